Source: an optimization exercise on an open RTL-to-GDS flow (aim: small area and a short achievable clock period). Production flows keep margins and buffers that such runs may drop. RTL that was checked went through simulation tests only; none was proved equivalent to the original. Runs are listed by start time; runs that overlapped did not see each other's results, and the first one shown may already differ from the original design. Some runs may be left out. An edit can pass the tests and still lose a function that they never use. Function not checked in runs 4, 5, 9 to 11, 18 and 20: the RTL went through the layout flow alone. Power and IR drop assume default switching activity. The clock port is modelled as an ideal driver; clocking choices that lean on that would not hold on a real chip.

## flow/design.v

```verilog
module mic_pdm_core #(
  parameter int CLK_DIV = 4,
  parameter int DECIM   = 128,
  parameter int FIFO_AW = 9
) (
  input  logic        clk,
  input  logic        reset,
  input  logic        cs,
  input  logic        read,
  input  logic        write,
  input  logic [4:0]  addr,
  input  logic [31:0] wr_data,
  output logic [31:0] rd_data,
  output logic        mic_clk,
  input  logic        mic_data,
  output logic        mic_lrsel
);
  localparam int W     = $clog2(DECIM + 1);
  localparam int DW    = $clog2(CLK_DIV + 1);
  localparam int DEPTH = 2 ** FIFO_AW;
  localparam int CW    = FIFO_AW + 1;
  localparam logic [DW-1:0] DIV_LAST = DW'(CLK_DIV - 1);
  localparam logic [W-1:0]  BIT_LAST = W'(DECIM - 1);
  logic          en;
  logic          clk_q;
  logic [DW-1:0] div;
  logic          sync1;
  logic          sync2;
  logic [W-1:0]  bit_cnt;
  logic [W-1:0]  ones_cnt;
  logic               ovf;
  logic [FIFO_AW-1:0] wr_ptr;
  logic [FIFO_AW-1:0] rd_ptr;
  logic [CW-1:0]      count;
  logic [W-1:0]       mem [DEPTH];
  logic         sel_w;
  logic         pop_req;
  logic         ctl_wr;
  logic         clr_fifo;
  logic         clr_ovf;
  logic         wrap;
  logic         capture;
  logic         push;
  logic [W-1:0] sample;
  logic         empty;
  logic         full;
  logic         do_pop;
  logic         do_push;
  logic         ovf_evt;
  logic [W-1:0] head;
  logic         unused;
  assign unused    = &{1'b0, read, addr[4:2], wr_data[31:3]};
  assign mic_lrsel = 1'b0;
  assign mic_clk   = clk_q;
  assign sel_w    = cs & write;
  assign pop_req  = sel_w & (addr[1:0] == 2'd2);
  assign ctl_wr   = sel_w & (addr[1:0] == 2'd3);
  assign clr_fifo = ctl_wr & wr_data[1];
  assign clr_ovf  = ctl_wr & wr_data[2];
  always_ff @(posedge clk or posedge reset) begin
    if (reset) begin
      en <= 1'b0;
    end else if (ctl_wr) begin
      en <= wr_data[0];
    end
  end
  assign wrap    = en && (div == DIV_LAST);
  assign capture = wrap && clk_q;
  always_ff @(posedge clk or posedge reset) begin
    if (reset) begin
      div   <= '0;
      clk_q <= 1'b0;
    end else if (!en) begin
      div   <= '0;
      clk_q <= 1'b0;
    end else if (wrap) begin
      div   <= '0;
      clk_q <= ~clk_q;
    end else begin
      div   <= div + DW'(1);
    end
  end
  always_ff @(posedge clk or posedge reset) begin
    if (reset) begin
      sync1 <= 1'b0;
      sync2 <= 1'b0;
    end else begin
      sync1 <= mic_data;
      sync2 <= sync1;
    end
  end
  assign push   = capture && (bit_cnt == BIT_LAST);
  assign sample = ones_cnt + W'(sync2);
  always_ff @(posedge clk or posedge reset) begin
    if (reset) begin
      bit_cnt  <= '0;
      ones_cnt <= '0;
    end else if (!en) begin
      bit_cnt  <= '0;
      ones_cnt <= '0;
    end else if (capture) begin
      if (bit_cnt == BIT_LAST) begin
        bit_cnt  <= '0;
        ones_cnt <= '0;
      end else begin
        bit_cnt  <= bit_cnt + W'(1);
        ones_cnt <= sample;
      end
    end
  end
  assign empty   = (count == '0);
  assign full    = (count == CW'(DEPTH));
  assign do_pop  = pop_req & ~empty;
  assign do_push = push & (~full | do_pop);
  assign ovf_evt = push & full & ~do_pop;
  always_ff @(posedge clk or posedge reset) begin
    if (reset) begin
      wr_ptr <= '0;
      rd_ptr <= '0;
      count  <= '0;
    end else if (clr_fifo) begin
      wr_ptr <= '0;
      rd_ptr <= '0;
      count  <= '0;
    end else begin
      if (do_push) wr_ptr <= wr_ptr + FIFO_AW'(1);
      if (do_pop)  rd_ptr <= rd_ptr + FIFO_AW'(1);
      unique case ({do_push, do_pop})
        2'b10:   count <= count + CW'(1);
        2'b01:   count <= count - CW'(1);
        default: count <= count;
      endcase
    end
  end
  always_ff @(posedge clk) begin
    if (do_push) mem[wr_ptr] <= sample;
  end
  always_ff @(posedge clk or posedge reset) begin
    if (reset) begin
      ovf <= 1'b0;
    end else if (ovf_evt) begin
      ovf <= 1'b1;
    end else if (clr_ovf) begin
      ovf <= 1'b0;
    end
  end
  assign head = empty ? '0 : mem[rd_ptr];
  always_comb begin
    rd_data = '0;
    unique case (addr[1:0])
      2'd0: rd_data[W-1:0] = head;
      2'd1: begin
        rd_data[0]            = empty;
        rd_data[1]            = full;
        rd_data[2]            = ovf;
        rd_data[3]            = en;
        rd_data[8+FIFO_AW:8]  = count;
      end
      default: rd_data[0] = en;
    endcase
  end
endmodule
```

## flow/run.sh

```bash
#!/bin/bash
# synth_recipe.tcl (not shown) runs the flow's synth.tcl, then flattens the netlist and writes it again
# the make line also repeats each setting of config.mk as NAME=value (left out here)
make -C /OpenROAD-flow-scripts/flow DESIGN_CONFIG=/design/flow/config.mk WORK_HOME=/design/flow/orfs CLKGATE_MAP_FILE= SYNTH_SCRIPT=/design/flow/synth_recipe.tcl finish
```

## flow/config.mk

```make
export PLATFORM = sky130hd
export DESIGN_NAME = mic_pdm_core
export DESIGN_NICKNAME = mic_pdm_core
export VERILOG_FILES = /design/flow/design.v
export SDC_FILE = /design/flow/constraint.sdc
export NUM_CORES = 4
export LEC_CHECK = 0
export CAP_MARGIN = 20
export CORE_MARGIN = 2
export CORE_UTILIZATION = 35
export SETUP_SLACK_MARGIN = 0.4
export SLEW_MARGIN = 20
```

## flow/constraint.sdc

```tcl
create_clock -name core_clock -period 7.5 [get_ports {clk}]
set_input_delay 1.5000 -clock core_clock [delete_from_list [all_inputs] [get_ports {clk}]]
set_output_delay 1.5000 -clock core_clock [all_outputs]
set_load 0.01 [all_outputs]
```

==> impl_metrics.env, run 1 <==
export IMPL_status="no timing/DRC/antenna violations"
export IMPL_dpl_cell_count=13700
export IMPL_drive_above_1_share_pct=24.3
export IMPL_rows=250
export IMPL_synth_top_area_share_pct=75.8
export IMPL_htreeDepth=5
export IMPL_end_kind="output port"
export IMPL_netlist_area_um2=162000
export IMPL_hold_buffers=0
export IMPL_critPathArrivalTime_ns=5.79
export IMPL_clk_pin_slew_ns=0.07
export IMPL_synthTopCellsByCount="edfxtp_1, mux4_2, nor2_1, mux2i_1, clkbuf_1"
export IMPL_clk_path_buf_depth=4
export IMPL_initial_core_util_pct=35.1
export IMPL_hold_depth=0
export IMPL_synth_seq_cells=4148
export IMPL_fin_skew_ns=0.0752
export IMPL_fin_nets=8069
export IMPL_holdPathEnd="sync2"
export IMPL_min_period_over_period_pct=97.1
export IMPL_cts_buffers=422
export IMPL_worst_pin_slew_ns=1.19
export IMPL_yosysMostFrequentCell="edfxtp_1"
export IMPL_gr_total_overflow=0
export IMPL_wirelength_um=470000
export IMPL_yosys_warnings=1
export IMPL_min_from="sync1"
export IMPL_worst_path_max_fanout=27
export IMPL_ctsRootBufferMaster="clkbuf_16"
export IMPL_finalSetupViolCount=0
export IMPL_crit_path_start_kind="flop"
export IMPL_clk_insertion_delay_late_ns=1.00
export IMPL_drtAntennaViolNets=0
export IMPL_grt_antenna_before_repair=34
export IMPL_peakVddDrop_mv=0.275
export IMPL_cts_sinks=4148
export IMPL_met3_usage_pct=3.74
export IMPL_power_density_nw_per_um2=308
export IMPL_synth_distinct_cells=84
export IMPL_cts_tree="done"
export IMPL_hold_violations=0
export IMPL_drt_iter0_markers=11900
export IMPL_synth_edf_count=4096
export IMPL_hpwl_um=288000
export IMPL_synthTopCellsByArea="edfxtp_1, mux4_2, mux2i_1"
export IMPL_portBuffers=28
export IMPL_reg2reg_slack_ns=2.85
export IMPL_clock_fmax_mhz=137
export IMPL_drv_cap=0
export IMPL_p_total_mw=57.0
export IMPL_area_delta_synth_final_pct=14.2
export IMPL_drc_errors=0
export IMPL_busiest_layer="met2"
export IMPL_fin_cells=14500
export IMPL_die_x_um=685
export IMPL_synth_cells=7697
export IMPL_slew_violations=0
export IMPL_syn_area_per_cell_um2=21.1
export IMPL_ys_seq_area_share_pct=76.6
export IMPL_r2r_start="en"
export IMPL_r2r_end="mem[422][1]"
export IMPL_relSlewSlack_pct=20.1
export IMPL_synth_ff_type="edfxtp_1"
export IMPL_cp_required_ns=6.00
export IMPL_die_area_um2=469000
export IMPL_via_count=82800
export IMPL_period_minus_slack_ns=7.29
export IMPL_netlist_top_cell_by_area="edfxtp_1"
export IMPL_reg2regPathDepth=8
export IMPL_grt_max_degree=228
export IMPL_dr_pass1_iters=6
export IMPL_grt_pass1_vias=82100
export IMPL_viasPerCell=5.69
export IMPL_grt_use_met1_pct=26.7
export IMPL_grt_pass1_wl_um=652000
export IMPL_async_reset_ff_share_pct=1.25
export IMPL_grt_use_met2_pct=30.6
export IMPL_wl_per_cell_um=32.3
export IMPL_gp_congestion=0.880
export IMPL_power_leakage_nw=63.1
export IMPL_rsz0062_at_grt="yes"
export IMPL_coreArea_um2=463000
export IMPL_critPathKind="reg -> out"
export IMPL_io_pins=77
export IMPL_hold_class="reg -> reg"
export IMPL_die_h_um=685
export IMPL_grt_usage_pct=19.5
[worst max-delay path, cell delays in order (launching register included)]
cell and delay, ns:
dfrtp_4 0.69, buf_4 0.36, nor2_4 0.82, a22oi_1 0.22, a21oi_1 0.49, nor4_4 0.15, buf_4 0.20, nor3_1 0.14
buf_4 0.18, a21oi_1 0.09, a32oi_1 0.38, buf_4 0.27, buf_4 0.13, clkdlybuf4s50_1 0.53
[stage by stage]
step / hold slack [ns] / TNS, ns / area [um^2] / setup slack (ns) / util, %
after floorplan: 0.331 / -4803.71 / 162000 / -3.07 / -
after global placement: 0.346 / 0 / 171000 / 0.104 / 37.0
after detailed placement: 0.362 / 0 / 171000 / 0.379 / 37.0
after CTS: 0.387 / 0 / 185000 / 0.214 / 40.0
after global routing: 0.392 / 0 / 185000 / 0.338 / 40.0
final: 0.379 / 0 / 185000 / 0.215 / 40.0
[area by class of cell]
| type | count | area [um^2] |
|---|---|---|
| antenna | 8 | 20.0 |
| clock buffer | 525 | 11000 |
| clock inverter | 250 | 2640 |
| fill | 40400 | 277000 |
| inverter | 16 | 75.1 |
| multi-input combinational | 3054 | 35600 |
| sequential | 4148 | 124000 |
| tap | 6174 | 7720 |
| timing repair buffer | 374 | 3830 |
[how the worst max path moves through the flow]
| stage | startpoint | end | slack [ns] | cells past startpoint |
|---|---|---|---|---|
| 2_1_floorplan | ones_cnt[0] | mem[0][3] | -3.07 | 3 |
| 6_report | rd_ptr[2] | rd_data[7] | 0.21 | 13 |
| 3_3_place_gp | rd_ptr[0] | rd_data[7] | 0.10 | 14 |
| 4_1_cts | rd_ptr[0] | rd_data[7] | 0.21 | 15 |
| 3_5_place_dp | rd_ptr[0] | rd_data[7] | 0.38 | 15 |
| 5_1_grt | rd_ptr[0] | rd_data[7] | 0.34 | 13 |
[routing by layer]
metal | routed length (um) | up-vias
li1 | - | 32800
met1 | 182000 | 44400
met2 | 218000 | 4720
met3 | 47600 | 900
met4 | 23100 | 18
met5 | 130 | -
[cell usage in the layout, fill, tap and decap left out, drive strengths merged, types with 24 or more instances in the layout]
cell and instances:
edfxtp 4096, o22ai 62, mux4 984, and2 33, nor3 33, clkinv 174
o221ai 83, dfrtp 52, a22oi 69, xnor2 24, inv 30, mux2i 344
a21oi 111, buf 349, nand3 64, a31oi 24, o21ai 76, nand2 173
a211oi 24, clkbuf 527, nor2 611, bufinv 44, a221oi 38, nor2b 24
[registers in the layout, summed over array words and instances, names as in the netlist]
name,flops
wr_ptr,9
clk_q,1
rd_ptr,9
mem,4096
sync2,1
count,10
div,3
en,1
ovf,1
bit_cnt,8
ones_cnt,8
sync1,1
[report_power, final]
part	internal, mW	total, mW	switching [mW]	leakage (nW)
clock network	12.0	20.9	8.96	6.64
logic	3.94	10.7	6.76	11.9
registers	25.2	25.4	0.214	44.6
[cells by family after synthesis]
family          after synthesis  share of synthesized area (%)
other cells                   1                        0.00231
xor+xnor                     35                          0.189
buf+inv                     509                           1.81
simple gates               1030                           2.72
compound gates              624                           2.73
mux                        1340                           15.9
fa+ha+maj                    10                         0.0771
flops                      4148                           76.6
[repair_timing]
item	in CTS	in global routing
resized for setup	17	2
gates cloned	1	2
pin swaps	1	0
setup buffers	21	1
endpoints found under the setup margin	8	3
endpoints found under the hold margin	0	0
==> run 2: changes to the inputs <==
==> flow/design.v (replaced) <==
module mic_pdm_core #(
  parameter int CLK_DIV = 4,
  parameter int DECIM   = 128,
  parameter int FIFO_AW = 9
) (
  input  logic        clk,
  input  logic        reset,
  input  logic        cs,
  input  logic        read,
  input  logic        write,
  input  logic [4:0]  addr,
  input  logic [31:0] wr_data,
  output logic [31:0] rd_data,
  output logic        mic_clk,
  input  logic        mic_data,
  output logic        mic_lrsel
);
  localparam int W     = $clog2(DECIM + 1);
  localparam int BW    = $clog2(DECIM);
  localparam int DW    = $clog2(CLK_DIV);
  localparam int DEPTH = 2 ** FIFO_AW;
  localparam int CW    = FIFO_AW + 1;
  localparam int NTAP  = 32;
  localparam int TAPSP = DEPTH / NTAP;
  localparam logic [DW-1:0] DIV_LAST = DW'(CLK_DIV - 1);
  localparam logic [BW-1:0] BIT_LAST = BW'(DECIM - 1);
  logic          en;
  logic          clk_q;
  logic [DW-1:0] div;
  logic          sync1;
  logic          sync2;
  logic [BW-1:0] bit_cnt;
  logic [W-1:0]  ones_cnt;
  logic               ovf;
  logic [CW-1:0]      count;
  logic               empty_q;
  logic               full_q;
  logic [FIFO_AW-1:0] xidx;      
  logic [FIFO_AW-1:0] tidx;      
  logic [FIFO_AW-1:0] ph;        
  logic [W-1:0]       tail_q;    
  logic [W-1:0]       h0_q;      
  logic [W-1:0]       h1_q;      
  logic [W-1:0]       ring [DEPTH];
  logic [W-1:0]       buf0 [NTAP];
  logic [W-1:0]       buf1 [NTAP];
  logic [4:0]         rot0, rot1;    
  logic [5:0]         bsel;          
  logic         sel_w;
  logic         pop_req;
  logic         ctl_wr;
  logic         clr_fifo;
  logic         clr_ovf;
  logic         wrap;
  logic         capture;
  logic         push;
  logic [W-1:0] sample;
  logic         do_pop;
  logic         do_push;
  logic         ovf_evt;
  logic [W-1:0] buf_rd;
  logic [W-1:0] third;
  logic         ins;
  logic         ld0, ld1;
  logic [3:0]   tgt0, tgt1;
  logic [3:0]   blk_nx;
  logic [4:0]   rot0_nx, rot1_nx;
  logic [FIFO_AW-1:0] xidx_inc;
  logic [5:0]   bsel_a, bsel_b;
  logic         c_is0, c_is1, c_is2, c_is3;
  logic [CW-1:0] count_nx;
  logic         unused;
  assign unused    = &{1'b0, read, addr[4:2], wr_data[31:3]};
  assign mic_lrsel = 1'b0;
  assign mic_clk   = clk_q;
  assign sel_w    = cs & write;
  assign pop_req  = sel_w & (addr[1:0] == 2'd2);
  assign ctl_wr   = sel_w & (addr[1:0] == 2'd3);
  assign clr_fifo = ctl_wr & wr_data[1];
  assign clr_ovf  = ctl_wr & wr_data[2];
  always_ff @(posedge clk or posedge reset) begin
    if (reset) begin
      en <= 1'b0;
    end else if (ctl_wr) begin
      en <= wr_data[0];
    end
  end
  assign wrap    = en && (div == DIV_LAST);
  assign capture = wrap && clk_q;
  always_ff @(posedge clk or posedge reset) begin
    if (reset) begin
      div   <= '0;
      clk_q <= 1'b0;
    end else if (!en) begin
      div   <= '0;
      clk_q <= 1'b0;
    end else begin
      div <= div + DW'(1);
      if (wrap) clk_q <= ~clk_q;
    end
  end
  always_ff @(posedge clk or posedge reset) begin
    if (reset) begin
      sync1 <= 1'b0;
      sync2 <= 1'b0;
    end else begin
      sync1 <= mic_data;
      sync2 <= sync1;
    end
  end
  assign push   = capture && (bit_cnt == BIT_LAST);
  assign sample = ones_cnt + W'(sync2);
  always_ff @(posedge clk or posedge reset) begin
    if (reset) begin
      bit_cnt  <= '0;
      ones_cnt <= '0;
    end else if (!en) begin
      bit_cnt  <= '0;
      ones_cnt <= '0;
    end else if (capture) begin
      bit_cnt <= bit_cnt + BW'(1);
      if (bit_cnt == BIT_LAST) begin
        ones_cnt <= '0;
      end else begin
        ones_cnt <= sample;
      end
    end
  end
  assign do_pop  = pop_req & ~empty_q;
  assign do_push = push & (~full_q | do_pop);
  assign ovf_evt = push & full_q & ~do_pop;
  assign c_is0 = empty_q;
  assign c_is1 = (count == CW'(1));
  assign c_is2 = (count == CW'(2));
  assign c_is3 = (count == CW'(3));
  always_comb begin
    count_nx = count;
    if (clr_fifo) count_nx = '0;
    else if (do_push & ~do_pop) count_nx = count + CW'(1);
    else if (do_pop & ~do_push) count_nx = count - CW'(1);
  end
  always_ff @(posedge clk or posedge reset) begin
    if (reset) begin
      count   <= '0;
      empty_q <= 1'b1;
      full_q  <= 1'b0;
      xidx    <= FIFO_AW'(2);
      tidx    <= '1;
    end else begin
      count   <= count_nx;
      empty_q <= (count_nx == '0);
      full_q  <= (count_nx == CW'(DEPTH));
      if (clr_fifo) begin
        xidx <= FIFO_AW'(2);
        tidx <= '1;
      end else begin
        if (do_pop)  xidx <= xidx + FIFO_AW'(1);
        if (do_push) tidx <= tidx + FIFO_AW'(1);
      end
    end
  end
  always_ff @(posedge clk or posedge reset) begin
    if (reset) ph <= '0;
    else       ph <= ph + FIFO_AW'(1);
  end
  assign ins = (ph == {tidx[4:0], tidx[8:5]});
  always_ff @(posedge clk) begin
    ring[DEPTH-1] <= ins ? tail_q : ring[0];
    for (int p = 0; p < DEPTH - 1; p++) ring[p] <= ring[p+1];
  end
  always_ff @(posedge clk) begin
    if (do_push) tail_q <= sample;
  end
  assign blk_nx = xidx[8:5] + 4'd1;
  assign tgt0   = xidx[5] ? blk_nx : xidx[8:5];
  assign tgt1   = xidx[5] ? xidx[8:5] : blk_nx;
  assign ld0    = (ph[3:0] == tgt0);
  assign ld1    = (ph[3:0] == tgt1);
  always_ff @(posedge clk) begin
    for (int j = 0; j < NTAP; j++) begin
      if (ld0) buf0[j] <= ring[TAPSP*j];
      if (ld1) buf1[j] <= ring[TAPSP*j];
    end
  end
  assign rot0_nx = ld0 ? ph[8:4] : rot0;
  assign rot1_nx = ld1 ? ph[8:4] : rot1;
  always_ff @(posedge clk or posedge reset) begin
    if (reset) begin
      rot0 <= '0;
      rot1 <= '0;
    end else begin
      rot0 <= rot0_nx;
      rot1 <= rot1_nx;
    end
  end
  assign xidx_inc = xidx + FIFO_AW'(1);
  assign bsel_a = {xidx[5], xidx[4:0] - (xidx[5] ? rot1_nx : rot0_nx)};
  assign bsel_b = {xidx_inc[5], xidx_inc[4:0] - (xidx_inc[5] ? rot1_nx : rot0_nx)};
  always_ff @(posedge clk or posedge reset) begin
    if (reset) begin
      bsel <= '0;
    end else if (clr_fifo) begin
      bsel <= {1'b0, 5'd2 - rot0_nx};
    end else begin
      bsel <= do_pop ? bsel_b : bsel_a;
    end
  end
  assign buf_rd = bsel[5] ? buf1[bsel[4:0]] : buf0[bsel[4:0]];
  assign third = c_is3 ? tail_q : buf_rd;
  always_ff @(posedge clk or posedge reset) begin
    if (reset) begin
      h0_q <= '0;
    end else if (clr_fifo) begin
      h0_q <= '0;
    end else if (do_pop) begin
      if (c_is1) h0_q <= do_push ? sample : '0;
      else       h0_q <= h1_q;
    end else if (do_push && c_is0) begin
      h0_q <= sample;
    end
  end
  always_ff @(posedge clk) begin
    if (do_pop) begin
      h1_q <= (c_is2 & do_push) ? sample : third;
    end else if (do_push && (c_is0 | c_is1)) begin
      h1_q <= sample;
    end
  end
  always_ff @(posedge clk or posedge reset) begin
    if (reset) begin
      ovf <= 1'b0;
    end else if (ovf_evt) begin
      ovf <= 1'b1;
    end else if (clr_ovf) begin
      ovf <= 1'b0;
    end
  end
  always_comb begin
    rd_data = '0;
    unique case (addr[1:0])
      2'd0: rd_data[W-1:0] = h0_q;
      2'd1: begin
        rd_data[0]            = empty_q;
        rd_data[1]            = full_q;
        rd_data[2]            = ovf;
        rd_data[3]            = en;
        rd_data[8+FIFO_AW:8]  = count;
      end
      default: rd_data[0] = en;
    endcase
  end
endmodule
--- a/flow/config.mk
+++ b/flow/config.mk
@@ -7,6 +7,6 @@
 export LEC_CHECK = 0
 export CAP_MARGIN = 20
 export CORE_MARGIN = 2
-export CORE_UTILIZATION = 35
-export SETUP_SLACK_MARGIN = 0.4
+export CORE_UTILIZATION = 50
+export SETUP_SLACK_MARGIN = 3.6
 export SLEW_MARGIN = 20
==> run 2 against run 1 <==
Compared with the run above: still clean on timing, DRC and antenna; power fell by 14%; synthesized area fell by 34%; core utilization rose by 19 points; wire length fell by 63%; global-route usage fell by 3.3 points; design area fell by 32%; non-clock buffer count fell by 280; worst hold slack got worse by 0.13 ns; largest power group unchanged; highest routed layer is now met4.
==> impl_metrics.env, run 2 <==
export IMPL_status="no timing/DRC/antenna violations"
export IMPL_setup_ws_ns=3.67
export IMPL_grt_antenna_before_repair=35
export IMPL_switchingPower_mw=10.3
export IMPL_wl_per_cell_um=18.8
export IMPL_max_flop_register="ring"
export IMPL_power_frac_seq_pct=52.3
export IMPL_ctsRootBufferMaster="clkbuf_16"
export IMPL_netlist_area_um2=107000
export IMPL_fin_hold_ws_ns=0.246
export IMPL_coreArea_um2=213000
export IMPL_gr_total_overflow=0
export IMPL_fin_nets=6300
export IMPL_end_kind="output port"
export IMPL_worst_path_max_fanout=9
export IMPL_clk_insertion_delay_late_ns=0.96
export IMPL_slew_violations=0
export IMPL_power_density_nw_per_um2=391
export IMPL_drv_cap=0
export IMPL_hold_violations=0
export IMPL_via_count=42500
export IMPL_ys_seq_area_share_pct=93.4
export IMPL_relSlewSlack_pct=31.5
export IMPL_power_internal_mw=38.7
export IMPL_power_share_combinational_pct=4.4
export IMPL_period_minus_slack_ns=3.83
export IMPL_tns_ns=0
export IMPL_netlist_top_cell_by_area="dfxtp_1"
export IMPL_grt_pass1_wl_um=261000
export IMPL_die_h_um=467
export IMPL_final_common_cell="dfxtp_1"
export IMPL_clk_pin_slew_ns=0.06
export IMPL_reg_top3="ring x4096, buf0 x256, buf1 x256"
export IMPL_viasPerCell=4.52
export IMPL_cts_buffers=423
export IMPL_synthTopCellsByCount="dfxtp_1, edfxtp_1, a22oi_1, nand2_1, nor2_1"
export IMPL_synthTopCellsByArea="dfxtp_1, edfxtp_1, dfrtp_1"
export IMPL_initial_core_util_pct=50.4
export IMPL_crit_path_start_kind="primary input"
export IMPL_drc_errors=0
export IMPL_dpl_cell_count=8626
export IMPL_min_period_over_period_pct=51.1
export IMPL_fin_cells=9405
export IMPL_gp_congestion=0.840
export IMPL_hpwl_um=106000
export IMPL_htreeDepth=5
export IMPL_synth_edf_count=528
export IMPL_largest_reg_flops=4096
export IMPL_dr_pass1_iters=7
export IMPL_hold_class="reg -> reg"
export IMPL_synth_distinct_cells=83
export IMPL_critPathArrivalTime_ns=2.33
export IMPL_pre_cts_slack_ns=2.56
export IMPL_rows=169
export IMPL_worst_pin_slew_ns=1.03
export IMPL_area_delta_synth_final_pct=17.1
export IMPL_critPathKind="in -> out"
export IMPL_drt_iter0_markers=3644
export IMPL_finalSetupViolCount=0
export IMPL_cts_tree="done"
export IMPL_wirelength_um=176000
export IMPL_syn_area_per_cell_um2=18.5
export IMPL_yosysMostFrequentCell="dfxtp_1"
export IMPL_peakVddDrop_mv=0.258
export IMPL_die_area_um2=218000
export IMPL_grt_pass1_vias=41700
export IMPL_drive_above_1_share_pct=12.7
export IMPL_p_sw_share_pct=21.1
export IMPL_grt_usage_pct=16.2
export IMPL_yosys_warnings=4
export IMPL_io_pins=77
export IMPL_hold_depth=0
export IMPL_p_total_mw=49.0
export IMPL_fin_skew_ns=0.0866
export IMPL_clock_fmax_mhz=261
export IMPL_clockPowerShare_pct=43.4
export IMPL_grt_max_degree=146
export IMPL_drtAntennaViolNets=0
export IMPL_rsz0062_at_grt="yes"
export IMPL_synth_ff_type="dfxtp_1"
export IMPL_final_cell_mix="dfxtp_1, edfxtp_1, clkbuf_16"
export IMPL_cp_required_ns=6.00
export IMPL_synth_cells=5794
export IMPL_async_reset_ff_share_pct=1.81
export IMPL_clk_path_buf_depth=4
export IMPL_cts_sinks=4709
export IMPL_power_leakage_nw=49.2
export IMPL_synth_top_area_share_pct=76.6
export IMPL_synth_seq_cells=4709
export IMPL_reg2regPathDepth=8
export IMPL_portBuffers=28
export IMPL_die_x_um=467
-- run 2: final timing paths --
path / slack, ns / end / startpoint
max: 3.67 / rd_data[16] / addr[1]
min: 0.25 / ring[261][5] / ring[262][5]
max reg2reg: 3.71 / h1_q[6] / bsel[1]
min reg2reg: 0.25 / ring[261][5] / ring[262][5]
max in group asynchronous: 5.33 / xidx[5] / reset
min in group asynchronous: 0.88 / ovf / reset
-- run 2: through the flow --
step | util, % | cell area [um^2]
global placement | 52.3 | 111000
global route | 59.0 | 125000
CTS | 59.0 | 125000
detailed placement | 52.3 | 111000
floorplan | - | 107000
finish | 59.0 | 125000
-- run 2: cell families after synthesis --
| group | Yosys count | share of synthesized area (%) |
|---|---|---|
| AOI/OAI and AO/OA | 369 | 2.51 |
| other | 1 | 0.00350 |
| xor gates and xnor gates | 65 | 0.531 |
| and+or+nand+nor | 440 | 2.16 |
| adders and majority gates | 23 | 0.283 |
| buffers and inverters | 125 | 0.557 |
| DFF | 4709 | 93.4 |
| muxes | 62 | 0.609 |
-- run 2: power groups by stage --
stage	clock [mW]	combinational (mW)	sequential, mW
after global routing	22.8	2.22	25.6
after detailed placement	0	2.03	26.2
final	21.3	2.14	25.6
after global placement	0	2.03	26.2
after floorplan	0	1.09	26.1
after CTS	21.7	2.09	25.6
-- run 2: repair_timing --
action | in CTS | in global routing
setup endpoints to repair | 27 | 8
pin swaps | 1 | 1
gates resized for setup | 46 | 13
setup buffers | 3 | 0
hold buffers | 0 | 0
hold endpoints to repair | 0 | 0
gates cloned | 1 | 0
-- run 2: final cells by class --
| cell class | count | area [um^2] |
|---|---|---|
| clock inverters | 121 | 1350 |
| inverters | 31 | 125 |
| well taps | 2821 | 3530 |
| multi-input cells | 975 | 6790 |
| repair buffers | 94 | 810 |
| clock buffers | 637 | 12800 |
| fillers | 15400 | 87100 |
| flip-flops and latches | 4709 | 100000 |
| diodes | 17 | 42.5 |
-- run 2: worst max-delay path: stages --
cell and delay, ns:
clkbuf_4 0.18, nor2b_4 0.15, buf_4 0.12, and2_1 0.11
dlygate4sd2_1 0.27
-- run 2: metal layers --
layer / wire length, um / track usage (%) / vias up
met1: 84800 / 23.7 / 20600
met2: 74000 / 23.3 / 1303
met3: 11900 / 4.00 / 373
li1: - / - / 20300
met5: 0 / 0 / -
met4: 5650 / 6.12 / 0
==> run 3: changes to the inputs <==
--- a/flow/config.mk
+++ b/flow/config.mk
@@ -5,8 +5,9 @@
 export SDC_FILE = /design/flow/constraint.sdc
 export NUM_CORES = 4
 export LEC_CHECK = 0
+export ABC_CLOCK_PERIOD_IN_PS = 4000
 export CAP_MARGIN = 20
 export CORE_MARGIN = 2
-export CORE_UTILIZATION = 50
-export SETUP_SLACK_MARGIN = 3.6
+export CORE_UTILIZATION = 40
+export SETUP_SLACK_MARGIN = 3.0
 export SLEW_MARGIN = 20
==> run 3 against run 2 <==
Compared with the run above: clock power about the same; sequential power about the same; clock skew about the same; still clean; global-route usage decreased by 3.5 points; via count about the same; die area increased by 25%; synthesized area unchanged; design area increased by 0.60%; final cell count increased by 7.3%; flip-flop and latch count unchanged; power about the same; sequential share of layout area decreased by 0.48 points.
==> impl_metrics.env, run 3 <==
export IMPL_synth_seq_cells=4709
export IMPL_peakVddDrop_mv=0.252
export IMPL_r2r_end="h1_q[7]"
export IMPL_rsz0062_at_grt="no"
export IMPL_wl_met1_um=83100
export IMPL_switchingPower_mw=10.3
export IMPL_top_layer="met5"
export IMPL_power_frac_seq_pct=52.2
export IMPL_power_internal_mw=38.8
export IMPL_drive_above_1_share_pct=12.4
export IMPL_power_density_nw_per_um2=389
export IMPL_die_area_um2=272000
export IMPL_netlist_top_cell_by_area="dfxtp_1"
export IMPL_postCtsSetupBuffers=0
export IMPL_critPathKind="reg -> reg"
export IMPL_final_cell_mix="dfxtp_1, edfxtp_1, clkbuf_16"
export IMPL_post_route_cell_area_um2=126000
export IMPL_min_period_over_period_pct=57.3
export IMPL_syn_area_per_cell_um2=18.5
export IMPL_die_h_um=521
export IMPL_hold_buffers=0
export IMPL_crit_path_start_kind="flop"
export IMPL_cts_sinks=4709
export IMPL_cts_tree="done"
export IMPL_reg2regPathDepth=9
export IMPL_grt_pass1_wl_um=259000
export IMPL_clockPowerShare_pct=43.6
export IMPL_fin_skew_ns=0.0867
export IMPL_critPathArrivalTime_ns=5.03
export IMPL_reg_top3="ring x4096, buf0 x256, buf1 x256"
export IMPL_dr_pass1_iters=6
export IMPL_p_sw_share_pct=21.0
export IMPL_async_reset_ff_share_pct=1.81
export IMPL_path_cells="buf_4 -> or3_1 -> nor2_1 -> buf_4 -> a22oi_1 -> nand4_1 -> a221oi_1 -> a21oi_1 -> a221o_1"
export IMPL_gp_congestion=0.827
export IMPL_grt_max_degree=155
export IMPL_grt_usage_pct=12.7
export IMPL_wl_per_cell_um=17.3
export IMPL_rows=189
export IMPL_relSlewSlack_pct=22.6
export IMPL_io_pins=77
export IMPL_min_from="ring[425][0]"
export IMPL_coreArea_um2=266000
export IMPL_initial_core_util_pct=40.3
export IMPL_dr_wl_met3_um=12800
export IMPL_clk_path_buf_depth=4
export IMPL_via_count=42600
export IMPL_synth_simple_area_share_pct=2.16
export IMPL_portBuffers=28
export IMPL_end_kind="flop"
export IMPL_clk_pin_slew_ns=0.06
export IMPL_final_common_cell="dfxtp_1"
export IMPL_slew_violations=0
export IMPL_clock_fmax_mhz=233
export IMPL_die_x_um=521
export IMPL_gr_total_overflow=0
export IMPL_synth_top_area_share_pct=76.6
export IMPL_power_leakage_nw=49.1
export IMPL_yosys_warnings=4
export IMPL_hold_depth=0
export IMPL_wirelength_um=174000
export IMPL_wl_met2_um=72900
export IMPL_finalSetupViolCount=0
export IMPL_synth_distinct_cells=83
export IMPL_regArea_um2=100000
export IMPL_fillerInstances=22000
export IMPL_cp_required_ns=8.23
export IMPL_synthTopCellsByArea="dfxtp_1, edfxtp_1, dfrtp_1"
export IMPL_synthTopCellsByCount="dfxtp_1, edfxtp_1, a22oi_1, nand2_1, nor2_1"
export IMPL_drtAntennaViolNets=0
export IMPL_synth_compound_area_share_pct=2.51
export IMPL_hold_class="reg -> reg"
export IMPL_ys_seq_area_share_pct=93.4
export IMPL_clk_insertion_delay_late_ns=0.96
export IMPL_largest_reg_flops=4096
export IMPL_ctsRootBufferMaster="clkbuf_16"
export IMPL_crit_slowest_cell="a221oi_1"
export IMPL_synthAdderAreaFrac_pct=0.283
export IMPL_viasPerCell=4.22
export IMPL_htreeDepth=5
export IMPL_cp_common_cell="buf_4"
export IMPL_holdPathEnd="ring[424][0]"
export IMPL_synth_comb_area_leader="compound AO/OA/AOI/OAI gates"
export IMPL_drv_cap=0
export IMPL_area_delta_synth_final_pct=17.8
export IMPL_hpwl_um=106000
export IMPL_synth_xor_area_share_pct=0.531
export IMPL_max_flop_register="ring"
export IMPL_drc_errors=0
export IMPL_power_share_combinational_pct=4.2
export IMPL_synth_ff_type="dfxtp_1"
export IMPL_drt_iter0_markers=3466
export IMPL_multi_input_area_um2=6690
export IMPL_worst_path_max_fanout=23
export IMPL_status="no timing/DRC/antenna violations"
export IMPL_fin_nets=6288
export IMPL_grt_pass1_vias=42200
export IMPL_netlist_area_um2=107000
export IMPL_synth_cells=5794
export IMPL_tns_ns=0
export IMPL_critical_path_max_stage_delay_ns=0.83
export IMPL_muxShareOfSynthArea_pct=0.609
export IMPL_place_area_um2=112000
export IMPL_cts_buffers=419
export IMPL_synth_edf_count=528
export IMPL_worst_pin_slew_ns=1.16
export IMPL_reg2reg_slack_ns=3.20
export IMPL_r2r_start="bsel[3]"
export IMPL_period_minus_slack_ns=4.30
export IMPL_yosysMostFrequentCell="dfxtp_1"
export IMPL_hold_violations=0
export IMPL_grt_antenna_before_repair=29
run 3: cell types whose count changed in the layout (fill, tap and decap cells not counted), sizes merged:
| cell | before | now |
|---|---|---|
| clkbuf | 639 | 603 |
| clkinv | 67 | 86 |
| clkinvlp | 14 | 11 |
| dlygate4sd2 | 16 | 1 |
| diode | 17 | 7 |
| buf | 67 | 59 |
| clkdlybuf4s50 | 8 | 26 |
| inv | 48 | 47 |
| nor2b | 12 | 11 |
| dlymetal6s2s | 1 | 0 |
| bufinv | 23 | 32 |
run 3: stage by stage:
step | hold slack (ns) | utilization [%] | total power, mW | setup WS (ns) | instances
after floorplan | 0.310 | - | 27.2 | 2.13 | 5808
after global placement | 0.310 | 42.1 | 28.2 | 2.63 | 9333
after detailed placement | 0.312 | 42.1 | 28.2 | 2.57 | 9334
after CTS | 0.255 | 47.5 | 49.6 | 3.01 | 10100
after global routing | 0.260 | 47.5 | 50.7 | 3.10 | 10100
final | 0.256 | 47.5 | 49.1 | 3.20 | 10100
run 3: final cells by class:
| class | count | area share (%) |
|---|---|---|
| flip-flops and latches | 4709 | 79.2 |
| multi-input cells | 974 | 5.30 |
| clock inverters | 145 | 1.36 |
| diodes | 7 | 0.0139 |
| repair buffers | 87 | 0.588 |
| well taps | 3533 | 3.50 |
| inverters | 31 | 0.0991 |
| clock buffers | 602 | 9.90 |
run 3: how the worst max path moves through the flow:
stage / slack [ns] / cells after the start / startpoint / endpoint
detailed placement: 2.57 / 4 / addr[0] / rd_data[15]
global placement: 2.63 / 4 / addr[0] / rd_data[17]
floorplan: 2.13 / 5 / xidx[6] / buf0[0][0]
global route: 3.10 / 8 / bsel[3] / h1_q[6]
finish: 3.20 / 9 / bsel[3] / h1_q[7]
CTS: 3.01 / 4 / addr[0] / rd_data[15]
run 3: kinds of logic after synthesis:
| group | Yosys count |
|---|---|
| fa+ha+maj | 23 |
| mux | 62 |
| buf+inv | 125 |
| xor+xnor | 65 |
| other cells | 1 |
| compound gates | 369 |
| flops | 4709 |
| simple gates | 440 |
run 3: power by group through the flow:
stage / registers [mW] / clock network, mW / logic, mW
4_1_cts: 25.6 / 21.9 / 2.04
2_1_floorplan: 26.1 / 0 / 1.09
3_5_place_dp: 26.2 / 0 / 2.04
5_1_grt: 25.6 / 22.9 / 2.16
6_report: 25.6 / 21.4 / 2.07
3_3_place_gp: 26.2 / 0 / 2.03
run 3: routing by layer:
metal	global-route usage, %	vias to the layer above
met5	0	-
met1	18.1	20600
li1	-	20200
met2	18.4	1304
met3	3.62	383
met4	5.07	2
run 3: what timing repair did:
action / CTS / global route
pin swaps: 0 / 0
gates resized for setup: 6 / 1
endpoints found under the setup margin: 18 / 11
run 3: worst max-delay path: cells and delay by family, from the launching register on:
kind	cells	cell delay, ns
compound gates	4	1.66
buf+inv	2	0.69
flops	1	0.79
simple gates	3	0.89
==> run 4: changes to the inputs <==
--- a/flow/design.v
+++ b/flow/design.v
@@ -22,6 +22,8 @@
   localparam int CW    = FIFO_AW + 1;
   localparam int NTAP  = 32;
   localparam int TAPSP = DEPTH / NTAP;
+  localparam int QAW   = 4;
+  localparam int QD    = 2 ** QAW;
   localparam logic [DW-1:0] DIV_LAST = DW'(CLK_DIV - 1);
   localparam logic [BW-1:0] BIT_LAST = BW'(DECIM - 1);
   logic          en;
@@ -35,17 +37,16 @@
   logic [CW-1:0]      count;
   logic               empty_q;
   logic               full_q;
-  logic [FIFO_AW-1:0] xidx;      
   logic [FIFO_AW-1:0] tidx;      
+  logic [FIFO_AW-1:0] fpos;      
+  logic [QAW:0]       qcnt;      
+  logic [QAW-1:0]     qwp, qrp;
+  logic [W-1:0]       qmem [QD];
   logic [FIFO_AW-1:0] ph;        
   logic [W-1:0]       tail_q;    
   logic [W-1:0]       h0_q;      
   logic [W-1:0]       h1_q;      
   logic [W-1:0]       ring [DEPTH];
-  logic [W-1:0]       buf0 [NTAP];
-  logic [W-1:0]       buf1 [NTAP];
-  logic [4:0]         rot0, rot1;    
-  logic [5:0]         bsel;          
   logic         sel_w;
   logic         pop_req;
   logic         ctl_wr;
@@ -58,15 +59,12 @@
   logic         do_pop;
   logic         do_push;
   logic         ovf_evt;
-  logic [W-1:0] buf_rd;
   logic [W-1:0] third;
   logic         ins;
-  logic         ld0, ld1;
-  logic [3:0]   tgt0, tgt1;
-  logic [3:0]   blk_nx;
-  logic [4:0]   rot0_nx, rot1_nx;
-  logic [FIFO_AW-1:0] xidx_inc;
-  logic [5:0]   bsel_a, bsel_b;
+  logic [CW-1:0] ahead;
+  logic         f_exists, f_is_tail, f_at_tap;
+  logic         fetch, deq, fadv;
+  logic [W-1:0] fdata;
   logic         c_is0, c_is1, c_is2, c_is3;
   logic [CW-1:0] count_nx;
   logic         unused;
@@ -144,26 +142,22 @@
       count   <= '0;
       empty_q <= 1'b1;
       full_q  <= 1'b0;
-      xidx    <= FIFO_AW'(2);
       tidx    <= '1;
+      ph      <= '0;
     end else begin
       count   <= count_nx;
       empty_q <= (count_nx == '0);
       full_q  <= (count_nx == CW'(DEPTH));
       if (clr_fifo) begin
-        xidx <= FIFO_AW'(2);
         tidx <= '1;
+        ph   <= '0;
       end else begin
-        if (do_pop)  xidx <= xidx + FIFO_AW'(1);
         if (do_push) tidx <= tidx + FIFO_AW'(1);
+        ph <= ph + FIFO_AW'(1);
       end
     end
   end
-  always_ff @(posedge clk or posedge reset) begin
-    if (reset) ph <= '0;
-    else       ph <= ph + FIFO_AW'(1);
-  end
-  assign ins = (ph == {tidx[4:0], tidx[8:5]});
+  assign ins = (ph == tidx);
   always_ff @(posedge clk) begin
     ring[DEPTH-1] <= ins ? tail_q : ring[0];
     for (int p = 0; p < DEPTH - 1; p++) ring[p] <= ring[p+1];
@@ -171,42 +165,37 @@
   always_ff @(posedge clk) begin
     if (do_push) tail_q <= sample;
   end
-  assign blk_nx = xidx[8:5] + 4'd1;
-  assign tgt0   = xidx[5] ? blk_nx : xidx[8:5];
-  assign tgt1   = xidx[5] ? xidx[8:5] : blk_nx;
-  assign ld0    = (ph[3:0] == tgt0);
-  assign ld1    = (ph[3:0] == tgt1);
-  always_ff @(posedge clk) begin
-    for (int j = 0; j < NTAP; j++) begin
-      if (ld0) buf0[j] <= ring[TAPSP*j];
-      if (ld1) buf1[j] <= ring[TAPSP*j];
-    end
-  end
-  assign rot0_nx = ld0 ? ph[8:4] : rot0;
-  assign rot1_nx = ld1 ? ph[8:4] : rot1;
-  always_ff @(posedge clk or posedge reset) begin
-    if (reset) begin
-      rot0 <= '0;
-      rot1 <= '0;
-    end else begin
-      rot0 <= rot0_nx;
-      rot1 <= rot1_nx;
-    end
-  end
-  assign xidx_inc = xidx + FIFO_AW'(1);
-  assign bsel_a = {xidx[5], xidx[4:0] - (xidx[5] ? rot1_nx : rot0_nx)};
-  assign bsel_b = {xidx_inc[5], xidx_inc[4:0] - (xidx_inc[5] ? rot1_nx : rot0_nx)};
-  always_ff @(posedge clk or posedge reset) begin
-    if (reset) begin
-      bsel <= '0;
+  assign ahead     = count - CW'(qcnt);
+  assign f_exists  = (ahead >= CW'(3));
+  assign f_is_tail = (ahead == CW'(3));
+  assign f_at_tap  = (fpos[3:0] == 4'd0);
+  assign fetch     = f_exists & (f_is_tail | f_at_tap) &
+                     ((qcnt != (QAW+1)'(QD)) | do_pop) & ~clr_fifo;
+  assign deq       = do_pop & ((qcnt != '0) | fetch);
+  assign fadv      = fetch | (do_pop & (qcnt == '0));
+  assign fdata     = f_is_tail ? tail_q : ring[TAPSP * fpos[8:4]];
+  always_ff @(posedge clk) begin
+    if (fetch) qmem[qwp] <= fdata;
+  end
+  always_ff @(posedge clk or posedge reset) begin
+    if (reset) begin
+      qcnt <= '0;
+      qwp  <= '0;
+      qrp  <= '0;
+      fpos <= FIFO_AW'(2);
     end else if (clr_fifo) begin
-      bsel <= {1'b0, 5'd2 - rot0_nx};
-    end else begin
-      bsel <= do_pop ? bsel_b : bsel_a;
-    end
-  end
-  assign buf_rd = bsel[5] ? buf1[bsel[4:0]] : buf0[bsel[4:0]];
-  assign third = c_is3 ? tail_q : buf_rd;
+      qcnt <= '0;
+      qwp  <= '0;
+      qrp  <= '0;
+      fpos <= FIFO_AW'(2);
+    end else begin
+      qcnt <= qcnt + (QAW+1)'(fetch) - (QAW+1)'(deq);
+      if (fetch) qwp <= qwp + QAW'(1);
+      if (deq)   qrp <= qrp + QAW'(1);
+      fpos <= fadv ? fpos : fpos - FIFO_AW'(1);
+    end
+  end
+  assign third = c_is3 ? tail_q : qmem[qrp];
   always_ff @(posedge clk or posedge reset) begin
     if (reset) begin
       h0_q <= '0;
==> flow/config.mk (replaced) <==
export PLATFORM = sky130hd
export DESIGN_NAME = mic_pdm_core
export DESIGN_NICKNAME = mic_pdm_core
export VERILOG_FILES = /design/flow/design.v
export SDC_FILE = /design/flow/constraint.sdc
export NUM_CORES = 4
export LEC_CHECK = 0
export CAP_MARGIN = 20
export CORE_MARGIN = 2
export CORE_UTILIZATION = 55
export CTS_BUF_LIST = sky130_fd_sc_hd__clkbuf_8 sky130_fd_sc_hd__clkbuf_4
export CTS_CLUSTER_SIZE = 30
export SETUP_SLACK_MARGIN = 3.9
export SLEW_MARGIN = 20
==> run 4 against run 3 <==
Compared with the run above: power is 9.6% lower; critical path depth grew 8; core utilization increased by 17 points; wire length is 18% lower; flip-flop and latch count decreased by 387; sequential power shrank 7%; via count decreased by 12%; global-route usage up 3.8 points; setup slack better by 0.45 ns; final cell count down 16%; critical path type unchanged; largest power group unchanged; highest routed layer is now met4.
==> impl_metrics.env, run 4 <==
export IMPL_synth_distinct_cells=71
export IMPL_multi_input_area_um2=6190
export IMPL_hpwl_um=79600
export IMPL_fin_nets=5877
export IMPL_cp_required_ns=8.43
export IMPL_slew_violations=0
export IMPL_die_x_um=418
export IMPL_clk_insertion_delay_late_ns=1.03
export IMPL_clock_fmax_mhz=260
export IMPL_regArea_um2=88400
export IMPL_htreeDepth=6
export IMPL_cts_buffers=622
export IMPL_critical_path_max_stage_delay_ns=0.39
export IMPL_synth_top_area_share_pct=86.8
export IMPL_end_kind="flop"
export IMPL_grt_pass1_wl_um=216000
export IMPL_grt_pass1_vias=37600
export IMPL_hold_class="reg -> reg"
export IMPL_final_cell_mix="dfxtp_1, clkbuf_8, clkbuf_4"
export IMPL_netlist_top_cell_by_area="dfxtp_1"
export IMPL_gp_congestion=0.745
export IMPL_cts_sinks=4322
export IMPL_ys_seq_area_share_pct=93.6
export IMPL_final_common_cell="dfxtp_1"
export IMPL_synthTopCellsByCount="dfxtp_1, edfxtp_1, nor2_1, dfrtp_1, nand2_1"
export IMPL_busiest_layer="met1"
export IMPL_die_h_um=418
export IMPL_drt_iter0_markers=1779
export IMPL_synth_cells=5137
export IMPL_reg2reg_slack_ns=3.65
export IMPL_drc_errors=0
export IMPL_grt_antenna_before_repair=19
export IMPL_power_leakage_nw=44.9
export IMPL_cts_tree="done"
export IMPL_grt_use_met2_pct=22.8
export IMPL_initial_core_util_pct=55.2
export IMPL_setup_ws_ns=3.65
export IMPL_drv_cap=0
export IMPL_synthTopCellsByArea="dfxtp_1, edfxtp_1, dfrtp_1"
export IMPL_crit_path_start_kind="flop"
export IMPL_p_total_mw=44.4
export IMPL_portBuffers=28
export IMPL_met3_usage_pct=4.73
export IMPL_ctsRootBufferMaster="clkbuf_8"
export IMPL_worst_pin_slew_ns=1.06
export IMPL_path_cells="clkinv_4 -> ha_4 -> fa_2 -> nand2b_4 -> a21oi_4 -> mux2_4 -> o221ai_4 -> a21oi_4 -> o31a_1 -> ha_1 -> inv_1 -> ha_2 -> fa_2 -> a21oi_2 -> nor2_1 -> or3_1 -> a21oi_2"
export IMPL_rows=152
export IMPL_viasPerCell=4.39
export IMPL_netlist_area_um2=94400
export IMPL_pre_cts_slack_ns=2.60
export IMPL_fin_skew_ns=0.0615
export IMPL_finalSetupViolCount=0
export IMPL_crit_slowest_cell="dfrtp_2"
export IMPL_dr_pass1_iters=4
export IMPL_drtAntennaViolNets=0
export IMPL_gr_total_overflow=0
export IMPL_relSlewSlack_pct=29.4
export IMPL_tns_ns=0
export IMPL_area_delta_synth_final_pct=17.7
export IMPL_async_reset_ff_share_pct=1.90
export IMPL_grt_use_met1_pct=24.1
export IMPL_syn_area_per_cell_um2=18.4
export IMPL_hold_depth=0
export IMPL_fillerInstances=11900
export IMPL_critPathArrivalTime_ns=4.78
export IMPL_reg_top3="ring x4096, qmem x128, count x10"
export IMPL_drive_above_1_share_pct=21.2
export IMPL_rsz0062_at_grt="yes"
export IMPL_reg2regPathDepth=17
export IMPL_wirelength_um=143000
export IMPL_synth_seq_cells=4322
export IMPL_critPathKind="reg -> reg"
export IMPL_yosys_warnings=2
export IMPL_clk_path_buf_depth=4
export IMPL_wl_per_cell_um=16.8
export IMPL_peakVddDrop_mv=0.203
export IMPL_clk_pin_slew_ns=0.06
export IMPL_status="no timing/DRC/antenna violations"
export IMPL_via_count=37300
export IMPL_grt_usage_pct=16.6
export IMPL_period_minus_slack_ns=3.85
export IMPL_hold_violations=0
export IMPL_die_area_um2=175000
export IMPL_min_period_over_period_pct=51.3
export IMPL_power_density_nw_per_um2=399
export IMPL_yosysMostFrequentCell="dfxtp_1"
export IMPL_coreArea_um2=171000
export IMPL_max_flop_register="ring"
export IMPL_grt_max_degree=83
export IMPL_synth_ff_type="dfxtp_1"
export IMPL_worst_path_max_fanout=4
export IMPL_largest_reg_flops=4096
export IMPL_synth_edf_count=144
export IMPL_io_pins=77
==> run 4: cell count changes in the layout (fill, tap and decap cells not counted), moves of 28 or more <==
cell,delta
mux4_2,+40
nor2_4,+29
clkbuf_1,-80
clkinv_2,-31
a22oi_1,-122
edfxtp_1,-384
clkbuf_8,+699
clkbuf_16,-446
nand2_1,-36
mux2i_1,-28
a221oi_1,+34
clkbuf_4,+226
==> run 4: power breakdown <==
group	switching (mW)	internal (mW)	total, mW
logic	1.28	0.860	2.14
registers	0.273	23.4	23.7
clock network	7.91	10.6	18.5
==> run 4: what timing repair did <==
item | CTS | global route
hold buffers | 0 | 0
setup buffers | 18 | 15
pin swaps | 10 | 11
gates cloned | 2 | 0
resized for setup | 118 | 38
setup endpoints to repair | 77 | 97
==> run 4: final timing paths <==
kind / from / end
hold / removal: ring[465][6] / ring[464][6]
min in group asynchronous: reset / count[7]
max in group asynchronous: reset / qrp[0]
setup reg to reg: count[0] / qcnt[4]
hold reg to reg: ring[465][6] / ring[464][6]
setup / recovery: count[0] / qcnt[4]
==> run 4: area by class of cell <==
type	instances	area share [%]
flip-flops and latches	4322	79.5
clock buffers	1000	11.1
multi-input cells	752	5.57
well taps	2233	2.51
repair buffers	80	0.647
clock inverters	74	0.561
inverters	26	0.0934
diodes	8	0.0180
==> run 4: metrics by stage <==
| step | area (um^2) | hold WS [ns] | util [%] | std cells |
|---|---|---|---|---|
| 3_5_place_dp | 97700 | 0.312 | 57.1 | 7378 |
| 5_1_grt | 111000 | 0.280 | 65.0 | 8490 |
| 2_1_floorplan | 94600 | 0.310 | - | 5151 |
| 6_report | 111000 | 0.267 | 65.0 | 8495 |
| 4_1_cts | 111000 | 0.260 | 64.8 | 8472 |
| 3_3_place_gp | 97700 | 0.310 | 57.1 | 7378 |
==> run 4: routing by layer <==
metal | routed length (um) | share of wire [%]
met4 | 4850 | 3.4
met5 | 0 | 0
met2 | 58300 | 41
met1 | 71700 | 50
met3 | 7870 | 5.5
==> run 4: kinds of logic (layout without fill, tap and decap cells) <==
kind of cell	count (synthesis)	count (layout)	synth area share (%)
AO/OA/AOI/OAI	228	228	1.83
buffers and inverters	78	1180	0.407
multiplexers	73	73	1.34
AND/OR/NAND/NOR	357	358	1.98
XOR/XNOR	48	48	0.445
other	1	23	0.00397
flip-flops	4322	4322	93.6
adder cells (fa/ha/maj)	30	30	0.413
==> run 4: worst max-delay path: cells and delay by family (launching register included) <==
kind | cells | cell delay, ns
adder cells (fa/ha/maj) | 5 | 1.32
flip-flops | 1 | 0.39
AO/OA/AOI/OAI | 6 | 1.06
multiplexers | 1 | 0.33
AND/OR/NAND/NOR | 3 | 0.58
buffers and inverters | 2 | 0.11
==> run 5: changes to the inputs <==
--- a/flow/config.mk
+++ b/flow/config.mk
@@ -8,7 +8,5 @@
 export CAP_MARGIN = 20
 export CORE_MARGIN = 2
 export CORE_UTILIZATION = 55
-export CTS_BUF_LIST = sky130_fd_sc_hd__clkbuf_8 sky130_fd_sc_hd__clkbuf_4
-export CTS_CLUSTER_SIZE = 30
 export SETUP_SLACK_MARGIN = 3.9
 export SLEW_MARGIN = 20
==> run 5 against run 4 <==
Compared with the run above: design area down 0.11%; critical path depth is 1 higher; non-clock buffer count decreased by 2; final cell count shrank 4.6%; core utilization is 0.073 points lower; sequential share of layout area up 0.085 points; fmax is essentially flat; clock-buffer cell count shrank 461; combinational power barely moved.
==> impl_metrics.env, run 5 <==
export IMPL_min_period_over_period_pct=51.3
export IMPL_pre_cts_slack_ns=2.60
export IMPL_clk_path_buf_depth=4
export IMPL_grt_max_degree=83
export IMPL_dr_wl_met3_um=6190
export IMPL_grt_usage_pct=16.3
export IMPL_die_h_um=418
export IMPL_drive_above_1_share_pct=14.8
export IMPL_cts_sinks=4322
export IMPL_synth_seq_cells=4322
export IMPL_regArea_um2=88400
export IMPL_async_reset_ff_share_pct=1.90
export IMPL_synth_edf_count=144
export IMPL_netlist_area_um2=94400
export IMPL_clk_insertion_delay_late_ns=0.93
export IMPL_synthTopCellsByCount="dfxtp_1, edfxtp_1, nor2_1, dfrtp_1, nand2_1"
export IMPL_period_minus_slack_ns=3.85
export IMPL_multi_input_area_um2=6200
export IMPL_worst_pin_slew_ns=1.06
export IMPL_synthTopCellsByArea="dfxtp_1, edfxtp_1, dfrtp_1"
export IMPL_die_x_um=418
export IMPL_reg2regPathDepth=18
export IMPL_wl_met1_um=72000
export IMPL_area_delta_synth_final_pct=17.6
export IMPL_fin_skew_ns=0.0608
export IMPL_htreeDepth=5
export IMPL_portBuffers=28
export IMPL_critPathKind="reg -> reg"
export IMPL_final_cell_mix="dfxtp_1, clkbuf_16, edfxtp_1"
export IMPL_synth_distinct_cells=71
export IMPL_r2r_start="count[0]"
export IMPL_wl_per_cell_um=17.5
export IMPL_worstSetupStartpoint="count[0]"
export IMPL_max_flop_register="ring"
export IMPL_power_density_nw_per_um2=407
export IMPL_die_area_um2=175000
export IMPL_hold_violations=0
export IMPL_gp_congestion=0.745
export IMPL_synth_cells=5137
export IMPL_gr_total_overflow=0
export IMPL_clock_fmax_mhz=260
export IMPL_dr_pass1_iters=5
export IMPL_hold_class="reg -> reg"
export IMPL_io_pins=77
export IMPL_final_common_cell="dfxtp_1"
export IMPL_wl_met2_um=58400
export IMPL_grt_pass1_vias=35700
export IMPL_end_kind="flop"
export IMPL_syn_area_per_cell_um2=18.4
export IMPL_worst_path_max_fanout=4
export IMPL_top_layer="met4"
export IMPL_reg_top3="ring x4096, qmem x128, count x10"
export IMPL_yosysMostFrequentCell="dfxtp_1"
export IMPL_wirelength_um=142000
export IMPL_initial_core_util_pct=55.2
export IMPL_holdPathEnd="ring[148][1]"
export IMPL_hold_buffers=0
export IMPL_status="no timing/DRC/antenna violations"
export IMPL_p_total_mw=45.2
export IMPL_drv_cap=0
export IMPL_viasPerCell=4.46
export IMPL_largest_reg_flops=4096
export IMPL_crit_path_start_kind="flop"
export IMPL_setup_ws_ns=3.65
export IMPL_yosys_warnings=2
export IMPL_fin_nets=5641
export IMPL_power_leakage_nw=44.4
export IMPL_rows=152
export IMPL_grt_pass1_wl_um=213000
export IMPL_drt_iter0_markers=2030
export IMPL_peakVddDrop_mv=0.243
export IMPL_ctsRootBufferMaster="clkbuf_16"
export IMPL_netlist_top_cell_by_area="dfxtp_1"
export IMPL_cp_required_ns=8.34
export IMPL_hpwl_um=79600
export IMPL_drc_errors=0
export IMPL_synth_ff_type="dfxtp_1"
export IMPL_reg2reg_slack_ns=3.65
export IMPL_fillerInstances=11800
export IMPL_rsz0062_at_grt="yes"
export IMPL_grt_antenna_before_repair=15
export IMPL_slew_violations=0
export IMPL_finalSetupViolCount=0
export IMPL_critPathArrivalTime_ns=4.69
export IMPL_drtAntennaViolNets=0
export IMPL_tns_ns=0
export IMPL_ys_seq_area_share_pct=93.6
export IMPL_min_from="ring[149][1]"
export IMPL_r2r_end="qcnt[4]"
export IMPL_via_count=36100
export IMPL_hold_depth=0
export IMPL_synth_top_area_share_pct=86.8
export IMPL_coreArea_um2=171000
export IMPL_cts_buffers=388
export IMPL_cts_tree="done"
export IMPL_clk_pin_slew_ns=0.06
export IMPL_relSlewSlack_pct=29.3
==> run 5: cell types whose count changed in the layout (fill, tap and decap cells not counted), sizes merged <==
cell      change
buf           -2
bufinv       +22
clkbuf      -461
clkinv       +52
clkinvlp      -6
diode         -3
inv           +6
==> run 5: final cells by class <==
type / count / share of cell area [%]
timing repair buffer: 78 / 0.636
clock inverter: 148 / 1.40
clock buffer: 539 / 10.2
multi-input combinational: 752 / 5.58
antenna: 5 / 0.0113
tap: 2233 / 2.52
inverter: 26 / 0.0935
sequential: 4322 / 79.6
==> run 5: worst max-delay path by stage <==
stage                   end  slack [ns]  cells past startpoint
global placement    qcnt[4]        2.61                     15
global route        qcnt[4]        3.52                     18
detailed placement  qcnt[4]        2.60                     15
CTS                 qcnt[4]        3.69                     16
finish              qcnt[4]        3.65                     18
floorplan           qcnt[4]        3.67                     19
==> run 5: metrics by stage <==
step | cell area, um^2 | cells | utilization, % | hold slack (ns)
2_1_floorplan | 94600 | 5151 | - | 0.310
3_3_place_gp | 97700 | 7378 | 57.1 | 0.310
3_5_place_dp | 97700 | 7378 | 57.1 | 0.312
4_1_cts | 111000 | 8085 | 64.7 | 0.276
5_1_grt | 111000 | 8098 | 64.9 | 0.281
6_report | 111000 | 8103 | 64.9 | 0.283
==> run 5: cells by family after synthesis <==
kind of cell	Yosys count	share of synthesized area, %
other	1	0.00397
muxes	73	1.34
DFF	4322	93.6
and+or+nand+nor	357	1.98
buffers and inverters	78	0.407
adders and majority gates	30	0.413
AOI/OAI and AO/OA	228	1.83
xor gates and xnor gates	48	0.445
==> run 5: where the power goes <==
part	leakage (nW)	internal [mW]	total [mW]	switching [mW]
clock network	6.40	11.5	19.4	7.89
registers	35.3	23.4	23.7	0.269
logic	2.67	0.858	2.13	1.27
total	44.4	35.8	45.2	9.43
==> run 5: critical path, stage by stage, from the launching register on <==
cell and delay (ns):
dfrtp_2 0.39, clkinv_4 0.07, ha_4 0.17, fa_2 0.36, nand2b_4 0.16, a21oi_4 0.16, mux2_4 0.19, o221ai_4 0.13
and2_4 0.22, buf_6 0.11, o31a_1 0.33, ha_4 0.29, inv_2 0.04, ha_4 0.15, fa_2 0.35, a21oi_2 0.12
nor2_1 0.05, or3_1 0.36, a21oi_2 0.15
==> run 5: metal layers <==
layer / global-route usage, % / vias to the layer above
met5: 0 / -
met4: 6.87 / 0
met3: 3.59 / 323
met2: 23.1 / 663
met1: 24.4 / 17500
li1: - / 17600
==> run 5: what timing repair did <==
action                                 4_1_cts  5_1_grt
setup endpoints to repair                   70      100
setup buffers                               18       13
gates resized for setup                    108       44
endpoints found under the hold margin        0        0
pin swaps                                   11        7
cloned                                       2        0
==> run 6: changes to the inputs <==
--- a/flow/design.v
+++ b/flow/design.v
@@ -35,8 +35,13 @@
   logic [W-1:0]  ones_cnt;
   logic               ovf;
   logic [CW-1:0]      count;
-  logic               empty_q;
-  logic               full_q;
+  logic               empty_q;   
+  logic               full_q;    
+  logic               c1_q, c2_q, c3_q;    
+  logic [CW-1:0]      ahead;     
+  logic               a_eq3, a_ge3;        
+  logic               q_empty, q_full;     
+  logic               at_tap;    
   logic [FIFO_AW-1:0] tidx;      
   logic [FIFO_AW-1:0] fpos;      
   logic [QAW:0]       qcnt;      
@@ -61,12 +66,9 @@
   logic         ovf_evt;
   logic [W-1:0] third;
   logic         ins;
-  logic [CW-1:0] ahead;
-  logic         f_exists, f_is_tail, f_at_tap;
   logic         fetch, deq, fadv;
   logic [W-1:0] fdata;
-  logic         c_is0, c_is1, c_is2, c_is3;
-  logic [CW-1:0] count_nx;
+  logic         inc_c, dec_c, inc_a, dec_a, inc_q, dec_q;
   logic         unused;
   assign unused    = &{1'b0, read, addr[4:2], wr_data[31:3]};
   assign mic_lrsel = 1'b0;
@@ -127,34 +129,49 @@
   assign do_pop  = pop_req & ~empty_q;
   assign do_push = push & (~full_q | do_pop);
   assign ovf_evt = push & full_q & ~do_pop;
-  assign c_is0 = empty_q;
-  assign c_is1 = (count == CW'(1));
-  assign c_is2 = (count == CW'(2));
-  assign c_is3 = (count == CW'(3));
-  always_comb begin
-    count_nx = count;
-    if (clr_fifo) count_nx = '0;
-    else if (do_push & ~do_pop) count_nx = count + CW'(1);
-    else if (do_pop & ~do_push) count_nx = count - CW'(1);
-  end
+  assign inc_c = do_push & ~do_pop;
+  assign dec_c = do_pop & ~do_push;
   always_ff @(posedge clk or posedge reset) begin
     if (reset) begin
       count   <= '0;
       empty_q <= 1'b1;
       full_q  <= 1'b0;
-      tidx    <= '1;
-      ph      <= '0;
-    end else begin
-      count   <= count_nx;
-      empty_q <= (count_nx == '0);
-      full_q  <= (count_nx == CW'(DEPTH));
-      if (clr_fifo) begin
-        tidx <= '1;
-        ph   <= '0;
-      end else begin
-        if (do_push) tidx <= tidx + FIFO_AW'(1);
-        ph <= ph + FIFO_AW'(1);
-      end
+      c1_q    <= 1'b0;
+      c2_q    <= 1'b0;
+      c3_q    <= 1'b0;
+    end else if (clr_fifo) begin
+      count   <= '0;
+      empty_q <= 1'b1;
+      full_q  <= 1'b0;
+      c1_q    <= 1'b0;
+      c2_q    <= 1'b0;
+      c3_q    <= 1'b0;
+    end else if (inc_c) begin
+      count   <= count + CW'(1);
+      empty_q <= 1'b0;
+      full_q  <= (count == CW'(DEPTH - 1));
+      c1_q    <= empty_q;
+      c2_q    <= c1_q;
+      c3_q    <= c2_q;
+    end else if (dec_c) begin
+      count   <= count - CW'(1);
+      empty_q <= c1_q;
+      full_q  <= 1'b0;
+      c1_q    <= c2_q;
+      c2_q    <= c3_q;
+      c3_q    <= (count == CW'(4));
+    end
+  end
+  always_ff @(posedge clk or posedge reset) begin
+    if (reset) begin
+      tidx <= '1;
+      ph   <= '0;
+    end else if (clr_fifo) begin
+      tidx <= '1;
+      ph   <= '0;
+    end else begin
+      if (do_push) tidx <= tidx + FIFO_AW'(1);
+      ph <= ph + FIFO_AW'(1);
     end
   end
   assign ins = (ph == tidx);
@@ -165,53 +182,92 @@
   always_ff @(posedge clk) begin
     if (do_push) tail_q <= sample;
   end
-  assign ahead     = count - CW'(qcnt);
-  assign f_exists  = (ahead >= CW'(3));
-  assign f_is_tail = (ahead == CW'(3));
-  assign f_at_tap  = (fpos[3:0] == 4'd0);
-  assign fetch     = f_exists & (f_is_tail | f_at_tap) &
-                     ((qcnt != (QAW+1)'(QD)) | do_pop) & ~clr_fifo;
-  assign deq       = do_pop & ((qcnt != '0) | fetch);
-  assign fadv      = fetch | (do_pop & (qcnt == '0));
-  assign fdata     = f_is_tail ? tail_q : ring[TAPSP * fpos[8:4]];
+  assign fetch = a_ge3 & (a_eq3 | at_tap) & (~q_full | do_pop) & ~clr_fifo;
+  assign deq   = do_pop & (~q_empty | fetch);
+  assign fadv  = fetch | (do_pop & q_empty);
+  assign fdata = a_eq3 ? tail_q : ring[TAPSP * fpos[8:4]];
+  assign inc_a = do_push & ~fadv;
+  assign dec_a = fadv & ~do_push;
+  assign inc_q = fetch & ~deq;
+  assign dec_q = deq & ~fetch;
   always_ff @(posedge clk) begin
     if (fetch) qmem[qwp] <= fdata;
   end
   always_ff @(posedge clk or posedge reset) begin
     if (reset) begin
-      qcnt <= '0;
-      qwp  <= '0;
-      qrp  <= '0;
-      fpos <= FIFO_AW'(2);
-    end else if (clr_fifo) begin
-      qcnt <= '0;
-      qwp  <= '0;
-      qrp  <= '0;
-      fpos <= FIFO_AW'(2);
-    end else begin
-      qcnt <= qcnt + (QAW+1)'(fetch) - (QAW+1)'(deq);
+      qwp    <= '0;
+      qrp    <= '0;
+      fpos   <= FIFO_AW'(2);
+      at_tap <= 1'b0;
+    end else if (clr_fifo) begin
+      qwp    <= '0;
+      qrp    <= '0;
+      fpos   <= FIFO_AW'(2);
+      at_tap <= 1'b0;
+    end else begin
       if (fetch) qwp <= qwp + QAW'(1);
       if (deq)   qrp <= qrp + QAW'(1);
-      fpos <= fadv ? fpos : fpos - FIFO_AW'(1);
-    end
-  end
-  assign third = c_is3 ? tail_q : qmem[qrp];
+      if (!fadv) begin
+        fpos   <= fpos - FIFO_AW'(1);
+        at_tap <= (fpos[3:0] == 4'd1);
+      end
+    end
+  end
+  always_ff @(posedge clk or posedge reset) begin
+    if (reset) begin
+      qcnt    <= '0;
+      q_empty <= 1'b1;
+      q_full  <= 1'b0;
+    end else if (clr_fifo) begin
+      qcnt    <= '0;
+      q_empty <= 1'b1;
+      q_full  <= 1'b0;
+    end else if (inc_q) begin
+      qcnt    <= qcnt + (QAW+1)'(1);
+      q_empty <= 1'b0;
+      q_full  <= (qcnt == (QAW+1)'(QD - 1));
+    end else if (dec_q) begin
+      qcnt    <= qcnt - (QAW+1)'(1);
+      q_empty <= (qcnt == (QAW+1)'(1));
+      q_full  <= 1'b0;
+    end
+  end
+  always_ff @(posedge clk or posedge reset) begin
+    if (reset) begin
+      ahead <= '0;
+      a_eq3 <= 1'b0;
+      a_ge3 <= 1'b0;
+    end else if (clr_fifo) begin
+      ahead <= '0;
+      a_eq3 <= 1'b0;
+      a_ge3 <= 1'b0;
+    end else if (inc_a) begin
+      ahead <= ahead + CW'(1);
+      a_eq3 <= (ahead == CW'(2));
+      a_ge3 <= a_ge3 | (ahead == CW'(2));
+    end else if (dec_a) begin
+      ahead <= ahead - CW'(1);
+      a_eq3 <= (ahead == CW'(4));
+      a_ge3 <= a_ge3 & ~a_eq3;
+    end
+  end
+  assign third = c3_q ? tail_q : qmem[qrp];
   always_ff @(posedge clk or posedge reset) begin
     if (reset) begin
       h0_q <= '0;
     end else if (clr_fifo) begin
       h0_q <= '0;
     end else if (do_pop) begin
-      if (c_is1) h0_q <= do_push ? sample : '0;
+      if (c1_q) h0_q <= do_push ? sample : '0;
       else       h0_q <= h1_q;
-    end else if (do_push && c_is0) begin
+    end else if (do_push && empty_q) begin
       h0_q <= sample;
     end
   end
   always_ff @(posedge clk) begin
     if (do_pop) begin
-      h1_q <= (c_is2 & do_push) ? sample : third;
-    end else if (do_push && (c_is0 | c_is1)) begin
+      h1_q <= (c2_q & do_push) ? sample : third;
+    end else if (do_push && (empty_q | c1_q)) begin
       h1_q <= sample;
     end
   end
--- a/flow/config.mk
+++ b/flow/config.mk
@@ -8,5 +8,5 @@
 export CAP_MARGIN = 20
 export CORE_MARGIN = 2
 export CORE_UTILIZATION = 55
-export SETUP_SLACK_MARGIN = 3.9
+export SETUP_SLACK_MARGIN = 4.1
 export SLEW_MARGIN = 20
==> run 6 against run 5 <==
Compared with the run above: setup slack better by 0.19 ns; clock skew up 0.014 ns; sequential share of layout area decreased by 1.2 points; still clean on timing, DRC and antenna; critical endpoint is now rd_data[17]; largest power group unchanged.
==> impl_metrics.env, run 6 <==
export IMPL_wirelength_um=149000
export IMPL_die_area_um2=178000
export IMPL_peakVddDrop_mv=0.238
export IMPL_initial_core_util_pct=55.4
export IMPL_drive_above_1_share_pct=14.9
export IMPL_grt_pass1_wl_um=226000
export IMPL_gr_total_overflow=0
export IMPL_async_reset_ff_share_pct=2.30
export IMPL_muxShareOfSynthArea_pct=1.52
export IMPL_clk_insertion_delay_late_ns=0.94
export IMPL_finalSetupViolCount=0
export IMPL_synth_comb_area_leader="simple AND/OR/NAND/NOR gates"
export IMPL_cp_required_ns=6.00
export IMPL_fin_skew_ns=0.0752
export IMPL_gp_congestion=0.763
export IMPL_reg_top3="ring x4096, qmem x128"
export IMPL_grt_usage_pct=16.8
export IMPL_drv_cap=0
export IMPL_end_kind="output port"
export IMPL_post_route_cell_area_um2=113000
export IMPL_slew_violations=0
export IMPL_dr_pass1_iters=5
export IMPL_synth_seq_cells=4340
export IMPL_place_area_um2=99600
export IMPL_clock_fmax_mhz=273
export IMPL_ys_seq_area_share_pct=92.3
export IMPL_final_cell_mix="dfxtp_1, clkbuf_16, edfxtp_1"
export IMPL_synthTopCellsByArea="dfxtp_1, edfxtp_1, dfrtp_1"
export IMPL_grt_pass1_vias=37700
export IMPL_critPathKind="in -> out"
export IMPL_synth_xor_area_share_pct=0.582
export IMPL_synth_ff_type="dfxtp_1"
export IMPL_viasPerCell=4.47
export IMPL_setup_ws_ns=3.84
export IMPL_die_h_um=422
export IMPL_synthTopCellsByCount="dfxtp_1, edfxtp_1, nand2_1, dfrtp_1, nor2_1"
export IMPL_grt_max_degree=57
export IMPL_cts_tree="done"
export IMPL_ctsRootBufferMaster="clkbuf_16"
export IMPL_worst_path_max_fanout=9
export IMPL_worst_pin_slew_ns=0.932
export IMPL_critPathArrivalTime_ns=2.16
export IMPL_via_count=37800
export IMPL_netlist_area_um2=96300
export IMPL_final_common_cell="dfxtp_1"
export IMPL_relSlewSlack_pct=37.7
export IMPL_cts_sinks=4340
export IMPL_hpwl_um=87600
export IMPL_synth_simple_area_share_pct=2.49
export IMPL_tns_ns=0
export IMPL_drt_iter0_markers=2181
export IMPL_power_density_nw_per_um2=406
export IMPL_grt_antenna_before_repair=24
export IMPL_power_leakage_nw=45.2
export IMPL_drtAntennaViolNets=0
export IMPL_synth_edf_count=144
export IMPL_yosys_warnings=2
export IMPL_hold_violations=0
export IMPL_reg2regPathDepth=12
export IMPL_cts_buffers=390
export IMPL_status="no timing/DRC/antenna violations"
export IMPL_clk_path_buf_depth=4
export IMPL_crit_path_start_kind="primary input"
export IMPL_htreeDepth=5
export IMPL_hold_buffers=0
export IMPL_netlist_top_cell_by_area="dfxtp_1"
export IMPL_max_flop_register="ring"
export IMPL_p_total_mw=46.1
export IMPL_reg2reg_slack_ns=4.17
export IMPL_largest_reg_flops=4096
export IMPL_area_delta_synth_final_pct=17.8
export IMPL_endpoint="rd_data[17]"
export IMPL_yosysMostFrequentCell="dfxtp_1"
export IMPL_rsz0062_at_grt="yes"
export IMPL_min_period_over_period_pct=48.8
export IMPL_coreArea_um2=174000
export IMPL_worstSetupStartpoint="addr[0]"
export IMPL_die_x_um=422
export IMPL_period_minus_slack_ns=3.66
export IMPL_synth_top_area_share_pct=85.2
export IMPL_synth_distinct_cells=85
export IMPL_wl_per_cell_um=17.6
export IMPL_io_pins=77
export IMPL_synthAdderAreaFrac_pct=0.470
export IMPL_drc_errors=0
export IMPL_syn_area_per_cell_um2=17.8
export IMPL_portBuffers=28
export IMPL_synth_compound_area_share_pct=2.04
export IMPL_r2r_end="count[8]"
export IMPL_synth_cells=5409
export IMPL_rows=153
export IMPL_r2r_start="div[0]"
export IMPL_clk_pin_slew_ns=0.06
export IMPL_pre_cts_slack_ns=2.27
export IMPL_hold_class="reg -> reg"
export IMPL_fin_nets=5921
## run 6: where the power goes
part,internal [mW],total [mW],switching [mW]
clock network,11.7,19.7,7.95
registers,23.4,23.7,0.286
logic,0.958,2.67,1.71
## run 6: stage by stage
step           utilization, %  hold slack (ns)  instances
6_report                 65.2            0.254       8462
5_1_grt                  65.2            0.265       8454
4_1_cts                  65.0            0.259       8426
3_5_place_dp             57.3            0.312       7727
3_3_place_gp             57.3            0.310       7726
2_1_floorplan               -            0.310       5423
## run 6: final cells by class
class,instances,area [um^2]
sequential,4340,88900
fill,12000,60400
clock inverter,138,1760
antenna,8,20.0
timing repair buffer,120,1010
multi-input combinational,956,7490
tap,2325,2910
inverter,34,144
timing repair inverter,1,6.26
clock buffer,540,11200
## run 6: cells by family (layout without fill, tap and decap cells)
kind of cell / Yosys count / count (layout)
compound gates: 279 / 279
xor+xnor: 64 / 64
fa+ha+maj: 35 / 35
buf+inv: 129 / 833
flops: 4340 / 4340
mux: 91 / 91
other cells: 1 / 23
simple gates: 470 / 472
## run 6: worst min path at each step
| stage | endpoint | startpoint | cells after the start | slack [ns] |
|---|---|---|---|---|
| 4_1_cts | ring[286][7] | ring[287][7] | 0 | 0.26 |
| 5_1_grt | ring[61][7] | ring[62][7] | 0 | 0.26 |
| 3_5_place_dp | ring[126][7] | ring[127][7] | 0 | 0.31 |
| 6_report | ring[395][7] | ring[396][7] | 0 | 0.25 |
| 3_3_place_gp | ring[64][7] | ring[65][7] | 0 | 0.31 |
| 2_1_floorplan | ring[0][0] | ring[1][0] | 0 | 0.31 |
## run 6: critical path: stages
cell and delay [ns]:
buf_12 0.12, nor2b_4 0.13, buf_6 0.12, and2_1 0.14
buf_2 0.13
## run 6: metal layers
layer	global-route usage [%]	vias to the layer above	part of all wire, %
li1	-	18500	-
met1	24.7	18300	50
met2	24.6	732	43
met3	3.64	327	4.6
met4	6.19	2	2.8
met5	0	-	0.0087
## run 6: timing repair
item | in CTS | in global routing
endpoints found under the setup margin | 291 | 126
pin swaps | 10 | 24
resized for setup | 156 | 39
setup buffers | 19 | 27
cloned | 2 | 1
==> run 7: changes to the inputs <==
==> flow/flow/run.sh (new file) <==
#!/bin/bash
# Standard ORFS layout; only the clock tree synthesis arguments differ:
# larger sink clusters and no dummy loads.
set -euo pipefail
export CTS_ARGS="-sink_clustering_enable -repair_clock_nets -dont_use_dummy_load -sink_clustering_size 30 -sink_clustering_max_diameter 60"
bash standard.sh > standard.log 2>&1
==> flow/standard.sh (new file) <==
#!/bin/bash
# synth_recipe.tcl (not shown) runs the flow's synth.tcl, then flattens the netlist and writes it again
# the make line also repeats each setting of config.mk as NAME=value (left out here)
make -C /OpenROAD-flow-scripts/flow DESIGN_CONFIG=/design/flow/config.mk WORK_HOME=/design/flow/orfs CLKGATE_MAP_FILE= SYNTH_SCRIPT=/design/flow/synth_recipe.tcl "${@:-finish}"
removed: flow/run.sh
==> run 7 against run 6 <==
Compared with the run above: still clean on timing, DRC and antenna; power decreased by 20%; non-clock buffer count decreased by 1; die area unchanged; synthesized cell count unchanged; clock-buffer cell count decreased by 355; core utilization decreased by 4.8 points.
==> impl_metrics.env, run 7 <==
export IMPL_wirelength_um=142000
export IMPL_via_count=36200
export IMPL_synth_cells=5409
export IMPL_endpoint="rd_data[15]"
export IMPL_wl_met2_um=60000
export IMPL_power_share_combinational_pct=7.3
export IMPL_crit_path_start_kind="primary input"
export IMPL_drc_errors=0
export IMPL_synthTopCellsByArea="dfxtp_1, edfxtp_1, dfrtp_1"
export IMPL_portBuffers=28
export IMPL_hold_buffers=0
export IMPL_hold_class="reg -> reg"
export IMPL_r2r_end="count[8]"
export IMPL_synth_edf_count=144
export IMPL_rows=153
export IMPL_die_area_um2=178000
export IMPL_crit_slowest_cell="nor2b_4"
export IMPL_drive_above_1_share_pct=8.77
export IMPL_synth_distinct_cells=85
export IMPL_drt_iter0_markers=2337
export IMPL_muxShareOfSynthArea_pct=1.52
export IMPL_fin_nets=5714
export IMPL_syn_area_per_cell_um2=17.8
export IMPL_clockPowerShare_pct=28.8
export IMPL_worst_pin_slew_ns=0.927
export IMPL_die_x_um=422
export IMPL_drv_cap=0
export IMPL_synthAdderAreaFrac_pct=0.470
export IMPL_reg2reg_slack_ns=4.20
export IMPL_final_cell_mix="dfxtp_1, clkbuf_16, edfxtp_1"
export IMPL_grt_usage_pct=16.0
export IMPL_worst_path_max_fanout=8
export IMPL_drtAntennaViolNets=0
export IMPL_power_internal_mw=28.8
export IMPL_wl_met1_um=72600
export IMPL_cts_buffers=185
export IMPL_top_layer="met4"
export IMPL_clk_insertion_delay_late_ns=0.82
export IMPL_gp_congestion=0.763
export IMPL_ys_seq_area_share_pct=92.3
export IMPL_netlist_area_um2=96300
export IMPL_synth_ff_type="dfxtp_1"
export IMPL_path_cells="buf_12 -> nor2b_4 -> buf_6 -> and2_4 -> buf_2"
export IMPL_status="no timing/DRC/antenna violations"
export IMPL_reg_top3="ring x4096, qmem x128"
export IMPL_rsz0062_at_grt="yes"
export IMPL_fillerInstances=13000
export IMPL_relSlewSlack_pct=37.7
export IMPL_synth_xor_area_share_pct=0.582
export IMPL_worstSetupStartpoint="addr[0]"
export IMPL_gr_total_overflow=0
export IMPL_critPathArrivalTime_ns=2.17
export IMPL_synth_compound_area_share_pct=2.04
export IMPL_grt_pass1_wl_um=214000
export IMPL_netlist_top_cell_by_area="dfxtp_1"
export IMPL_finalSetupViolCount=0
export IMPL_viasPerCell=4.54
export IMPL_cp_required_ns=6.00
export IMPL_min_period_over_period_pct=48.9
export IMPL_largest_reg_flops=4096
export IMPL_yosys_warnings=2
export IMPL_ctsRootBufferMaster="clkbuf_16"
export IMPL_fin_cells=7967
export IMPL_async_reset_ff_share_pct=2.30
export IMPL_htreeDepth=4
export IMPL_synth_top_area_share_pct=85.2
export IMPL_clock_fmax_mhz=273
export IMPL_synth_comb_area_leader="simple AND/OR/NAND/NOR gates"
export IMPL_reg2regPathDepth=13
export IMPL_synthTopCellsByCount="dfxtp_1, edfxtp_1, nand2_1, dfrtp_1, nor2_1"
export IMPL_area_delta_synth_final_pct=9.07
export IMPL_coreArea_um2=174000
export IMPL_r2r_start="bit_cnt[1]"
export IMPL_fin_skew_ns=0.0925
export IMPL_grt_pass1_vias=35000
export IMPL_peakVddDrop_mv=0.275
export IMPL_clk_pin_slew_ns=0.10
export IMPL_dr_pass1_iters=6
export IMPL_yosysMostFrequentCell="dfxtp_1"
export IMPL_io_pins=77
export IMPL_end_kind="output port"
export IMPL_grt_antenna_before_repair=21
export IMPL_cts_sinks=4340
export IMPL_power_leakage_nw=41.1
export IMPL_wl_per_cell_um=17.9
export IMPL_synth_simple_area_share_pct=2.49
export IMPL_synth_seq_cells=4340
export IMPL_tns_ns=0
export IMPL_die_h_um=422
export IMPL_slew_violations=0
export IMPL_hold_violations=0
export IMPL_power_density_nw_per_um2=353
export IMPL_hpwl_um=87600
export IMPL_grt_max_degree=57
export IMPL_power_frac_seq_pct=64.0
export IMPL_final_common_cell="dfxtp_1"
export IMPL_clk_path_buf_depth=3
export IMPL_p_sw_share_pct=22.3
export IMPL_critPathKind="in -> out"
export IMPL_dr_wl_met3_um=6160
export IMPL_cts_tree="done"
export IMPL_switchingPower_mw=8.25
export IMPL_max_flop_register="ring"
export IMPL_initial_core_util_pct=55.4
export IMPL_dpl_cell_count=7727
export IMPL_period_minus_slack_ns=3.67
export IMPL_critical_path_max_stage_delay_ns=0.16
## run 7: cell types whose count changed in the layout (fill, tap and decap cells not counted), sizes merged
cell           delta
clkbuf          -355
clkinv           -81
bufinv           -38
clkinvlp         -12
inv               -7
buf               -1
clkdlybuf4s50     +1
dlygate4sd2       -1
nand2             -1
## run 7: how the worst min path moves through the flow
stage | to | from | slack [ns] | cells past startpoint
4_1_cts | ring[121][7] | ring[122][7] | 0.24 | 0
6_report | ring[121][7] | ring[122][7] | 0.24 | 0
5_1_grt | ring[121][7] | ring[122][7] | 0.23 | 0
3_3_place_gp | ring[64][7] | ring[65][7] | 0.31 | 0
2_1_floorplan | ring[0][0] | ring[1][0] | 0.31 | 0
3_5_place_dp | ring[126][7] | ring[127][7] | 0.31 | 0
## run 7: metrics by stage
step / cell area [um^2] / worst slack [ns] / hold slack (ns) / util, % / total power [mW]
floorplan: 96500 / 3.44 / 0.310 / - / 25.5
global placement: 99600 / 2.23 / 0.310 / 57.3 / 26.7
detailed placement: 99600 / 2.27 / 0.312 / 57.3 / 26.7
CTS: 105000 / 3.82 / 0.240 / 60.2 / 37.3
global route: 105000 / 3.80 / 0.234 / 60.4 / 38.4
finish: 105000 / 3.83 / 0.236 / 60.4 / 37.1
## run 7: critical path, delay by kind of cell
kind / cells / cell delay (ns)
and+or+nand+nor: 2 / 0.30
buffers and inverters: 3 / 0.36
## run 7: power groups by stage
stage          Sequential, mW  Clock, mW  Combinational [mW]
6_report                 23.7       10.7                2.69
5_1_grt                  23.7       11.8                2.85
4_1_cts                  23.7       11.0                2.61
3_5_place_dp             24.3          0                2.42
3_3_place_gp             24.3          0                2.40
2_1_floorplan            24.1          0                1.45
## run 7: layout make-up
class / count / area [um^2] / share of cell area [%]
inverters: 34 / 148 / 0.141
repair buffers: 119 / 1010 / 0.966
well taps: 2325 / 2910 / 2.77
diodes: 8 / 20.0 / 0.0191
repair inverters: 1 / 6.26 / 0.00596
multi-input cells: 955 / 7440 / 7.08
flip-flops and latches: 4340 / 88900 / 84.6
clock buffers: 185 / 4630 / 4.41
## run 7: layer usage
metal	track usage, %	up-vias
li1	-	17800
met1	24.3	17600
met2	23.5	566
met3	2.99	220
met4	4.68	0
met5	0	-
## run 7: cell families after synthesis
logic type | count (synthesis)
buffers and inverters | 129
and+or+nand+nor | 470
DFF | 4340
adders and majority gates | 35
xor gates and xnor gates | 64
muxes | 91
AOI/OAI and AO/OA | 279
other | 1
## run 7: what timing repair did
item,in CTS,in global routing
cloned,2,0
setup endpoints to repair,291,135
setup buffers,25,20
pin swaps,18,14
resized for setup,160,35
==> run 8: changes to the inputs <==
==> flow/flow/run.sh (replaced) <==
#!/bin/bash
# Standard ORFS layout; only the clock tree synthesis arguments differ:
# larger sink clusters and no dummy loads.
set -euo pipefail
export CTS_ARGS="-sink_clustering_enable -repair_clock_nets -dont_use_dummy_load -sink_clustering_size 32 -sink_clustering_max_diameter 100"
bash standard.sh > standard.log 2>&1
==> run 8 against run 7 <==
Compared with the run above: power is 2.2% lower; first-iteration DRC count is 4.6% lower; design area is 0.61% lower; register-to-register slack worse by 0.03 ns; still clean; sequential power hardly changed.
==> impl_metrics.env, run 8 <==
export IMPL_gr_total_overflow=0
export IMPL_p_sw_share_pct=22.3
export IMPL_wl_per_cell_um=17.8
export IMPL_cts_sinks=4340
export IMPL_wirelength_um=141000
export IMPL_fin_hold_ws_ns=0.256
export IMPL_cts_buffers=155
export IMPL_grt_usage_pct=15.9
export IMPL_via_count=36000
export IMPL_max_flop_register="ring"
export IMPL_area_delta_synth_final_pct=8.40
export IMPL_netlist_top_cell_by_area="dfxtp_1"
export IMPL_cts_tree="done"
export IMPL_synth_top_area_share_pct=85.2
export IMPL_end_kind="output port"
export IMPL_synth_distinct_cells=85
export IMPL_gp_congestion=0.763
export IMPL_reg_top3="ring x4096, qmem x128"
export IMPL_drv_cap=0
export IMPL_setup_ws_ns=3.83
export IMPL_hpwl_um=87600
export IMPL_min_period_over_period_pct=48.9
export IMPL_cp_required_ns=6.00
export IMPL_drc_errors=0
export IMPL_power_frac_seq_pct=65.4
export IMPL_netlist_area_um2=96300
export IMPL_hold_class="reg -> reg"
export IMPL_viasPerCell=4.53
export IMPL_fin_nets=5691
export IMPL_synthTopCellsByArea="dfxtp_1, edfxtp_1, dfrtp_1"
export IMPL_io_pins=77
export IMPL_grt_max_degree=57
export IMPL_tns_ns=0
export IMPL_synth_cells=5409
export IMPL_finalSetupViolCount=0
export IMPL_power_internal_mw=28.1
export IMPL_grt_antenna_before_repair=22
export IMPL_grt_pass1_vias=34600
export IMPL_largest_reg_flops=4096
export IMPL_slew_violations=0
export IMPL_power_density_nw_per_um2=347
export IMPL_r2r_start="fpos[6]"
export IMPL_fin_skew_ns=0.0757
export IMPL_status="no timing/DRC/antenna violations"
export IMPL_clockPowerShare_pct=27.2
export IMPL_synth_seq_cells=4340
export IMPL_min_from="ring[311][5]"
export IMPL_clock_fmax_mhz=273
export IMPL_p_total_mw=36.2
export IMPL_period_minus_slack_ns=3.67
export IMPL_clk_insertion_delay_late_ns=0.81
export IMPL_die_area_um2=178000
export IMPL_rows=153
export IMPL_worstSetupStartpoint="addr[0]"
export IMPL_dr_pass1_iters=7
export IMPL_drtAntennaViolNets=0
export IMPL_pre_cts_slack_ns=2.27
export IMPL_final_cell_mix="dfxtp_1, clkbuf_16, edfxtp_1"
export IMPL_ys_seq_area_share_pct=92.3
export IMPL_synth_ff_type="dfxtp_1"
export IMPL_relSlewSlack_pct=38.1
export IMPL_synth_edf_count=144
export IMPL_worst_pin_slew_ns=0.923
export IMPL_portBuffers=28
export IMPL_drt_iter0_markers=2229
export IMPL_async_reset_ff_share_pct=2.30
export IMPL_final_common_cell="dfxtp_1"
export IMPL_power_leakage_nw=40.8
export IMPL_clk_path_buf_depth=3
export IMPL_critPathArrivalTime_ns=2.17
export IMPL_die_h_um=422
export IMPL_drive_above_1_share_pct=8.47
export IMPL_power_share_combinational_pct=7.4
export IMPL_initial_core_util_pct=55.4
export IMPL_peakVddDrop_mv=0.250
export IMPL_coreArea_um2=174000
export IMPL_critPathKind="in -> out"
export IMPL_switchingPower_mw=8.09
export IMPL_worst_path_max_fanout=4
export IMPL_grt_pass1_wl_um=212000
export IMPL_synthTopCellsByCount="dfxtp_1, edfxtp_1, nand2_1, dfrtp_1, nor2_1"
export IMPL_htreeDepth=4
export IMPL_yosys_warnings=2
export IMPL_syn_area_per_cell_um2=17.8
export IMPL_clk_pin_slew_ns=0.11
export IMPL_hold_buffers=0
export IMPL_rsz0062_at_grt="yes"
export IMPL_ctsRootBufferMaster="clkbuf_16"
export IMPL_hold_violations=0
export IMPL_crit_path_start_kind="primary input"
export IMPL_yosysMostFrequentCell="dfxtp_1"
export IMPL_die_x_um=422
==> run 8: cell counts after synthesis <==
Identical to the previous run, type by type.
==> run 8: critical path, stage by stage <==
cell and delay (ns):
buf_12 0.11, buf_4 0.13, mux2i_1 0.12, nor2_2 0.15, buf_2 0.15
==> run 8: cell type report <==
cell class,instances,area [um^2]
repair inverters,1,6.26
flip-flops and latches,4340,88900
multi-input cells,956,7480
well taps,2325,2910
clock buffers,155,3880
inverters,34,144
diodes,15,37.5
repair buffers,125,1070
fillers,13000,69400
==> run 8: cell families after synthesis <==
kind of cell / Yosys count / synth area share (%)
multiplexers: 91 / 1.52
buffers and inverters: 129 / 0.641
other: 1 / 0.00389
AO/OA/AOI/OAI: 279 / 2.04
adder cells (fa/ha/maj): 35 / 0.470
AND/OR/NAND/NOR: 470 / 2.49
flip-flops: 4340 / 92.3
XOR/XNOR: 64 / 0.582
==> run 8: what timing repair did <==
| action | CTS | global route |
|---|---|---|
| resized for setup | 163 | 40 |
| cloned | 3 | 1 |
| pin swaps | 15 | 27 |
| endpoints found under the setup margin | 290 | 105 |
| setup buffers | 22 | 28 |
==> run 8: final timing paths <==
| check | endpoint | slack [ns] | depth (start not counted) |
|---|---|---|---|
| setup / recovery | rd_data[1] | 3.83 | 5 |
| setup reg to reg | qmem[15][0] | 4.17 | 10 |
| min in group asynchronous | ahead[6] | 1.08 | 2 |
| max in group asynchronous | en | 5.24 | 3 |
| hold / removal | ring[310][5] | 0.26 | 0 |
| hold reg to reg | ring[310][5] | 0.26 | 0 |
==> run 8: stage by stage <==
stage	instance area (um^2)	utilization, %	std cells
floorplan	96500	-	5423
global placement	99600	57.3	7726
detailed placement	99600	57.3	7727
CTS	104000	59.8	7907
global route	104000	60.0	7936
finish	104000	60.1	7951
==> run 8: power by group through the flow <==
stage | Combinational (mW) | Clock, mW | Sequential [mW]
floorplan | 1.45 | 0 | 24.1
global placement | 2.40 | 0 | 24.3
detailed placement | 2.42 | 0 | 24.3
CTS | 2.59 | 10.2 | 23.7
global route | 2.84 | 11.0 | 23.8
finish | 2.68 | 9.84 | 23.7
==> run 8: layer usage <==
metal / vias to the layer above / global-route usage [%] / wire length (um)
met5: - / 0 / 0
met4: 0 / 4.42 / 3380
met3: 192 / 2.89 / 6190
met2: 536 / 23.4 / 59700
met1: 17600 / 24.1 / 72100
li1: 17700 / - / -
==> run 9: changes to the inputs <==
--- a/flow/design.v
+++ b/flow/design.v
@@ -20,9 +20,10 @@
   localparam int DW    = $clog2(CLK_DIV);
   localparam int DEPTH = 2 ** FIFO_AW;
   localparam int CW    = FIFO_AW + 1;
-  localparam int NTAP  = 32;
+  localparam int NTAP  = 64;
   localparam int TAPSP = DEPTH / NTAP;
-  localparam int QAW   = 4;
+  localparam int TB    = $clog2(TAPSP);
+  localparam int QAW   = TB;
   localparam int QD    = 2 ** QAW;
   localparam logic [DW-1:0] DIV_LAST = DW'(CLK_DIV - 1);
   localparam logic [BW-1:0] BIT_LAST = BW'(DECIM - 1);
@@ -185,7 +186,7 @@
   assign fetch = a_ge3 & (a_eq3 | at_tap) & (~q_full | do_pop) & ~clr_fifo;
   assign deq   = do_pop & (~q_empty | fetch);
   assign fadv  = fetch | (do_pop & q_empty);
-  assign fdata = a_eq3 ? tail_q : ring[TAPSP * fpos[8:4]];
+  assign fdata = a_eq3 ? tail_q : ring[TAPSP * fpos[FIFO_AW-1:TB]];
   assign inc_a = do_push & ~fadv;
   assign dec_a = fadv & ~do_push;
   assign inc_q = fetch & ~deq;
@@ -209,7 +210,7 @@
       if (deq)   qrp <= qrp + QAW'(1);
       if (!fadv) begin
         fpos   <= fpos - FIFO_AW'(1);
-        at_tap <= (fpos[3:0] == 4'd1);
+        at_tap <= (fpos[TB-1:0] == TB'(1));
       end
     end
   end
==> run 9 against run 8 <==
Compared with the run above: still clean; clock skew up 0.0019 ns; flip-flop and latch count down 67; synthesized cell count down 1.3%; die area down 2.3%; final cell count down 1.1%; via count up 3.3%; combinational power down 23%; first-iteration DRC count up 39%; wire length up 21%; fmax up 1.4%; sequential power down 2%.
==> impl_metrics.env, run 9 <==
export IMPL_status="no timing/DRC/antenna violations"
export IMPL_die_h_um=418
export IMPL_critical_path_max_stage_delay_ns=0.15
export IMPL_reg_top3="ring x4096, qmem x64"
export IMPL_min_from="ring[338][3]"
export IMPL_ys_seq_area_share_pct=92.3
export IMPL_p_total_mw=35.1
export IMPL_coreArea_um2=170000
export IMPL_synthTopCellsByCount="dfxtp_1, nor2_1, a22oi_1, nand2_1, dfrtp_1"
export IMPL_synth_top_area_share_pct=87.1
export IMPL_reg2reg_slack_ns=4.12
export IMPL_wl_per_cell_um=21.8
export IMPL_largest_reg_flops=4096
export IMPL_period_minus_slack_ns=3.62
export IMPL_htreeDepth=4
export IMPL_dr_pass1_iters=8
export IMPL_critPathArrivalTime_ns=2.12
export IMPL_fin_hold_ws_ns=0.262
export IMPL_r2r_start="fpos[5]"
export IMPL_min_period_over_period_pct=48.2
export IMPL_netlist_top_cell_by_area="dfxtp_1"
export IMPL_rsz0062_at_grt="yes"
export IMPL_ctsRootBufferMaster="clkbuf_16"
export IMPL_worstSetupStartpoint="addr[0]"
export IMPL_final_common_cell="dfxtp_1"
export IMPL_critPathBufInv=3
export IMPL_rows=151
export IMPL_drc_errors=0
export IMPL_tns_ns=0
export IMPL_hpwl_um=111000
export IMPL_grt_max_degree=65
export IMPL_via_count=37200
export IMPL_synth_edf_count=80
export IMPL_fillerInstances=12500
export IMPL_path_cells="buf_12 -> nor2b_4 -> buf_6 -> and2_4 -> buf_6"
export IMPL_relSlewSlack_pct=30.2
export IMPL_area_delta_synth_final_pct=9.48
export IMPL_cts_tree="done"
export IMPL_max_flop_register="ring"
export IMPL_end_kind="output port"
export IMPL_clock_fmax_mhz=276
export IMPL_fin_skew_ns=0.0776
export IMPL_io_pins=77
export IMPL_initial_core_util_pct=55.5
export IMPL_clk_insertion_delay_late_ns=0.83
export IMPL_drive_above_1_share_pct=9.24
export IMPL_clk_path_buf_depth=3
export IMPL_gp_congestion=0.804
export IMPL_fin_cells=7861
export IMPL_synth_seq_cells=4273
export IMPL_cp_common_cell="buf_6"
export IMPL_cts_buffers=153
export IMPL_grt_antenna_before_repair=26
export IMPL_grt_pass1_wl_um=240000
export IMPL_synth_cells=5341
export IMPL_cpLargestDelayFamily="buffers and inverters"
export IMPL_syn_area_per_cell_um2=17.6
export IMPL_fin_nets=5712
export IMPL_yosys_warnings=2
export IMPL_final_cell_mix="dfxtp_1, clkbuf_16, buf_4"
export IMPL_peakVddDrop_mv=0.232
export IMPL_post_route_cell_area_um2=103000
export IMPL_netlist_area_um2=94100
export IMPL_async_reset_ff_share_pct=2.27
export IMPL_drtAntennaViolNets=0
export IMPL_hold_class="reg -> reg"
export IMPL_dpl_cell_count=7612
export IMPL_r2r_end="qmem[0][1]"
export IMPL_place_area_um2=97700
export IMPL_grt_pass1_vias=35100
export IMPL_cp_required_ns=6.00
export IMPL_yosysMostFrequentCell="dfxtp_1"
export IMPL_drv_cap=0
export IMPL_wirelength_um=171000
export IMPL_worst_pin_slew_ns=1.04
export IMPL_worst_path_max_fanout=8
export IMPL_hold_depth=0
export IMPL_grt_usage_pct=19.5
export IMPL_crit_cells=5
export IMPL_critPathKind="in -> out"
export IMPL_endpoint="rd_data[15]"
export IMPL_synth_ff_type="dfxtp_1"
export IMPL_slew_violations=0
export IMPL_drt_iter0_markers=3104
export IMPL_synthTopCellsByArea="dfxtp_1, edfxtp_1, dfrtp_1"
export IMPL_die_area_um2=174000
export IMPL_crit_path_start_kind="primary input"
export IMPL_gr_total_overflow=0
export IMPL_cts_sinks=4273
export IMPL_power_density_nw_per_um2=340
export IMPL_power_leakage_nw=40.4
export IMPL_crit_slowest_cell="and2_4"
export IMPL_clk_pin_slew_ns=0.11
export IMPL_hold_violations=0
export IMPL_synth_distinct_cells=66
export IMPL_finalSetupViolCount=0
export IMPL_die_x_um=418
export IMPL_viasPerCell=4.73
export IMPL_portBuffers=28
export IMPL_reg2regPathDepth=9
==> run 9: kinds of logic after synthesis <==
kind of cell,share of synthesized area [%]
DFF,92.3
and+or+nand+nor,2.47
buffers and inverters,0.496
adders and majority gates,0.428
xor gates and xnor gates,0.558
AOI/OAI and AO/OA,3.10
muxes,0.650
other,0.00399
==> run 9: worst min path at each step <==
stage	to	slack [ns]
after floorplan	ring[0][0]	0.31
after global placement	ring[24][5]	0.31
after detailed placement	ring[139][1]	0.31
after CTS	ring[337][3]	0.27
after global routing	ring[107][3]	0.26
final	ring[337][3]	0.26
==> run 9: cell type report <==
type	count	area [um^2]	share of cell area [%]
Sequential cell	4273	86900	84.3
Antenna cell	7	17.5	0.0170
Clock buffer	153	3830	3.72
Inverter	22	98.8	0.0960
Multi-Input combinational cell	996	7690	7.47
Tap cell	2218	2780	2.69
Timing Repair Buffer	192	1740	1.69
==> run 9: power by group <==
group	switching, mW	leakage (nW)	internal (mW)
logic	1.20	3.58	0.865
clock network	6.09	1.89	3.70
registers	0.247	34.9	23.0
total	7.53	40.4	27.5
==> run 9: what timing repair did <==
action / 4_1_cts / 5_1_grt
hold buffers: 0 / 0
pin swaps: 32 / 27
gates cloned: 3 / 0
setup buffers: 56 / 29
gates resized for setup: 197 / 49
setup endpoints to repair: 184 / 77
==> run 9: metrics by stage <==
step / worst slack, ns / util (%)
floorplan: 3.43 / -
global placement: 1.98 / 57.6
detailed placement: 2.01 / 57.6
CTS: 3.87 / 60.4
global route: 3.86 / 60.7
finish: 3.88 / 60.7
==> run 9: per-layer routing <==
metal	vias up	GRT usage, %	part of all wire (%)
met4	0	6.98	3.4
met3	267	3.15	4.9
met5	-	0	0
met2	775	29.0	43
met1	18300	28.9	49
li1	17900	-	-
==> run 10: changes to the inputs <==
--- a/flow/design.v
+++ b/flow/design.v
@@ -20,10 +20,9 @@
   localparam int DW    = $clog2(CLK_DIV);
   localparam int DEPTH = 2 ** FIFO_AW;
   localparam int CW    = FIFO_AW + 1;
-  localparam int NTAP  = 64;
+  localparam int NTAP  = 32;
   localparam int TAPSP = DEPTH / NTAP;
-  localparam int TB    = $clog2(TAPSP);
-  localparam int QAW   = TB;
+  localparam int QAW   = 4;
   localparam int QD    = 2 ** QAW;
   localparam logic [DW-1:0] DIV_LAST = DW'(CLK_DIV - 1);
   localparam logic [BW-1:0] BIT_LAST = BW'(DECIM - 1);
@@ -186,7 +185,7 @@
   assign fetch = a_ge3 & (a_eq3 | at_tap) & (~q_full | do_pop) & ~clr_fifo;
   assign deq   = do_pop & (~q_empty | fetch);
   assign fadv  = fetch | (do_pop & q_empty);
-  assign fdata = a_eq3 ? tail_q : ring[TAPSP * fpos[FIFO_AW-1:TB]];
+  assign fdata = a_eq3 ? tail_q : ring[TAPSP * fpos[8:4]];
   assign inc_a = do_push & ~fadv;
   assign dec_a = fadv & ~do_push;
   assign inc_q = fetch & ~deq;
@@ -210,7 +209,7 @@
       if (deq)   qrp <= qrp + QAW'(1);
       if (!fadv) begin
         fpos   <= fpos - FIFO_AW'(1);
-        at_tap <= (fpos[TB-1:0] == TB'(1));
+        at_tap <= (fpos[3:0] == 4'd1);
       end
     end
   end
@@ -281,18 +280,52 @@
       ovf <= 1'b0;
     end
   end
-  always_comb begin
-    rd_data = '0;
-    unique case (addr[1:0])
-      2'd0: rd_data[W-1:0] = h0_q;
-      2'd1: begin
-        rd_data[0]            = empty_q;
-        rd_data[1]            = full_q;
-        rd_data[2]            = ovf;
-        rd_data[3]            = en;
-        rd_data[8+FIFO_AW:8]  = count;
-      end
-      default: rd_data[0] = en;
-    endcase
+  mic_pdm_rd_b0 u_rd0 (
+    .a0(addr[0]), .a1(addr[1]), .h(h0_q[0]), .s(empty_q), .e(en), .y(rd_data[0])
+  );
+  mic_pdm_rd_lo u_rd1 (.a0(addr[0]), .a1(addr[1]), .h(h0_q[1]), .s(full_q), .y(rd_data[1]));
+  mic_pdm_rd_lo u_rd2 (.a0(addr[0]), .a1(addr[1]), .h(h0_q[2]), .s(ovf),    .y(rd_data[2]));
+  mic_pdm_rd_lo u_rd3 (.a0(addr[0]), .a1(addr[1]), .h(h0_q[3]), .s(en),     .y(rd_data[3]));
+  for (genvar k = 4; k < W; k++) begin : g_rdh
+    mic_pdm_rd_head u_rd (.a0(addr[0]), .a1(addr[1]), .d(h0_q[k]), .y(rd_data[k]));
+  end
+  for (genvar k = 0; k < CW; k++) begin : g_rdc
+    mic_pdm_rd_cnt u_rd (.a0(addr[0]), .a1(addr[1]), .d(count[k]), .y(rd_data[8+k]));
   end
+  assign rd_data[31:8+CW] = '0;
+endmodule
+module mic_pdm_rd_b0 (
+  input  logic a0,
+  input  logic a1,
+  input  logic h,
+  input  logic s,
+  input  logic e,
+  output logic y
+);
+  assign y = a1 ? e : (a0 ? s : h);
+endmodule
+module mic_pdm_rd_lo (
+  input  logic a0,
+  input  logic a1,
+  input  logic h,
+  input  logic s,
+  output logic y
+);
+  assign y = ~a1 & (a0 ? s : h);
+endmodule
+module mic_pdm_rd_head (
+  input  logic a0,
+  input  logic a1,
+  input  logic d,
+  output logic y
+);
+  assign y = d & ~a0 & ~a1;
+endmodule
+module mic_pdm_rd_cnt (
+  input  logic a0,
+  input  logic a1,
+  input  logic d,
+  output logic y
+);
+  assign y = d & a0 & ~a1;
 endmodule
--- a/flow/config.mk
+++ b/flow/config.mk
@@ -10,3 +10,5 @@
 export CORE_UTILIZATION = 55
 export SETUP_SLACK_MARGIN = 4.1
 export SLEW_MARGIN = 20
+export SYNTH_HIERARCHICAL = 1
+export SYNTH_MINIMUM_KEEP_SIZE = 0
==> run 10 against run 9 <==
Compared with the run above: still clean; critical path depth fell by 1; combinational power is 12% higher; final cell count increased by 0.36%; synthesized area up 2.2%; design area increased by 0.85%; global-route usage decreased by 3.7 points; clock power rose by 0.6%; clock skew is 0.0093 ns lower; critical endpoint is now rd_data[1]; largest power group unchanged; highest routed layer unchanged.
==> impl_metrics.env, run 10 <==
export IMPL_portBuffers=28
export IMPL_cts_sinks=4340
export IMPL_power_density_nw_per_um2=344
export IMPL_dr_pass1_iters=7
export IMPL_netlist_top_cell_by_area="dfxtp_1"
export IMPL_hold_class="reg -> reg"
export IMPL_path_cells="buf_16 -> mux2i_1 -> nor2_1 -> buf_2"
export IMPL_grt_pass1_wl_um=210000
export IMPL_synth_top_area_share_pct=85.3
export IMPL_initial_core_util_pct=55.3
export IMPL_wirelength_um=140000
export IMPL_worst_path_max_fanout=6
export IMPL_clk_insertion_delay_late_ns=0.84
export IMPL_muxShareOfSynthArea_pct=1.36
export IMPL_cpLargestDelayFamily="buffers and inverters"
export IMPL_peakVddDrop_mv=0.247
export IMPL_coreArea_um2=174000
export IMPL_synthAdderAreaFrac_pct=0.471
export IMPL_wl_per_cell_um=17.8
export IMPL_synth_distinct_cells=87
export IMPL_final_cell_mix="dfxtp_1, clkbuf_16, edfxtp_1"
export IMPL_ctsRootBufferMaster="clkbuf_16"
export IMPL_async_reset_ff_share_pct=2.30
export IMPL_synthTopCellsByArea="dfxtp_1, edfxtp_1, dfrtp_1"
export IMPL_synth_seq_cells=4340
export IMPL_p_total_mw=35.8
export IMPL_holdPathEnd="ring[389][3]"
export IMPL_synthTopCellsByCount="dfxtp_1, edfxtp_1, nor2_1, dfrtp_1, nand2_1"
export IMPL_cp_required_ns=6.00
export IMPL_grt_antenna_before_repair=17
export IMPL_die_h_um=422
export IMPL_grt_pass1_vias=34600
export IMPL_area_delta_synth_final_pct=8.07
export IMPL_netlist_area_um2=96100
export IMPL_post_route_cell_area_um2=104000
export IMPL_synth_simple_area_share_pct=2.70
export IMPL_cts_tree="done"
export IMPL_grt_usage_pct=15.7
export IMPL_die_x_um=422
export IMPL_clk_pin_slew_ns=0.10
export IMPL_synth_edf_count=144
export IMPL_drive_above_1_share_pct=7.26
export IMPL_fin_nets=5633
export IMPL_clk_path_buf_depth=3
export IMPL_yosysMostFrequentCell="dfxtp_1"
export IMPL_crit_slowest_cell="mux2i_1"
export IMPL_drt_iter0_markers=2524
export IMPL_max_flop_register="ring"
export IMPL_drc_errors=0
export IMPL_end_kind="output port"
export IMPL_synth_compound_area_share_pct=1.94
export IMPL_min_period_over_period_pct=47.0
export IMPL_viasPerCell=4.55
export IMPL_synth_xor_area_share_pct=0.536
export IMPL_r2r_start="fpos[8]"
export IMPL_drtAntennaViolNets=0
export IMPL_clock_fmax_mhz=283
export IMPL_power_leakage_nw=40.8
export IMPL_reg_top3="ring x4096, qmem x128"
export IMPL_hold_violations=0
export IMPL_fillerInstances=13000
export IMPL_rows=153
export IMPL_critPathKind="in -> out"
export IMPL_r2r_end="qmem[12][6]"
export IMPL_via_count=35900
export IMPL_synth_cells=5367
export IMPL_rsz0062_at_grt="yes"
export IMPL_critPathBufInv=2
export IMPL_fin_skew_ns=0.0683
export IMPL_status="no timing/DRC/antenna violations"
export IMPL_yosys_warnings=8
export IMPL_critPathArrivalTime_ns=2.03
export IMPL_worst_pin_slew_ns=0.968
export IMPL_final_common_cell="dfxtp_1"
export IMPL_place_area_um2=99400
export IMPL_relSlewSlack_pct=35.3
export IMPL_drv_cap=0
export IMPL_grt_max_degree=66
export IMPL_htreeDepth=4
export IMPL_synth_comb_area_leader="simple AND/OR/NAND/NOR gates"
export IMPL_hold_depth=0
export IMPL_slew_violations=0
export IMPL_hpwl_um=86600
export IMPL_gr_total_overflow=0
export IMPL_finalSetupViolCount=0
export IMPL_synth_ff_type="dfxtp_1"
export IMPL_reg2reg_slack_ns=4.14
export IMPL_crit_path_start_kind="primary input"
export IMPL_die_area_um2=178000
export IMPL_reg2regPathDepth=8
export IMPL_syn_area_per_cell_um2=17.9
export IMPL_largest_reg_flops=4096
export IMPL_critical_path_max_stage_delay_ns=0.21
export IMPL_gp_congestion=0.761
export IMPL_ys_seq_area_share_pct=92.4
export IMPL_io_pins=77
export IMPL_cts_buffers=155
export IMPL_period_minus_slack_ns=3.53
export IMPL_min_from="ring[390][3]"
export IMPL_tns_ns=0
==> run 10: cell types whose count changed after synthesis, sizes merged, moves of 22 or more <==
cell	previous run	this run
a32oi	0	29
nand3	35	65
nor2	143	97
edfxtp	80	144
a22o	74	8
mux4	16	40
a22oi	99	21
nand4	49	27
a221oi	74	6
and3	8	50
==> run 10: cells by family after synthesis <==
| family | after synthesis |
|---|---|
| other | 1 |
| XOR/XNOR | 58 |
| buffers and inverters | 110 |
| adder cells (fa/ha/maj) | 35 |
| flip-flops | 4340 |
| AND/OR/NAND/NOR | 479 |
| multiplexers | 78 |
| AO/OA/AOI/OAI | 266 |
==> run 10: modules after synthesis (local to each module, per instance) <==
module,copies in the design,cell area (um^2),flops+latches,cells
mic_pdm_core,1,95900,4340,5344
mic_pdm_rd_b0,1,18.8,0,3
mic_pdm_rd_lo,3,13.8,0,2
mic_pdm_rd_head,4,12.5,0,1
mic_pdm_rd_cnt,10,8.76,0,1
==> run 10: final cells by class <==
cell class                 instances  area [um^2]  area share, %
antenna                           11         27.5         0.0265
clock buffer                     155         3880           3.73
inverter                          28          115          0.111
multi-input combinational        933         7190           6.92
sequential                      4340        88900           85.5
tap                             2325         2910           2.80
timing repair buffer              97          917          0.883
==> run 10: worst reg2reg max path, cell delays in order, from the launching register on <==
cell,delay (ns)
dfrtp_4,0.58
buf_12,0.23
nor3b_4,0.25
buf_6,0.22
a22o_1,0.26
or4_1,0.56
nor4_4,0.60
o31ai_1,0.19
buf_4,0.23
==> run 10: per-layer routing <==
| layer | share of wire [%] | global-route usage (%) |
|---|---|---|
| met1 | 51 | 23.8 |
| met2 | 42 | 22.8 |
| met3 | 4.6 | 3.03 |
| met4 | 2.8 | 5.26 |
| met5 | 0 | 0 |
==> run 10: how the worst max path moves through the flow <==
stage,to,startpoint,slack (ns),cells after the start
final,rd_data[1],addr[0],3.97,4
after global routing,rd_data[0],addr[0],3.95,4
after CTS,rd_data[3],addr[0],3.97,4
after detailed placement,count[6],addr[0],1.82,11
after global placement,ahead[8],addr[0],1.82,13
after floorplan,ahead[8],addr[1],3.61,13
==> run 10: through the flow <==
step / hold WS, ns / std cells / worst slack, ns / utilization [%]
2_1_floorplan: 0.310 / 5381 / 3.61 / -
3_3_place_gp: 0.310 / 7692 / 1.82 / 57.2
3_5_place_dp: 0.312 / 7692 / 1.82 / 57.2
4_1_cts: 0.282 / 7871 / 3.97 / 59.6
5_1_grt: 0.289 / 7878 / 3.95 / 59.8
6_report: 0.283 / 7889 / 3.97 / 59.8
==> run 10: where the power goes <==
group,internal [mW],switching (mW),leakage [nW]
logic,0.730,1.58,3.26
clock network,3.75,6.11,1.91
registers,23.4,0.183,35.6
==> run 10: timing repair <==
| action | 4_1_cts | 5_1_grt |
|---|---|---|
| endpoints found under the setup margin | 319 | 123 |
| pin swaps | 15 | 5 |
| hold buffers | 0 | 0 |
| setup buffers | 20 | 3 |
| endpoints found under the hold margin | 0 | 0 |
| cloned | 4 | 3 |
| gates resized for setup | 139 | 26 |
==> run 11: changes to the inputs <==
--- a/flow/design.v
+++ b/flow/design.v
@@ -20,9 +20,10 @@
   localparam int DW    = $clog2(CLK_DIV);
   localparam int DEPTH = 2 ** FIFO_AW;
   localparam int CW    = FIFO_AW + 1;
-  localparam int NTAP  = 32;
+  localparam int NTAP  = 64;
   localparam int TAPSP = DEPTH / NTAP;
-  localparam int QAW   = 4;
+  localparam int TB    = $clog2(TAPSP);
+  localparam int QAW   = TB;
   localparam int QD    = 2 ** QAW;
   localparam logic [DW-1:0] DIV_LAST = DW'(CLK_DIV - 1);
   localparam logic [BW-1:0] BIT_LAST = BW'(DECIM - 1);
@@ -185,7 +186,7 @@
   assign fetch = a_ge3 & (a_eq3 | at_tap) & (~q_full | do_pop) & ~clr_fifo;
   assign deq   = do_pop & (~q_empty | fetch);
   assign fadv  = fetch | (do_pop & q_empty);
-  assign fdata = a_eq3 ? tail_q : ring[TAPSP * fpos[8:4]];
+  assign fdata = a_eq3 ? tail_q : ring[TAPSP * fpos[FIFO_AW-1:TB]];
   assign inc_a = do_push & ~fadv;
   assign dec_a = fadv & ~do_push;
   assign inc_q = fetch & ~deq;
@@ -209,7 +210,7 @@
       if (deq)   qrp <= qrp + QAW'(1);
       if (!fadv) begin
         fpos   <= fpos - FIFO_AW'(1);
-        at_tap <= (fpos[3:0] == 4'd1);
+        at_tap <= (fpos[TB-1:0] == TB'(1));
       end
     end
   end
==> flow/flow/run.sh (replaced) <==
#!/bin/bash
# Standard ORFS layout; only the clock tree synthesis arguments differ:
# larger sink clusters and no dummy loads.
set -euo pipefail
export CTS_ARGS="-sink_clustering_enable -repair_clock_nets -dont_use_dummy_load -sink_clustering_size 30 -sink_clustering_max_diameter 60"
bash standard.sh > standard.log 2>&1
==> run 11 against run 10 <==
Compared with the run above: critical path depth rose by 1; final cell count up 3.5%; register-to-register slack about the same; first-iteration DRC count is 5.7% lower; critical endpoint is now rd_data[3]; design area shrank 0.25%; clock power increased by 7%; non-clock buffer count increased by 2; combinational power increased by 2%; highest routed layer unchanged; clock skew is 0.018 ns higher; fmax down 2.9%; synthesized cell count rose by 6.3%.
==> impl_metrics.env, run 11 <==
export IMPL_portBuffers=28
export IMPL_htreeDepth=4
export IMPL_p_sw_share_pct=22.5
export IMPL_cts_buffers=181
export IMPL_grt_max_degree=106
export IMPL_drtAntennaViolNets=0
export IMPL_critPathArrivalTime_ns=2.13
export IMPL_drc_errors=0
export IMPL_hpwl_um=88200
export IMPL_grt_antenna_before_repair=13
export IMPL_rows=152
export IMPL_synth_top_area_share_pct=85.9
export IMPL_power_density_nw_per_um2=348
export IMPL_rsz0062_at_grt="yes"
export IMPL_synth_distinct_cells=74
export IMPL_yosys_warnings=8
export IMPL_largest_reg_flops=4096
export IMPL_fin_skew_ns=0.0864
export IMPL_tns_ns=0
export IMPL_drv_cap=0
export IMPL_hold_buffers=0
export IMPL_period_minus_slack_ns=3.63
export IMPL_gr_total_overflow=0
export IMPL_fin_hold_ws_ns=0.247
export IMPL_min_from="ring[126][1]"
export IMPL_via_count=38300
export IMPL_wl_per_cell_um=18.6
export IMPL_final_common_cell="dfxtp_1"
export IMPL_synthTopCellsByArea="dfxtp_1, nand3_1, edfxtp_1"
export IMPL_critPathBufInv=3
export IMPL_netlist_area_um2=95400
export IMPL_clock_fmax_mhz=275
export IMPL_coreArea_um2=172000
export IMPL_peakVddDrop_mv=0.241
export IMPL_dr_pass1_iters=5
export IMPL_max_flop_register="ring"
export IMPL_cp_required_ns=6.00
export IMPL_clk_pin_slew_ns=0.10
export IMPL_wirelength_um=152000
export IMPL_synth_ff_type="dfxtp_1"
export IMPL_cpLargestDelayFamily="buffers and inverters"
export IMPL_power_frac_seq_pct=64.4
export IMPL_grt_usage_pct=17.3
export IMPL_worst_path_max_fanout=6
export IMPL_critical_path_max_stage_delay_ns=0.21
export IMPL_path_cells="buf_12 -> buf_12 -> mux2i_1 -> nor2_1 -> buf_2"
export IMPL_cp_common_cell="buf_12"
export IMPL_clk_path_buf_depth=3
export IMPL_final_cell_mix="dfxtp_1, nand3_1, clkbuf_16"
export IMPL_synth_cells=5704
export IMPL_die_x_um=421
export IMPL_async_reset_ff_share_pct=2.27
export IMPL_clk_insertion_delay_late_ns=0.84
export IMPL_crit_path_start_kind="primary input"
export IMPL_viasPerCell=4.70
export IMPL_cts_sinks=4273
export IMPL_hold_violations=0
export IMPL_netlist_top_cell_by_area="dfxtp_1"
export IMPL_drt_iter0_markers=2379
export IMPL_synth_edf_count=80
export IMPL_finalCoreUtilization_pct=60.3
export IMPL_p_total_mw=36.1
export IMPL_worstSetupStartpoint="addr[0]"
export IMPL_synth_seq_cells=4273
export IMPL_io_pins=77
export IMPL_hold_class="reg -> reg"
export IMPL_drive_above_1_share_pct=7.00
export IMPL_grt_pass1_vias=37100
export IMPL_slew_violations=0
export IMPL_ys_seq_area_share_pct=91.0
export IMPL_clockPowerShare_pct=29.1
export IMPL_initial_core_util_pct=55.5
export IMPL_r2r_start="fpos[5]"
export IMPL_power_leakage_nw=40.6
export IMPL_ctsRootBufferMaster="clkbuf_16"
export IMPL_fin_nets=5922
export IMPL_min_period_over_period_pct=48.4
export IMPL_cts_tree="done"
export IMPL_power_internal_mw=28.0
export IMPL_relSlewSlack_pct=26.3
export IMPL_power_share_combinational_pct=6.5
export IMPL_crit_slowest_cell="mux2i_1"
export IMPL_gp_congestion=0.763
export IMPL_die_area_um2=177000
export IMPL_finalSetupViolCount=0
export IMPL_reg_top3="ring x4096, qmem x64"
export IMPL_die_h_um=421
export IMPL_syn_area_per_cell_um2=16.7
export IMPL_synthTopCellsByCount="dfxtp_1, nand3_1, nand4_1, nand2_1, dfrtp_1"
export IMPL_area_delta_synth_final_pct=8.60
export IMPL_yosysMostFrequentCell="dfxtp_1"
export IMPL_end_kind="output port"
export IMPL_grt_pass1_wl_um=226000
export IMPL_switchingPower_mw=8.10
export IMPL_worst_pin_slew_ns=1.10
export IMPL_critPathKind="in -> out"
export IMPL_status="no timing/DRC/antenna violations"
run 11: changes by cell type after synthesis, sizes merged, moves of 19 or more:
cell / change
nand3: +442
nand4: +99
edfxtp: -64
clkbuf: +48
and3: -31
a32oi: -29
mux4: -24
buf: +23
nor2: -20
o21ai: -20
nor4: +19
run 11: cell type report:
type / instances / area [um^2]
flip-flops and latches: 4273 / 86900
fillers: 12900 / 68300
multi-input cells: 1267 / 8320
clock buffers: 181 / 4530
well taps: 2310 / 2890
repair buffers: 99 / 896
inverters: 25 / 110
diodes: 7 / 17.5
repair inverters: 1 / 8.76
run 11: per-module statistics from Yosys, one instance, submodules excluded:
module / times used / cells inside / flops+latches
mic_pdm_rd_b0: 1 / 3 / 0
mic_pdm_rd_lo: 3 / 2 / 0
mic_pdm_core: 1 / 5681 / 4273
mic_pdm_rd_head: 4 / 1 / 0
mic_pdm_rd_cnt: 10 / 1 / 0
run 11: worst reg2reg max path, cell delays in order (launching register included):
cell and delay, ns:
dfrtp_4 0.60, and4bb_2 0.66, buf_4 0.58, nand3_1 0.22, o211ai_1 0.25, nor4_1 0.10
nand4_1 0.46, o221a_4 0.37
run 11: per-layer routing:
metal	GRT usage (%)	up-vias	share of wire (%)
li1	-	18800	-
met1	26.1	18800	51
met2	25.4	600	42
met3	3.13	230	4.7
met4	5.12	0	2.3
met5	0	-	0
run 11: stage by stage:
| step | instances | worst slack, ns | area, um^2 |
|---|---|---|---|
| after floorplan | 5718 | 3.52 | 95600 |
| after global placement | 7945 | 1.80 | 98500 |
| after detailed placement | 7945 | 1.86 | 98500 |
| after CTS | 8140 | 3.86 | 103000 |
| after global routing | 8156 | 3.81 | 104000 |
| final | 8163 | 3.87 | 104000 |
run 11: path summary, 6_finish.rpt:
kind	slack, ns	end	cells past startpoint
max	3.87	rd_data[3]	5
min	0.25	ring[125][1]	0
max reg2reg	4.14	qmem[6][5]	7
min reg2reg	0.25	ring[125][1]	0
max in group asynchronous	4.90	fpos[6]	3
min in group asynchronous	1.14	h0_q[4]	2
run 11: kinds of logic (layout without fill, tap and decap cells):
kind of cell	count (synthesis)	after routing	share of synthesized area, %
other cells	1	22	0.00393
buf+inv	178	306	0.831
fa+ha+maj	31	31	0.422
xor+xnor	64	64	0.587
compound gates	160	160	1.12
simple gates	947	947	5.26
mux	50	50	0.758
flops	4273	4273	91.0
run 11: power groups by stage:
stage | clock [mW] | combinational, mW | sequential [mW]
after floorplan | 0 | 1.34 | 23.6
after global placement | 0 | 2.23 | 23.7
after detailed placement | 0 | 2.25 | 23.7
after CTS | 10.8 | 2.29 | 23.2
after global routing | 11.6 | 2.52 | 23.3
final | 10.5 | 2.36 | 23.2
run 11: what timing repair did:
item,CTS,global route
gates resized for setup,142,31
endpoints found under the setup margin,209,115
pin swaps,11,15
cloned,3,1
setup buffers,11,15
==> run 12: changes to the inputs <==
--- a/flow/design.v
+++ b/flow/design.v
@@ -20,11 +20,12 @@
   localparam int DW    = $clog2(CLK_DIV);
   localparam int DEPTH = 2 ** FIFO_AW;
   localparam int CW    = FIFO_AW + 1;
-  localparam int NTAP  = 64;
-  localparam int TAPSP = DEPTH / NTAP;
-  localparam int TB    = $clog2(TAPSP);
-  localparam int QAW   = TB;
-  localparam int QD    = 2 ** QAW;
+  localparam int GAW   = FIFO_AW - 2;          
+  localparam int NG    = 2 ** GAW;             
+  localparam int CODEW = 29;                   
+  localparam int TB    = 3;                    
+  localparam int NTAP  = NG >> TB;
+  localparam int QG    = 3;                    
   localparam logic [DW-1:0] DIV_LAST = DW'(CLK_DIV - 1);
   localparam logic [BW-1:0] BIT_LAST = BW'(DECIM - 1);
   logic          en;
@@ -39,20 +40,21 @@
   logic               empty_q;   
   logic               full_q;    
   logic               c1_q, c2_q, c3_q;    
-  logic [CW-1:0]      ahead;     
-  logic               a_eq3, a_ge3;        
-  logic               q_empty, q_full;     
-  logic               at_tap;    
   logic [FIFO_AW-1:0] tidx;      
-  logic [FIFO_AW-1:0] fpos;      
-  logic [QAW:0]       qcnt;      
-  logic [QAW-1:0]     qwp, qrp;
-  logic [W-1:0]       qmem [QD];
-  logic [FIFO_AW-1:0] ph;        
-  logic [W-1:0]       tail_q;    
+  logic [FIFO_AW-1:0] xidx;      
+  logic [GAW-1:0]     ph;        
+  logic [W-1:0]       stage_q [4];         
   logic [W-1:0]       h0_q;      
   logic [W-1:0]       h1_q;      
-  logic [W-1:0]       ring [DEPTH];
+  logic [CODEW-1:0]   ring [NG];
+  logic [CODEW-1:0]   gq [QG];   
+  logic [1:0]         gwp, grp;  
+  logic [1:0]         gcnt;      
+  logic               g_empty, g_full;
+  logic [GAW-1:0]     fpos;      
+  logic               at_tap;    
+  logic [GAW:0]       na;        
+  logic               na_eq1, na_ge2;
   logic         sel_w;
   logic         pop_req;
   logic         ctl_wr;
@@ -65,12 +67,50 @@
   logic         do_pop;
   logic         do_push;
   logic         ovf_evt;
-  logic [W-1:0] third;
+  logic         inc_c, dec_c;
+  logic         complete;
+  logic         newgrp;
   logic         ins;
-  logic         fetch, deq, fadv;
-  logic [W-1:0] fdata;
-  logic         inc_c, dec_c, inc_a, dec_a, inc_q, dec_q;
+  logic [CODEW-1:0] stage_code;
+  logic [CODEW-1:0] tap_code;
+  logic         fetch_ring, fetch_stage, fetch;
+  logic         xcross, deq, fadv;
+  logic         inc_na, dec_na, inc_g, dec_g;
+  logic [W-1:0] qval;
+  logic [W-1:0] third;
   logic         unused;
+  function automatic logic [CODEW-1:0] enc(input logic [W-1:0] v0, input logic [W-1:0] v1,
+                                           input logic [W-1:0] v2, input logic [W-1:0] v3);
+    logic [3:0] m;
+    logic       any;
+    logic       mv1, mv2, mv3;
+    m   = {v3[7], v2[7], v1[7], v0[7]};
+    any = |m;
+    mv1 = any & ~m[0] & m[1];
+    mv2 = any & ~m[0] & ~m[1] & m[2];
+    mv3 = any & ~m[0] & ~m[1] & ~m[2];
+    enc = {any,
+           mv3 ? v0[6:0] : v3[6:0],
+           mv2 ? v0[6:0] : v2[6:0],
+           mv1 ? v0[6:0] : v1[6:0],
+           any ? {3'b000, m} : v0[6:0]};
+  endfunction
+  function automatic logic [W-1:0] dec(input logic [CODEW-1:0] c, input logic [1:0] lane);
+    logic       any;
+    logic [3:0] m;
+    logic [6:0] f0;
+    any = c[28];
+    m   = c[3:0];
+    if (lane == 2'd0) begin
+      if (!any)      f0 = c[6:0];
+      else if (m[1]) f0 = c[13:7];
+      else if (m[2]) f0 = c[20:14];
+      else           f0 = c[27:21];
+      dec = (any & m[0]) ? 8'd128 : {1'b0, f0};
+    end else begin
+      dec = (any & m[lane]) ? 8'd128 : {1'b0, c[7*lane +: 7]};
+    end
+  endfunction
   assign unused    = &{1'b0, read, addr[4:2], wr_data[31:3]};
   assign mic_lrsel = 1'b0;
   assign mic_clk   = clk_q;
@@ -163,96 +203,108 @@
       c3_q    <= (count == CW'(4));
     end
   end
+  assign complete = (tidx[1:0] == 2'd3);
+  assign newgrp   = do_push & complete;
   always_ff @(posedge clk or posedge reset) begin
     if (reset) begin
       tidx <= '1;
+      xidx <= FIFO_AW'(2);
       ph   <= '0;
     end else if (clr_fifo) begin
       tidx <= '1;
+      xidx <= FIFO_AW'(2);
       ph   <= '0;
     end else begin
       if (do_push) tidx <= tidx + FIFO_AW'(1);
-      ph <= ph + FIFO_AW'(1);
+      if (do_pop)  xidx <= xidx + FIFO_AW'(1);
+      ph <= ph + GAW'(1);
     end
   end
-  assign ins = (ph == tidx);
   always_ff @(posedge clk) begin
-    ring[DEPTH-1] <= ins ? tail_q : ring[0];
-    for (int p = 0; p < DEPTH - 1; p++) ring[p] <= ring[p+1];
+    for (int l = 0; l < 4; l++) begin
+      if (do_push && (tidx[1:0] == 2'(l - 1))) stage_q[l] <= sample;
+    end
   end
+  assign stage_code = enc(stage_q[0], stage_q[1], stage_q[2], stage_q[3]);
+  assign ins = complete & (ph == tidx[FIFO_AW-1:2]);
   always_ff @(posedge clk) begin
-    if (do_push) tail_q <= sample;
+    ring[NG-1] <= ins ? stage_code : ring[0];
+    for (int p = 0; p < NG - 1; p++) ring[p] <= ring[p+1];
   end
-  assign fetch = a_ge3 & (a_eq3 | at_tap) & (~q_full | do_pop) & ~clr_fifo;
-  assign deq   = do_pop & (~q_empty | fetch);
-  assign fadv  = fetch | (do_pop & q_empty);
-  assign fdata = a_eq3 ? tail_q : ring[TAPSP * fpos[FIFO_AW-1:TB]];
-  assign inc_a = do_push & ~fadv;
-  assign dec_a = fadv & ~do_push;
-  assign inc_q = fetch & ~deq;
-  assign dec_q = deq & ~fetch;
+  assign xcross      = do_pop & (xidx[1:0] == 2'd3);
+  assign fetch_ring  = na_ge2 & at_tap;
+  assign fetch_stage = na_eq1 & complete;
+  assign fetch       = (fetch_ring | fetch_stage) & (~g_full | xcross) & ~clr_fifo;
+  assign deq         = xcross & (~g_empty | fetch);
+  assign fadv        = fetch | (xcross & g_empty);
+  assign tap_code    = ring[(2 ** TB) * fpos[GAW-1:TB]];
+  assign inc_na      = newgrp & ~fadv;
+  assign dec_na      = fadv & ~newgrp;
+  assign inc_g       = fetch & ~deq;
+  assign dec_g       = deq & ~fetch;
   always_ff @(posedge clk) begin
-    if (fetch) qmem[qwp] <= fdata;
+    if (fetch) gq[gwp] <= na_ge2 ? tap_code : stage_code;
   end
   always_ff @(posedge clk or posedge reset) begin
     if (reset) begin
-      qwp    <= '0;
-      qrp    <= '0;
-      fpos   <= FIFO_AW'(2);
-      at_tap <= 1'b0;
+      gwp    <= '0;
+      grp    <= '0;
+      fpos   <= '0;
+      at_tap <= 1'b1;
     end else if (clr_fifo) begin
-      qwp    <= '0;
-      qrp    <= '0;
-      fpos   <= FIFO_AW'(2);
-      at_tap <= 1'b0;
+      gwp    <= '0;
+      grp    <= '0;
+      fpos   <= '0;
+      at_tap <= 1'b1;
     end else begin
-      if (fetch) qwp <= qwp + QAW'(1);
-      if (deq)   qrp <= qrp + QAW'(1);
+      if (fetch) gwp <= (gwp == 2'(QG - 1)) ? 2'd0 : gwp + 2'd1;
+      if (deq)   grp <= (grp == 2'(QG - 1)) ? 2'd0 : grp + 2'd1;
       if (!fadv) begin
-        fpos   <= fpos - FIFO_AW'(1);
+        fpos   <= fpos - GAW'(1);
         at_tap <= (fpos[TB-1:0] == TB'(1));
       end
     end
   end
   always_ff @(posedge clk or posedge reset) begin
     if (reset) begin
-      qcnt    <= '0;
-      q_empty <= 1'b1;
-      q_full  <= 1'b0;
-    end else if (clr_fifo) begin
-      qcnt    <= '0;
-      q_empty <= 1'b1;
-      q_full  <= 1'b0;
-    end else if (inc_q) begin
-      qcnt    <= qcnt + (QAW+1)'(1);
-      q_empty <= 1'b0;
-      q_full  <= (qcnt == (QAW+1)'(QD - 1));
-    end else if (dec_q) begin
-      qcnt    <= qcnt - (QAW+1)'(1);
-      q_empty <= (qcnt == (QAW+1)'(1));
-      q_full  <= 1'b0;
+      gcnt    <= '0;
+      g_empty <= 1'b1;
+      g_full  <= 1'b0;
+    end else if (clr_fifo) begin
+      gcnt    <= '0;
+      g_empty <= 1'b1;
+      g_full  <= 1'b0;
+    end else if (inc_g) begin
+      gcnt    <= gcnt + 2'd1;
+      g_empty <= 1'b0;
+      g_full  <= (gcnt == 2'(QG - 1));
+    end else if (dec_g) begin
+      gcnt    <= gcnt - 2'd1;
+      g_empty <= (gcnt == 2'd1);
+      g_full  <= 1'b0;
     end
   end
   always_ff @(posedge clk or posedge reset) begin
     if (reset) begin
-      ahead <= '0;
-      a_eq3 <= 1'b0;
-      a_ge3 <= 1'b0;
-    end else if (clr_fifo) begin
-      ahead <= '0;
-      a_eq3 <= 1'b0;
-      a_ge3 <= 1'b0;
-    end else if (inc_a) begin
-      ahead <= ahead + CW'(1);
-      a_eq3 <= (ahead == CW'(2));
-      a_ge3 <= a_ge3 | (ahead == CW'(2));
-    end else if (dec_a) begin
-      ahead <= ahead - CW'(1);
-      a_eq3 <= (ahead == CW'(4));
-      a_ge3 <= a_ge3 & ~a_eq3;
+      na     <= '0;
+      na_eq1 <= 1'b0;
+      na_ge2 <= 1'b0;
+    end else if (clr_fifo) begin
+      na     <= '0;
+      na_eq1 <= 1'b0;
+      na_ge2 <= 1'b0;
+    end else if (inc_na) begin
+      na     <= na + (GAW+1)'(1);
+      na_eq1 <= (na == '0);
+      na_ge2 <= na_ge2 | na_eq1;
+    end else if (dec_na) begin
+      na     <= na - (GAW+1)'(1);
+      na_eq1 <= (na == (GAW+1)'(2));
+      na_ge2 <= na_ge2 & (na != (GAW+1)'(2));
     end
   end
-  assign third = c3_q ? tail_q : qmem[qrp];
+  assign qval  = dec(gq[grp], xidx[1:0]);
+  assign third = g_empty ? stage_q[xidx[1:0]] : qval;
   always_ff @(posedge clk or posedge reset) begin
     if (reset) begin
       h0_q <= '0;
@@ -260,7 +312,7 @@
       h0_q <= '0;
     end else if (do_pop) begin
       if (c1_q) h0_q <= do_push ? sample : '0;
-      else       h0_q <= h1_q;
+      else      h0_q <= h1_q;
     end else if (do_push && empty_q) begin
       h0_q <= sample;
     end
--- a/flow/config.mk
+++ b/flow/config.mk
@@ -7,7 +7,7 @@
 export LEC_CHECK = 0
 export CAP_MARGIN = 20
 export CORE_MARGIN = 2
-export CORE_UTILIZATION = 55
+export CORE_UTILIZATION = 70
 export SETUP_SLACK_MARGIN = 4.1
 export SLEW_MARGIN = 20
 export SYNTH_HIERARCHICAL = 1
==> run 12 against run 11 <==
Compared with the run above: clock power decreased by 9.7%; synthesized cell count down 8.2%; flip-flop and latch count fell by 345; clock-buffer cell count down 22; global-route usage up 6.8 points; design area decreased by 7.4%; final cell count decreased by 13%; largest power group unchanged; highest routed layer unchanged.
==> impl_metrics.env, run 12 <==
export IMPL_status="no timing/DRC/antenna violations"
export IMPL_wirelength_um=156000
export IMPL_end_kind="output port"
export IMPL_finalSetupViolCount=0
export IMPL_fin_cells=7071
export IMPL_pre_cts_slack_ns=2.06
export IMPL_cts_sinks=3928
export IMPL_crit_path_start_kind="primary input"
export IMPL_die_area_um2=130000
export IMPL_power_internal_mw=25.8
export IMPL_grt_usage_pct=24.0
export IMPL_fin_nets=5498
export IMPL_dr_pass1_iters=8
export IMPL_viasPerCell=5.14
export IMPL_grt_pass1_vias=36000
export IMPL_critPathArrivalTime_ns=2.02
export IMPL_synth_seq_cells=3928
export IMPL_synth_edf_count=127
export IMPL_peakVddDrop_mv=0.299
export IMPL_drc_errors=0
export IMPL_coreArea_um2=126000
export IMPL_netlist_area_um2=89000
export IMPL_power_density_nw_per_um2=350
export IMPL_synth_distinct_cells=75
export IMPL_via_count=36400
export IMPL_min_period_over_period_pct=46.9
export IMPL_wl_per_cell_um=22.0
export IMPL_clock_fmax_mhz=284
export IMPL_netlist_top_cell_by_area="dfxtp_1"
export IMPL_power_leakage_nw=37.7
export IMPL_synth_top_area_share_pct=83.5
export IMPL_initial_core_util_pct=70.7
export IMPL_hold_class="reg -> reg"
export IMPL_largest_reg_flops=3712
export IMPL_hpwl_um=92600
export IMPL_die_h_um=361
export IMPL_portBuffers=28
export IMPL_rsz0062_at_grt="yes"
export IMPL_ys_seq_area_share_pct=90.3
export IMPL_cts_buffers=159
export IMPL_drtAntennaViolNets=0
export IMPL_drive_above_1_share_pct=7.71
export IMPL_tns_ns=0
export IMPL_ctsRootBufferMaster="clkbuf_16"
export IMPL_slew_violations=0
export IMPL_synth_ff_type="dfxtp_1"
export IMPL_worst_path_max_fanout=6
export IMPL_grt_max_degree=59
export IMPL_final_common_cell="dfxtp_1"
export IMPL_switchingPower_mw=7.75
export IMPL_clk_pin_slew_ns=0.10
export IMPL_cp_required_ns=6.00
export IMPL_reg_top3="ring x3712, gq x87, stage_q x32"
export IMPL_grt_antenna_before_repair=6
export IMPL_rows=130
export IMPL_power_frac_seq_pct=64.2
export IMPL_finalCoreUtilization_pct=76.3
export IMPL_synth_cells=5237
export IMPL_hold_violations=0
export IMPL_power_share_combinational_pct=7.6
export IMPL_fin_skew_ns=0.0718
export IMPL_relSlewSlack_pct=16.7
export IMPL_worst_pin_slew_ns=1.24
export IMPL_drt_iter0_markers=2831
export IMPL_synthTopCellsByArea="dfxtp_1, edfxtp_1, dfrtp_1"
export IMPL_clk_insertion_delay_late_ns=0.81
export IMPL_clockPowerShare_pct=28.2
export IMPL_setup_ws_ns=3.98
export IMPL_io_pins=77
export IMPL_async_reset_ff_share_pct=2.27
export IMPL_area_delta_synth_final_pct=7.90
export IMPL_grt_pass1_wl_um=229000
export IMPL_yosysMostFrequentCell="dfxtp_1"
export IMPL_yosys_warnings=9
export IMPL_dpl_cell_count=6862
export IMPL_drv_cap=0
export IMPL_synthTopCellsByCount="dfxtp_1, nor2_1, edfxtp_1, nand2_1, a21oi_1"
export IMPL_htreeDepth=4
export IMPL_max_flop_register="ring"
export IMPL_p_sw_share_pct=23.1
export IMPL_period_minus_slack_ns=3.52
export IMPL_syn_area_per_cell_um2=17.0
export IMPL_cts_tree="done"
export IMPL_final_cell_mix="dfxtp_1, clkbuf_16, nor2_1"
export IMPL_gr_total_overflow=0
export IMPL_clk_path_buf_depth=3
export IMPL_die_x_um=361
export IMPL_critPathKind="in -> out"
export IMPL_gp_congestion=0.868
export IMPL_hold_buffers=0
-- run 12: cell count changes after synthesis, moves of 28 or more --
cell | previous run | this run
edfxtp_1 | 80 | 127
dfxtp_1 | 4096 | 3712
a21oi_1 | 36 | 97
a22oi_1 | 8 | 85
nor4_1 | 34 | 5
nand3_1 | 507 | 52
nand4_1 | 126 | 14
mux2i_1 | 16 | 81
o21ai_0 | 36 | 87
nor2_1 | 77 | 149
a221oi_1 | 0 | 30
a22o_1 | 0 | 29
nand2_1 | 88 | 116
-- run 12: final timing paths --
kind / endpoint / from / slack [ns] / depth (start not counted)
hold reg to reg: ring[27][11] / ring[28][11] / 0.27 / 0
min in group asynchronous: ph[1] / reset / 1.25 / 2
setup / recovery: rd_data[0] / addr[0] / 3.98 / 4
max in group asynchronous: en / reset / 5.03 / 3
hold / removal: ring[27][11] / ring[28][11] / 0.27 / 0
setup reg to reg: gq[0][25] / fpos[4] / 4.18 / 9
-- run 12: through the flow --
stage	hold WS (ns)	total power, mW	area, um^2
after floorplan	0.310	23.1	89100
after global placement	0.309	24.4	91400
after detailed placement	0.312	24.4	91400
after CTS	0.270	33.7	95800
after global routing	0.273	34.6	96000
final	0.268	33.6	96000
-- run 12: layer usage --
metal / routed length, um / part of all wire [%] / track usage, % / up-vias
met5: 0 / 0 / 0 / -
met4: 4320 / 2.8 / 6.95 / 0
met3: 6240 / 4.0 / 3.25 / 230
met2: 70300 / 45 / 37.5 / 641
met1: 74900 / 48 / 35.7 / 18100
li1: - / - / - / 17400
-- run 12: cells by family after synthesis --
family / Yosys count / synth area share (%)
mux: 130 / 1.64
simple gates: 455 / 2.42
compound gates: 480 / 3.80
flops: 3928 / 90.3
fa+ha+maj: 33 / 0.481
xor+xnor: 54 / 0.532
buf+inv: 156 / 0.795
other cells: 1 / 0.00421
-- run 12: critical path, stage by stage --
cell     delay (ns)
buf_16         0.11
mux2i_1        0.11
o21ai_1        0.14
buf_2          0.15
-- run 12: modules after synthesis (local to each module, per instance) --
module | copies in the design | flops+latches | cells inside
mic_pdm_rd_cnt | 10 | 0 | 1
mic_pdm_rd_lo | 3 | 0 | 2
mic_pdm_rd_b0 | 1 | 0 | 3
mic_pdm_core | 1 | 3928 | 5214
mic_pdm_rd_head | 4 | 0 | 1
-- run 12: area by class of cell --
cell class | instances | area [um^2]
repair buffers | 124 | 1080
clock buffers | 159 | 3980
well taps | 1650 | 2060
fillers | 7220 | 29900
multi-input cells | 1170 | 8340
diodes | 1 | 2.50
inverters | 39 | 154
flip-flops and latches | 3928 | 80400
-- run 12: power by group through the flow --
stage	Clock, mW	Sequential, mW	Combinational [mW]
final	9.48	21.6	2.55
after global routing	10.3	21.6	2.65
after detailed placement	0	22.0	2.39
after floorplan	0	21.9	1.23
after CTS	9.65	21.6	2.48
after global placement	0	22.0	2.37
-- run 12: timing repair --
| action | CTS | global route |
|---|---|---|
| gates cloned | 7 | 1 |
| resized for setup | 130 | 20 |
| setup buffers | 28 | 13 |
| endpoints found under the setup margin | 228 | 51 |
| pin swaps | 18 | 9 |
==> run 13: changes to the inputs <==
--- a/flow/config.mk
+++ b/flow/config.mk
@@ -7,7 +7,7 @@
 export LEC_CHECK = 0
 export CAP_MARGIN = 20
 export CORE_MARGIN = 2
-export CORE_UTILIZATION = 70
+export CORE_UTILIZATION = 55
 export SETUP_SLACK_MARGIN = 4.1
 export SLEW_MARGIN = 20
 export SYNTH_HIERARCHICAL = 1
==> run 13 against run 12 <==
Compared with the run above: still clean on timing, DRC and antenna; wire length decreased by 2.8%; clock skew increased by 0.012 ns; sequential power about the same; critical path depth increased by 1; global-route usage decreased by 5.6 points; setup slack got worse by 0.18 ns; clock power increased by 2.8%; register-to-register slack got worse by 0.14 ns; synthesized area unchanged; via count decreased by 1.3%; flip-flop and latch count unchanged; synthesized cell count unchanged; largest cell class unchanged; highest routed layer is now met5.
==> impl_metrics.env, run 13 <==
export IMPL_status="no timing/DRC/antenna violations"
export IMPL_clk_path_buf_depth=3
export IMPL_grt_antenna_before_repair=11
export IMPL_cpLargestDelayFamily="buffers and inverters"
export IMPL_viasPerCell=4.72
export IMPL_slew_violations=0
export IMPL_synth_comb_area_leader="compound AO/OA/AOI/OAI gates"
export IMPL_end_kind="output port"
export IMPL_muxShareOfSynthArea_pct=1.64
export IMPL_gr_total_overflow=0
export IMPL_reg_top3="ring x3712, gq x87, stage_q x32"
export IMPL_cts_sinks=3928
export IMPL_area_delta_synth_final_pct=9.13
export IMPL_cp_required_ns=6.00
export IMPL_yosysMostFrequentCell="dfxtp_1"
export IMPL_largest_reg_flops=3712
export IMPL_clock_fmax_mhz=271
export IMPL_clockPowerShare_pct=28.7
export IMPL_power_internal_mw=26.2
export IMPL_yosys_warnings=9
export IMPL_via_count=35900
export IMPL_hold_violations=0
export IMPL_period_minus_slack_ns=3.70
export IMPL_drv_cap=0
export IMPL_synth_cells=5237
export IMPL_pre_cts_slack_ns=1.96
export IMPL_synth_top_area_share_pct=83.5
export IMPL_synth_seq_cells=3928
export IMPL_clk_insertion_delay_late_ns=0.82
export IMPL_hold_class="reg -> reg"
export IMPL_synth_compound_area_share_pct=3.80
export IMPL_critPathKind="in -> out"
export IMPL_rows=147
export IMPL_cts_buffers=170
export IMPL_critPathArrivalTime_ns=2.20
export IMPL_finalSetupViolCount=0
export IMPL_p_sw_share_pct=23.1
export IMPL_worst_path_max_fanout=6
export IMPL_die_area_um2=165000
export IMPL_power_density_nw_per_um2=350
export IMPL_synthTopCellsByCount="dfxtp_1, nor2_1, edfxtp_1, nand2_1, a21oi_1"
export IMPL_hold_buffers=0
export IMPL_portBuffers=28
export IMPL_synth_xor_area_share_pct=0.532
export IMPL_cts_tree="done"
export IMPL_grt_pass1_wl_um=223000
export IMPL_htreeDepth=4
export IMPL_netlist_top_cell_by_area="dfxtp_1"
export IMPL_switchingPower_mw=7.85
export IMPL_setup_ws_ns=3.80
export IMPL_synth_edf_count=127
export IMPL_synth_ff_type="dfxtp_1"
export IMPL_drive_above_1_share_pct=8.18
export IMPL_async_reset_ff_share_pct=2.27
export IMPL_cp_common_cell="buf_12"
export IMPL_rsz0062_at_grt="yes"
export IMPL_finalCoreUtilization_pct=60.5
export IMPL_ctsRootBufferMaster="clkbuf_16"
export IMPL_relSlewSlack_pct=24.1
export IMPL_critical_path_max_stage_delay_ns=0.18
export IMPL_max_flop_register="ring"
export IMPL_worst_pin_slew_ns=1.14
export IMPL_reg2reg_slack_ns=4.04
export IMPL_tns_ns=0
export IMPL_ys_seq_area_share_pct=90.3
export IMPL_wirelength_um=151000
export IMPL_dr_pass1_iters=7
export IMPL_clk_pin_slew_ns=0.10
export IMPL_critPathBufInv=3
export IMPL_syn_area_per_cell_um2=17.0
export IMPL_wl_per_cell_um=19.9
export IMPL_initial_core_util_pct=55.4
export IMPL_hpwl_um=91600
export IMPL_grt_max_degree=59
export IMPL_synthAdderAreaFrac_pct=0.481
export IMPL_peakVddDrop_mv=0.283
export IMPL_netlist_area_um2=89000
export IMPL_synth_simple_area_share_pct=2.42
export IMPL_crit_path_start_kind="primary input"
export IMPL_final_common_cell="dfxtp_1"
export IMPL_grt_usage_pct=18.5
export IMPL_die_h_um=406
export IMPL_path_cells="buf_12 -> buf_12 -> mux2i_4 -> o21ai_2 -> buf_2"
export IMPL_synth_distinct_cells=75
export IMPL_min_period_over_period_pct=49.3
export IMPL_grt_pass1_vias=34800
export IMPL_gp_congestion=0.857
export IMPL_drc_errors=0
export IMPL_crit_slowest_cell="mux2i_4"
export IMPL_drtAntennaViolNets=0
export IMPL_coreArea_um2=161000
export IMPL_final_cell_mix="dfxtp_1, clkbuf_16, nor2_1"
export IMPL_power_leakage_nw=37.9
export IMPL_synthTopCellsByArea="dfxtp_1, edfxtp_1, dfrtp_1"
export IMPL_die_x_um=406
export IMPL_fin_nets=5516
export IMPL_power_share_combinational_pct=8.1
export IMPL_drt_iter0_markers=2452
export IMPL_fin_skew_ns=0.0836
export IMPL_power_frac_seq_pct=63.3
export IMPL_io_pins=77
==> run 13: cell counts after synthesis <==
No cell type changed its count.
==> run 13: cell families after synthesis <==
group / after synthesis
buf+inv: 156
flops: 3928
compound gates: 480
fa+ha+maj: 33
mux: 130
other cells: 1
simple gates: 455
xor+xnor: 54
==> run 13: timing repair <==
item                                    4_1_cts  5_1_grt
endpoints found under the setup margin      183       53
pin swaps                                    24        8
setup buffers                                40        7
gates resized for setup                     143       18
cloned                                        4        0
==> run 13: per-stage QoR <==
step / std cells / power [mW] / hold slack [ns] / instance area [um^2]
floorplan: 5251 / 23.1 / 0.310 / 89100
global placement: 7377 / 24.5 / 0.309 / 92100
detailed placement: 7377 / 24.5 / 0.312 / 92100
CTS: 7591 / 34.3 / 0.261 / 97000
global route: 7598 / 35.2 / 0.268 / 97100
finish: 7601 / 34.0 / 0.281 / 97100
==> run 13: area by class of cell <==
type / instances / area, um^2
diodes: 3 / 7.51
clock buffers: 170 / 4250
fillers: 12000 / 63500
inverters: 39 / 158
multi-input cells: 1169 / 8380
flip-flops and latches: 3928 / 80400
well taps: 2160 / 2700
repair buffers: 132 / 1210
==> run 13: metal layers <==
metal | up-vias | wire, um | global-route usage (%)
met1 | 17600 | 76000 | 27.5
met4 | 2 | 3510 | 5.04
met5 | - | 14 | 0
met3 | 213 | 5820 | 2.77
li1 | 17500 | - | -
met2 | 599 | 66100 | 28.2
==> run 13: final timing paths <==
| kind | from | to | cells after the start |
|---|---|---|---|
| max | addr[0] | rd_data[0] | 5 |
| min | ring[102][22] | ring[101][22] | 0 |
| max reg2reg | xidx[0] | na[7] | 12 |
| min reg2reg | ring[102][22] | ring[101][22] | 0 |
| max in group asynchronous | reset | grp[1] | 3 |
| min in group asynchronous | reset | na[2] | 2 |
==> run 13: modules after synthesis, one instance, submodules excluded <==
module / cells / cell area [um^2]
mic_pdm_core: 5214 / 88800
mic_pdm_rd_b0: 3 / 18.8
mic_pdm_rd_lo: 2 / 13.8
mic_pdm_rd_head: 1 / 12.5
mic_pdm_rd_cnt: 1 / 8.76
==> run 13: power by group through the flow <==
stage                     clock network, mW  registers [mW]  logic [mW]
after floorplan                           0            21.9        1.23
after global placement                    0            22.0        2.54
after detailed placement                  0            22.0        2.54
after CTS                              10.0            21.5        2.74
after global routing                   10.8            21.6        2.86
final                                  9.75            21.5        2.74
==> run 13: worst register-to-register path: stages, from the launching register on <==
cell and delay [ns]:
dfrtp_1 0.76, ha_2 0.54, a31oi_4 0.17, o31ai_4 0.27, nand2b_4 0.25, ha_4 0.22
a21oi_2 0.12, nor2b_1 0.06, o31a_1 0.27, o41ai_2 0.25, mux2i_1 0.25, xnor2_1 0.14
nor2_1 0.05
==> run 14: changes to the inputs <==
--- a/flow/design.v
+++ b/flow/design.v
@@ -39,13 +39,12 @@
   logic [CW-1:0]      count;
   logic               empty_q;   
   logic               full_q;    
-  logic               c1_q, c2_q, c3_q;    
+  logic               c1_q;      
   logic [FIFO_AW-1:0] tidx;      
   logic [FIFO_AW-1:0] xidx;      
   logic [GAW-1:0]     ph;        
   logic [W-1:0]       stage_q [4];         
   logic [W-1:0]       h0_q;      
-  logic [W-1:0]       h1_q;      
   logic [CODEW-1:0]   ring [NG];
   logic [CODEW-1:0]   gq [QG];   
   logic [1:0]         gwp, grp;  
@@ -77,7 +76,7 @@
   logic         xcross, deq, fadv;
   logic         inc_na, dec_na, inc_g, dec_g;
   logic [W-1:0] qval;
-  logic [W-1:0] third;
+  logic [W-1:0] second;
   logic         unused;
   function automatic logic [CODEW-1:0] enc(input logic [W-1:0] v0, input logic [W-1:0] v1,
                                            input logic [W-1:0] v2, input logic [W-1:0] v3);
@@ -178,29 +177,21 @@
       empty_q <= 1'b1;
       full_q  <= 1'b0;
       c1_q    <= 1'b0;
-      c2_q    <= 1'b0;
-      c3_q    <= 1'b0;
     end else if (clr_fifo) begin
       count   <= '0;
       empty_q <= 1'b1;
       full_q  <= 1'b0;
       c1_q    <= 1'b0;
-      c2_q    <= 1'b0;
-      c3_q    <= 1'b0;
     end else if (inc_c) begin
       count   <= count + CW'(1);
       empty_q <= 1'b0;
       full_q  <= (count == CW'(DEPTH - 1));
       c1_q    <= empty_q;
-      c2_q    <= c1_q;
-      c3_q    <= c2_q;
     end else if (dec_c) begin
       count   <= count - CW'(1);
       empty_q <= c1_q;
       full_q  <= 1'b0;
-      c1_q    <= c2_q;
-      c2_q    <= c3_q;
-      c3_q    <= (count == CW'(4));
+      c1_q    <= (count == CW'(2));
     end
   end
   assign complete = (tidx[1:0] == 2'd3);
@@ -208,11 +199,11 @@
   always_ff @(posedge clk or posedge reset) begin
     if (reset) begin
       tidx <= '1;
-      xidx <= FIFO_AW'(2);
+      xidx <= FIFO_AW'(1);
       ph   <= '0;
     end else if (clr_fifo) begin
       tidx <= '1;
-      xidx <= FIFO_AW'(2);
+      xidx <= FIFO_AW'(1);
       ph   <= '0;
     end else begin
       if (do_push) tidx <= tidx + FIFO_AW'(1);
@@ -303,8 +294,8 @@
       na_ge2 <= na_ge2 & (na != (GAW+1)'(2));
     end
   end
-  assign qval  = dec(gq[grp], xidx[1:0]);
-  assign third = g_empty ? stage_q[xidx[1:0]] : qval;
+  assign qval   = dec(gq[grp], xidx[1:0]);
+  assign second = g_empty ? stage_q[xidx[1:0]] : qval;
   always_ff @(posedge clk or posedge reset) begin
     if (reset) begin
       h0_q <= '0;
@@ -312,18 +303,11 @@
       h0_q <= '0;
     end else if (do_pop) begin
       if (c1_q) h0_q <= do_push ? sample : '0;
-      else      h0_q <= h1_q;
+      else      h0_q <= second;
     end else if (do_push && empty_q) begin
       h0_q <= sample;
     end
   end
-  always_ff @(posedge clk) begin
-    if (do_pop) begin
-      h1_q <= (c2_q & do_push) ? sample : third;
-    end else if (do_push && (empty_q | c1_q)) begin
-      h1_q <= sample;
-    end
-  end
   always_ff @(posedge clk or posedge reset) begin
     if (reset) begin
       ovf <= 1'b0;
--- a/flow/config.mk
+++ b/flow/config.mk
@@ -7,7 +7,7 @@
 export LEC_CHECK = 0
 export CAP_MARGIN = 20
 export CORE_MARGIN = 2
-export CORE_UTILIZATION = 55
+export CORE_UTILIZATION = 82
 export SETUP_SLACK_MARGIN = 4.1
 export SLEW_MARGIN = 20
 export SYNTH_HIERARCHICAL = 1
==> run 14 against run 13 <==
Compared with the run above: the run now fails in clock tree synthesis; synthesized cell count shrank 0.31%; synthesized area is essentially flat.
==> impl_metrics.env, run 14 <==
export IMPL_synth_ff_type="dfxtp_1"
export IMPL_synth_edf_count=119
export IMPL_synth_distinct_cells=93
export IMPL_synth_seq_cells=3918
export IMPL_netlist_top_cell_by_area="dfxtp_1"
export IMPL_hpwl_um=121000
export IMPL_syn_area_per_cell_um2=17.0
export IMPL_htreeDepth=4
export IMPL_clk_path_buf_depth=3
export IMPL_rows=120
export IMPL_die_x_um=333
export IMPL_synthTopCellsByArea="dfxtp_1, edfxtp_1, dfrtp_1"
export IMPL_die_h_um=333
export IMPL_yosysMostFrequentCell="dfxtp_1"
export IMPL_cts_sinks=3918
export IMPL_synthTopCellsByCount="dfxtp_1, edfxtp_1, nand2_1, nor2_1, a21oi_1"
export IMPL_ys_seq_area_share_pct=90.1
export IMPL_initial_core_util_pct=82.8
export IMPL_stop_stage="clock tree synthesis"
export IMPL_async_reset_ff_share_pct=2.22
export IMPL_place_area_um2=91100
export IMPL_yosys_warnings=9
export IMPL_io_pins=77
export IMPL_cts_buffers=153
export IMPL_synth_cells=5221
export IMPL_postCtsSetupBuffers=37
export IMPL_cts_resized=185
export IMPL_portBuffers=28
export IMPL_ctsRootBufferMaster="clkbuf_16"
export IMPL_synth_top_area_share_pct=83.6
export IMPL_stop_error="[ERROR DPL-0033] detailed placement checks failed during check placement."
export IMPL_netlist_area_um2=88900
export IMPL_status="stopped before the end"
export IMPL_hold_buffers=0
export IMPL_gp_congestion=0.891
[run 14: worst min path at each step]
stage,end,slack (ns),start
floorplan,ring[0][0],0.31,ring[1][0]
global placement,ring[125][24],0.31,ring[126][24]
detailed placement,ring[34][10],0.31,ring[35][10]
[run 14: power groups by stage]
| stage | clock network (mW) | logic (mW) | registers [mW] |
|---|---|---|---|
| 3_3_place_gp | 0 | 2.47 | 22.3 |
| 2_1_floorplan | 0 | 1.31 | 22.1 |
| 3_5_place_dp | 0 | 2.57 | 22.3 |
[run 14: per-module statistics from Yosys (local to each module, per instance)]
| module | flip-flops and latches | copies in the design | area (um^2) |
|---|---|---|---|
| mic_pdm_core | 3918 | 1 | 88700 |
| mic_pdm_rd_b0 | 0 | 1 | 18.8 |
| mic_pdm_rd_lo | 0 | 3 | 13.8 |
| mic_pdm_rd_head | 0 | 4 | 12.5 |
| mic_pdm_rd_cnt | 0 | 10 | 8.76 |
[run 14: metrics by stage]
stage / std cells / setup slack (ns) / hold WS [ns] / utilization, %
after floorplan: 5235 / 3.64 / 0.310 / -
after global placement: 6593 / 2.17 / 0.310 / 84.8
after detailed placement: 6593 / 2.02 / 0.312 / 84.8
[run 14: cell families after synthesis]
kind of cell,after synthesis,share of synthesized area [%]
mux,129,1.63
buf+inv,164,0.825
xor+xnor,48,0.490
fa+ha+maj,33,0.481
other cells,1,0.00422
flops,3918,90.1
compound gates,495,3.96
simple gates,433,2.56
==> run 15: changes to the inputs <==
--- a/flow/config.mk
+++ b/flow/config.mk
@@ -7,7 +7,7 @@
 export LEC_CHECK = 0
 export CAP_MARGIN = 20
 export CORE_MARGIN = 2
-export CORE_UTILIZATION = 82
+export CORE_UTILIZATION = 70
 export SETUP_SLACK_MARGIN = 4.1
 export SLEW_MARGIN = 20
 export SYNTH_HIERARCHICAL = 1
==> run 15 against run 14 <==
Compared with the run above: now clean on timing, DRC and antenna; synthesized cell count did not move; synthesized area did not move.
==> impl_metrics.env, run 15 <==
export IMPL_synth_ff_type="dfxtp_1"
export IMPL_hpwl_um=95200
export IMPL_hold_class="reg -> reg"
export IMPL_die_x_um=360
export IMPL_min_period_over_period_pct=47.0
export IMPL_max_flop_register="ring"
export IMPL_gr_total_overflow=0
export IMPL_fin_hold_ws_ns=0.259
export IMPL_worstSetupStartpoint="addr[0]"
export IMPL_drv_cap=0
export IMPL_min_from="ring[102][4]"
export IMPL_clockPowerShare_pct=27.8
export IMPL_fin_nets=5462
export IMPL_path_cells="buf_16 -> mux2i_2 -> nor2_1 -> buf_2"
export IMPL_status="no timing/DRC/antenna violations"
export IMPL_gp_congestion=0.846
export IMPL_dr_pass1_iters=6
export IMPL_drtAntennaViolNets=0
export IMPL_netlist_area_um2=88900
export IMPL_synthTopCellsByCount="dfxtp_1, edfxtp_1, nand2_1, nor2_1, a21oi_1"
export IMPL_grt_usage_pct=24.6
export IMPL_power_internal_mw=26.1
export IMPL_synth_seq_cells=3918
export IMPL_drive_above_1_share_pct=7.80
export IMPL_crit_slowest_cell="mux2i_2"
export IMPL_drc_errors=0
export IMPL_clock_fmax_mhz=283
export IMPL_pre_cts_slack_ns=2.13
export IMPL_rows=130
export IMPL_p_sw_share_pct=23.6
export IMPL_fin_skew_ns=0.0831
export IMPL_drt_iter0_markers=2923
export IMPL_hold_depth=0
export IMPL_synth_edf_count=119
export IMPL_post_route_cell_area_um2=95900
export IMPL_coreArea_um2=126000
export IMPL_viasPerCell=5.18
export IMPL_grt_max_degree=64
export IMPL_area_delta_synth_final_pct=7.88
export IMPL_synth_distinct_cells=93
export IMPL_finalCoreUtilization_pct=76.2
export IMPL_rsz0062_at_grt="yes"
export IMPL_hold_violations=0
export IMPL_cts_tree="done"
export IMPL_relSlewSlack_pct=20.2
export IMPL_clk_insertion_delay_late_ns=0.81
export IMPL_finalSetupViolCount=0
export IMPL_largest_reg_flops=3712
export IMPL_switchingPower_mw=8.05
export IMPL_synthTopCellsByArea="dfxtp_1, edfxtp_1, dfrtp_1"
export IMPL_reg2regPathDepth=8
export IMPL_ys_seq_area_share_pct=90.1
export IMPL_synth_top_area_share_pct=83.6
export IMPL_dpl_cell_count=6846
export IMPL_synth_cells=5221
export IMPL_place_area_um2=91500
export IMPL_critPathKind="in -> out"
export IMPL_tns_ns=0
export IMPL_ctsRootBufferMaster="clkbuf_16"
export IMPL_initial_core_util_pct=70.6
export IMPL_holdPathEnd="ring[101][4]"
export IMPL_period_minus_slack_ns=3.53
export IMPL_r2r_start="fpos[5]"
export IMPL_p_total_mw=34.2
export IMPL_syn_area_per_cell_um2=17.0
export IMPL_slew_violations=0
export IMPL_cts_buffers=160
export IMPL_clk_path_buf_depth=3
export IMPL_die_area_um2=130000
export IMPL_yosys_warnings=9
export IMPL_final_common_cell="dfxtp_1"
export IMPL_power_frac_seq_pct=63.8
export IMPL_reg2reg_slack_ns=4.18
export IMPL_fin_cells=7037
export IMPL_power_density_nw_per_um2=356
export IMPL_reg_top3="ring x3712, gq x87, stage_q x32"
export IMPL_final_cell_mix="dfxtp_1, clkbuf_16, edfxtp_1"
export IMPL_portBuffers=28
export IMPL_r2r_end="gq[2][18]"
export IMPL_power_leakage_nw=37.8
export IMPL_grt_pass1_wl_um=232000
export IMPL_peakVddDrop_mv=0.282
export IMPL_critical_path_max_stage_delay_ns=0.23
export IMPL_yosysMostFrequentCell="dfxtp_1"
export IMPL_cts_sinks=3918
export IMPL_grt_pass1_vias=35800
export IMPL_critPathArrivalTime_ns=2.03
export IMPL_setup_ws_ns=3.97
export IMPL_wirelength_um=160000
export IMPL_end_kind="output port"
export IMPL_netlist_top_cell_by_area="dfxtp_1"
export IMPL_clk_pin_slew_ns=0.08
export IMPL_wl_per_cell_um=22.7
export IMPL_hold_buffers=0
export IMPL_worst_path_max_fanout=6
export IMPL_cp_required_ns=6.00
export IMPL_grt_antenna_before_repair=7
export IMPL_power_share_combinational_pct=8.3
export IMPL_die_h_um=360
export IMPL_htreeDepth=4
export IMPL_async_reset_ff_share_pct=2.22
export IMPL_via_count=36500
export IMPL_crit_path_start_kind="primary input"
export IMPL_io_pins=77
export IMPL_worst_pin_slew_ns=1.19
==> run 15: cell counts after synthesis <==
No cell type changed its count.
==> run 15: cell families (layout without fill, tap and decap cells) <==
group                    after synthesis  in the layout  share of synthesized area, %
flip-flops                          3918           3918                          90.1
AND/OR/NAND/NOR                      433            433                          2.56
other                                  1             18                       0.00422
buffers and inverters                164            313                         0.825
multiplexers                         129            129                          1.63
XOR/XNOR                              48             48                         0.490
adder cells (fa/ha/maj)               33             33                         0.481
AO/OA/AOI/OAI                        495            495                          3.96
==> run 15: layer usage <==
metal	up-vias	track usage (%)	share of wire [%]
li1	17400	-	-
met1	18100	37.0	48
met2	734	37.8	44
met3	259	3.44	4.4
met4	0	7.32	2.9
met5	-	0	0
==> run 15: power by group through the flow <==
stage                     combinational, mW  clock, mW  sequential [mW]
after floorplan                        1.31          0             22.1
after global placement                 2.58          0             22.3
after detailed placement               2.58          0             22.3
after CTS                              2.82       9.67             21.8
after global routing                   2.94       10.4             21.9
final                                  2.85       9.51             21.8
==> run 15: worst max-delay path, delay by kind of cell <==
family,cells,cell delay (ns)
buffers and inverters,2,0.24
multiplexers,1,0.23
AND/OR/NAND/NOR,1,0.06
==> run 15: final cells by class <==
cell class | count | area, um^2
Timing Repair Buffer | 116 | 1050
Clock buffer | 160 | 4000
Fill cell | 7251 | 30000
Inverter | 37 | 155
Sequential cell | 3918 | 80100
Tap cell | 1650 | 2060
Antenna cell | 3 | 7.51
Multi-Input combinational cell | 1153 | 8560
==> run 15: how the worst max path moves through the flow <==
stage          cells past startpoint  slack [ns]         end
6_report                           4        3.97  rd_data[2]
3_5_place_dp                      12        2.13       na[6]
3_3_place_gp                      12        2.12       na[7]
4_1_cts                            4        3.98  rd_data[2]
2_1_floorplan                     15        3.64       na[6]
5_1_grt                            4        3.94  rd_data[2]
==> run 15: per-module statistics from Yosys (local to each module, per instance) <==
module | cell area, um^2 | cells | flops+latches | times used
mic_pdm_rd_lo | 13.8 | 2 | 0 | 3
mic_pdm_core | 88700 | 5198 | 3918 | 1
mic_pdm_rd_head | 12.5 | 1 | 0 | 4
mic_pdm_rd_b0 | 18.8 | 3 | 0 | 1
mic_pdm_rd_cnt | 8.76 | 1 | 0 | 10
==> run 15: repair_timing <==
item,CTS,global route
resized for setup,126,14
setup buffers,19,4
endpoints found under the setup margin,228,50
pin swaps,15,7
cloned,5,0
==> run 16: changes to the inputs <==
--- a/flow/config.mk
+++ b/flow/config.mk
@@ -8,7 +8,7 @@
 export CAP_MARGIN = 20
 export CORE_MARGIN = 2
 export CORE_UTILIZATION = 70
-export SETUP_SLACK_MARGIN = 4.1
+export SETUP_SLACK_MARGIN = 4.4
 export SLEW_MARGIN = 20
 export SYNTH_HIERARCHICAL = 1
 export SYNTH_MINIMUM_KEEP_SIZE = 0
==> run 16 against run 15 <==
Compared with the run above: wire length rose by 0.63%; fmax shrank 4.1%; power up 0.64%; highest routed layer is now met5.
==> impl_metrics.env, run 16 <==
export IMPL_status="no timing/DRC/antenna violations"
export IMPL_synth_simple_area_share_pct=2.56
export IMPL_synth_top_area_share_pct=83.6
export IMPL_cts_tree="done"
export IMPL_rsz0062_at_grt="yes"
export IMPL_muxShareOfSynthArea_pct=1.63
export IMPL_drv_cap=0
export IMPL_fillerInstances=7164
export IMPL_clock_fmax_mhz=272
export IMPL_period_minus_slack_ns=3.68
export IMPL_fin_hold_ws_ns=0.278
export IMPL_reg_top3="ring x3712, gq x87, stage_q x32"
export IMPL_synthTopCellsByArea="dfxtp_1, edfxtp_1, dfrtp_1"
export IMPL_grt_pass1_wl_um=236000
export IMPL_grt_max_degree=50
export IMPL_largest_reg_flops=3712
export IMPL_synth_cells=5221
export IMPL_power_leakage_nw=38.0
export IMPL_io_pins=77
export IMPL_wirelength_um=161000
export IMPL_htreeDepth=4
export IMPL_yosys_warnings=9
export IMPL_drive_above_1_share_pct=8.40
export IMPL_initial_core_util_pct=70.6
export IMPL_area_delta_synth_final_pct=8.34
export IMPL_drt_iter0_markers=3107
export IMPL_p_total_mw=34.4
export IMPL_finalSetupViolCount=0
export IMPL_die_x_um=360
export IMPL_cts_buffers=163
export IMPL_worst_pin_slew_ns=1.04
export IMPL_wl_met2_um=73300
export IMPL_fin_skew_ns=0.0815
export IMPL_synthAdderAreaFrac_pct=0.481
export IMPL_synth_seq_cells=3918
export IMPL_grt_antenna_before_repair=14
export IMPL_r2r_start="div[0]"
export IMPL_wl_met1_um=76500
export IMPL_wl_per_cell_um=22.8
export IMPL_async_reset_ff_share_pct=2.22
export IMPL_pre_cts_slack_ns=2.05
export IMPL_critPathKind="in -> out"
export IMPL_coreArea_um2=126000
export IMPL_critical_path_max_stage_delay_ns=0.17
export IMPL_slew_violations=0
export IMPL_crit_slowest_cell="and3b_1"
export IMPL_hpwl_um=95300
export IMPL_cpLargestDelayFamily="buffers and inverters"
export IMPL_power_density_nw_per_um2=357
export IMPL_clk_insertion_delay_late_ns=0.81
export IMPL_critPathBufInv=4
export IMPL_relSlewSlack_pct=28.4
export IMPL_cp_required_ns=6.00
export IMPL_gp_congestion=0.883
export IMPL_syn_area_per_cell_um2=17.0
export IMPL_synthTopCellsByCount="dfxtp_1, edfxtp_1, nand2_1, nor2_1, a21oi_1"
export IMPL_netlist_top_cell_by_area="dfxtp_1"
export IMPL_dr_pass1_iters=6
export IMPL_netlist_area_um2=88900
export IMPL_max_flop_register="ring"
export IMPL_path_cells="buf_12 -> buf_12 -> buf_4 -> and3b_1 -> buf_2"
export IMPL_clk_pin_slew_ns=0.10
export IMPL_ys_seq_area_share_pct=90.1
export IMPL_final_common_cell="dfxtp_1"
export IMPL_peakVddDrop_mv=0.343
export IMPL_grt_usage_pct=25.0
export IMPL_gr_total_overflow=0
export IMPL_grt_pass1_vias=36500
export IMPL_min_from="ring[117][25]"
export IMPL_ctsRootBufferMaster="clkbuf_16"
export IMPL_final_cell_mix="dfxtp_1, clkbuf_16, edfxtp_1"
export IMPL_rows=130
export IMPL_top_layer="met5"
export IMPL_synth_edf_count=119
export IMPL_hold_violations=0
export IMPL_viasPerCell=5.17
export IMPL_die_h_um=360
export IMPL_crit_path_start_kind="primary input"
export IMPL_cp_common_cell="buf_12"
export IMPL_die_area_um2=130000
export IMPL_dr_wl_met3_um=7190
export IMPL_min_period_over_period_pct=49.1
export IMPL_synth_ff_type="dfxtp_1"
export IMPL_via_count=36400
export IMPL_drc_errors=0
export IMPL_critPathArrivalTime_ns=2.18
export IMPL_synth_xor_area_share_pct=0.490
export IMPL_worst_path_max_fanout=5
export IMPL_worstSetupStartpoint="addr[0]"
export IMPL_hold_class="reg -> reg"
export IMPL_synth_comb_area_leader="compound AO/OA/AOI/OAI gates"
export IMPL_end_kind="output port"
export IMPL_drtAntennaViolNets=0
export IMPL_yosysMostFrequentCell="dfxtp_1"
export IMPL_synth_compound_area_share_pct=3.96
export IMPL_clk_path_buf_depth=3
export IMPL_cts_sinks=3918
export IMPL_tns_ns=0
export IMPL_setup_ws_ns=3.82
export IMPL_portBuffers=28
export IMPL_fin_nets=5470
export IMPL_synth_distinct_cells=93
-- run 16: cell counts after synthesis --
Identical to the previous run, type by type.
-- run 16: layout make-up --
cell class	instances	area [um^2]	share of cell area (%)
Antenna cell	3	7.51	0.00779
Inverter	37	159	0.165
Clock buffer	163	4080	4.23
Timing Repair Buffer	120	1160	1.20
Tap cell	1650	2060	2.14
Multi-Input combinational cell	1154	8780	9.11
Sequential cell	3918	80100	83.1
-- run 16: modules after synthesis, one instance, submodules excluded --
module           cell area [um^2]  cells inside  times used  flops+latches
mic_pdm_core                88700          5198           1           3918
mic_pdm_rd_b0                18.8             3           1              0
mic_pdm_rd_cnt               8.76             1          10              0
mic_pdm_rd_head              12.5             1           4              0
mic_pdm_rd_lo                13.8             2           3              0
-- run 16: what timing repair did --
item                       in CTS  in global routing
setup buffers                  11                 16
setup endpoints to repair     274                130
pin swaps                      10                 19
resized for setup             161                 32
hold buffers                    0                  0
cloned                          5                  1
-- run 16: path summary, 6_finish.rpt --
path	cells after the start	slack, ns	end
worst max-delay path	5	3.82	rd_data[9]
worst min-delay path	0	0.28	ring[116][25]
worst max register to register	11	4.16	count[8]
worst min register to register	0	0.28	ring[116][25]
max in group asynchronous	3	5.48	fpos[6]
min in group asynchronous	2	1.07	count[7]
-- run 16: kinds of logic (layout without fill, tap and decap cells) --
kind of cell	after synthesis	in the layout
AOI/OAI and AO/OA	495	495
xor gates and xnor gates	48	48
adders and majority gates	33	33
buffers and inverters	164	320
DFF	3918	3918
muxes	129	129
other	1	18
and+or+nand+nor	433	434
-- run 16: worst register-to-register path: stages, from the launching register on --
cell     delay (ns)
dfrtp_1        0.37
ha_1           0.22
nand3_1        0.21
nor4_2         0.54
nand2_4        0.25
fa_2           0.42
a21o_1         0.20
a21oi_2        0.17
o21ai_0        0.17
o41ai_2        0.35
xor2_1         0.11
o31ai_1        0.19
-- run 16: power breakdown --
group	switching, mW	leakage (nW)	internal [mW]
combinational	2.10	3.84	0.907
clock	5.68	2.01	3.91
sequential	0.330	32.1	21.4
-- run 16: metrics by stage --
stage | cells | util (%) | cell area, um^2
after floorplan | 5235 | - | 89100
after global placement | 6844 | 72.6 | 91400
after detailed placement | 6845 | 72.6 | 91500
after CTS | 7024 | 76.2 | 96000
after global routing | 7042 | 76.5 | 96300
final | 7045 | 76.5 | 96300
-- run 16: routing by layer --
| metal | GRT usage, % | vias up |
|---|---|---|
| li1 | - | 17400 |
| met1 | 36.5 | 18100 |
| met2 | 39.5 | 728 |
| met3 | 3.99 | 233 |
| met4 | 6.72 | 2 |
| met5 | 0 | - |
==> run 17: changes to the inputs <==
--- a/flow/config.mk
+++ b/flow/config.mk
@@ -8,7 +8,8 @@
 export CAP_MARGIN = 20
 export CORE_MARGIN = 2
 export CORE_UTILIZATION = 70
-export SETUP_SLACK_MARGIN = 4.4
+export PLACE_DENSITY = 0.85
+export SETUP_SLACK_MARGIN = 4.1
 export SLEW_MARGIN = 20
 export SYNTH_HIERARCHICAL = 1
 export SYNTH_MINIMUM_KEEP_SIZE = 0
==> run 17 against run 16 <==
Compared with the run above: die area is the same; critical endpoint is now rd_data[0]; worst hold slack lost 0.012 ns; critical path type unchanged; flip-flop and latch count is the same; design area shrank 0.21%; setup slack gained 0.11 ns; largest cell class unchanged; clock power grew 2.3%; still clean; fmax grew 3.2%; critical path depth shrank 1.
==> impl_metrics.env, run 17 <==
export IMPL_status="no timing/DRC/antenna violations"
export IMPL_clk_pin_slew_ns=0.10
export IMPL_area_delta_synth_final_pct=8.11
export IMPL_async_reset_ff_share_pct=2.22
export IMPL_synth_compound_area_share_pct=3.96
export IMPL_synthAdderAreaFrac_pct=0.481
export IMPL_power_leakage_nw=37.9
export IMPL_cts_buffers=158
export IMPL_finalCoreUtilization_pct=76.4
export IMPL_yosysMostFrequentCell="dfxtp_1"
export IMPL_grt_antenna_before_repair=8
export IMPL_htreeDepth=4
export IMPL_gr_total_overflow=0
export IMPL_wl_met2_um=99600
export IMPL_wl_met1_um=77000
export IMPL_drv_cap=0
export IMPL_synth_edf_count=119
export IMPL_hold_violations=0
export IMPL_finalSetupViolCount=0
export IMPL_portBuffers=28
export IMPL_muxShareOfSynthArea_pct=1.63
export IMPL_worst_pin_slew_ns=1.08
export IMPL_dr_pass1_iters=6
export IMPL_drive_above_1_share_pct=8.19
export IMPL_synthTopCellsByArea="dfxtp_1, edfxtp_1, dfrtp_1"
export IMPL_die_area_um2=130000
export IMPL_synth_ff_type="dfxtp_1"
export IMPL_coreArea_um2=126000
export IMPL_cp_required_ns=6.00
export IMPL_top_layer="met4"
export IMPL_power_share_combinational_pct=8.6
export IMPL_reg_top3="ring x3712, gq x87, stage_q x32"
export IMPL_yosys_warnings=9
export IMPL_viasPerCell=5.58
export IMPL_regArea_um2=80100
export IMPL_syn_area_per_cell_um2=17.0
export IMPL_largest_reg_flops=3712
export IMPL_drt_iter0_markers=4191
export IMPL_die_h_um=360
export IMPL_relSlewSlack_pct=25.8
export IMPL_p_sw_share_pct=24.5
export IMPL_place_area_um2=91400
export IMPL_clk_insertion_delay_late_ns=0.84
export IMPL_rows=130
export IMPL_synth_top_area_share_pct=83.6
export IMPL_synth_comb_area_leader="compound AO/OA/AOI/OAI gates"
export IMPL_synth_distinct_cells=93
export IMPL_slew_violations=0
export IMPL_initial_core_util_pct=70.6
export IMPL_worst_path_max_fanout=6
export IMPL_gp_congestion=0.905
export IMPL_fin_nets=5473
export IMPL_synthTopCellsByCount="dfxtp_1, edfxtp_1, nand2_1, nor2_1, a21oi_1"
export IMPL_end_kind="output port"
export IMPL_min_period_over_period_pct=47.6
export IMPL_fin_hold_ws_ns=0.266
export IMPL_die_x_um=360
export IMPL_peakVddDrop_mv=0.424
export IMPL_post_route_cell_area_um2=96100
export IMPL_grt_max_degree=65
export IMPL_hpwl_um=109000
export IMPL_power_internal_mw=26.2
export IMPL_tns_ns=0
export IMPL_grt_pass1_wl_um=280000
export IMPL_clockPowerShare_pct=28.3
export IMPL_hold_buffers=0
export IMPL_netlist_area_um2=88900
export IMPL_multi_input_area_um2=8660
export IMPL_grt_usage_pct=30.0
export IMPL_rsz0062_at_grt="yes"
export IMPL_max_flop_register="ring"
export IMPL_power_frac_seq_pct=63.1
export IMPL_wirelength_um=198000
export IMPL_final_common_cell="dfxtp_1"
export IMPL_clock_fmax_mhz=280
export IMPL_synth_seq_cells=3918
export IMPL_critPathArrivalTime_ns=2.07
export IMPL_dr_wl_met3_um=11400
export IMPL_cts_sinks=3918
export IMPL_fin_skew_ns=0.0937
export IMPL_p_total_mw=34.7
export IMPL_reg2reg_slack_ns=4.00
export IMPL_final_cell_mix="dfxtp_1, clkbuf_16, edfxtp_1"
export IMPL_synth_xor_area_share_pct=0.490
export IMPL_drtAntennaViolNets=0
export IMPL_grt_pass1_vias=41500
export IMPL_critPathKind="in -> out"
export IMPL_ctsRootBufferMaster="clkbuf_16"
export IMPL_synth_simple_area_share_pct=2.56
export IMPL_io_pins=77
export IMPL_clk_path_buf_depth=3
export IMPL_drc_errors=0
export IMPL_ys_seq_area_share_pct=90.1
export IMPL_crit_path_start_kind="primary input"
export IMPL_wl_per_cell_um=28.1
export IMPL_cts_tree="done"
export IMPL_power_density_nw_per_um2=361
export IMPL_via_count=39300
export IMPL_switchingPower_mw=8.51
export IMPL_synth_cells=5221
export IMPL_netlist_top_cell_by_area="dfxtp_1"
export IMPL_fillerInstances=6247
export IMPL_period_minus_slack_ns=3.57
export IMPL_hold_class="reg -> reg"
[run 17: worst paths after layout]
kind                                    start             to  depth (start not counted)
worst max-delay path                  addr[0]     rd_data[0]                          4
worst min-delay path            ring[119][25]  ring[118][25]                          0
worst max register to register        fpos[5]       gq[1][3]                          7
worst min register to register  ring[119][25]  ring[118][25]                          0
max in group asynchronous               reset        fpos[3]                          3
min in group asynchronous               reset     bit_cnt[4]                          2
[run 17: layout make-up]
cell class | count | share of cell area [%]
clock buffer | 158 | 4.11
inverter | 37 | 0.168
sequential | 3918 | 83.3
multi-input combinational | 1155 | 9.01
timing repair buffer | 127 | 1.25
antenna | 3 | 0.00781
tap | 1650 | 2.15
[run 17: metal layers]
layer | vias to the layer above | global-route usage [%]
li1 | 17400 | -
met1 | 19800 | 37.2
met2 | 1624 | 51.6
met3 | 521 | 5.10
met4 | 0 | 14.0
met5 | - | 0
[run 17: logic make-up after synthesis]
group | count (synthesis)
compound gates | 495
xor+xnor | 48
fa+ha+maj | 33
buf+inv | 164
flops | 3918
mux | 129
other cells | 1
simple gates | 433
[run 17: power groups by stage]
stage                     Clock [mW]  Combinational [mW]  Sequential, mW
after floorplan                    0                1.31            22.1
after global placement             0                2.44            22.3
after detailed placement           0                2.51            22.3
after CTS                       9.81                2.78            21.9
after global routing            10.5                3.05            21.9
final                           9.81                3.00            21.9
[run 17: repair_timing]
action                     in CTS  in global routing
setup buffers                  26                 15
hold endpoints to repair        0                  0
cloned                          7                  0
resized for setup             144                 33
pin swaps                      20                 23
setup endpoints to repair     228                 77
[run 17: through the flow]
step	cells	setup slack, ns
6_report	7048	3.93
5_1_grt	7045	3.90
4_1_cts	7029	3.87
3_5_place_dp	6838	1.89
3_3_place_gp	6838	1.86
2_1_floorplan	5235	3.64
[run 17: worst max-delay path, cell delays in order]
cell	delay [ns]
buf_16	0.12
mux2i_1	0.12
o21ai_1	0.15
buf_2	0.17
[run 17: Yosys stat by module, one instance, submodules excluded]
module / times used / flip-flops and latches / cells / area (um^2)
mic_pdm_rd_head: 4 / 0 / 1 / 12.5
mic_pdm_rd_cnt: 10 / 0 / 1 / 8.76
mic_pdm_rd_b0: 1 / 0 / 3 / 18.8
mic_pdm_core: 1 / 3918 / 5198 / 88700
mic_pdm_rd_lo: 3 / 0 / 2 / 13.8
==> run 18: changes to the inputs <==
--- a/flow/design.v
+++ b/flow/design.v
@@ -169,28 +169,25 @@
   assign do_pop  = pop_req & ~empty_q;
   assign do_push = push & (~full_q | do_pop);
   assign ovf_evt = push & full_q & ~do_pop;
+  assign full_q = count[CW-1];
   assign inc_c = do_push & ~do_pop;
   assign dec_c = do_pop & ~do_push;
   always_ff @(posedge clk or posedge reset) begin
     if (reset) begin
       count   <= '0;
       empty_q <= 1'b1;
-      full_q  <= 1'b0;
       c1_q    <= 1'b0;
     end else if (clr_fifo) begin
       count   <= '0;
       empty_q <= 1'b1;
-      full_q  <= 1'b0;
       c1_q    <= 1'b0;
     end else if (inc_c) begin
       count   <= count + CW'(1);
       empty_q <= 1'b0;
-      full_q  <= (count == CW'(DEPTH - 1));
       c1_q    <= empty_q;
     end else if (dec_c) begin
       count   <= count - CW'(1);
       empty_q <= c1_q;
-      full_q  <= 1'b0;
       c1_q    <= (count == CW'(2));
     end
   end
@@ -228,7 +225,11 @@
   assign fetch       = (fetch_ring | fetch_stage) & (~g_full | xcross) & ~clr_fifo;
   assign deq         = xcross & (~g_empty | fetch);
   assign fadv        = fetch | (xcross & g_empty);
-  assign tap_code    = ring[(2 ** TB) * fpos[GAW-1:TB]];
+  always_comb begin
+    tap_code = '0;
+    for (int j = 0; j < NTAP; j++)
+      tap_code = tap_code | (ring[(2 ** TB) * j] & {CODEW{fpos[GAW-1:TB] == (GAW-TB)'(j)}});
+  end
   assign inc_na      = newgrp & ~fadv;
   assign dec_na      = fadv & ~newgrp;
   assign inc_g       = fetch & ~deq;
--- a/flow/config.mk
+++ b/flow/config.mk
@@ -8,7 +8,6 @@
 export CAP_MARGIN = 20
 export CORE_MARGIN = 2
 export CORE_UTILIZATION = 70
-export PLACE_DENSITY = 0.85
 export SETUP_SLACK_MARGIN = 4.1
 export SLEW_MARGIN = 20
 export SYNTH_HIERARCHICAL = 1
==> run 18 against run 17 <==
Compared with the run above: still clean on timing, DRC and antenna; register-to-register slack improved by 0.11 ns; via count fell by 7.8%; wire length fell by 20%; critical path type unchanged; critical endpoint unchanged; largest cell class unchanged; largest power group unchanged.
==> impl_metrics.env, run 18 <==
export IMPL_netlist_top_cell_by_area="dfxtp_1"
export IMPL_initial_core_util_pct=70.6
export IMPL_place_area_um2=91400
export IMPL_synth_cells=5195
export IMPL_gp_congestion=0.928
export IMPL_fin_cells=7027
export IMPL_dpl_cell_count=6829
export IMPL_grt_pass1_wl_um=233000
export IMPL_clock_fmax_mhz=284
export IMPL_critPathArrivalTime_ns=2.02
export IMPL_reg_top3="ring x3712, gq x87, stage_q x32"
export IMPL_die_x_um=360
export IMPL_final_cell_mix="dfxtp_1, clkbuf_16, edfxtp_1"
export IMPL_synth_top_area_share_pct=83.8
export IMPL_drt_iter0_markers=3138
export IMPL_cts_sinks=3917
export IMPL_fin_skew_ns=0.0828
export IMPL_status="no timing/DRC/antenna violations"
export IMPL_dr_pass1_iters=9
export IMPL_period_minus_slack_ns=3.52
export IMPL_finalSetupViolCount=0
export IMPL_io_pins=77
export IMPL_gr_total_overflow=0
export IMPL_clk_pin_slew_ns=0.10
export IMPL_synth_seq_cells=3917
export IMPL_relSlewSlack_pct=29.1
export IMPL_cp_required_ns=6.00
export IMPL_die_h_um=360
export IMPL_drive_above_1_share_pct=8.15
export IMPL_p_total_mw=33.5
export IMPL_clk_path_buf_depth=3
export IMPL_clk_insertion_delay_late_ns=0.82
export IMPL_drv_cap=0
export IMPL_path_cells="buf_16 -> buf_6 -> o21ai_1 -> buf_2"
export IMPL_wl_per_cell_um=22.6
export IMPL_die_area_um2=130000
export IMPL_slew_violations=0
export IMPL_hold_violations=0
export IMPL_worst_pin_slew_ns=1.03
export IMPL_worst_path_max_fanout=6
export IMPL_hold_class="reg -> reg"
export IMPL_yosys_warnings=9
export IMPL_synth_distinct_cells=89
export IMPL_portBuffers=28
export IMPL_grt_usage_pct=24.7
export IMPL_power_density_nw_per_um2=349
export IMPL_final_common_cell="dfxtp_1"
export IMPL_drtAntennaViolNets=0
export IMPL_crit_path_start_kind="primary input"
export IMPL_netlist_area_um2=88700
export IMPL_max_flop_register="ring"
export IMPL_cts_tree="done"
export IMPL_grt_antenna_before_repair=8
export IMPL_via_count=36200
export IMPL_critPathKind="in -> out"
export IMPL_min_period_over_period_pct=47.0
export IMPL_peakVddDrop_mv=0.318
export IMPL_rows=130
export IMPL_hpwl_um=95300
export IMPL_post_route_cell_area_um2=96000
export IMPL_wirelength_um=159000
export IMPL_coreArea_um2=126000
export IMPL_async_reset_ff_share_pct=2.20
export IMPL_ctsRootBufferMaster="clkbuf_16"
export IMPL_critical_path_max_stage_delay_ns=0.15
export IMPL_rsz0062_at_grt="yes"
export IMPL_tns_ns=0
export IMPL_synth_edf_count=119
export IMPL_fin_nets=5454
export IMPL_ys_seq_area_share_pct=90.2
export IMPL_viasPerCell=5.16
export IMPL_largest_reg_flops=3712
export IMPL_synthTopCellsByArea="dfxtp_1, edfxtp_1, dfrtp_1"
export IMPL_grt_max_degree=57
export IMPL_end_kind="output port"
export IMPL_grt_pass1_vias=36200
export IMPL_yosysMostFrequentCell="dfxtp_1"
export IMPL_cts_buffers=161
export IMPL_synth_ff_type="dfxtp_1"
export IMPL_drc_errors=0
export IMPL_syn_area_per_cell_um2=17.1
export IMPL_area_delta_synth_final_pct=8.18
export IMPL_htreeDepth=4
export IMPL_power_leakage_nw=37.8
export IMPL_synthTopCellsByCount="dfxtp_1, edfxtp_1, nor2_1, nand2_1, a22oi_1"
export IMPL_crit_slowest_cell="buf_2"
## run 18: path summary, 6_finish.rpt
kind	start	to	slack, ns	depth (start not counted)
min reg2reg	ring[68][27]	ring[67][27]	0.26	0
max reg2reg	fpos[5]	gq[2][17]	4.11	8
min in group asynchronous	reset	na[4]	1.14	2
min	ring[68][27]	ring[67][27]	0.26	0
max	addr[1]	rd_data[0]	3.98	4
max in group asynchronous	reset	grp[1]	5.07	3
## run 18: cell type report
type                    instances  area [um^2]
flip-flops and latches       3917        80100
fillers                      7047        29800
multi-input cells            1147         8620
clock buffers                 161         4030
well taps                    1650         2060
repair buffers                118         1050
inverters                      32          136
repair inverters                1         8.76
diodes                          1         2.50
## run 18: timing repair
action | in CTS | in global routing
pin swaps | 11 | 10
hold buffers | 0 | 0
setup buffers | 20 | 11
endpoints found under the setup margin | 245 | 42
cloned | 4 | 1
gates resized for setup | 134 | 22
## run 18: logic make-up after synthesis
logic type,share of synthesized area [%]
xor+xnor,0.453
other cells,0.00423
flops,90.2
compound gates,3.88
simple gates,2.55
mux,1.65
fa+ha+maj,0.482
buf+inv,0.743
## run 18: modules after synthesis (local to each module, per instance)
module,cell area [um^2],cells,flops+latches
mic_pdm_core,88500,5172,3917
mic_pdm_rd_b0,18.8,3,0
mic_pdm_rd_cnt,8.76,1,0
mic_pdm_rd_head,12.5,1,0
mic_pdm_rd_lo,13.8,2,0
## run 18: metal layers
| layer | track usage (%) | up-vias | wire length (um) |
|---|---|---|---|
| met1 | 35.7 | 17900 | 74500 |
| met4 | 7.74 | 0 | 4690 |
| li1 | - | 17300 | - |
| met3 | 4.21 | 260 | 7550 |
| met5 | 0 | - | 0 |
| met2 | 38.7 | 706 | 72000 |
## run 18: power breakdown
| part | switching (mW) | internal [mW] | total (mW) |
|---|---|---|---|
| Combinational | 1.69 | 0.743 | 2.43 |
| Sequential | 0.289 | 21.2 | 21.5 |
| Clock | 5.69 | 3.86 | 9.55 |
## run 18: worst max-delay path: cells and delay by family
kind | cells | cell delay, ns
buffers and inverters | 3 | 0.38
AOI/OAI and AO/OA | 1 | 0.13
## run 18: stage by stage
| stage | util (%) | hold slack [ns] | setup slack, ns |
|---|---|---|---|
| 2_1_floorplan | - | 0.310 | 3.67 |
| 3_3_place_gp | 72.7 | 0.310 | 2.11 |
| 3_5_place_dp | 72.7 | 0.312 | 2.09 |
| 4_1_cts | 76.2 | 0.256 | 3.97 |
| 5_1_grt | 76.3 | 0.259 | 3.96 |
| 6_report | 76.3 | 0.257 | 3.98 |
==> run 19: changes to the inputs <==
--- a/flow/design.v
+++ b/flow/design.v
@@ -169,25 +169,28 @@
   assign do_pop  = pop_req & ~empty_q;
   assign do_push = push & (~full_q | do_pop);
   assign ovf_evt = push & full_q & ~do_pop;
-  assign full_q = count[CW-1];
   assign inc_c = do_push & ~do_pop;
   assign dec_c = do_pop & ~do_push;
   always_ff @(posedge clk or posedge reset) begin
     if (reset) begin
       count   <= '0;
       empty_q <= 1'b1;
+      full_q  <= 1'b0;
       c1_q    <= 1'b0;
     end else if (clr_fifo) begin
       count   <= '0;
       empty_q <= 1'b1;
+      full_q  <= 1'b0;
       c1_q    <= 1'b0;
     end else if (inc_c) begin
       count   <= count + CW'(1);
       empty_q <= 1'b0;
+      full_q  <= (count == CW'(DEPTH - 1));
       c1_q    <= empty_q;
     end else if (dec_c) begin
       count   <= count - CW'(1);
       empty_q <= c1_q;
+      full_q  <= 1'b0;
       c1_q    <= (count == CW'(2));
     end
   end
@@ -225,11 +228,7 @@
   assign fetch       = (fetch_ring | fetch_stage) & (~g_full | xcross) & ~clr_fifo;
   assign deq         = xcross & (~g_empty | fetch);
   assign fadv        = fetch | (xcross & g_empty);
-  always_comb begin
-    tap_code = '0;
-    for (int j = 0; j < NTAP; j++)
-      tap_code = tap_code | (ring[(2 ** TB) * j] & {CODEW{fpos[GAW-1:TB] == (GAW-TB)'(j)}});
-  end
+  assign tap_code    = ring[(2 ** TB) * fpos[GAW-1:TB]];
   assign inc_na      = newgrp & ~fadv;
   assign dec_na      = fadv & ~newgrp;
   assign inc_g       = fetch & ~deq;
--- a/flow/config.mk
+++ b/flow/config.mk
@@ -5,6 +5,7 @@
 export SDC_FILE = /design/flow/constraint.sdc
 export NUM_CORES = 4
 export LEC_CHECK = 0
+export ABC_AREA = 1
 export CAP_MARGIN = 20
 export CORE_MARGIN = 2
 export CORE_UTILIZATION = 70
==> run 19 against run 18 <==
Compared with the run above: worst hold slack improved by 0.014 ns; fmax up 2.1%; core utilization down 0.27 points; design area is 0.36% lower; combinational power increased by 5%; synthesized area up 0.12%; clock-buffer cell count stayed put; register-to-register slack gained 0.13 ns; clock power decreased by 0.5%; critical endpoint is now rd_data[1].
==> impl_metrics.env, run 19 <==
export IMPL_via_count=37100
export IMPL_min_period_over_period_pct=46.0
export IMPL_yosysMostFrequentCell="dfxtp_1"
export IMPL_critPathKind="in -> out"
export IMPL_final_common_cell="dfxtp_1"
export IMPL_grt_antenna_before_repair=6
export IMPL_area_delta_synth_final_pct=7.66
export IMPL_path_cells="buf_16 -> nand2_1 -> nand2_1 -> nor2_2 -> buf_2"
export IMPL_synth_cells=5750
export IMPL_drc_errors=0
export IMPL_hpwl_um=83000
export IMPL_initial_core_util_pct=70.6
export IMPL_max_flop_register="ring"
export IMPL_coreArea_um2=126000
export IMPL_critPathBufInv=2
export IMPL_gr_total_overflow=0
export IMPL_clk_path_buf_depth=3
export IMPL_fin_cells=7572
export IMPL_drive_above_1_share_pct=6.33
export IMPL_reg2regPathDepth=10
export IMPL_fin_skew_ns=0.0896
export IMPL_synth_edf_count=119
export IMPL_p_total_mw=33.5
export IMPL_portBuffers=28
export IMPL_finalSetupViolCount=0
export IMPL_fin_nets=5998
export IMPL_drtAntennaViolNets=0
export IMPL_grt_pass1_vias=36500
export IMPL_period_minus_slack_ns=3.45
export IMPL_hold_class="reg -> reg"
export IMPL_grt_usage_pct=22.2
export IMPL_rows=130
export IMPL_worst_path_max_fanout=6
export IMPL_reg_top3="ring x3712, gq x87, stage_q x32"
export IMPL_cp_common_cell="nand2_1"
export IMPL_status="no timing/DRC/antenna violations"
export IMPL_post_route_cell_area_um2=95600
export IMPL_peakVddDrop_mv=0.273
export IMPL_cp_required_ns=6.00
export IMPL_gp_congestion=0.886
export IMPL_rsz0062_at_grt="yes"
export IMPL_crit_path_start_kind="primary input"
export IMPL_synth_distinct_cells=57
export IMPL_synthTopCellsByArea="dfxtp_1, edfxtp_1, nand2_1"
export IMPL_ctsRootBufferMaster="clkbuf_16"
export IMPL_hold_violations=0
export IMPL_critical_path_max_stage_delay_ns=0.13
export IMPL_synth_seq_cells=3918
export IMPL_clock_fmax_mhz=290
export IMPL_fillerInstances=7480
export IMPL_drv_cap=0
export IMPL_syn_area_per_cell_um2=15.4
export IMPL_dr_pass1_iters=7
export IMPL_synthTopCellsByCount="dfxtp_1, nand2_1, inv_1, nand3_1"
export IMPL_die_h_um=360
export IMPL_synth_ff_type="dfxtp_1"
export IMPL_slew_violations=0
export IMPL_yosys_warnings=9
export IMPL_hold_buffers=0
export IMPL_critPathArrivalTime_ns=1.95
export IMPL_place_area_um2=91200
export IMPL_wirelength_um=143000
export IMPL_grt_pass1_wl_um=216000
export IMPL_relSlewSlack_pct=24.9
export IMPL_dpl_cell_count=7385
export IMPL_drt_iter0_markers=2463
export IMPL_synth_top_area_share_pct=83.7
export IMPL_end_kind="output port"
export IMPL_crit_cells=5
export IMPL_netlist_top_cell_by_area="dfxtp_1"
export IMPL_worst_pin_slew_ns=1.12
export IMPL_die_area_um2=130000
export IMPL_power_leakage_nw=38.7
export IMPL_finalCoreUtilization_pct=76.1
export IMPL_wl_per_cell_um=18.9
export IMPL_async_reset_ff_share_pct=2.22
export IMPL_largest_reg_flops=3712
export IMPL_cts_sinks=3918
export IMPL_final_cell_mix="dfxtp_1, nand2_1, clkbuf_16"
export IMPL_viasPerCell=4.89
export IMPL_crit_slowest_cell="buf_16"
export IMPL_clk_pin_slew_ns=0.10
export IMPL_ys_seq_area_share_pct=90.1
export IMPL_cpLargestDelayFamily="buffers and inverters"
export IMPL_clk_insertion_delay_late_ns=0.80
export IMPL_cts_tree="done"
export IMPL_hold_depth=0
export IMPL_cts_buffers=161
export IMPL_netlist_area_um2=88800
export IMPL_die_x_um=360
export IMPL_io_pins=77
export IMPL_htreeDepth=4
export IMPL_tns_ns=0
export IMPL_power_density_nw_per_um2=351
export IMPL_grt_max_degree=45
run 19: where the power goes:
part           internal [mW]  switching [mW]
clock                   3.86            5.64
sequential              21.2           0.241
combinational          0.691            1.86
total                   25.8            7.74
run 19: final cells by class:
class                      count  area (um^2)  area share (%)
antenna                        2         5.00         0.00523
clock buffer                 161         4030            4.21
inverter                     168          677           0.708
multi-input combinational   1587         7980            8.35
sequential                  3918        80100            83.7
tap                         1650         2060            2.16
timing repair buffer          86          798           0.835
run 19: metrics by stage:
step | worst slack, ns | hold slack [ns]
6_report | 4.05 | 0.272
5_1_grt | 4.02 | 0.264
4_1_cts | 4.05 | 0.267
3_5_place_dp | 2.30 | 0.312
3_3_place_gp | 2.34 | 0.310
2_1_floorplan | 3.67 | 0.310
run 19: logic make-up after synthesis:
| kind of cell | synth area share [%] |
|---|---|
| flip-flops | 90.1 |
| AND/OR/NAND/NOR | 5.85 |
| AO/OA/AOI/OAI | 2.08 |
| buffers and inverters | 1.24 |
| adder cells (fa/ha/maj) | 0.482 |
| XOR/XNOR | 0.187 |
| other | 0.00422 |
run 19: final timing paths:
check	endpoint	slack, ns	start
setup / recovery	rd_data[1]	4.05	addr[0]
hold / removal	ring[91][5]	0.27	ring[92][5]
setup reg to reg	gq[0][22]	4.24	fpos[6]
hold reg to reg	ring[91][5]	0.27	ring[92][5]
max in group asynchronous	g_full	5.56	reset
min in group asynchronous	count[4]	1.07	reset
run 19: repair_timing:
item	CTS	global route
resized for setup	119	38
pin swaps	5	29
setup buffers	4	14
gates cloned	3	2
setup endpoints to repair	175	35
run 19: routing by layer:
metal | GRT usage (%) | wire, um
met5 | 0 | 27
met2 | 33.3 | 62000
met3 | 3.41 | 5880
met4 | 6.17 | 3320
met1 | 34.1 | 72100
run 19: Yosys stat by module, one instance, submodules excluded:
module | times used | cells inside
mic_pdm_rd_cnt | 10 | 2
mic_pdm_rd_lo | 3 | 6
mic_pdm_rd_b0 | 1 | 9
mic_pdm_rd_head | 4 | 3
mic_pdm_core | 1 | 5691
==> run 20: changes to the inputs <==
--- a/flow/design.v
+++ b/flow/design.v
@@ -169,28 +169,25 @@
   assign do_pop  = pop_req & ~empty_q;
   assign do_push = push & (~full_q | do_pop);
   assign ovf_evt = push & full_q & ~do_pop;
+  assign full_q = count[CW-1];
   assign inc_c = do_push & ~do_pop;
   assign dec_c = do_pop & ~do_push;
   always_ff @(posedge clk or posedge reset) begin
     if (reset) begin
       count   <= '0;
       empty_q <= 1'b1;
-      full_q  <= 1'b0;
       c1_q    <= 1'b0;
     end else if (clr_fifo) begin
       count   <= '0;
       empty_q <= 1'b1;
-      full_q  <= 1'b0;
       c1_q    <= 1'b0;
     end else if (inc_c) begin
       count   <= count + CW'(1);
       empty_q <= 1'b0;
-      full_q  <= (count == CW'(DEPTH - 1));
       c1_q    <= empty_q;
     end else if (dec_c) begin
       count   <= count - CW'(1);
       empty_q <= c1_q;
-      full_q  <= 1'b0;
       c1_q    <= (count == CW'(2));
     end
   end
@@ -228,7 +225,11 @@
   assign fetch       = (fetch_ring | fetch_stage) & (~g_full | xcross) & ~clr_fifo;
   assign deq         = xcross & (~g_empty | fetch);
   assign fadv        = fetch | (xcross & g_empty);
-  assign tap_code    = ring[(2 ** TB) * fpos[GAW-1:TB]];
+  always_comb begin
+    tap_code = '0;
+    for (int j = 0; j < NTAP; j++)
+      tap_code = tap_code | (ring[(2 ** TB) * j] & {CODEW{fpos[GAW-1:TB] == (GAW-TB)'(j)}});
+  end
   assign inc_na      = newgrp & ~fadv;
   assign dec_na      = fadv & ~newgrp;
   assign inc_g       = fetch & ~deq;
==> run 20 against run 19 <==
Compared with the run above: clock skew decreased by 0.020 ns; synthesized cell count decreased by 0.94%; sequential share of layout area increased by 0.086 points; critical endpoint is now rd_data[3].
==> impl_metrics.env, run 20 <==
export IMPL_die_x_um=360
export IMPL_tns_ns=0
export IMPL_drtAntennaViolNets=0
export IMPL_grt_max_degree=71
export IMPL_rsz0062_at_grt="yes"
export IMPL_met3_usage_pct=3.73
export IMPL_fin_hold_ws_ns=0.277
export IMPL_critical_path_max_stage_delay_ns=0.14
export IMPL_max_flop_register="ring"
export IMPL_grt_usage_pct=22.7
export IMPL_synthTopCellsByCount="dfxtp_1, nand2_1, inv_1, nand3_1, o21ai_0"
export IMPL_synthTopCellsByArea="dfxtp_1, edfxtp_1, nand2_1"
export IMPL_rows=130
export IMPL_synth_ff_type="dfxtp_1"
export IMPL_htreeDepth=4
export IMPL_relSlewSlack_pct=31.7
export IMPL_yosys_warnings=9
export IMPL_via_count=37100
export IMPL_netlist_area_um2=88700
export IMPL_wirelength_um=146000
export IMPL_cpLargestDelayFamily="buffers and inverters"
export IMPL_drc_errors=0
export IMPL_ys_seq_area_share_pct=90.2
export IMPL_syn_area_per_cell_um2=15.6
export IMPL_reg_top3="ring x3712, gq x87, stage_q x32"
export IMPL_portBuffers=28
export IMPL_hold_class="reg -> reg"
export IMPL_crit_slowest_cell="buf_12"
export IMPL_final_common_cell="dfxtp_1"
export IMPL_die_h_um=360
export IMPL_grt_use_met2_pct=33.9
export IMPL_yosysMostFrequentCell="dfxtp_1"
export IMPL_path_cells="buf_12 -> buf_12 -> inv_4 -> nand2_4 -> nor2_4 -> buf_6"
export IMPL_power_leakage_nw=38.5
export IMPL_dr_pass1_iters=7
export IMPL_peakVddDrop_mv=0.284
export IMPL_largest_reg_flops=3712
export IMPL_slew_violations=0
export IMPL_power_density_nw_per_um2=343
export IMPL_grt_pass1_vias=36200
export IMPL_final_cell_mix="dfxtp_1, nand2_1, inv_1"
export IMPL_clk_pin_slew_ns=0.10
export IMPL_grt_use_met1_pct=34.3
export IMPL_gp_congestion=0.842
export IMPL_worst_path_max_fanout=5
export IMPL_gr_total_overflow=0
export IMPL_min_period_over_period_pct=47.7
export IMPL_hold_violations=0
export IMPL_netlist_top_cell_by_area="dfxtp_1"
export IMPL_grt_antenna_before_repair=7
export IMPL_viasPerCell=4.94
export IMPL_fin_nets=5929
export IMPL_hpwl_um=85500
export IMPL_ctsRootBufferMaster="clkbuf_16"
export IMPL_status="no timing/DRC/antenna violations"
export IMPL_synth_distinct_cells=56
export IMPL_initial_core_util_pct=70.6
export IMPL_io_pins=77
export IMPL_cts_sinks=3917
export IMPL_synth_top_area_share_pct=83.7
export IMPL_grt_pass1_wl_um=218000
export IMPL_fillerInstances=7446
export IMPL_wl_per_cell_um=19.5
export IMPL_critPathArrivalTime_ns=2.08
export IMPL_finalSetupViolCount=0
export IMPL_cp_common_cell="buf_12"
export IMPL_synth_seq_cells=3917
export IMPL_clk_path_buf_depth=3
export IMPL_die_area_um2=130000
export IMPL_hold_buffers=0
export IMPL_coreArea_um2=126000
export IMPL_clk_insertion_delay_late_ns=0.81
export IMPL_synth_edf_count=119
export IMPL_critPathKind="in -> out"
export IMPL_drive_above_1_share_pct=6.08
export IMPL_crit_path_start_kind="primary input"
export IMPL_cp_required_ns=6.00
export IMPL_busiest_layer="met1"
export IMPL_synth_cells=5696
export IMPL_area_delta_synth_final_pct=7.63
export IMPL_critPathBufInv=4
export IMPL_period_minus_slack_ns=3.58
export IMPL_drv_cap=0
export IMPL_clock_fmax_mhz=279
export IMPL_cts_tree="done"
export IMPL_cts_buffers=162
export IMPL_drt_iter0_markers=2730
export IMPL_end_kind="output port"
export IMPL_async_reset_ff_share_pct=2.20
export IMPL_worst_pin_slew_ns=1.02
export IMPL_fin_skew_ns=0.0700
[run 20: cell count changes after synthesis, sizes merged, moves of 20 or more]
cell	before	now
inv	160	194
o21ai	120	144
nand2	830	670
a21oi	78	108
nand3	129	149
nand4	66	28
[run 20: stage by stage]
| step | setup slack (ns) | instances | power (mW) | util (%) | area (um^2) |
|---|---|---|---|---|---|
| CTS | 3.89 | 7499 | 33.0 | 75.9 | 95400 |
| finish | 3.92 | 7502 | 32.8 | 76.0 | 95500 |
| global route | 3.90 | 7501 | 33.8 | 76.0 | 95500 |
| global placement | 2.18 | 7325 | 23.7 | 72.4 | 91100 |
| floorplan | 3.99 | 5710 | 22.8 | - | 88900 |
| detailed placement | 2.14 | 7325 | 23.7 | 72.4 | 91100 |
[run 20: per-module statistics from Yosys, one instance, submodules excluded]
module	times used	cells	cell area, um^2	flops+latches
mic_pdm_core	1	5637	88500	3917
mic_pdm_rd_b0	1	9	35.0	0
mic_pdm_rd_lo	3	6	25.0	0
mic_pdm_rd_head	4	3	13.8	0
mic_pdm_rd_cnt	10	2	10.0	0
[run 20: layer usage]
| layer | share of wire [%] | vias up | wire length (um) |
|---|---|---|---|
| met2 | 43 | 720 | 62900 |
| met3 | 4.4 | 241 | 6480 |
| met1 | 50 | 17900 | 72400 |
| met4 | 2.9 | 0 | 4210 |
| met5 | 0 | - | 0 |
| li1 | - | 18200 | - |
[run 20: layout make-up]
type,instances,area [um^2],share of cell area (%)
Timing Repair Buffer,73,728,0.762
Tap cell,1650,2060,2.16
Sequential cell,3917,80100,83.8
Multi-Input combinational cell,1499,7820,8.18
Clock buffer,162,4050,4.24
Inverter,200,788,0.825
Antenna cell,1,2.50,0.00262
[run 20: worst register-to-register path, stage by stage (launching register included)]
cell and delay, ns:
dfrtp_1 0.41, inv_1 0.13, nor2_1 0.12, nand2_1 0.26
clkinv_2 0.42, buf_4 0.47, a221oi_1 0.82, nand3_1 0.27
o21a_1 0.28
[run 20: timing repair]
action	in CTS	in global routing
pin swaps	17	8
endpoints found under the setup margin	242	46
setup buffers	9	2
resized for setup	147	27
cloned	3	0
[run 20: final timing paths]
kind	depth (start not counted)	slack [ns]	to	start
worst min-delay path	0	0.28	ring[107][28]	ring[108][28]
worst max register to register	8	4.07	gq[2][13]	fpos[6]
min in group asynchronous	2	1.08	div[1]	reset
max in group asynchronous	3	5.11	na_ge2	reset
worst max-delay path	6	3.92	rd_data[3]	addr[1]
worst min register to register	0	0.28	ring[107][28]	ring[108][28]
[run 20: cell families after synthesis]
kind of cell,after synthesis,share of synthesized area [%]
flip-flops,3917,90.2
adder cells (fa/ha/maj),33,0.482
other,1,0.00423
XOR/XNOR,21,0.207
AND/OR/NAND/NOR,1026,4.84
buffers and inverters,294,1.37
AO/OA/AOI/OAI,404,2.89
[run 20: power by group]
part | leakage (nW) | internal (mW) | switching, mW
clock | 2.00 | 3.88 | 5.63
sequential | 32.1 | 21.2 | 0.154
combinational | 4.42 | 0.487 | 1.50
total | 38.5 | 25.5 | 7.28
==> run 21: changes to the inputs <==
--- a/flow/design.v
+++ b/flow/design.v
@@ -16,8 +16,8 @@
   output logic        mic_lrsel
 );
   localparam int W     = $clog2(DECIM + 1);
-  localparam int BW    = $clog2(DECIM);
-  localparam int DW    = $clog2(CLK_DIV);
+  localparam int BW    = (DECIM > 1) ? $clog2(DECIM) : 1;
+  localparam int DW    = (CLK_DIV > 1) ? $clog2(CLK_DIV) : 1;
   localparam int DEPTH = 2 ** FIFO_AW;
   localparam int CW    = FIFO_AW + 1;
   localparam int GAW   = FIFO_AW - 2;          
@@ -135,8 +135,12 @@
       div   <= '0;
       clk_q <= 1'b0;
     end else begin
-      div <= div + DW'(1);
-      if (wrap) clk_q <= ~clk_q;
+      if (wrap) begin
+        div   <= '0;
+        clk_q <= ~clk_q;
+      end else begin
+        div   <= div + DW'(1);
+      end
     end
   end
   always_ff @(posedge clk or posedge reset) begin
@@ -158,10 +162,11 @@
       bit_cnt  <= '0;
       ones_cnt <= '0;
     end else if (capture) begin
-      bit_cnt <= bit_cnt + BW'(1);
       if (bit_cnt == BIT_LAST) begin
+        bit_cnt  <= '0;
         ones_cnt <= '0;
       end else begin
+        bit_cnt  <= bit_cnt + BW'(1);
         ones_cnt <= sample;
       end
     end
@@ -169,25 +174,28 @@
   assign do_pop  = pop_req & ~empty_q;
   assign do_push = push & (~full_q | do_pop);
   assign ovf_evt = push & full_q & ~do_pop;
-  assign full_q = count[CW-1];
   assign inc_c = do_push & ~do_pop;
   assign dec_c = do_pop & ~do_push;
   always_ff @(posedge clk or posedge reset) begin
     if (reset) begin
       count   <= '0;
       empty_q <= 1'b1;
+      full_q  <= 1'b0;
       c1_q    <= 1'b0;
     end else if (clr_fifo) begin
       count   <= '0;
       empty_q <= 1'b1;
+      full_q  <= 1'b0;
       c1_q    <= 1'b0;
     end else if (inc_c) begin
       count   <= count + CW'(1);
       empty_q <= 1'b0;
+      full_q  <= (count == CW'(DEPTH - 1));
       c1_q    <= empty_q;
     end else if (dec_c) begin
       count   <= count - CW'(1);
       empty_q <= c1_q;
+      full_q  <= 1'b0;
       c1_q    <= (count == CW'(2));
     end
   end
@@ -225,11 +233,7 @@
   assign fetch       = (fetch_ring | fetch_stage) & (~g_full | xcross) & ~clr_fifo;
   assign deq         = xcross & (~g_empty | fetch);
   assign fadv        = fetch | (xcross & g_empty);
-  always_comb begin
-    tap_code = '0;
-    for (int j = 0; j < NTAP; j++)
-      tap_code = tap_code | (ring[(2 ** TB) * j] & {CODEW{fpos[GAW-1:TB] == (GAW-TB)'(j)}});
-  end
+  assign tap_code    = ring[(2 ** TB) * fpos[GAW-1:TB]];
   assign inc_na      = newgrp & ~fadv;
   assign dec_na      = fadv & ~newgrp;
   assign inc_g       = fetch & ~deq;
==> run 21 against run 20 <==
Compared with the run above: worst hold slack lost 0.030 ns; still clean on timing, DRC and antenna; largest cell class unchanged; die area grew 0.11%; clock-buffer cell count shrank 3; power grew 2.3%; highest routed layer unchanged; first-iteration DRC count shrank 4.0%; critical path type unchanged; combinational power grew 33%; clock power shrank 0.9%; largest power group unchanged; register-to-register slack gained 0.18 ns; flip-flop and latch count grew 1; sequential share of layout area shrank 0.17 points.
==> impl_metrics.env, run 21 <==
export IMPL_crit_path_start_kind="primary input"
export IMPL_clk_pin_slew_ns=0.11
export IMPL_slew_violations=0
export IMPL_ys_seq_area_share_pct=90.1
export IMPL_crit_cells=6
export IMPL_grt_max_degree=67
export IMPL_pre_cts_slack_ns=2.11
export IMPL_cts_buffers=159
export IMPL_reg_top3="ring x3712, gq x87, stage_q x32"
export IMPL_dr_pass1_iters=8
export IMPL_grt_pass1_vias=36200
export IMPL_multi_input_area_um2=8090
export IMPL_yosys_warnings=9
export IMPL_tns_ns=0
export IMPL_path_cells="buf_12 -> buf_12 -> clkinv_4 -> nand2_4 -> nor2_2 -> buf_2"
export IMPL_gr_total_overflow=0
export IMPL_final_common_cell="dfxtp_1"
export IMPL_cts_tree="done"
export IMPL_setup_ws_ns=3.91
export IMPL_fin_nets=5990
export IMPL_area_delta_synth_final_pct=7.77
export IMPL_via_count=36900
export IMPL_drv_cap=0
export IMPL_synth_seq_cells=3918
export IMPL_netlist_top_cell_by_area="dfxtp_1"
export IMPL_max_flop_register="ring"
export IMPL_synth_edf_count=119
export IMPL_portBuffers=28
export IMPL_critPathBufInv=4
export IMPL_htreeDepth=4
export IMPL_clk_path_buf_depth=3
export IMPL_finalSetupViolCount=0
export IMPL_worst_pin_slew_ns=1.07
export IMPL_cp_required_ns=6.00
export IMPL_rsz0062_at_grt="yes"
export IMPL_largest_reg_flops=3712
export IMPL_netlist_area_um2=88800
export IMPL_coreArea_um2=126000
export IMPL_critical_path_max_stage_delay_ns=0.15
export IMPL_drc_errors=0
export IMPL_grt_use_met1_pct=32.9
export IMPL_cp_common_cell="buf_12"
export IMPL_die_h_um=360
export IMPL_gp_congestion=0.870
export IMPL_regArea_um2=80100
export IMPL_final_cell_mix="dfxtp_1, nand2_1, clkbuf_16"
export IMPL_power_leakage_nw=38.5
export IMPL_critPathKind="in -> out"
export IMPL_crit_slowest_cell="buf_12"
export IMPL_wirelength_um=140000
export IMPL_drt_iter0_markers=2622
export IMPL_met3_usage_pct=3.22
export IMPL_critPathArrivalTime_ns=2.09
export IMPL_hpwl_um=83100
export IMPL_fin_skew_ns=0.0751
export IMPL_synth_ff_type="dfxtp_1"
export IMPL_cpLargestDelayFamily="buffers and inverters"
export IMPL_reg2regPathDepth=10
export IMPL_wl_per_cell_um=18.6
export IMPL_hold_violations=0
export IMPL_cts_sinks=3918
export IMPL_grt_use_met2_pct=33.0
export IMPL_drtAntennaViolNets=0
export IMPL_die_area_um2=130000
export IMPL_min_period_over_period_pct=47.8
export IMPL_die_x_um=360
export IMPL_relSlewSlack_pct=28.2
export IMPL_synth_cells=5755
export IMPL_hold_class="reg -> reg"
export IMPL_yosysMostFrequentCell="dfxtp_1"
export IMPL_fillerInstances=7469
export IMPL_grt_antenna_before_repair=4
export IMPL_syn_area_per_cell_um2=15.4
export IMPL_ctsRootBufferMaster="clkbuf_16"
export IMPL_clock_fmax_mhz=279
export IMPL_synthTopCellsByCount="dfxtp_1, nand2_1, inv_1, nand3_1, nor2_1"
export IMPL_io_pins=77
export IMPL_viasPerCell=4.88
export IMPL_end_kind="output port"
export IMPL_synth_distinct_cells=56
export IMPL_grt_pass1_wl_um=213000
export IMPL_peakVddDrop_mv=0.322
export IMPL_rows=130
export IMPL_drive_above_1_share_pct=6.28
export IMPL_busiest_layer="met2"
export IMPL_status="no timing/DRC/antenna violations"
export IMPL_async_reset_ff_share_pct=2.22
export IMPL_worst_path_max_fanout=6
export IMPL_synth_top_area_share_pct=83.7
export IMPL_initial_core_util_pct=70.7
export IMPL_hold_depth=0
export IMPL_clk_insertion_delay_late_ns=0.80
export IMPL_grt_usage_pct=21.8
export IMPL_synthTopCellsByArea="dfxtp_1, edfxtp_1, nand2_1"
export IMPL_power_density_nw_per_um2=351
export IMPL_hold_buffers=0
export IMPL_period_minus_slack_ns=3.59
## run 21: power breakdown
| part | internal, mW | switching, mW | total, mW |
|---|---|---|---|
| clock | 3.81 | 5.60 | 9.42 |
| combinational | 0.743 | 1.91 | 2.65 |
| sequential | 21.2 | 0.249 | 21.5 |
| total | 25.8 | 7.76 | 33.6 |
## run 21: worst register-to-register path, cell delays in order, from the launching register on
cell,delay [ns]
dfrtp_1,0.46
inv_1,0.15
nand2_1,0.21
nor2_4,0.71
buf_4,0.49
nand2_1,0.14
nand3_1,0.17
nor3_1,0.09
nand4_1,0.12
nand2_1,0.06
o21ai_0,0.37
## run 21: what timing repair did
item | CTS | global route
setup buffers | 10 | 7
cloned | 4 | 0
setup endpoints to repair | 215 | 35
pin swaps | 19 | 15
gates resized for setup | 125 | 64
## run 21: worst paths after layout
check | startpoint | end | slack, ns
worst min-delay path | ring[53][4] | ring[52][4] | 0.25
min in group asynchronous | reset | count[6] | 1.11
worst max register to register | fpos[3] | gq[0][28] | 4.25
worst min register to register | ring[53][4] | ring[52][4] | 0.25
max in group asynchronous | reset | en | 5.08
worst max-delay path | addr[1] | rd_data[3] | 3.91
## run 21: stage by stage
step | instance area, um^2 | hold slack, ns | util (%) | instances | total power [mW]
final | 95700 | 0.247 | 76.1 | 7564 | 33.6
after global routing | 95700 | 0.248 | 76.1 | 7562 | 34.7
after CTS | 95400 | 0.242 | 75.9 | 7555 | 33.7
after detailed placement | 91100 | 0.312 | 72.5 | 7382 | 24.5
after global placement | 91100 | 0.310 | 72.5 | 7382 | 24.4
after floorplan | 88900 | 0.310 | - | 5769 | 23.4
## run 21: layout make-up
cell class / count / area share [%]
Antenna cell: 2 / 0.00523
Clock buffer: 159 / 4.16
Inverter: 170 / 0.707
Multi-Input combinational cell: 1581 / 8.45
Sequential cell: 3918 / 83.6
Tap cell: 1650 / 2.16
Timing Repair Buffer: 84 / 0.876
## run 21: kinds of logic after synthesis
logic type / synth area share [%]
xor+xnor: 0.197
buf+inv: 1.26
other cells: 0.00422
flops: 90.1
mux: 0.0606
fa+ha+maj: 0.482
simple gates: 5.75
compound gates: 2.10
## run 21: per-module statistics from Yosys (local to each module, per instance)
module / copies in the design / cell area [um^2] / cells inside / flip-flops and latches
mic_pdm_core: 1 / 88600 / 5696 / 3918
mic_pdm_rd_b0: 1 / 35.0 / 9 / 0
mic_pdm_rd_lo: 3 / 25.0 / 6 / 0
mic_pdm_rd_head: 4 / 13.8 / 3 / 0
mic_pdm_rd_cnt: 10 / 10.0 / 2 / 0
## run 21: layer usage
metal	vias to the layer above	wire length [um]
li1	18300	-
met1	17700	69600
met2	637	61000
met3	270	5570
met4	0	4230
met5	-	0
==> run 22: changes to the inputs <==
--- a/flow/design.v
+++ b/flow/design.v
@@ -16,8 +16,8 @@
   output logic        mic_lrsel
 );
   localparam int W     = $clog2(DECIM + 1);
-  localparam int BW    = (DECIM > 1) ? $clog2(DECIM) : 1;
-  localparam int DW    = (CLK_DIV > 1) ? $clog2(CLK_DIV) : 1;
+  localparam int BW    = $clog2(DECIM);
+  localparam int DW    = $clog2(CLK_DIV);
   localparam int DEPTH = 2 ** FIFO_AW;
   localparam int CW    = FIFO_AW + 1;
   localparam int GAW   = FIFO_AW - 2;          
@@ -135,12 +135,8 @@
       div   <= '0;
       clk_q <= 1'b0;
     end else begin
-      if (wrap) begin
-        div   <= '0;
-        clk_q <= ~clk_q;
-      end else begin
-        div   <= div + DW'(1);
-      end
+      div <= div + DW'(1);
+      if (wrap) clk_q <= ~clk_q;
     end
   end
   always_ff @(posedge clk or posedge reset) begin
@@ -162,11 +158,10 @@
       bit_cnt  <= '0;
       ones_cnt <= '0;
     end else if (capture) begin
+      bit_cnt <= bit_cnt + BW'(1);
       if (bit_cnt == BIT_LAST) begin
-        bit_cnt  <= '0;
         ones_cnt <= '0;
       end else begin
-        bit_cnt  <= bit_cnt + BW'(1);
         ones_cnt <= sample;
       end
     end
==> flow/flow/run.sh (replaced) <==
#!/bin/bash
# Standard ORFS layout with two changes:
#  - clock tree synthesis: larger sink clusters and no dummy loads;
#  - pin placement: the address pins and the read data pins are kept in one
#    group, so the combinational address-to-read-data paths stay short.
set -euo pipefail
export CTS_ARGS="-sink_clustering_enable -repair_clock_nets -dont_use_dummy_load -sink_clustering_size 30 -sink_clustering_max_diameter 60"
grp="addr[0] addr[1] cs write"
for i in $(seq 0 17); do grp="$grp rd_data[$i]"; done
export PLACE_PINS_ARGS="-group_pins {$grp}"
bash standard.sh > standard.log 2>&1
==> run 22 against run 21 <==
Compared with the run above: flip-flop and latch count is the same; via count shrank 0.24%; combinational power shrank 5%; first-iteration DRC count shrank 6.7%; wire length grew 0.10%; synthesized area is essentially flat; synthesized cell count is essentially flat; largest power group unchanged; highest routed layer unchanged.
==> impl_metrics.env, run 22 <==
export IMPL_power_leakage_nw=38.7
export IMPL_end_kind="output port"
export IMPL_die_area_um2=130000
export IMPL_drive_above_1_share_pct=6.31
export IMPL_hold_violations=0
export IMPL_htreeDepth=4
export IMPL_largest_reg_flops=3712
export IMPL_final_cell_mix="dfxtp_1, nand2_1, clkbuf_16"
export IMPL_initial_core_util_pct=70.6
export IMPL_synth_cells=5750
export IMPL_grt_max_degree=53
export IMPL_synthTopCellsByCount="dfxtp_1, nand2_1, inv_1, nand3_1"
export IMPL_wirelength_um=141000
export IMPL_gp_congestion=0.848
export IMPL_peakVddDrop_mv=0.251
export IMPL_grt_antenna_before_repair=4
export IMPL_ys_seq_area_share_pct=90.1
export IMPL_cts_buffers=159
export IMPL_max_flop_register="ring"
export IMPL_coreArea_um2=126000
export IMPL_grt_usage_pct=21.8
export IMPL_viasPerCell=4.87
export IMPL_via_count=36800
export IMPL_synth_simple_area_share_pct=5.85
export IMPL_synth_edf_count=119
export IMPL_critPathArrivalTime_ns=1.96
export IMPL_drc_errors=0
export IMPL_p_total_mw=33.4
export IMPL_critPathKind="in -> out"
export IMPL_clk_insertion_delay_late_ns=0.78
export IMPL_hold_buffers=0
export IMPL_rows=130
export IMPL_worst_path_max_fanout=6
export IMPL_status="no timing/DRC/antenna violations"
export IMPL_gr_total_overflow=0
export IMPL_clk_path_buf_depth=3
export IMPL_drv_cap=0
export IMPL_synth_comb_area_leader="simple AND/OR/NAND/NOR gates"
export IMPL_grt_pass1_vias=36300
export IMPL_min_period_over_period_pct=46.1
export IMPL_synth_seq_cells=3918
export IMPL_area_delta_synth_final_pct=7.63
export IMPL_fin_skew_ns=0.0719
export IMPL_p_sw_share_pct=22.9
export IMPL_portBuffers=28
export IMPL_power_density_nw_per_um2=350
export IMPL_final_common_cell="dfxtp_1"
export IMPL_syn_area_per_cell_um2=15.4
export IMPL_post_route_cell_area_um2=95600
export IMPL_synth_distinct_cells=57
export IMPL_finalSetupViolCount=0
export IMPL_drt_iter0_markers=2447
export IMPL_synth_ff_type="dfxtp_1"
export IMPL_yosysMostFrequentCell="dfxtp_1"
export IMPL_fin_nets=5987
export IMPL_muxShareOfSynthArea_pct=0
export IMPL_place_area_um2=91200
export IMPL_tns_ns=0
export IMPL_power_internal_mw=25.7
export IMPL_relSlewSlack_pct=34.5
export IMPL_slew_violations=0
export IMPL_clock_fmax_mhz=289
export IMPL_switchingPower_mw=7.67
export IMPL_netlist_area_um2=88800
export IMPL_synth_top_area_share_pct=83.7
export IMPL_synthAdderAreaFrac_pct=0.482
export IMPL_cts_sinks=3918
export IMPL_yosys_warnings=9
export IMPL_dr_pass1_iters=5
export IMPL_clk_pin_slew_ns=0.10
export IMPL_clockPowerShare_pct=28.2
export IMPL_netlist_top_cell_by_area="dfxtp_1"
export IMPL_rsz0062_at_grt="yes"
export IMPL_synth_compound_area_share_pct=2.08
export IMPL_worst_pin_slew_ns=0.973
export IMPL_die_h_um=360
export IMPL_io_pins=77
export IMPL_synthTopCellsByArea="dfxtp_1, edfxtp_1, nand2_1"
export IMPL_wl_per_cell_um=18.6
export IMPL_cp_required_ns=6.00
export IMPL_ctsRootBufferMaster="clkbuf_16"
export IMPL_drtAntennaViolNets=0
export IMPL_reg_top3="ring x3712, gq x87, stage_q x32"
export IMPL_power_share_combinational_pct=7.5
export IMPL_synth_xor_area_share_pct=0.187
export IMPL_cts_tree="done"
export IMPL_hpwl_um=83200
export IMPL_hold_class="reg -> reg"
export IMPL_async_reset_ff_share_pct=2.22
export IMPL_grt_pass1_wl_um=214000
export IMPL_power_frac_seq_pct=64.3
export IMPL_period_minus_slack_ns=3.46
export IMPL_crit_path_start_kind="primary input"
export IMPL_die_x_um=360
export IMPL_reg2reg_slack_ns=4.25
## run 22: cell count changes in the layout (fill, tap and decap cells not counted), moves of 12 or more
cell,change
a221oi_1,+12
nand2_1,+21
nand2_2,+12
nand4_1,-14
nor2_1,-13
nor2_2,+12
o21ai_0,-17
## run 22: worst max-delay path, cell delays in order
cell and delay [ns]:
buf_12 0.12, inv_1 0.05, nand2_1 0.08, nor2_4 0.11
buf_6 0.10
## run 22: kinds of logic (layout without fill, tap and decap cells)
logic type	Yosys count	count (layout)
XOR/XNOR	19	19
adder cells (fa/ha/maj)	33	33
flip-flops	3918	3918
other	1	17
AO/OA/AOI/OAI	305	305
buffers and inverters	260	405
AND/OR/NAND/NOR	1214	1214
## run 22: metrics by stage
| step | hold WS [ns] | instances | utilization, % | setup slack, ns |
|---|---|---|---|---|
| finish | 0.285 | 7561 | 76.0 | 4.04 |
| global route | 0.273 | 7559 | 76.0 | 4.00 |
| CTS | 0.278 | 7555 | 75.9 | 4.04 |
| detailed placement | 0.312 | 7384 | 72.5 | 2.23 |
| global placement | 0.310 | 7383 | 72.5 | 2.28 |
| floorplan | 0.310 | 5764 | - | 3.67 |
## run 22: area by class of cell
cell class	instances	area (um^2)
sequential	3918	80100
fill	7452	30100
multi-input combinational	1586	8050
clock buffer	159	3980
tap	1650	2060
timing repair buffer	78	757
inverter	168	679
antenna	2	5.00
## run 22: path summary, 6_finish.rpt
kind                                    start       endpoint  cells after the start
min in group asynchronous               reset       count[7]                      2
worst min-delay path            ring[126][16]  ring[125][16]                      0
max in group asynchronous               reset        gcnt[1]                      3
worst max register to register        fpos[6]      gq[2][27]                      9
worst max-delay path                  addr[0]     rd_data[5]                      5
worst min register to register  ring[126][16]  ring[125][16]                      0
## run 22: layer usage
metal  track usage, %  share of wire (%)  vias to the layer above
li1                 -                  -                    18300
met1             33.0                 50                    17700
met2             32.8                 43                      601
met3             3.17                3.6                      239
met4             7.09                3.0                        0
met5                0                  0                        -
## run 22: power by group through the flow
| stage | registers (mW) | clock network (mW) | logic [mW] |
|---|---|---|---|
| final | 21.5 | 9.42 | 2.51 |
| after global routing | 21.5 | 10.3 | 2.72 |
| after CTS | 21.5 | 9.63 | 2.46 |
| after detailed placement | 21.9 | 0 | 2.42 |
| after global placement | 21.9 | 0 | 2.39 |
| after floorplan | 21.8 | 0 | 1.46 |
## run 22: timing repair
item                                    4_1_cts  5_1_grt
setup buffers                                 9        3
endpoints found under the hold margin         0        0
gates cloned                                  3        1
endpoints found under the setup margin      182       36
gates resized for setup                     125       53
pin swaps                                    14       23
## run 22: modules after synthesis (local to each module, per instance)
module / flops+latches / times used / cells inside / area [um^2]
mic_pdm_core: 3918 / 1 / 5691 / 88600
mic_pdm_rd_b0: 0 / 1 / 9 / 35.0
mic_pdm_rd_lo: 0 / 3 / 6 / 25.0
mic_pdm_rd_head: 0 / 4 / 3 / 13.8
mic_pdm_rd_cnt: 0 / 10 / 2 / 10.0
==> run 23: changes to the inputs <==
--- a/flow/design.v
+++ b/flow/design.v
@@ -16,8 +16,8 @@
   output logic        mic_lrsel
 );
   localparam int W     = $clog2(DECIM + 1);
-  localparam int BW    = $clog2(DECIM);
-  localparam int DW    = $clog2(CLK_DIV);
+  localparam int BW    = (DECIM > 1) ? $clog2(DECIM) : 1;
+  localparam int DW    = (CLK_DIV > 1) ? $clog2(CLK_DIV) : 1;
   localparam int DEPTH = 2 ** FIFO_AW;
   localparam int CW    = FIFO_AW + 1;
   localparam int GAW   = FIFO_AW - 2;          
@@ -135,8 +135,12 @@
       div   <= '0;
       clk_q <= 1'b0;
     end else begin
-      div <= div + DW'(1);
-      if (wrap) clk_q <= ~clk_q;
+      if (wrap) begin
+        div   <= '0;
+        clk_q <= ~clk_q;
+      end else begin
+        div   <= div + DW'(1);
+      end
     end
   end
   always_ff @(posedge clk or posedge reset) begin
@@ -158,10 +162,11 @@
       bit_cnt  <= '0;
       ones_cnt <= '0;
     end else if (capture) begin
-      bit_cnt <= bit_cnt + BW'(1);
       if (bit_cnt == BIT_LAST) begin
+        bit_cnt  <= '0;
         ones_cnt <= '0;
       end else begin
+        bit_cnt  <= bit_cnt + BW'(1);
         ones_cnt <= sample;
       end
     end
==> run 23 against run 22 <==
Compared with the run above: wire length increased by 1.9%; clock power increased by 0.6%; setup slack got worse by 0.024 ns; final cell count about the same; power increased by 0.66%; clock skew increased by 0.013 ns; clock-buffer cell count increased by 1; synthesized cell count about the same; combinational power increased by 7%; fmax decreased by 0.69%; sequential power about the same.
==> impl_metrics.env, run 23 <==
export IMPL_status="no timing/DRC/antenna violations"
export IMPL_synth_comb_area_leader="simple AND/OR/NAND/NOR gates"
export IMPL_grt_max_degree=56
export IMPL_die_area_um2=130000
export IMPL_viasPerCell=4.90
export IMPL_tns_ns=0
export IMPL_synth_compound_area_share_pct=2.10
export IMPL_synth_ff_type="dfxtp_1"
export IMPL_synth_cells=5755
export IMPL_fin_cells=7568
export IMPL_wirelength_um=143000
export IMPL_relSlewSlack_pct=28.3
export IMPL_synthTopCellsByCount="dfxtp_1, nand2_1, inv_1, nand3_1, nor2_1"
export IMPL_muxShareOfSynthArea_pct=0.0606
export IMPL_critPathArrivalTime_ns=1.98
export IMPL_final_cell_mix="dfxtp_1, nand2_1, clkbuf_16"
export IMPL_synth_seq_cells=3918
export IMPL_crit_slowest_cell="buf_2"
export IMPL_synth_xor_area_share_pct=0.197
export IMPL_htreeDepth=4
export IMPL_hpwl_um=83000
export IMPL_period_minus_slack_ns=3.48
export IMPL_cts_buffers=160
export IMPL_final_common_cell="dfxtp_1"
export IMPL_synth_distinct_cells=56
export IMPL_via_count=37100
export IMPL_critical_path_max_stage_delay_ns=0.14
export IMPL_drv_cap=0
export IMPL_synthAdderAreaFrac_pct=0.482
export IMPL_critPathKind="in -> out"
export IMPL_coreArea_um2=126000
export IMPL_ctsRootBufferMaster="clkbuf_16"
export IMPL_async_reset_ff_share_pct=2.22
export IMPL_portBuffers=28
export IMPL_hold_class="reg -> reg"
export IMPL_cp_common_cell="nand2_1"
export IMPL_drt_iter0_markers=2472
export IMPL_io_pins=77
export IMPL_rows=130
export IMPL_grt_usage_pct=22.2
export IMPL_netlist_area_um2=88800
export IMPL_clk_insertion_delay_late_ns=0.80
export IMPL_die_h_um=360
export IMPL_synthTopCellsByArea="dfxtp_1, edfxtp_1, nand2_1"
export IMPL_synth_top_area_share_pct=83.7
export IMPL_gr_total_overflow=0
export IMPL_power_leakage_nw=38.6
export IMPL_rsz0062_at_grt="yes"
export IMPL_dr_pass1_iters=5
export IMPL_grt_pass1_wl_um=216000
export IMPL_fin_skew_ns=0.0852
export IMPL_path_cells="clkbuf_16 -> nand2_1 -> nand2_1 -> nor2_2 -> buf_2"
export IMPL_gp_congestion=0.848
export IMPL_ys_seq_area_share_pct=90.1
export IMPL_drtAntennaViolNets=0
export IMPL_clk_path_buf_depth=3
export IMPL_initial_core_util_pct=70.7
export IMPL_worst_pin_slew_ns=1.07
export IMPL_pre_cts_slack_ns=1.72
export IMPL_cp_required_ns=6.00
export IMPL_cts_sinks=3918
export IMPL_diodes=0
export IMPL_reg_top3="ring x3712, gq x87, stage_q x32"
export IMPL_grt_pass1_vias=36500
export IMPL_wl_per_cell_um=18.9
export IMPL_yosys_warnings=9
export IMPL_drc_errors=0
export IMPL_grt_antenna_before_repair=1
export IMPL_synth_edf_count=119
export IMPL_area_delta_synth_final_pct=7.75
export IMPL_cts_tree="done"
export IMPL_hold_buffers=0
export IMPL_syn_area_per_cell_um2=15.4
export IMPL_setup_ws_ns=4.02
export IMPL_clk_pin_slew_ns=0.10
export IMPL_die_x_um=360
export IMPL_max_flop_register="ring"
export IMPL_crit_path_start_kind="primary input"
export IMPL_clock_fmax_mhz=287
export IMPL_dpl_cell_count=7381
export IMPL_hold_violations=0
export IMPL_fin_nets=5996
export IMPL_synth_simple_area_share_pct=5.75
export IMPL_end_kind="output port"
export IMPL_finalSetupViolCount=0
export IMPL_drive_above_1_share_pct=6.42
export IMPL_worst_path_max_fanout=6
export IMPL_netlist_top_cell_by_area="dfxtp_1"
export IMPL_min_period_over_period_pct=46.4
export IMPL_yosysMostFrequentCell="dfxtp_1"
export IMPL_peakVddDrop_mv=0.279
export IMPL_largest_reg_flops=3712
export IMPL_slew_violations=0
export IMPL_power_density_nw_per_um2=351
==> run 23: cell types whose count changed in the layout (fill, tap and decap cells not counted), sizes merged, moves of 6 or more <==
| cell | previous run | this run |
|---|---|---|
| nand3 | 129 | 138 |
| nand4 | 66 | 79 |
| buf | 69 | 75 |
| o21ai | 120 | 137 |
| nand2 | 830 | 791 |
| o22ai | 23 | 17 |
| a221oi | 25 | 13 |
==> run 23: logic make-up after synthesis <==
group / count (synthesis)
other cells: 1
fa+ha+maj: 33
simple gates: 1202
xor+xnor: 20
buf+inv: 270
compound gates: 306
mux: 5
flops: 3918
==> run 23: worst paths after layout <==
kind | startpoint | to | slack, ns | cells after the start
worst max register to register | fpos[5] | gq[2][14] | 4.27 | 10
max in group asynchronous | reset | xidx[1] | 5.06 | 3
worst min-delay path | ring[102][7] | ring[101][7] | 0.26 | 0
worst min register to register | ring[102][7] | ring[101][7] | 0.26 | 0
worst max-delay path | addr[0] | rd_data[1] | 4.02 | 5
min in group asynchronous | reset | na[0] | 1.21 | 2
==> run 23: power breakdown <==
part / internal, mW / total [mW] / switching (mW)
logic: 0.721 / 2.68 / 1.96
clock network: 3.84 / 9.48 / 5.64
registers: 21.2 / 21.5 / 0.234
total: 25.8 / 33.6 / 7.83
==> run 23: what timing repair did <==
item | CTS | global route
setup buffers | 8 | 13
hold endpoints to repair | 0 | 0
gates cloned | 2 | 4
gates resized for setup | 108 | 76
setup endpoints to repair | 202 | 36
pin swaps | 6 | 29
==> run 23: through the flow <==
step / cell area (um^2) / util [%] / total power [mW] / hold WS [ns]
2_1_floorplan: 88900 / - / 23.4 / 0.310
3_3_place_gp: 91100 / 72.5 / 24.5 / 0.310
3_5_place_dp: 91100 / 72.5 / 24.5 / 0.312
4_1_cts: 95200 / 75.7 / 33.7 / 0.249
5_1_grt: 95700 / 76.1 / 34.8 / 0.246
6_report: 95700 / 76.1 / 33.6 / 0.256
==> run 23: modules after synthesis (local to each module, per instance) <==
module | flops+latches | cells | area (um^2)
mic_pdm_rd_cnt | 0 | 2 | 10.0
mic_pdm_core | 3918 | 5696 | 88600
mic_pdm_rd_head | 0 | 3 | 13.8
mic_pdm_rd_b0 | 0 | 9 | 35.0
mic_pdm_rd_lo | 0 | 6 | 25.0
==> run 23: metal layers <==
metal  GRT usage (%)  share of wire [%]  vias up
li1                -                  -    18400
met1            33.8                 50    17900
met2            33.6                 44      610
met3            2.88                3.6      225
met4            7.04                2.6        0
met5               0                  0        -
==> run 23: critical path: cells and delay by family <==
kind          cells  cell delay [ns]
buf+inv           2             0.27
simple gates      3             0.21
==> run 23: final cells by class <==
cell class,count,area (um^2)
flip-flops and latches,3918,80100
fillers,7442,30000
multi-input cells,1582,8060
clock buffers,160,4000
well taps,1650,2060
repair buffers,88,821
inverters,170,691
==> run 24: changes to the inputs <==
--- a/flow/design.v
+++ b/flow/design.v
@@ -16,8 +16,8 @@
   output logic        mic_lrsel
 );
   localparam int W     = $clog2(DECIM + 1);
-  localparam int BW    = (DECIM > 1) ? $clog2(DECIM) : 1;
-  localparam int DW    = (CLK_DIV > 1) ? $clog2(CLK_DIV) : 1;
+  localparam int BW    = $clog2(DECIM);
+  localparam int DW    = $clog2(CLK_DIV);
   localparam int DEPTH = 2 ** FIFO_AW;
   localparam int CW    = FIFO_AW + 1;
   localparam int GAW   = FIFO_AW - 2;          
@@ -135,12 +135,8 @@
       div   <= '0;
       clk_q <= 1'b0;
     end else begin
-      if (wrap) begin
-        div   <= '0;
-        clk_q <= ~clk_q;
-      end else begin
-        div   <= div + DW'(1);
-      end
+      div <= div + DW'(1);
+      if (wrap) clk_q <= ~clk_q;
     end
   end
   always_ff @(posedge clk or posedge reset) begin
@@ -162,11 +158,10 @@
       bit_cnt  <= '0;
       ones_cnt <= '0;
     end else if (capture) begin
+      bit_cnt <= bit_cnt + BW'(1);
       if (bit_cnt == BIT_LAST) begin
-        bit_cnt  <= '0;
         ones_cnt <= '0;
       end else begin
-        bit_cnt  <= bit_cnt + BW'(1);
         ones_cnt <= sample;
       end
     end
==> flow/flow/run.sh (replaced) <==
#!/bin/bash
# Standard ORFS layout with two changes:
#  - clock tree synthesis: larger sink clusters and no dummy loads;
#  - pin placement: the address pins and the read data pins are kept in one
#    group, so the combinational address-to-read-data paths stay short.
set -euo pipefail
export CTS_ARGS="-sink_clustering_enable -repair_clock_nets -dont_use_dummy_load -sink_clustering_size 18 -sink_clustering_max_diameter 50 -buf_list {sky130_fd_sc_hd__clkbuf_8 sky130_fd_sc_hd__clkbuf_16}"
grp="addr[0] addr[1] cs write"
for i in $(seq 0 17); do grp="$grp rd_data[$i]"; done
export PLACE_PINS_ARGS="-group_pins {$grp}"
bash standard.sh > standard.log 2>&1
==> run 24 against run 23 <==
Compared with the run above: flip-flop and latch count is the same; final cell count grew 1.5%; critical path depth is the same; combinational power shrank 6%; still clean on timing, DRC and antenna; fmax grew 0.69%; wire length grew 5.9%; synthesized area is essentially flat.
==> impl_metrics.env, run 24 <==
export IMPL_status="no timing/DRC/antenna violations"
export IMPL_fin_skew_ns=0.0695
export IMPL_peakVddDrop_mv=0.246
export IMPL_worst_pin_slew_ns=1.03
export IMPL_hold_violations=0
export IMPL_coreArea_um2=126000
export IMPL_rows=130
export IMPL_initial_core_util_pct=70.6
export IMPL_die_area_um2=130000
export IMPL_synth_seq_cells=3918
export IMPL_fillerInstances=6871
export IMPL_grt_pass1_wl_um=231000
export IMPL_dr_pass1_iters=6
export IMPL_netlist_top_cell_by_area="dfxtp_1"
export IMPL_yosys_warnings=9
export IMPL_diodes=0
export IMPL_finalSetupViolCount=0
export IMPL_fin_cells=7680
export IMPL_slew_violations=0
export IMPL_cpLargestDelayFamily="buffers and inverters"
export IMPL_cts_sinks=3918
export IMPL_fin_hold_ws_ns=0.286
export IMPL_drc_errors=0
export IMPL_wirelength_um=152000
export IMPL_ys_seq_area_share_pct=90.1
export IMPL_crit_path_start_kind="primary input"
export IMPL_muxShareOfSynthArea_pct=0
export IMPL_critPathArrivalTime_ns=1.96
export IMPL_synth_distinct_cells=57
export IMPL_tns_ns=0
export IMPL_wl_per_cell_um=19.8
export IMPL_end_kind="output port"
export IMPL_power_leakage_nw=40.1
export IMPL_min_period_over_period_pct=46.1
export IMPL_critical_path_max_stage_delay_ns=0.14
export IMPL_synth_edf_count=119
export IMPL_clk_insertion_delay_late_ns=0.90
export IMPL_clock_fmax_mhz=289
export IMPL_clk_pin_slew_ns=0.07
export IMPL_synth_compound_area_share_pct=2.08
export IMPL_hold_class="reg -> reg"
export IMPL_power_density_nw_per_um2=373
export IMPL_cp_required_ns=6.00
export IMPL_worst_path_max_fanout=6
export IMPL_min_from="ring[126][14]"
export IMPL_grt_usage_pct=23.7
export IMPL_max_flop_register="ring"
export IMPL_critPathKind="in -> out"
export IMPL_post_route_cell_area_um2=98500
export IMPL_relSlewSlack_pct=31.4
export IMPL_drtAntennaViolNets=0
export IMPL_grt_antenna_before_repair=4
export IMPL_place_area_um2=91200
export IMPL_dpl_cell_count=7384
export IMPL_rsz0062_at_grt="yes"
export IMPL_grt_pass1_vias=39500
export IMPL_final_cell_mix="dfxtp_1, nand2_1, clkbuf_16"
export IMPL_gp_congestion=0.848
export IMPL_synth_comb_area_leader="simple AND/OR/NAND/NOR gates"
export IMPL_grt_max_degree=53
export IMPL_critPathBufInv=2
export IMPL_hpwl_um=83200
export IMPL_fin_nets=6108
export IMPL_largest_reg_flops=3712
export IMPL_synthTopCellsByCount="dfxtp_1, nand2_1, inv_1, nand3_1"
export IMPL_netlist_area_um2=88800
export IMPL_r2r_start="fpos[5]"
export IMPL_htreeDepth=5
export IMPL_via_count=38200
export IMPL_clk_path_buf_depth=4
export IMPL_crit_slowest_cell="buf_2"
export IMPL_die_x_um=360
export IMPL_synth_xor_area_share_pct=0.187
export IMPL_p_total_mw=36.7
export IMPL_portBuffers=28
export IMPL_final_common_cell="dfxtp_1"
export IMPL_async_reset_ff_share_pct=2.22
export IMPL_hold_buffers=0
export IMPL_io_pins=77
export IMPL_worstSetupStartpoint="addr[0]"
export IMPL_synth_top_area_share_pct=83.7
export IMPL_cts_tree="done"
export IMPL_synth_ff_type="dfxtp_1"
export IMPL_gr_total_overflow=0
export IMPL_synth_simple_area_share_pct=5.85
export IMPL_synthAdderAreaFrac_pct=0.482
export IMPL_reg_top3="ring x3712, gq x87, stage_q x32"
export IMPL_viasPerCell=4.98
export IMPL_synth_cells=5750
export IMPL_period_minus_slack_ns=3.46
export IMPL_syn_area_per_cell_um2=15.4
export IMPL_drive_above_1_share_pct=8.08
export IMPL_synthTopCellsByArea="dfxtp_1, edfxtp_1, nand2_1"
export IMPL_ctsRootBufferMaster="clkbuf_16"
export IMPL_area_delta_synth_final_pct=10.9
export IMPL_cts_buffers=274
export IMPL_yosysMostFrequentCell="dfxtp_1"
export IMPL_drt_iter0_markers=2464
export IMPL_die_h_um=360
export IMPL_path_cells="buf_12 -> nand2_1 -> nand2_1 -> nor2_2 -> buf_2"
export IMPL_drv_cap=0
export IMPL_cp_common_cell="nand2_1"
## run 24: cell types whose count changed after synthesis, sizes merged, moves of 5 or more
cell / previous run / this run
a221oi: 13 / 25
clkbuf: 45 / 35
nand4: 79 / 66
o21ai: 137 / 120
inv: 165 / 160
a21oi: 73 / 78
o22ai: 17 / 23
a22o: 21 / 16
nand3: 137 / 129
nand2: 791 / 830
## run 24: power breakdown
part	internal [mW]	switching, mW	total, mW
clock	6.47	6.26	12.7
sequential	21.2	0.252	21.5
combinational	0.692	1.81	2.51
total	28.4	8.32	36.7
## run 24: worst paths after layout
path | depth (start not counted) | end | slack [ns]
worst max-delay path | 5 | rd_data[2] | 4.04
max in group asynchronous | 3 | gwp[1] | 5.16
worst min-delay path | 0 | ring[125][14] | 0.29
worst min register to register | 0 | ring[125][14] | 0.29
min in group asynchronous | 2 | count[7] | 1.13
worst max register to register | 10 | gq[0][10] | 4.24
## run 24: per-layer routing
metal	GRT usage, %	up-vias	share of wire, %
li1	-	18600	-
met1	33.9	18600	47
met2	37.4	758	46
met3	3.38	315	3.8
met4	8.59	0	3.1
met5	0	-	0
## run 24: final cells by class
type | count | area [um^2] | area share [%]
multi-input combinational | 1587 | 8030 | 8.16
clock buffer | 274 | 6860 | 6.96
sequential | 3918 | 80100 | 81.3
tap | 1650 | 2060 | 2.10
timing repair buffer | 83 | 783 | 0.795
inverter | 168 | 679 | 0.690
## run 24: what timing repair did
action                                 CTS  global route
gates cloned                             3             2
resized for setup                      128            40
endpoints found under the hold margin    0             0
setup buffers                            6            11
setup endpoints to repair              171            33
pin swaps                               12            19
## run 24: worst reg2reg max path, cell delays in order (launching register included)
cell      delay, ns
dfrtp_1        0.41
inv_1          0.16
nand2_1        0.27
nor2_4         0.44
buf_4          0.63
nand2_1        0.17
nand4_1        0.16
nor2_1         0.09
nand3b_1       0.21
a21oi_1        0.11
o21ai_0        0.38
## run 24: Yosys stat by module, one instance, submodules excluded
module,flip-flops and latches,area [um^2],cells inside,copies in the design
mic_pdm_rd_b0,0,35.0,9,1
mic_pdm_rd_cnt,0,10.0,2,10
mic_pdm_rd_lo,0,25.0,6,3
mic_pdm_core,3918,88600,5691,1
mic_pdm_rd_head,0,13.8,3,4
## run 24: kinds of logic (layout without fill, tap and decap cells)
family,after synthesis,count (layout)
compound gates,305,305
xor+xnor,19,19
fa+ha+maj,33,33
flops,3918,3918
other cells,1,15
buf+inv,260,525
simple gates,1214,1215
## run 24: through the flow
stage | util (%) | setup WS (ns)
after floorplan | - | 3.67
after global placement | 72.5 | 2.28
after detailed placement | 72.5 | 2.23
after CTS | 78.1 | 4.04
after global routing | 78.3 | 4.01
final | 78.3 | 4.04

[port drivers added, routing unchanged]
In the flow no input, the clock included, has a driving cell. The finished layouts below were timed again as built, in two steps. Step 1 assumes that a clkbuf_16 drives the clock port and a buf_2 every other input. Step 2 times the ports against the registers' clock, not the clock port: input delays grow and output delays shrink by t, the midpoint of the rising clock arrivals with the driver on. Three values: ideal ports, drivers, drivers and shift; two values: the first two.
run	shift t [ns]	slack for setup (ns)	worst register clock-pin slew, ns	worst data-port slew with drivers (ns)
run 1	1.082	0.215 / 0.100 / 0.454	0.07 / 0.07	0.04
run 2	1.012	3.668 / 3.634 / 2.986	0.07 / 0.07	0.04
run 3	1.016	3.200 / 3.200 / 2.985	0.07 / 0.07	0.04
run 4	1.083	3.653 / 3.653 / 3.045	0.07 / 0.07	0.13
run 5	0.978	3.651 / 3.651 / 2.984	0.07 / 0.07	0.14
run 6	0.984	3.841 / 3.778 / 3.200	0.07 / 0.07	0.07
run 7	0.867	3.831 / 3.754 / 3.177	0.11 / 0.11	0.07
run 8	0.855	3.832 / 3.712 / 3.306	0.12 / 0.12	0.15
run 9	0.879	3.883 / 3.834 / 3.121	0.12 / 0.12	0.13
run 10	0.883	3.972 / 3.726 / 3.091	0.12 / 0.12	0.27
run 11	0.877	3.869 / 3.801 / 3.204	0.11 / 0.11	0.06
run 12	0.843	3.982 / 3.776 / 3.213	0.11 / 0.11	0.26
run 13	0.857	3.805 / 3.758 / 3.159	0.11 / 0.11	0.06
run 15	0.853	3.972 / 3.737 / 3.200	0.12 / 0.12	0.24
run 16	0.849	3.821 / 3.768 / 3.229	0.11 / 0.11	0.07
run 17	0.867	3.933 / 3.713 / 3.046	0.12 / 0.12	0.29
run 18	0.848	3.976 / 3.760 / 3.240	0.11 / 0.11	0.25
run 19	0.835	4.049 / 3.831 / 3.502	0.11 / 0.11	0.23
run 20	0.843	3.919 / 3.822 / 3.446	0.11 / 0.11	0.16
run 21	0.852	3.912 / 3.821 / 3.399	0.11 / 0.11	0.16
run 22	0.835	4.044 / 3.859 / 3.359	0.11 / 0.11	0.21
run 23	0.847	4.020 / 3.821 / 3.482	0.11 / 0.11	0.23
run 24	0.935	4.044 / 3.840 / 3.336	0.08 / 0.08	0.21
After both steps every run listed still meets setup and hold. The setup slack of run 17, which loses most, moves by -0.220 ns with the drivers and by -0.887 ns with both steps.
